What follows belongs to an exercise in optimizing a design on an open flow for small area, a short achievable clock period and few clock cycles; a production flow would make more cautious choices.
At most, simulation tests tie the RTL to the original design; equivalence was not proved.
Order is by start time. A run may have started before the one above it ended, and the first run may already hold edits.
Some runs may be left out. An edit can pass the tests and still lose a function that they never use.
Only the layout flow was run in runs 14 and 19; the RTL was not checked for function there.
Power is estimated from default activity; no workload was simulated.

==> flow/run.sh <==
#!/bin/bash
# synth_recipe.tcl (not shown) runs the flow's synth.tcl, then flattens the netlist and writes it again
# the make line also repeats each setting of config.mk as NAME=value (left out here)
make -C /OpenROAD-flow-scripts/flow DESIGN_CONFIG=/design/flow/config.mk WORK_HOME=/design/flow/orfs CLKGATE_MAP_FILE= SYNTH_SCRIPT=/design/flow/synth_recipe.tcl finish
==> flow/config.mk <==
export PLATFORM = sky130hd
export DESIGN_NAME = crc_codeword_stream_checker
export DESIGN_NICKNAME = crc_codeword_stream_checker
export VERILOG_FILES = /design/flow/design.v
export SDC_FILE = /design/flow/constraint.sdc
export NUM_CORES = 4
export LEC_CHECK = 0
export CAP_MARGIN = 20
export CORE_MARGIN = 2
export CORE_UTILIZATION = 40
export SLEW_MARGIN = 20
==> flow/constraint.sdc <==
create_clock -name core_clock -period 22.0 [get_ports {clk_i}]
set_input_delay 4.4000 -clock core_clock [delete_from_list [all_inputs] [get_ports {clk_i}]]
set_output_delay 4.4000 -clock core_clock [all_outputs]
set_load 0.01 [all_outputs]
==> flow/design.v <==
package ccsc_pkg;
  localparam int GEN_W      = 17;
  localparam int GEN_LEN_W  = 5;
  localparam int CFG_W      = 17;
  localparam int CFG_IDX_W  = 2;
  localparam int BYTE_BITS  = 8;
  localparam int DATA_W     = 8;
  localparam int CNT_OUT_W  = 16;
  localparam int LEN_W      = 6;
  localparam logic [GEN_W-1:0]     GEN_BITS_RST = 17'd7;
  localparam logic [GEN_LEN_W-1:0] GEN_LEN_RST  = 5'd3;
  localparam logic                 DW_EIGHT_RST = 1'b0;
  typedef enum logic [CFG_IDX_W-1:0] {
    CFG_GEN_BITS = 2'd0,
    CFG_GEN_LEN  = 2'd1,
    CFG_DW_EIGHT = 2'd2
  } cfg_idx_e;
  typedef struct packed {
    logic [BYTE_BITS-1:0] data_byte;
    logic                 last_byte;
  } in_item_t;
  typedef struct packed {
    logic                 has_codeword;
    logic [DATA_W-1:0]    dataword;
    logic                 codeword_error;
    logic [CNT_OUT_W-1:0] codewords_seen;
    logic [CNT_OUT_W-1:0] errors_seen;
    logic                 final_result;
  } out_item_t;
  typedef struct packed {
    logic [GEN_W-1:0] gen_bits;
    logic [LEN_W-1:0] glen;
    logic [LEN_W-1:0] deg;
    logic [LEN_W-1:0] size;
    logic             dw8;
  } cfg_t;
endpackage
module ccsc_fifo #(
  parameter int WIDTH = 8,
  parameter int DEPTH = 2
) (
  input  logic             clk_i,
  input  logic             rst_ni,
  input  logic             wr_i,
  input  logic [WIDTH-1:0] wdata_i,
  input  logic             rd_i,
  output logic [WIDTH-1:0] rdata_o,
  output logic             full_o,
  output logic             empty_o
);
  localparam int PW = (DEPTH > 1) ? $clog2(DEPTH) : 1;
  localparam int CW = $clog2(DEPTH + 1);
  logic [WIDTH-1:0] mem_q [DEPTH];
  logic [PW-1:0]    wptr_q, wptr_d, rptr_q, rptr_d;
  logic [CW-1:0]    cnt_q, cnt_d;
  logic             wr_en, rd_en;
  assign full_o  = (cnt_q == CW'(DEPTH));
  assign empty_o = (cnt_q == '0);
  assign wr_en   = wr_i && !full_o;
  assign rd_en   = rd_i && !empty_o;
  assign rdata_o = mem_q[rptr_q];
  always_comb begin
    wptr_d = wptr_q;
    rptr_d = rptr_q;
    cnt_d  = cnt_q;
    if (wr_en) begin
      wptr_d = (wptr_q == PW'(DEPTH - 1)) ? '0 : wptr_q + 1'b1;
    end
    if (rd_en) begin
      rptr_d = (rptr_q == PW'(DEPTH - 1)) ? '0 : rptr_q + 1'b1;
    end
    case ({wr_en, rd_en})
      2'b10:   cnt_d = cnt_q + 1'b1;
      2'b01:   cnt_d = cnt_q - 1'b1;
      default: cnt_d = cnt_q;
    endcase
  end
  always_ff @(posedge clk_i or negedge rst_ni) begin
    if (!rst_ni) begin
      wptr_q <= '0;
      rptr_q <= '0;
      cnt_q  <= '0;
    end else begin
      wptr_q <= wptr_d;
      rptr_q <= rptr_d;
      cnt_q  <= cnt_d;
    end
  end
  always_ff @(posedge clk_i) begin
    if (wr_en) begin
      mem_q[wptr_q] <= wdata_i;
    end
  end
endmodule
module ccsc_front #(
  parameter int MAX_DEGREE = 16
) (
  input  logic                    clk_i,
  input  logic                    rst_ni,
  input  logic                    push_i,
  input  ccsc_pkg::in_item_t                in_data_i,
  input  logic                    mid_full_i,
  input  ccsc_pkg::cfg_t                    cfg_i,
  output logic                    wr_o,
  output logic [1:0]              ncw_o,
  output logic [MAX_DEGREE+7:0]   cw0_o,
  output logic [MAX_DEGREE+7:0]   cw1_o,
  output logic                    last_o
);
  localparam int W     = MAX_DEGREE + 8;
  localparam int CNT_W = $clog2(W + 1);
  localparam int CMP_W = (CNT_W > ccsc_pkg::LEN_W) ? CNT_W : ccsc_pkg::LEN_W;
  logic                 hdr_q, hdr_d;
  logic [ccsc_pkg::BYTE_BITS-1:0] skip_q, skip_d;
  logic [W-1:0]         sh_q, sh_d;
  logic [CNT_W-1:0]     cnt_q, cnt_d;
  logic [ccsc_pkg::BYTE_BITS-1:0] skip_w;
  logic [W-1:0]         sh_w, cw_mask, cw0_w, cw1_w;
  logic [CNT_W-1:0]     cnt_w;
  logic [1:0]           ncw_w;
  logic                 accept;
  assign accept  = push_i && !mid_full_i;
  assign cw_mask = ~({W{1'b1}} << cfg_i.size);
  always_comb begin
    skip_w = skip_q;
    sh_w   = sh_q;
    cnt_w  = cnt_q;
    ncw_w  = '0;
    cw0_w  = '0;
    cw1_w  = '0;
    for (int b = ccsc_pkg::BYTE_BITS - 1; b >= 0; b--) begin
      if (skip_w != '0) begin
        skip_w = skip_w - 1'b1;
      end else begin
        sh_w  = {sh_w[W-2:0], in_data_i.data_byte[b]};
        cnt_w = cnt_w + 1'b1;
        if (CMP_W'(cnt_w) >= CMP_W'(cfg_i.size)) begin
          if (ncw_w == 2'd0) begin
            cw0_w = sh_w & cw_mask;
          end else begin
            cw1_w = sh_w & cw_mask;
          end
          ncw_w = ncw_w + 1'b1;
          sh_w  = '0;
          cnt_w = '0;
        end
      end
    end
  end
  always_comb begin
    hdr_d  = hdr_q;
    skip_d = skip_q;
    sh_d   = sh_q;
    cnt_d  = cnt_q;
    if (accept) begin
      if (!hdr_q) begin
        hdr_d  = 1'b1;
        skip_d = in_data_i.data_byte;
      end else begin
        skip_d = skip_w;
        sh_d   = sh_w;
        cnt_d  = cnt_w;
      end
      if (in_data_i.last_byte) begin
        hdr_d  = 1'b0;
        skip_d = '0;
        sh_d   = '0;
        cnt_d  = '0;
      end
    end
  end
  assign wr_o   = accept;
  assign ncw_o  = hdr_q ? ncw_w : 2'd0;
  assign cw0_o  = cw0_w;
  assign cw1_o  = cw1_w;
  assign last_o = in_data_i.last_byte;
  always_ff @(posedge clk_i or negedge rst_ni) begin
    if (!rst_ni) begin
      hdr_q  <= 1'b0;
      skip_q <= '0;
      sh_q   <= '0;
      cnt_q  <= '0;
    end else begin
      hdr_q  <= hdr_d;
      skip_q <= skip_d;
      sh_q   <= sh_d;
      cnt_q  <= cnt_d;
    end
  end
endmodule
module ccsc_back #(
  parameter int MAX_DEGREE  = 16,
  parameter int COUNT_WIDTH = 32
) (
  input  logic                  clk_i,
  input  logic                  rst_ni,
  input  logic                  mid_empty_i,
  input  logic [1:0]            ncw_i,
  input  logic [MAX_DEGREE+7:0] cw0_i,
  input  logic [MAX_DEGREE+7:0] cw1_i,
  input  logic                  last_i,
  input  ccsc_pkg::cfg_t                  cfg_i,
  input  logic                  out_full_i,
  output logic                  mid_pop_o,
  output logic                  out_wr_o,
  output ccsc_pkg::out_item_t             out_item_o
);
  localparam int W    = MAX_DEGREE + 8;
  localparam int GW   = MAX_DEGREE + 1;
  localparam int SH_W = $clog2(W + 1);
  logic [1:0]             step_q, step_d;
  logic [COUNT_WIDTH-1:0] tot_q, tot_d, err_q, err_d, tot_inc, err_inc;
  logic [GW+ccsc_pkg::GEN_W-1:0] gen_ext;
  logic [GW-1:0]       gen, gen_mask;
  logic [W-1:0]        gen_al, cw, cw_al, rem_al, r;
  logic [SH_W-1:0]     gen_sh, cw_sh;
  logic                cw_err, has_cw, more;
  logic [ccsc_pkg::DATA_W-1:0]   dword;
  assign gen_ext  = (GW + ccsc_pkg::GEN_W)'(cfg_i.gen_bits);
  assign gen_mask = ~({GW{1'b1}} << cfg_i.glen);
  assign gen      = gen_ext[GW-1:0] & gen_mask;
  assign gen_sh   = SH_W'(W) - SH_W'(cfg_i.glen);
  assign cw_sh    = SH_W'(W) - SH_W'(cfg_i.size);
  assign gen_al   = W'(gen) << gen_sh;
  assign rem_al   = (~({W{1'b1}} << cfg_i.deg)) << cw_sh;
  assign has_cw = (step_q < ncw_i);
  assign more   = ((step_q + 2'd1) < ncw_i) || last_i;
  assign cw     = step_q[0] ? cw1_i : cw0_i;
  assign cw_al  = cw << cw_sh;
  assign dword  = ccsc_pkg::DATA_W'(cw >> cfg_i.deg);
  always_comb begin
    r = cw_al;
    for (int x = 0; x < ccsc_pkg::DATA_W; x++) begin
      if ((x < 4 || cfg_i.dw8) && r[W-1-x]) begin
        r = r ^ (gen_al >> x);
      end
    end
  end
  assign cw_err  = |(r & rem_al);
  assign tot_inc = (tot_q == '1) ? tot_q : tot_q + 1'b1;
  assign err_inc = (!cw_err || err_q == '1) ? err_q : err_q + 1'b1;
  always_comb begin
    step_d    = step_q;
    tot_d     = tot_q;
    err_d     = err_q;
    mid_pop_o = 1'b0;
    out_wr_o  = 1'b0;
    if (!mid_empty_i) begin
      if (has_cw) begin
        if (!out_full_i) begin
          out_wr_o = 1'b1;
          tot_d    = tot_inc;
          err_d    = err_inc;
          if (more) begin
            step_d = step_q + 2'd1;
          end else begin
            step_d    = '0;
            mid_pop_o = 1'b1;
          end
        end
      end else if (last_i) begin
        if (!out_full_i) begin
          out_wr_o  = 1'b1;
          tot_d     = '0;
          err_d     = '0;
          step_d    = '0;
          mid_pop_o = 1'b1;
        end
      end else begin
        step_d    = '0;
        mid_pop_o = 1'b1;
      end
    end
  end
  always_comb begin
    out_item_o.has_codeword   = has_cw;
    out_item_o.dataword       = has_cw ? dword : '0;
    out_item_o.codeword_error = has_cw && cw_err;
    out_item_o.codewords_seen = has_cw ? ccsc_pkg::CNT_OUT_W'(tot_inc) : ccsc_pkg::CNT_OUT_W'(tot_q);
    out_item_o.errors_seen    = has_cw ? ccsc_pkg::CNT_OUT_W'(err_inc) : ccsc_pkg::CNT_OUT_W'(err_q);
    out_item_o.final_result   = !has_cw;
  end
  always_ff @(posedge clk_i or negedge rst_ni) begin
    if (!rst_ni) begin
      step_q <= '0;
      tot_q  <= '0;
      err_q  <= '0;
    end else begin
      step_q <= step_d;
      tot_q  <= tot_d;
      err_q  <= err_d;
    end
  end
endmodule
module crc_codeword_stream_checker #(
  parameter int MAX_DEGREE  = 16,
  parameter int COUNT_WIDTH = 16
) (
  input  logic                 clk_i,
  input  logic                 rst_ni,
  input  logic                 push,
  output logic                 full,
  input  logic [8:0]           in_data_i,
  output logic                 empty,
  input  logic                 pop,
  output logic [42:0]          out_data_o,
  input  logic                 cfg_we_i,
  input  logic [1:0]           cfg_index_i,
  input  logic [16:0]          cfg_data_i
);
  localparam int W     = MAX_DEGREE + 8;
  localparam int MID_W = 1 + 2 + 2 * W;
  localparam int OUT_W = ccsc_pkg::DATA_W + 2 * ccsc_pkg::CNT_OUT_W + 3;
  logic [ccsc_pkg::GEN_W-1:0]     gen_bits_q;
  logic [ccsc_pkg::GEN_LEN_W-1:0] gen_len_q;
  logic                 dw8_q;
  logic [ccsc_pkg::LEN_W-1:0]     glen, len_in;
  ccsc_pkg::cfg_t                 cfg;
  logic             f_wr, mid_full, mid_empty, mid_pop, f_last;
  logic [1:0]       f_ncw;
  logic [W-1:0]     f_cw0, f_cw1;
  logic [MID_W-1:0] mid_wdata, mid_rdata;
  logic             out_wr, out_full;
  ccsc_pkg::out_item_t        out_item;
  logic [OUT_W-1:0] out_rdata;
  always_ff @(posedge clk_i or negedge rst_ni) begin
    if (!rst_ni) begin
      gen_bits_q <= ccsc_pkg::GEN_BITS_RST;
      gen_len_q  <= ccsc_pkg::GEN_LEN_RST;
      dw8_q      <= ccsc_pkg::DW_EIGHT_RST;
    end else if (cfg_we_i) begin
      case (cfg_index_i)
        ccsc_pkg::CFG_GEN_BITS: gen_bits_q <= cfg_data_i[ccsc_pkg::GEN_W-1:0];
        ccsc_pkg::CFG_GEN_LEN:  gen_len_q  <= cfg_data_i[ccsc_pkg::GEN_LEN_W-1:0];
        ccsc_pkg::CFG_DW_EIGHT: dw8_q      <= cfg_data_i[0];
        default:      ;
      endcase
    end
  end
  assign len_in = ccsc_pkg::LEN_W'(gen_len_q);
  always_comb begin
    if (len_in < ccsc_pkg::LEN_W'(2)) begin
      glen = ccsc_pkg::LEN_W'(2);
    end else if (len_in > ccsc_pkg::LEN_W'(MAX_DEGREE + 1)) begin
      glen = ccsc_pkg::LEN_W'(MAX_DEGREE + 1);
    end else begin
      glen = len_in;
    end
  end
  always_comb begin
    cfg.gen_bits = gen_bits_q;
    cfg.glen     = glen;
    cfg.deg      = glen - ccsc_pkg::LEN_W'(1);
    cfg.size     = glen - ccsc_pkg::LEN_W'(1) + (dw8_q ? ccsc_pkg::LEN_W'(8) : ccsc_pkg::LEN_W'(4));
    cfg.dw8      = dw8_q;
  end
  ccsc_front #(
    .MAX_DEGREE (MAX_DEGREE)
  ) u_front (
    .clk_i      (clk_i),
    .rst_ni     (rst_ni),
    .push_i     (push),
    .in_data_i  (in_data_i),
    .mid_full_i (mid_full),
    .cfg_i      (cfg),
    .wr_o       (f_wr),
    .ncw_o      (f_ncw),
    .cw0_o      (f_cw0),
    .cw1_o      (f_cw1),
    .last_o     (f_last)
  );
  assign full      = mid_full;
  assign mid_wdata = {f_last, f_ncw, f_cw1, f_cw0};
  ccsc_fifo #(
    .WIDTH (MID_W),
    .DEPTH (2)
  ) u_mid_fifo (
    .clk_i   (clk_i),
    .rst_ni  (rst_ni),
    .wr_i    (f_wr),
    .wdata_i (mid_wdata),
    .rd_i    (mid_pop),
    .rdata_o (mid_rdata),
    .full_o  (mid_full),
    .empty_o (mid_empty)
  );
  ccsc_back #(
    .MAX_DEGREE  (MAX_DEGREE),
    .COUNT_WIDTH (COUNT_WIDTH)
  ) u_back (
    .clk_i       (clk_i),
    .rst_ni      (rst_ni),
    .mid_empty_i (mid_empty),
    .ncw_i       (mid_rdata[2*W+1:2*W]),
    .cw0_i       (mid_rdata[W-1:0]),
    .cw1_i       (mid_rdata[2*W-1:W]),
    .last_i      (mid_rdata[MID_W-1]),
    .cfg_i       (cfg),
    .out_full_i  (out_full),
    .mid_pop_o   (mid_pop),
    .out_wr_o    (out_wr),
    .out_item_o  (out_item)
  );
  ccsc_fifo #(
    .WIDTH (OUT_W),
    .DEPTH (2)
  ) u_out_fifo (
    .clk_i   (clk_i),
    .rst_ni  (rst_ni),
    .wr_i    (out_wr),
    .wdata_i (out_item),
    .rd_i    (pop),
    .rdata_o (out_rdata),
    .full_o  (out_full),
    .empty_o (empty)
  );
  assign out_data_o = out_rdata;
endmodule
==> reports/results.ini, run 1 <==
[setup_path]
path_max_fanout = 40
worstPathArrival_ns = 20.95
reg2reg_from = gen_len_q[3]
path_common_cell = ha_1
ff2ff_path_depth = 98
critPathMaxStageDelay_ns = 0.69
rrSetupSlack_ns = 1.51
r2r-end = u_front.sh_q[18]
critPathCaptureType = flip-flop
cp-start-kind = flip-flop
crit_slowest_cell = or4b_4
critPathRequiredTime_ns = 22.47
crit_type = reg2reg

[yosys]
synth_edf_count = 188
ys_ff_latch = 290
synth_compound_area_frac = 0.2619
synth_largest_area_cell = edfxtp_1
async_reset_ff_frac = 0.3517
ys_warn_count = 5
synth-xor-area-share = 0.07269
syn-cell-area_um2 = 30170
synth.yosys.seq_area_share = 0.2719
yosys.area_share.adder = 0.02803
muxShareOfSynthArea = 0.1098
synth_fp_nets = 3846
yosysUniqueCellTypes = 116
synth-simple-area-share = 0.2088
avgSynthCellArea_um2 = 8.055
synth_ff_type = edfxtp_1
synth_top_area_frac = 0.1871
synth_comb_area_leader = compound AO/OA/AOI/OAI gates
ys_top_cells_by_area = edfxtp_1 (19%), dfrtp_1 (8.0%), nand2_1 (5.9%)
synthCells = 3746

[clock_tree]
h-tree-depth = 2
clock_latency_ns = 0.56
cts_tree = done
clock_path_buffers = 3
root_buffer = clkbuf_16
cts.clk_slew.worst_paths_ns = 0.05
hold_buffers = 0
numCtsBuffers = 35
cts.sinks = 290

[hold_path]
min_to = gen_bits_q[9]
whs_path_depth = 1
worstHoldStart = gen_bits_q[9]
min_path_type = reg2reg

[timing]
setup_viol_count_final = 0
fin_skew_ns = 0.02519
finalCriticalPeriod_ns = 20.49
tightest_slew_ns = 1.104
report.final.hold_viol_count = 0
slew_headroom = 0.2585
finalWorstSetupSlack_ns = 1.513
max_freq_ghz = 0.04881
hold_slack_ns = 0.5054
fin_crit_sh = 0.9312
drv_slew = 0

[status]
status = timing/DRC/antenna clean

[floorplanning]
die_area_um2 = 77650
rows = 100
fp.dieW_um = 278.7
core_um2 = 74570
initial_utilization = 0.4046
io-pin-count = 78
die_h_um = 278.7

[drt]
wl_met2_mm = 44.59
avgRoutedWirePerCell_um = 21.09
dr.pass1.iters = 6
top_layer = met4
vias_per_cell = 6.228
vias = 28990
wirelength_mm = 98.18
final_antenna_net_count = 0
dr_wl_met3_mm = 7.125
drc = 0
drt_iter0_markers = 2883
wl_met1_mm = 43.21

[global_routing]
grt.overflow.total = 0
antenna_found_initial = 2
grt_pass1_wl_mm = 154.2
grt_pass1_vias = 26600
grt_max_degree = 68
grt_usage = 0.2455

[place]
place_congestion = 0.9427
portBuffers = 77
dp_slack_ns = 0.2040
hpwlAfterDp_mm = 72.90

[layout]
final_common_cell = nand2_1
area_delta_synth_final_pct = 9.455
nNetsFinal = 3759
antenna_cells = 0
num-fill-cells = 7431
drive_gt1_frac = 0.1218
mostFrequentLayoutCells = nand2_1 (476), nor2_1 (351), a21oi_1 (260)

[run]
max_cap_violations = 0

-- metal layers --
layer  global-route usage  vias to the layer above
li1                     -                    13860
met1               0.3410                    13690
met2               0.3940                     1261
met3              0.03205                      183
met4              0.08258                        0
met5                    0                        -
-- sequential cells by signal, indices dropped and copies added (netlist names), 2 cells and up --
name              cells
u_front.sh_q         23
gen_len_q             5
u_front.cnt_q         5
gen_bits_q           17
u_out_fifo.cnt_q      2
u_back.step_q         2
u_mid_fifo.mem_q    102
u_back.err_q         16
u_back.tot_q         16
u_mid_fifo.cnt_q      2
u_front.skip_q        8
u_out_fifo.mem_q     86
-- stage by stage --
step	utilization	TNS [ns]	instances	area, um2
2_1_floorplan	-	0	3746	30170
3_3_place_gp	0.4250	0	4582	31690
3_5_place_dp	0.4250	0	4582	31690
4_1_cts	0.4402	0	4646	32830
5_1_grt	0.4429	-0.03604	4655	33030
6_report	0.4429	0	4655	33030
-- final cells by class --
class / instances / area (um2) / share of cell area
Clock buffer: 45 / 943.4 / 0.02857
Tap cell: 969 / 1212 / 0.03671
Sequential cell: 290 / 8207 / 0.2485
Clock inverter: 19 / 191.4 / 0.005797
Inverter: 66 / 247.7 / 0.007501
Multi-Input combinational cell: 3099 / 20750 / 0.6283
Timing Repair Buffer: 167 / 1473 / 0.04459
-- kinds of logic (layout without fill, tap and decap cells) --
logic type	Yosys count	after routing
compound gates	1183	1183
mux	252	252
fa+ha+maj	67	67
buf+inv	357	297
flops	290	290
xor+xnor	241	241
simple gates	1356	1356
-- repair_timing --
item,CTS,global route
endpoints found under the setup margin,0,128
hold endpoints to repair,0,0
resized for setup,0,29
setup buffers,0,8
-- cells in the mapped netlist, drive strengths merged (8+ instances only) --
cell	instances
a2111oi	13
a211o	12
a211oi	104
a21o	20
a21oi	264
a221oi	30
a222oi	23
a22o	11
a22oi	16
a2bb2oi	9
a31oi	44
a32oi	9
and2	34
and3	47
buf	61
clkbuf	230
dfrtp	97
edfxtp	188
ha	66
inv	65
mux2	103
mux2i	96
mux4	53
nand2	481
nand2b	38
nand3	111
nand4	22
nor2	365
nor2b	22
nor3	102
nor4	23
o211ai	58
o21a	27
o21ai	307
o221ai	19
o22a	8
o22ai	57
o311ai	11
o31a	9
o31ai	43
o32ai	16
or2	46
or3	29
xnor2	185
xor2	53
-- how the worst max path moves through the flow --
stage                  from  slack (ns)                      end
2_1_floorplan  gen_len_q[0]        0.25  u_mid_fifo.mem_q[0][11]
3_3_place_gp   gen_len_q[3]        0.68   u_mid_fifo.mem_q[0][5]
3_5_place_dp   gen_len_q[3]        0.20         u_front.sh_q[18]
4_1_cts        gen_len_q[3]        0.11         u_front.sh_q[18]
5_1_grt        gen_len_q[3]       -0.02  u_mid_fifo.mem_q[1][34]
6_report       gen_len_q[3]        1.51         u_front.sh_q[18]
-- critical path, delay by kind of cell (launching register included) --
family | cells | cell delay, ns
fa+ha+maj | 18 | 5.28
flops | 1 | 0.40
xor+xnor | 5 | 0.73
mux | 1 | 0.25
simple gates | 22 | 3.92
buf+inv | 11 | 1.70
compound gates | 41 | 8.09
Testbench counts, summed over its fixed seeds: cycles 6,629.
Power of run 1 is left out: the tool's default activity adds up to more than one toggle a clock period on the data nets, which glitch-free logic cannot reach.
==> inputs of run 2 (changes only) <==
==> flow/design.v (replaced) <==
package ccsc_pkg;
  localparam int GEN_W      = 17;
  localparam int GEN_LEN_W  = 5;
  localparam int CFG_W      = 17;
  localparam int CFG_IDX_W  = 2;
  localparam int BYTE_BITS  = 8;
  localparam int DATA_W     = 8;
  localparam int CNT_OUT_W  = 16;
  localparam int LEN_W      = 6;
  localparam logic [GEN_W-1:0]     GEN_BITS_RST = 17'd7;
  localparam logic [GEN_LEN_W-1:0] GEN_LEN_RST  = 5'd3;
  localparam logic                 DW_EIGHT_RST = 1'b0;
  typedef enum logic [CFG_IDX_W-1:0] {
    CFG_GEN_BITS = 2'd0,
    CFG_GEN_LEN  = 2'd1,
    CFG_DW_EIGHT = 2'd2
  } cfg_idx_e;
  typedef struct packed {
    logic [BYTE_BITS-1:0] data_byte;
    logic                 last_byte;
  } in_item_t;
  typedef struct packed {
    logic                 has_codeword;
    logic [DATA_W-1:0]    dataword;
    logic                 codeword_error;
    logic [CNT_OUT_W-1:0] codewords_seen;
    logic [CNT_OUT_W-1:0] errors_seen;
    logic                 final_result;
  } out_item_t;
  typedef struct packed {
    logic [GEN_W-1:0] gen_bits;
    logic [LEN_W-1:0] glen;
    logic [LEN_W-1:0] deg;
    logic [LEN_W-1:0] size;
    logic             dw8;
  } cfg_t;
endpackage
module crc_codeword_stream_checker #(
  parameter int MAX_DEGREE  = 16,
  parameter int COUNT_WIDTH = 16
) (
  input  logic                 clk_i,
  input  logic                 rst_ni,
  input  logic                 push,
  output logic                 full,
  input  logic [8:0]           in_data_i,
  output logic                 empty,
  input  logic                 pop,
  output logic [42:0]          out_data_o,
  input  logic                 cfg_we_i,
  input  logic [1:0]           cfg_index_i,
  input  logic [16:0]          cfg_data_i
);
  logic [15:0] gen_q;
  logic [3:0]  degm1_q;    
  logic        dw8_q;
  logic [3:0]  len_wr;
  always_comb begin
    if (cfg_data_i[4:0] < 5'd2)       len_wr = 4'd0;
    else if (cfg_data_i[4:0] > 5'd17) len_wr = 4'd15;
    else                              len_wr = 4'(cfg_data_i[4:0] - 5'd2);
  end
  always_ff @(posedge clk_i or negedge rst_ni) begin
    if (!rst_ni) begin
      gen_q   <= 16'd7;
      degm1_q <= 4'd1;
      dw8_q   <= 1'b0;
    end else if (cfg_we_i) begin
      case (cfg_index_i)
        2'd0: gen_q   <= cfg_data_i[15:0];
        2'd1: degm1_q <= len_wr;
        2'd2: dw8_q   <= cfg_data_i[0];
        default: ;
      endcase
    end
  end
  logic [4:0]  size;
  logic [3:0]  dw;
  logic [15:0] gen_al;
  assign dw     = dw8_q ? 4'd8 : 4'd4;
  assign size   = {1'b0, degm1_q} + 5'd1 + {1'b0, dw};
  assign gen_al = gen_q << (4'd15 - degm1_q);
  logic       in_v_q;
  logic [8:0] in_q;
  logic [1:0] n_q;         
  logic       fin_q;       
  logic       hdr_q;       
  logic [7:0] l_q;         
  logic [3:0] dl_q;        
  logic       dm_q;        
  logic [15:0] r_q;        
  logic [7:0] w_q;         
  logic       e_q;         
  logic [7:0]  byte_i;
  logic [8:0]  l_ext, l2, ldw;
  logic        end1, end2;   
  logic [1:0]  ncw;
  logic [7:0]  is_data, chk0, chk1;
  assign byte_i = in_q[8:1];
  assign l_ext  = {1'b0, l_q};
  assign l2     = l_ext + {4'd0, size};
  assign ldw    = l_ext + {5'd0, dw};
  assign end1   = (l_q <= 8'd8);
  assign end2   = (l2 <= 9'd8);
  assign ncw    = {1'b0, end1 && !dm_q} + {1'b0, end2};
  always_comb begin
    for (int t = 0; t < 8; t++) begin
      chk0[t] = (9'(t) < l_ext) && !(4'(t) < dl_q);
      chk1[t] = (9'(t) >= ldw) && (9'(t) < l2);
      if (9'(t) < l_ext) is_data[t] = (4'(t) < dl_q);
      else               is_data[t] = !chk1[t];
    end
  end
  logic [15:0] r;
  logic [7:0]  fb;
  always_comb begin
    r = r_q;
    for (int t = 0; t < 8; t++) begin
      fb[t] = byte_i[7 - t] ^ r[15];
      r = {r[14:0], 1'b0} ^ ((fb[t] && is_data[t]) ? gen_al : 16'd0);
    end
  end
  logic        err0, err1, e;
  logic [15:0] wcat;
  logic [7:0]  s_w, b_al, w;
  logic [9:0]  cw0, cw1;
  assign err0 = e_q || |(fb & chk0);
  assign err1 = |(fb & chk1);
  assign e    = !end1 ? err0 : (!end2 ? err1 : 1'b0);
  assign wcat = {w_q, byte_i} << dl_q;
  assign s_w  = wcat[15:8];
  assign b_al = byte_i >> (3'd4 - l_q[2:0]);
  assign w    = (end1 && l_q != 8'd8) ? ((ldw <= 9'd7 && !end2) ? b_al : byte_i) : s_w;
  assign cw0 = (end1 && !dm_q) ? {1'b1, dw8_q ? s_w[7:4] : 4'd0, s_w[3:0], err0}
                               : {1'b1, 4'd0, b_al[3:0], err1};
  assign cw1 = {1'b1, 4'd0, b_al[3:0], err1};
  logic [1:0] kb, k;
  logic       proc, fin_emit, accept;
  logic [9:0] nw0, nw1;
  assign kb       = hdr_q ? ncw : 2'd0;
  assign fin_emit = fin_q && (n_q <= 2'd1);
  assign proc     = in_v_q && (!fin_q || n_q <= 2'd1) &&
                    (kb == 2'd0 || (kb == 2'd1 && n_q <= 2'd1) || n_q == 2'd0);
  assign full     = in_v_q && !proc;
  assign accept   = push && !full;
  assign k   = fin_emit ? 2'd1 : (proc ? kb : 2'd0);
  assign nw0 = fin_emit ? 10'd0 : cw0;
  assign nw1 = cw1;
  always_ff @(posedge clk_i or negedge rst_ni) begin
    if (!rst_ni) begin
      in_v_q <= 1'b0;
      fin_q  <= 1'b0;
      hdr_q  <= 1'b0;
    end else begin
      if (accept)    in_v_q <= 1'b1;
      else if (proc) in_v_q <= 1'b0;
      fin_q <= (fin_q && !fin_emit) || (proc && in_q[0]);
      if (proc) hdr_q <= !in_q[0];
    end
  end
  always_ff @(posedge clk_i) begin
    if (accept) in_q <= in_data_i;
  end
  always_ff @(posedge clk_i) begin
    if (proc) begin
      if (!hdr_q) begin
        if (in_q[8:1] == 8'd0) begin
          l_q  <= {3'd0, size};
          dl_q <= dw;
          dm_q <= 1'b0;
        end else begin
          l_q  <= in_q[8:1];
          dl_q <= 4'd0;
          dm_q <= 1'b1;
        end
        r_q <= '0;
        e_q <= 1'b0;
      end else begin
        if (!end1) begin
          l_q  <= l_q - 8'd8;
          dl_q <= (dl_q > 4'd8) ? dl_q - 4'd8 : 4'd0;
        end else if (!end2) begin
          l_q  <= 8'(l2 - 9'd8);
          dl_q <= (l_ext + {5'd0, dw} > 9'd8) ? 4'(l_ext + {5'd0, dw} - 9'd8) : 4'd0;
          dm_q <= 1'b0;
        end else begin
          l_q  <= 8'(l2 + {4'd0, size} - 9'd8);
          dl_q <= (l2 + {5'd0, dw} > 9'd8) ? 4'(l2 + {5'd0, dw} - 9'd8) : 4'd0;
          dm_q <= 1'b0;
        end
        r_q <= r;
        w_q <= w;
        e_q <= e;
      end
    end
  end
  logic [9:0]  q0_q, q1_q, q0_d, q1_d;
  logic [1:0]  m, n_d;
  logic        pf, load;
  logic        lastfin_q;
  logic [15:0] tot_q, err_q;
  assign pf   = pop && (n_q != 2'd0);
  assign m    = n_q - {1'b0, pf};
  assign n_d  = m + k;
  assign q0_d = (m != 2'd0) ? (pf ? q1_q : q0_q) : nw0;
  assign q1_d = (m == 2'd2) ? q1_q : ((m == 2'd1) ? nw0 : nw1);
  assign load = (pf || n_q == 2'd0) && (n_d != 2'd0);
  always_ff @(posedge clk_i or negedge rst_ni) begin
    if (!rst_ni) n_q <= 2'd0;
    else         n_q <= n_d;
  end
  always_ff @(posedge clk_i) begin
    q0_q <= q0_d;
    q1_q <= q1_d;
  end
  logic [15:0] tot_b, err_b;
  logic        tot_c, err_c;
  assign tot_b = tot_q & {16{!lastfin_q}};
  assign err_b = err_q & {16{!lastfin_q}};
  assign tot_c = q0_d[9] && !(&tot_b);
  assign err_c = q0_d[9] && q0_d[0] && !(&err_b);
  always_ff @(posedge clk_i or negedge rst_ni) begin
    if (!rst_ni)   lastfin_q <= 1'b1;
    else if (load) lastfin_q <= !q0_d[9];
  end
  always_ff @(posedge clk_i) begin
    if (load) begin
      tot_q <= tot_b + {15'd0, tot_c};
      err_q <= err_b + {15'd0, err_c};
    end
  end
  assign empty      = (n_q == 2'd0);
  assign out_data_o = {q0_q, tot_q, err_q, !q0_q[9]};
endmodule
==> reports/results.ini, run 2 <==
[timing]
slew_headroom = 0.2653  ; +0.006833
tns_ns = 0  ; unchanged
finalCriticalPeriod_ns = 10.68  ; -9.803 ns
report.final.hold_viol_count = 0  ; unchanged
setup_viol_count_final = 0  ; unchanged
fin_skew_ns = 0.01201  ; -0.01317 ns
tightest_slew_ns = 1.099  ; -0.005287 ns
fin_crit_sh = 0.4856  ; -0.4456
rsz0062_at_grt = no
max_freq_ghz = 0.09360  ; +92%
drv_slew = 0  ; unchanged

[place]
place_congestion = 0.9128  ; -3.2%
portBuffers = 76  ; -1.3%
hpwlAfterDp_mm = 22.46  ; -69%

[clock_tree]
cts-resized-gates = 0  ; unchanged
root_buffer = clkbuf_16
numCtsBuffers = 17  ; -51%
cts.clk_slew.worst_paths_ns = 0.06  ; about the same
clock_latency_ns = 0.44  ; -0.12 ns
cts.sinks = 126  ; -57%
cts_setup_buffers = 0  ; unchanged
clock_path_buffers = 2  ; -1
h-tree-depth = 4  ; +2
hold_buffers = 0  ; unchanged
cts_tree = done

[yosys]
ys_warn_count = 1  ; -4
synth_edf_count = 97  ; -48%
ys_top_cells_by_area = edfxtp_1 (26%), xnor2_1 (9.1%), dfrtp_1 (4.9%)
yosysMostFrequentCell = nand2_1
synth_ff_type = edfxtp_1
synth.yosys.seq_area_share = 0.3215  ; +0.04955
synthCells = 1272  ; -66%
synth_top_area_frac = 0.2576  ; +0.07050
syn-cell-area_um2 = 11310  ; -63%
yosysUniqueCellTypes = 90  ; -22%
ys_ff_latch = 126  ; -57%
synth_fp_nets = 1353  ; -65%
synth_largest_area_cell = edfxtp_1
avgSynthCellArea_um2 = 8.889  ; +10%
synth_top_cells_by_count = nand2_1 (129), xnor2_1 (117), nor2_1 (116), edfxtp_1 (97), a21oi_1 (81)
async_reset_ff_frac = 0.2143  ; -0.1374

[layout]
drive_gt1_frac = 0.09235  ; -0.02946
nNetsFinal = 1389  ; -63%
multi_input_area_um2 = 7227  ; -65%
antenna_cells = 0  ; unchanged
seqCellArea_um2 = 3635  ; -56%
area_delta_synth_final_pct = 14.40
mostFrequentLayoutCells = nand2_1 (129), nor2_1 (116), xnor2_1 (116)
num-fill-cells = 2644  ; -64%
final_common_cell = nand2_1

[setup_path]
critPathCaptureType = primary output
crit_type = reg2out
worstPathArrival_ns = 6.28  ; -14.67 ns
rrSetupSlack_ns = 11.73  ; +10.22 ns
cp_top_family = buffers and inverters
path_buf_inv = 4  ; -7
cp.depth = 19  ; -81%
critPathRequiredTime_ns = 17.60  ; -4.87 ns
crit_slowest_cell = dfrtp_1
ff2ff_path_depth = 29  ; -70%
path_max_fanout = 14  ; -65%
critPathMaxStageDelay_ns = 0.62  ; -0.07 ns
reg2reg_from = dw8_q
cp_cell_sequence = inv_1 -> ha_1 -> a31oi_1 -> xnor2_1 -> ha_1 -> o21a_1 -> o31a_1 -> o21ai_0 -> xor2_1 -> ha_1 -> nand3_1 -> inv_1 -> ha_1 -> o21ai_0 -> a21oi_1 -> a21oi_1 -> nand2b_1 -> inv_1 -> clkdlybuf4s50_1
path_common_cell = ha_1
r2r-end = err_q[14]
cp-start-kind = flip-flop

[global_routing]
grt_max_degree = 39  ; -43%
antenna_found_initial = 0  ; -2
grt_usage = 0.2141  ; -0.03141
grt_pass1_vias = 9188  ; -65%
grt.overflow.total = 0  ; unchanged
grt_pass1_wl_mm = 49.77  ; -68%

[floorplanning]
die_h_um = 172.1  ; -38%
rows = 61  ; -39%
core_um2 = 27780  ; -63%
io-pin-count = 78  ; unchanged
fp.dieW_um = 172.1  ; -38%
die_area_um2 = 29630  ; -62%
initial_utilization = 0.4070  ; +0.002385

[status]
status = timing/DRC/antenna clean

[drt]
wirelength_mm = 30.81  ; -69%
drc = 0  ; unchanged
avgRoutedWirePerCell_um = 18.13  ; -14%
drt_iter0_markers = 765  ; -73%
vias = 9680  ; -67%
dr.pass1.iters = 7  ; +1
final_antenna_net_count = 0  ; unchanged
vias_per_cell = 5.697  ; -8.5%

[run]
max_cap_violations = 0  ; unchanged

[hold_path]
min_to = hdr_q
whs_path_depth = 1  ; unchanged
worstHoldStart = in_q[0]
min_path_type = reg2reg

-- run 2: layer usage --
layer  track usage  share of wire
met5             0              0
met4       0.05773          0.020
met3       0.03342          0.058
met1        0.2915           0.45
met2        0.3548           0.47
-- run 2: logic make-up (layout without fill, tap and decap cells) --
| kind of cell | count (synthesis) | count (layout) | share of synthesized area |
|---|---|---|---|
| buffers and inverters | 119 | 168 | 0.04139 |
| and+or+nand+nor | 487 | 487 | 0.2129 |
| xor gates and xnor gates | 152 | 152 | 0.1177 |
| adders and majority gates | 48 | 48 | 0.05577 |
| AOI/OAI and AO/OA | 263 | 263 | 0.1572 |
| DFF | 126 | 126 | 0.3215 |
| muxes | 77 | 77 | 0.09350 |
-- run 2: area by class of cell --
type / instances / area share
Timing Repair Buffer: 83 / 0.06287
Clock inverter: 15 / 0.01257
Clock buffer: 17 / 0.03289
Inverter: 53 / 0.01538
Multi-Input combinational cell: 1027 / 0.5587
Tap cell: 378 / 0.03656
Sequential cell: 126 / 0.2810
-- run 2: stage by stage --
stage	hold slack (ns)	cells	cell area [um2]	setup slack, ns	utilization
floorplan	0.4199	1272	11310	13.09	-
global placement	0.4517	1667	12340	11.86	0.4442
detailed placement	0.4576	1667	12350	11.77	0.4444
CTS	0.4670	1699	12930	11.27	0.4656
global route	0.4911	1699	12930	10.87	0.4656
finish	0.4626	1699	12930	11.32	0.4656
-- run 2: worst max-delay path by stage --
stage,from,endpoint,slack [ns]
finish,dw8_q,full,11.32
floorplan,degm1_q[0],full,13.09
CTS,dw8_q,full,11.27
global route,dw8_q,full,10.87
detailed placement,dw8_q,full,11.77
global placement,dw8_q,full,11.86
Testbench counts for the RTL of run 2, summed over its fixed seeds: cycles 6,315.
Power of run 2 is left out for the same reason.
==> inputs of run 3 (changes only) <==
==> flow/design.v (replaced) <==
package ccsc_pkg;
  localparam int GEN_W      = 17;
  localparam int GEN_LEN_W  = 5;
  localparam int CFG_W      = 17;
  localparam int CFG_IDX_W  = 2;
  localparam int BYTE_BITS  = 8;
  localparam int DATA_W     = 8;
  localparam int CNT_OUT_W  = 16;
  localparam int LEN_W      = 6;
  localparam logic [GEN_W-1:0]     GEN_BITS_RST = 17'd7;
  localparam logic [GEN_LEN_W-1:0] GEN_LEN_RST  = 5'd3;
  localparam logic                 DW_EIGHT_RST = 1'b0;
  typedef enum logic [CFG_IDX_W-1:0] {
    CFG_GEN_BITS = 2'd0,
    CFG_GEN_LEN  = 2'd1,
    CFG_DW_EIGHT = 2'd2
  } cfg_idx_e;
  typedef struct packed {
    logic [BYTE_BITS-1:0] data_byte;
    logic                 last_byte;
  } in_item_t;
  typedef struct packed {
    logic                 has_codeword;
    logic [DATA_W-1:0]    dataword;
    logic                 codeword_error;
    logic [CNT_OUT_W-1:0] codewords_seen;
    logic [CNT_OUT_W-1:0] errors_seen;
    logic                 final_result;
  } out_item_t;
  typedef struct packed {
    logic [GEN_W-1:0] gen_bits;
    logic [LEN_W-1:0] glen;
    logic [LEN_W-1:0] deg;
    logic [LEN_W-1:0] size;
    logic             dw8;
  } cfg_t;
endpackage
module crc_codeword_stream_checker #(
  parameter int MAX_DEGREE  = 16,
  parameter int COUNT_WIDTH = 16
) (
  input  logic                 clk_i,
  input  logic                 rst_ni,
  input  logic                 push,
  output logic                 full,
  input  logic [8:0]           in_data_i,
  output logic                 empty,
  input  logic                 pop,
  output logic [42:0]          out_data_o,
  input  logic                 cfg_we_i,
  input  logic [1:0]           cfg_index_i,
  input  logic [16:0]          cfg_data_i
);
  logic [15:0] gen_q;
  logic [3:0]  degm1_q;    
  logic        dw8_q;
  logic [3:0]  len_wr;
  always_comb begin
    if (cfg_data_i[4:0] < 5'd2)       len_wr = 4'd0;
    else if (cfg_data_i[4:0] > 5'd17) len_wr = 4'd15;
    else                              len_wr = 4'(cfg_data_i[4:0] - 5'd2);
  end
  always_ff @(posedge clk_i or negedge rst_ni) begin
    if (!rst_ni) begin
      gen_q   <= 16'd7;
      degm1_q <= 4'd1;
      dw8_q   <= 1'b0;
    end else if (cfg_we_i) begin
      case (cfg_index_i)
        2'd0: gen_q   <= cfg_data_i[15:0];
        2'd1: degm1_q <= len_wr;
        2'd2: dw8_q   <= cfg_data_i[0];
        default: ;
      endcase
    end
  end
  logic [4:0]  size_q;
  logic [15:0] gen_al_q;   
  always_ff @(posedge clk_i) begin
    size_q   <= {1'b0, degm1_q} + (dw8_q ? 5'd9 : 5'd5);
    gen_al_q <= gen_q << (4'd15 - degm1_q);
  end
  logic       in_v_q;
  logic [8:0] in_q;
  logic       fin_q;       
  logic       hdr_q;       
  logic [7:0] l_q;         
  logic [3:0] dl_q;        
  logic       dm_q;        
  logic [7:0] isd_q;       
  logic       e2_q;        
  logic [15:0] r_q;        
  logic [7:0] w_q;         
  logic       e_q;         
  logic [7:0]  byte_i;
  logic [15:0] r;
  logic [7:0]  fb;
  assign byte_i = in_q[8:1];
  always_comb begin
    r = r_q;
    for (int t = 0; t < 8; t++) begin
      fb[t] = byte_i[7 - t] ^ r[15];
      r = {r[14:0], 1'b0} ^ ((fb[t] && isd_q[t]) ? gen_al_q : 16'd0);
    end
  end
  logic        end1;
  logic [7:0]  cur, chk0, chk1;
  logic        err0, err1, e;
  assign end1 = e1_q;
  always_comb begin
    for (int t = 0; t < 8; t++) cur[t] = (l_q > 8'(t));
  end
  assign chk0 = cur & ~isd_q;
  assign chk1 = ~cur & ~isd_q;
  assign err0 = e_q || |(fb & chk0);
  assign err1 = |(fb & chk1);
  assign e    = !end1 ? err0 : (!e2_q ? err1 : 1'b0);
  logic [15:0] wcat;
  logic [7:0]  s_w, b_al, w;
  logic [9:0]  cw0, cw1;
  assign wcat = {w_q, byte_i} << dl_q;
  assign s_w  = wcat[15:8];
  assign b_al = byte_i >> (3'd4 - l_q[2:0]);
  assign w    = (end1 && l_q != 8'd8) ? ((!dw8_q && l_q <= 8'd3 && !e2_q) ? b_al : byte_i) : s_w;
  assign cw0 = (end1 && !dm_q) ? {1'b1, dw8_q ? s_w[7:4] : 4'd0, s_w[3:0], err0}
                               : {1'b1, 4'd0, b_al[3:0], err1};
  assign cw1 = {1'b1, 4'd0, b_al[3:0], err1};
  logic [8:0]  l2, l3;
  logic [7:0]  l_n;
  logic [3:0]  dl_n;
  logic        dm_n;
  logic [8:0]  l2_n;
  logic [7:0]  isd_n;
  assign l2 = {1'b0, l_q} + {4'd0, size_q};
  assign l3 = l2 + {4'd0, size_q};
  always_comb begin
    if (!hdr_q) begin
      if (byte_i == 8'd0) begin
        l_n  = {3'd0, size_q};
        dl_n = dw8_q ? 4'd8 : 4'd4;
        dm_n = 1'b0;
      end else begin
        l_n  = byte_i;
        dl_n = 4'd0;
        dm_n = 1'b1;
      end
    end else if (!end1) begin
      l_n  = l_q - 8'd8;
      dl_n = 4'd0;
      dm_n = dm_q;
    end else if (!e2_q) begin
      l_n  = 8'(l2 - 9'd8);
      dl_n = dw8_q ? l_q[3:0] : ((l_q[3:0] > 4'd4) ? l_q[3:0] - 4'd4 : 4'd0);
      dm_n = 1'b0;
    end else begin
      l_n  = 8'(l3 - 9'd8);
      dl_n = 4'(l2 - 9'd4);
      dm_n = 1'b0;
    end
  end
  assign l2_n = {1'b0, l_n} + {4'd0, size_q};
  always_comb begin
    for (int t = 0; t < 8; t++) begin
      isd_n[t] = (dl_n > 4'(t)) ||
                 ((l_n <= 8'(t)) && (dw8_q || l_n + 8'd4 > 8'(t))) ||
                 (l2_n <= 9'(t));
    end
  end
  logic       v0_q, v1_q;   
  logic       pa_q, e1_q;
  logic [1:0] kb_q;         
  logic       proc, fin_emit, accept;
  logic [1:0] k;
  logic [9:0] nw0, nw1;
  assign proc     = in_v_q && pa_q;
  assign full     = in_v_q && !pa_q;
  assign accept   = push && !full;
  assign fin_emit = fin_q && !v1_q;
  assign k   = fin_emit ? 2'd1 : (proc ? kb_q : 2'd0);
  assign nw0 = fin_emit ? 10'd0 : cw0;
  assign nw1 = cw1;
  logic       in_v_n, hdr_n, fin_n, e1_n, e2_n;
  logic [1:0] kb_n;
  assign in_v_n = accept || (in_v_q && !proc);
  assign hdr_n  = proc ? !in_q[0] : hdr_q;
  assign fin_n  = (fin_q && !fin_emit) || (proc && in_q[0]);
  assign e1_n   = (l_n <= 8'd8);
  assign e2_n   = (l2_n <= 9'd8);
  assign kb_n   = !hdr_n ? 2'd0 : (proc ? ({1'b0, e1_n && !dm_n} + {1'b0, e2_n}) : kb_q);
  always_ff @(posedge clk_i or negedge rst_ni) begin
    if (!rst_ni) begin
      in_v_q <= 1'b0;
      fin_q  <= 1'b0;
      hdr_q  <= 1'b0;
      kb_q   <= 2'd0;
    end else begin
      in_v_q <= in_v_n;
      fin_q  <= fin_n;
      hdr_q  <= hdr_n;
      kb_q   <= kb_n;
    end
  end
  always_ff @(posedge clk_i) begin
    if (accept) in_q <= in_data_i;
  end
  always_ff @(posedge clk_i) begin
    if (proc) begin
      l_q   <= l_n;
      dl_q  <= dl_n;
      dm_q  <= dm_n;
      isd_q <= isd_n;
      e1_q  <= e1_n;
      e2_q  <= e2_n;
      if (!hdr_q) begin
        r_q <= '0;
        e_q <= 1'b0;
      end else begin
        r_q <= r;
        w_q <= w;
        e_q <= e;
      end
    end
  end
  logic [9:0]  q0_q, q1_q;
  logic [9:0]  q0_a, q1_a, q0_b, q1_b;    
  logic        v0_a, v1_a, v0_b, v1_b, ld_a, ld_b;
  logic        v0_n, v1_n, pf_a_pa, pa_a, pa_b;
  always_comb begin
    if (v1_q) begin
      q0_a = q1_q;
      q1_a = nw0;
      v0_a = 1'b1;
      v1_a = (k != 2'd0);
      ld_a = 1'b1;
    end else begin
      q0_a = nw0;
      q1_a = nw1;
      v0_a = (k != 2'd0);
      v1_a = (k == 2'd2);
      ld_a = (k != 2'd0);
    end
  end
  always_comb begin
    if (v0_q) begin
      q0_b = q0_q;
      q1_b = v1_q ? q1_q : nw0;
      v0_b = 1'b1;
      v1_b = v1_q || (k != 2'd0);
      ld_b = 1'b0;
    end else begin
      q0_b = nw0;
      q1_b = nw1;
      v0_b = (k != 2'd0);
      v1_b = (k == 2'd2);
      ld_b = (k != 2'd0);
    end
  end
  assign pa_a = (!fin_n || !v1_a) && (kb_n == 2'd0 || (kb_n == 2'd1 && !v1_a) || !v0_a);
  assign pa_b = (!fin_n || !v1_b) && (kb_n == 2'd0 || (kb_n == 2'd1 && !v1_b) || !v0_b);
  logic pp;
  assign pp = pop && v0_q;
  always_ff @(posedge clk_i or negedge rst_ni) begin
    if (!rst_ni) begin
      v0_q <= 1'b0;
      v1_q <= 1'b0;
      pa_q <= 1'b1;
    end else begin
      v0_q <= pp ? v0_a : v0_b;
      v1_q <= pp ? v1_a : v1_b;
      pa_q <= pp ? pa_a : pa_b;
    end
  end
  always_ff @(posedge clk_i) begin
    q0_q <= pp ? q0_a : q0_b;
    q1_q <= pp ? q1_a : q1_b;
  end
  logic        lastfin_q;
  logic [15:0] tot_q, err_q, tot_b, err_b, tot_i, err_i, tot_a, err_a, tot_c, err_c;
  logic        lf_a, lf_c;
  assign tot_b = tot_q & {16{!lastfin_q}};
  assign err_b = err_q & {16{!lastfin_q}};
  assign tot_i = (&tot_b) ? tot_b : tot_b + 16'd1;
  assign err_i = (&err_b) ? err_b : err_b + 16'd1;
  assign tot_a = !ld_a ? tot_q : (q0_a[9] ? tot_i : tot_b);
  assign err_a = !ld_a ? err_q : ((q0_a[9] && q0_a[0]) ? err_i : err_b);
  assign lf_a  = !ld_a ? lastfin_q : !q0_a[9];
  assign tot_c = !ld_b ? tot_q : (q0_b[9] ? tot_i : tot_b);
  assign err_c = !ld_b ? err_q : ((q0_b[9] && q0_b[0]) ? err_i : err_b);
  assign lf_c  = !ld_b ? lastfin_q : !q0_b[9];
  always_ff @(posedge clk_i or negedge rst_ni) begin
    if (!rst_ni) lastfin_q <= 1'b1;
    else         lastfin_q <= pp ? lf_a : lf_c;
  end
  always_ff @(posedge clk_i) begin
    tot_q <= pp ? tot_a : tot_c;
    err_q <= pp ? err_a : err_c;
  end
  assign empty      = !v0_q;
  assign out_data_o = {q0_q, tot_q, err_q, !q0_q[9]};
endmodule
==> reports/results.ini, run 3 <==
[global_routing]
antenna_found_initial = 0  ; unchanged
grt_max_degree = 49  ; +26%
grt_pass1_vias = 9209  ; +0.23%
grt.overflow.total = 0  ; unchanged
grt_usage = 0.1841  ; -0.03002
grt_pass1_wl_mm = 48.42  ; -2.7%

[setup_path]
r2r-end = pa_q
cp-start-kind = primary input
critPathRequiredTime_ns = 22.17  ; +4.57 ns
crit_path_end = tot_q[15]
reg2reg_from = l_q[0]
critPathCaptureType = flip-flop
rrSetupSlack_ns = 15.24  ; +3.51 ns
worstPathArrival_ns = 8.03  ; +1.75 ns
ff2ff_path_depth = 27  ; -6.9%
critPathLaunch = pop
path_max_fanout = 24  ; +10
crit_type = in2reg

[floorplanning]
io-pin-count = 78  ; unchanged
initial_utilization = 0.4050  ; -0.001982
rows = 64  ; +4.9%
die_area_um2 = 32230  ; +8.8%
core_um2 = 30430  ; +9.5%
die_h_um = 179.5  ; +4.3%
fp.dieW_um = 179.5  ; +4.3%

[layout]
final_common_cell = nand2_1
multi_input_area_um2 = 7466  ; +3.3%
area_delta_synth_final_pct = 13.34
antenna_cells = 0  ; unchanged
num-fill-cells = 2944  ; +11%
mostFrequentLayoutCells = nand2_1 (216), xnor2_1 (125), nor2_1 (118)
seqCellArea_um2 = 4332  ; +19%
drive_gt1_frac = 0.08095  ; -0.01141
nNetsFinal = 1497  ; +7.8%

[drt]
wl_met2_mm = 13.65  ; -5.3%
wirelength_mm = 29.70  ; -3.6%
avgRoutedWirePerCell_um = 16.24  ; -10%
wl_met1_mm = 14.39  ; +2.7%
vias = 9873  ; +2.0%
drt_iter0_markers = 772  ; +0.92%
drc = 0  ; unchanged
dr_wl_met3_mm = 1.299  ; -27%
dr.pass1.iters = 5  ; -2
final_antenna_net_count = 0  ; unchanged
vias_per_cell = 5.398  ; -5.3%
top_layer = met4

[timing]
tightest_slew_ns = 0.9717  ; -0.1268 ns
tns_ns = 0  ; unchanged
report.final.hold_viol_count = 0  ; unchanged
max_freq_ghz = 0.1272  ; +36%
fin_skew_ns = 0.01411  ; +0.002093 ns
slew_headroom = 0.3502  ; +0.08488
setup_viol_count_final = 0  ; unchanged
finalCriticalPeriod_ns = 7.863  ; -2.821 ns
fin_crit_sh = 0.3574  ; -0.1282
rsz0062_at_grt = no
drv_slew = 0  ; unchanged

[yosys]
ys_warn_count = 1  ; unchanged
synth_fp_nets = 1482  ; +9.5%
ys_top_cells_by_area = edfxtp_1 (24%), xnor2_1 (8.9%), nand2_1 (6.6%)
async_reset_ff_frac = 0.1875  ; -0.02679
synth_top_area_frac = 0.2363  ; -0.02126
synth.yosys.seq_area_share = 0.3515  ; +0.03002
yosysUniqueCellTypes = 89  ; -1.1%
synth_edf_count = 97  ; unchanged
ys_ff_latch = 160  ; +27%
synthCells = 1405  ; +10%
synth_top_cells_by_count = nand2_1 (216), xnor2_1 (125), nor2_1 (119), edfxtp_1 (97), a21oi_1 (70)
syn-cell-area_um2 = 12320  ; +9.0%
synth_largest_area_cell = edfxtp_1
yosysMostFrequentCell = nand2_1
avgSynthCellArea_um2 = 8.772  ; -1.3%
synth_ff_type = edfxtp_1

[clock_tree]
root_buffer = clkbuf_16
hold_buffers = 0  ; unchanged
clock_latency_ns = 0.44  ; about the same
cts.sinks = 160  ; +27%
cts.clk_slew.worst_paths_ns = 0.07  ; about the same
clock_path_buffers = 2  ; unchanged
h-tree-depth = 4  ; unchanged
cts-resized-gates = 0  ; unchanged
cts_tree = done
numCtsBuffers = 17  ; unchanged
cts_setup_buffers = 0  ; unchanged

[place]
hpwlAfterDp_mm = 21.43  ; -4.6%
portBuffers = 76  ; unchanged
place_congestion = 0.8719  ; -4.5%

[status]
status = timing/DRC/antenna clean

[hold_path]
min_path_type = reg2reg

[run]
max_cap_violations = 0  ; unchanged

[run 3: cell types whose count changed in the layout (fill, tap and decap cells not counted), sizes merged, moves of 13 or more]
cell,previous run,this run
nor2b,19,35
nand2,129,217
mux2i,28,46
xnor2,117,130
dfxtp,2,33
nand3,63,33
nor3,40,21
[run 3: worst min path at each step]
stage / start / to / slack, ns / depth (start not counted)
CTS: gen_q[15] / gen_q[15] / 0.52 / 1
floorplan: in_q[0] / fin_q / 0.45 / 2
global route: gen_q[15] / gen_q[15] / 0.55 / 1
global placement: gen_q[15] / gen_q[15] / 0.49 / 1
detailed placement: gen_q[15] / gen_q[15] / 0.50 / 1
finish: gen_q[15] / gen_q[15] / 0.52 / 1
[run 3: through the flow]
stage	std cells	instance area, um2	setup slack, ns	hold WS (ns)	utilization
final	1829	13970	14.14	0.5165	0.4590
after global routing	1829	13970	13.84	0.5459	0.4590
after CTS	1828	13940	14.17	0.5214	0.4581
after detailed placement	1796	13280	13.70	0.5041	0.4364
after global placement	1796	13270	13.79	0.4938	0.4362
after floorplan	1405	12320	15.45	0.4472	-
[run 3: logic make-up after synthesis]
kind of cell    synth area share
mux                      0.09310
compound gates            0.1428
simple gates              0.1972
flops                     0.3515
xor+xnor                  0.1241
buf+inv                  0.04487
fa+ha+maj                0.04650
[run 3: layout make-up]
| cell class | count | share of cell area |
|---|---|---|
| sequential | 160 | 0.3101 |
| timing repair buffer | 80 | 0.05769 |
| multi-input combinational | 1105 | 0.5345 |
| tap | 396 | 0.03547 |
| inverter | 56 | 0.01505 |
| clock inverter | 13 | 0.01317 |
| clock buffer | 19 | 0.03404 |
[run 3: routing by layer]
| metal | global-route usage | vias to the layer above |
|---|---|---|
| met5 | 0 | - |
| li1 | - | 4961 |
| met1 | 0.2593 | 4647 |
| met3 | 0.02938 | 23 |
| met4 | 0.04650 | 0 |
| met2 | 0.2952 | 242 |
[run 3: critical path: stages]
cell and delay, ns:
clkdlybuf4s50_1 0.91, nor2_1 0.56, o21ai_0 0.32, a21oi_1 0.48, nand4_1 0.23, or3_1 0.41, nor3_1 0.34, nand4_1 0.16
xor2_1 0.16, nor2_1 0.05
Testbench counts for the RTL of run 3, summed over its fixed seeds: cycles 6,315.
Power of run 3 is not shown: the default activity estimate is doubtful for this run.
==> inputs of run 4 (changes only) <==
--- a/flow/design.v
+++ b/flow/design.v
@@ -127,4 +127,5 @@
   assign cw1 = {1'b1, 4'd0, b_al[3:0], err1};
   logic [8:0]  l2, l3;
+  logic        e1_n, e2_n;
   logic [7:0]  l_n;
   logic [3:0]  dl_n;
@@ -180,11 +181,26 @@
   assign nw0 = fin_emit ? 10'd0 : cw0;
   assign nw1 = cw1;
-  logic       in_v_n, hdr_n, fin_n, e1_n, e2_n;
+  logic       in_v_n, hdr_n, fin_n;
   logic [1:0] kb_n;
   assign in_v_n = accept || (in_v_q && !proc);
   assign hdr_n  = proc ? !in_q[0] : hdr_q;
   assign fin_n  = (fin_q && !fin_emit) || (proc && in_q[0]);
-  assign e1_n   = (l_n <= 8'd8);
-  assign e2_n   = (l2_n <= 9'd8);
+  logic [8:0] l4;
+  assign l4 = l3 + {4'd0, size_q};
+  always_comb begin
+    if (!hdr_q) begin
+      e1_n = (byte_i == 8'd0) ? (size_q <= 5'd8) : (byte_i <= 8'd8);
+      e2_n = (byte_i != 8'd0) && ({1'b0, byte_i} + {4'd0, size_q} <= 9'd8);
+    end else if (!end1) begin
+      e1_n = (l_q <= 8'd16);
+      e2_n = (l2 <= 9'd16);
+    end else if (!e2_q) begin
+      e1_n = (l2 <= 9'd16);
+      e2_n = (l3 <= 9'd16);
+    end else begin
+      e1_n = (l3 <= 9'd16);
+      e2_n = (l4 <= 9'd16);
+    end
+  end
   assign kb_n   = !hdr_n ? 2'd0 : (proc ? ({1'b0, e1_n && !dm_n} + {1'b0, e2_n}) : kb_q);
   always_ff @(posedge clk_i or negedge rst_ni) begin
@@ -222,42 +238,17 @@
     end
   end
-  logic [9:0]  q0_q, q1_q;
-  logic [9:0]  q0_a, q1_a, q0_b, q1_b;    
-  logic        v0_a, v1_a, v0_b, v1_b, ld_a, ld_b;
-  logic        v0_n, v1_n, pf_a_pa, pa_a, pa_b;
-  always_comb begin
-    if (v1_q) begin
-      q0_a = q1_q;
-      q1_a = nw0;
-      v0_a = 1'b1;
-      v1_a = (k != 2'd0);
-      ld_a = 1'b1;
-    end else begin
-      q0_a = nw0;
-      q1_a = nw1;
-      v0_a = (k != 2'd0);
-      v1_a = (k == 2'd2);
-      ld_a = (k != 2'd0);
-    end
-  end
-  always_comb begin
-    if (v0_q) begin
-      q0_b = q0_q;
-      q1_b = v1_q ? q1_q : nw0;
-      v0_b = 1'b1;
-      v1_b = v1_q || (k != 2'd0);
-      ld_b = 1'b0;
-    end else begin
-      q0_b = nw0;
-      q1_b = nw1;
-      v0_b = (k != 2'd0);
-      v1_b = (k == 2'd2);
-      ld_b = (k != 2'd0);
-    end
-  end
+  logic [9:0]  q0_q, q1_q, nh;
+  logic        ld, lastfin_q;
+  logic [15:0] tot_q, err_q, tot_b, err_b, tot_i, err_i;
+  logic        v0_a, v1_a, v0_b, v1_b, pa_a, pa_b, pp;
+  assign nh = (v0_q && v1_q) ? q1_q : nw0;
+  assign ld = (v0_q && v1_q) || (k != 2'd0);
+  assign pp = pop && v0_q;
+  assign v0_a = ld;
+  assign v1_a = v1_q && (k != 2'd0);
+  assign v0_b = v0_q || (k != 2'd0);
+  assign v1_b = v0_q ? (v1_q || (k != 2'd0)) : (k == 2'd2);
   assign pa_a = (!fin_n || !v1_a) && (kb_n == 2'd0 || (kb_n == 2'd1 && !v1_a) || !v0_a);
   assign pa_b = (!fin_n || !v1_b) && (kb_n == 2'd0 || (kb_n == 2'd1 && !v1_b) || !v0_b);
-  logic pp;
-  assign pp = pop && v0_q;
   always_ff @(posedge clk_i or negedge rst_ni) begin
     if (!rst_ni) begin
@@ -272,27 +263,20 @@
   end
   always_ff @(posedge clk_i) begin
-    q0_q <= pp ? q0_a : q0_b;
-    q1_q <= pp ? q1_a : q1_b;
-  end
-  logic        lastfin_q;
-  logic [15:0] tot_q, err_q, tot_b, err_b, tot_i, err_i, tot_a, err_a, tot_c, err_c;
-  logic        lf_a, lf_c;
+    if (!v0_q || pop) q0_q <= nh;
+    if (!v0_q || !v1_q || pop) q1_q <= v0_q ? nw0 : nw1;
+  end
   assign tot_b = tot_q & {16{!lastfin_q}};
   assign err_b = err_q & {16{!lastfin_q}};
   assign tot_i = (&tot_b) ? tot_b : tot_b + 16'd1;
   assign err_i = (&err_b) ? err_b : err_b + 16'd1;
-  assign tot_a = !ld_a ? tot_q : (q0_a[9] ? tot_i : tot_b);
-  assign err_a = !ld_a ? err_q : ((q0_a[9] && q0_a[0]) ? err_i : err_b);
-  assign lf_a  = !ld_a ? lastfin_q : !q0_a[9];
-  assign tot_c = !ld_b ? tot_q : (q0_b[9] ? tot_i : tot_b);
-  assign err_c = !ld_b ? err_q : ((q0_b[9] && q0_b[0]) ? err_i : err_b);
-  assign lf_c  = !ld_b ? lastfin_q : !q0_b[9];
-  always_ff @(posedge clk_i or negedge rst_ni) begin
-    if (!rst_ni) lastfin_q <= 1'b1;
-    else         lastfin_q <= pp ? lf_a : lf_c;
-  end
-  always_ff @(posedge clk_i) begin
-    tot_q <= pp ? tot_a : tot_c;
-    err_q <= pp ? err_a : err_c;
+  always_ff @(posedge clk_i or negedge rst_ni) begin
+    if (!rst_ni)                       lastfin_q <= 1'b1;
+    else if ((!v0_q || pop) && ld)     lastfin_q <= !nh[9];
+  end
+  always_ff @(posedge clk_i) begin
+    if ((!v0_q || pop) && ld) begin
+      tot_q <= nh[9] ? tot_i : tot_b;
+      err_q <= (nh[9] && nh[0]) ? err_i : err_b;
+    end
   end
   assign empty      = !v0_q;
==> reports/results.ini, run 4 <==
[status]
status = timing/DRC/antenna clean

[drt]
drt_iter0_markers = 708  ; -8.3%
avgRoutedWirePerCell_um = 16.72  ; +3.0%
vias = 10130  ; +2.6%
wirelength_mm = 30.64  ; +3.2%
final_antenna_net_count = 0  ; unchanged
dr.pass1.iters = 5  ; unchanged
vias_per_cell = 5.528  ; +2.4%
drc = 0  ; unchanged

[setup_path]
worstPathArrival_ns = 6.65  ; -1.38 ns
critPathMaxStageDelay_ns = 0.76  ; -0.15 ns
path_max_fanout = 26  ; +8.3%
crit_type = reg2reg
ff2ff_path_depth = 16  ; -41%
critPathRequiredTime_ns = 22.28  ; +0.11 ns
crit_slowest_cell = nor3_2
cp-start-kind = flip-flop
critPathCaptureType = flip-flop
cp_top_family = simple AND/OR/NAND/NOR gates
cp.depth = 16  ; +6
path_buf_inv = 2  ; +1
cp_cell_sequence = xnor2_1 -> or4b_1 -> a311o_1 -> and4_4 -> nor3_2 -> o211ai_1 -> and4_1 -> nor3_2 -> buf_4 -> mux2_2 -> or4b_1 -> a31oi_2 -> o31ai_2 -> buf_4 -> or3_1 -> a21oi_1

[yosys]
synth_top_cells_by_count = nand2_1 (199), xnor2_1 (116), edfxtp_1 (109), nor2_1 (96), a21oi_1 (90)
synth-simple-area-share = 0.1988  ; +0.001595
ys_top_cells_by_area = edfxtp_1 (26%), xnor2_1 (8.2%), nand2_1 (6.0%)
synth_fp_nets = 1483  ; +0.067%
synthCells = 1403  ; -0.14%
avgSynthCellArea_um2 = 8.862  ; +1.0%
synth_comb_area_leader = simple AND/OR/NAND/NOR gates
synth_edf_count = 109  ; +12%
synth_ff_type = edfxtp_1
muxShareOfSynthArea = 0.08212  ; -0.01098
syn-cell-area_um2 = 12430  ; +0.88%
synth_largest_area_cell = edfxtp_1
synth_top_area_frac = 0.2633  ; +0.02691
ys_ff_latch = 160  ; unchanged
yosysUniqueCellTypes = 82  ; -7.9%
synth.yosys.seq_area_share = 0.3581  ; +0.006584
async_reset_ff_frac = 0.1875  ; unchanged
synth_compound_area_frac = 0.1555  ; +0.01264
yosysMostFrequentCell = nand2_1
yosys.area_share.adder = 0.05032  ; +0.003820
ys_warn_count = 1  ; unchanged
synth-xor-area-share = 0.1121  ; -0.01195

[hold_path]
whs_path_depth = 1  ; unchanged
min_path_type = reg2reg

[global_routing]
grt_max_degree = 46  ; -6.1%
grt.overflow.total = 0  ; unchanged
antenna_found_initial = 0  ; unchanged
grt_usage = 0.1893  ; +0.005204
grt_pass1_vias = 9690  ; +5.2%
grt_pass1_wl_mm = 50.63  ; +4.6%

[timing]
finalCriticalPeriod_ns = 6.378  ; -1.485 ns
tns_ns = 0  ; unchanged
tightest_slew_ns = 1.111  ; +0.1390 ns
setup_viol_count_final = 0  ; unchanged
hold_slack_ns = 0.5156  ; -0.0009680 ns
fin_skew_ns = 0.01639  ; +0.002280 ns
rsz0062_at_grt = no
report.final.hold_viol_count = 0  ; unchanged
drv_slew = 0  ; unchanged
slew_headroom = 0.2585  ; -0.09171
fin_crit_sh = 0.2899  ; -0.06752
finalWorstSetupSlack_ns = 15.62  ; +1.485 ns
max_freq_ghz = 0.1568  ; +23%

[run]
max_cap_violations = 0  ; unchanged

[clock_tree]
numCtsBuffers = 17  ; unchanged
cts.sinks = 160  ; unchanged
clock_path_buffers = 2  ; unchanged
cts_tree = done
cts_setup_buffers = 0  ; unchanged
cts.clk_slew.worst_paths_ns = 0.07  ; about the same
root_buffer = clkbuf_16
hold_buffers = 0  ; unchanged
cts-resized-gates = 0  ; unchanged
clock_latency_ns = 0.44  ; about the same
h-tree-depth = 4  ; unchanged

[layout]
drive_gt1_frac = 0.07237  ; -0.008576
mostFrequentLayoutCells = nand2_1 (199), xnor2_1 (116), edfxtp_1 (109)
area_delta_synth_final_pct = 13.15
final_cells = 1833  ; +0.22%
nNetsFinal = 1504  ; +0.47%
antenna_cells = 0  ; unchanged
num-fill-cells = 3003  ; +2.0%
final_common_cell = nand2_1

[place]
place_congestion = 0.8620  ; -1.1%
dp_cells = 1800  ; +0.22%
dp_slack_ns = 15.62  ; +1.916 ns
hpwlAfterDp_mm = 22.39  ; +4.5%
portBuffers = 76  ; unchanged

[floorplanning]
die_h_um = 180.3  ; +0.43%
die_area_um2 = 32510  ; +0.87%
rows = 64  ; unchanged
core_um2 = 30590  ; +0.53%
initial_utilization = 0.4065  ; +0.001438
fp.dieW_um = 180.3  ; +0.43%
io-pin-count = 78  ; unchanged

==> run 4: changes by cell type after synthesis, moves of 10 or more <==
cell      delta
o21ai_0     +10
a21oi_1     +20
or3_1       +15
and3b_1     +10
nor2b_1     -12
nand2_1     -17
dfxtp_1     -12
a22oi_1     -10
nand3_1     +15
nor2_1      -23
edfxtp_1    +12
==> run 4: area by class of cell <==
class	instances	area [um2]	share of cell area
clock inverters	15	170.2	0.01210
inverters	55	206.4	0.01467
clock buffers	17	425.4	0.03024
flip-flops and latches	160	4452	0.3164
repair buffers	85	848.3	0.06030
multi-input cells	1105	7471	0.5310
well taps	396	495.5	0.03522
==> run 4: through the flow <==
stage / area (um2) / utilization
5_1_grt: 14070 / 0.4599
2_1_floorplan: 12430 / -
4_1_cts: 14040 / 0.4590
3_5_place_dp: 13450 / 0.4395
6_report: 14070 / 0.4599
3_3_place_gp: 13440 / 0.4393
==> run 4: final timing paths <==
path | start | endpoint | slack [ns]
min in group asynchronous | rst_ni | gen_q[7] | 4.36
hold / removal | gen_q[15] | gen_q[15] | 0.52
setup / recovery | in_q[8] | err_q[6] | 15.62
hold reg to reg | gen_q[15] | gen_q[15] | 0.52
setup reg to reg | in_q[8] | err_q[6] | 15.62
max in group asynchronous | rst_ni | pa_q | 17.30
==> run 4: kinds of logic after synthesis <==
family | after synthesis
flip-flops | 160
buffers and inverters | 138
XOR/XNOR | 155
adder cells (fa/ha/maj) | 47
multiplexers | 88
AO/OA/AOI/OAI | 303
AND/OR/NAND/NOR | 512
==> run 4: routing by layer <==
metal | wire length (um) | track usage
met1 | 14180 | 0.2498
met2 | 14620 | 0.3234
met3 | 1280 | 0.02749
met4 | 565 | 0.05290
met5 | 0 | 0
Testbench counts for the RTL of run 4, summed over its fixed seeds: cycles 6,315.
Power of run 4 is not shown: the default activity estimate is doubtful for this run.
==> inputs of run 5 (changes only) <==
==> flow/flow/run.sh (new file) <==
#!/bin/bash
# Standard layout, with plain buffers (instead of delay cells) on the ports.
export BUFFER_PORTS_ARGS="-buffer_cell sky130_fd_sc_hd__buf_2"
bash standard.sh > standard.log 2>&1
==> flow/standard.sh (new file) <==
#!/bin/bash
# synth_recipe.tcl (not shown) runs the flow's synth.tcl, then flattens the netlist and writes it again
# the make line also repeats each setting of config.mk as NAME=value (left out here)
make -C /OpenROAD-flow-scripts/flow DESIGN_CONFIG=/design/flow/config.mk WORK_HOME=/design/flow/orfs CLKGATE_MAP_FILE= SYNTH_SCRIPT=/design/flow/synth_recipe.tcl "${@:-finish}"
removed: flow/run.sh
==> reports/results.ini, run 5 <==
[setup_path]
r2r-end = err_q[9]
ff2ff_path_depth = 16  ; unchanged
critPathRequiredTime_ns = 22.28  ; about the same
reg2reg_from = in_q[8]
path_max_fanout = 26  ; unchanged
cp-start-kind = flip-flop
crit_type = reg2reg
worstPathArrival_ns = 6.58  ; -0.07 ns
critPathCaptureType = flip-flop
rrSetupSlack_ns = 15.69  ; +0.07 ns

[drt]
vias_per_cell = 5.571  ; +0.79%
vias = 10210  ; +0.79%
wirelength_mm = 30.52  ; -0.39%
drc = 0  ; unchanged
dr.pass1.iters = 5  ; unchanged
final_antenna_net_count = 0  ; unchanged
avgRoutedWirePerCell_um = 16.65  ; -0.39%
drt_iter0_markers = 727  ; +2.7%

[yosys]
yosysMostFrequentCell = nand2_1
synth_top_cells_by_count = nand2_1 (199), xnor2_1 (116), edfxtp_1 (109), nor2_1 (96), a21oi_1 (90)
ys_ff_latch = 160  ; unchanged
avgSynthCellArea_um2 = 8.862  ; unchanged
synth_comb_area_leader = simple AND/OR/NAND/NOR gates
synth_edf_count = 109  ; unchanged
synth.yosys.seq_area_share = 0.3581  ; unchanged
syn-cell-area_um2 = 12430  ; unchanged
synth_ff_type = edfxtp_1
synthCells = 1403  ; unchanged
yosys.area_share.adder = 0.05032  ; unchanged
synth-xor-area-share = 0.1121  ; unchanged
synth_largest_area_cell = edfxtp_1
ys_top_cells_by_area = edfxtp_1 (26%), xnor2_1 (8.2%), nand2_1 (6.0%)
yosysUniqueCellTypes = 82  ; unchanged
synth_top_area_frac = 0.2633  ; unchanged
synth-simple-area-share = 0.1988  ; unchanged
synth_compound_area_frac = 0.1555  ; unchanged
muxShareOfSynthArea = 0.08212  ; unchanged
async_reset_ff_frac = 0.1875  ; unchanged
ys_warn_count = 1  ; unchanged
synth_fp_nets = 1483  ; unchanged

[timing]
tightest_slew_ns = 1.083  ; -0.02769 ns
tns_ns = 0  ; unchanged
fin_crit_sh = 0.2866  ; -0.003282
setup_viol_count_final = 0  ; unchanged
max_freq_ghz = 0.1586  ; +1.1%
fin_skew_ns = 0.01334  ; -0.003048 ns
slew_headroom = 0.2769  ; +0.01849
drv_slew = 0  ; unchanged
rsz0062_at_grt = no
finalCriticalPeriod_ns = 6.305  ; -0.07220 ns
report.final.hold_viol_count = 0  ; unchanged

[clock_tree]
cts_tree = done
cts.sinks = 160  ; unchanged
root_buffer = clkbuf_16
cts.clk_slew.worst_paths_ns = 0.07  ; about the same
cts-resized-gates = 0  ; unchanged
cts_setup_buffers = 0  ; unchanged
numCtsBuffers = 17  ; unchanged
hold_buffers = 0  ; unchanged
clock_path_buffers = 2  ; unchanged
clock_latency_ns = 0.44  ; about the same
h-tree-depth = 4  ; unchanged

[global_routing]
grt_pass1_vias = 9802  ; +1.2%
grt_max_degree = 46  ; unchanged
grt.overflow.total = 0  ; unchanged
grt_usage = 0.1903  ; +0.001037
grt_pass1_wl_mm = 51.18  ; +1.1%
antenna_found_initial = 0  ; unchanged

[layout]
final_cells = 1833  ; unchanged
seqCellArea_um2 = 4452  ; unchanged
final_common_cell = nand2_1
area_delta_synth_final_pct = 9.912
nNetsFinal = 1504  ; unchanged
multi_input_area_um2 = 7471  ; unchanged
antenna_cells = 0  ; unchanged
drive_gt1_frac = 0.1253  ; +0.05289
mostFrequentLayoutCells = nand2_1 (199), xnor2_1 (116), edfxtp_1 (109)
num-fill-cells = 3034  ; +1.0%

[hold_path]
whs_path_depth = 1  ; unchanged
min_to = gen_q[15]
worstHoldStart = gen_q[15]
min_path_type = reg2reg

[floorplanning]
core_um2 = 30590  ; unchanged
initial_utilization = 0.4065  ; unchanged
rows = 64  ; unchanged
die_area_um2 = 32510  ; unchanged
die_h_um = 180.3  ; unchanged
fp.dieW_um = 180.3  ; unchanged
io-pin-count = 78  ; unchanged

[place]
portBuffers = 76  ; unchanged
hpwlAfterDp_mm = 22.21  ; -0.80%
place_congestion = 0.8527  ; -1.1%
dp_cells = 1800  ; unchanged

[run]
max_cap_violations = 0  ; unchanged

[status]
status = timing/DRC/antenna clean

==> run 5: per-stage QoR <==
step / util / worst slack, ns / hold WS (ns) / cell area, um2
global route: 0.4467 / 15.34 / 0.5552 / 13670
finish: 0.4467 / 15.69 / 0.5160 / 13670
detailed placement: 0.4269 / 15.71 / 0.5059 / 13060
CTS: 0.4456 / 15.67 / 0.5195 / 13630
global placement: 0.4269 / 15.75 / 0.4963 / 13060
floorplan: - / 15.45 / 0.4472 / 12430
==> run 5: how the worst max path moves through the flow <==
stage	start	endpoint	depth (start not counted)	slack, ns
3_5_place_dp	in_q[8]	err_q[9]	16	15.71
3_3_place_gp	in_q[8]	err_q[7]	16	15.75
6_report	in_q[8]	err_q[9]	16	15.69
2_1_floorplan	pop	err_q[0]	2	15.45
4_1_cts	in_q[8]	err_q[9]	16	15.67
5_1_grt	in_q[8]	err_q[7]	16	15.34
==> run 5: worst max-delay path, stage by stage, from the launching register on <==
cell and delay [ns]:
edfxtp_1 0.68, xnor2_1 0.34, or4b_1 0.71, a311o_1 0.34
and4_4 0.22, nor3_2 0.74, o211ai_1 0.33, and4_1 0.31
nor3_2 0.10, buf_4 0.26, mux2_2 0.41, or4b_1 0.51
a31oi_2 0.35, o31ai_2 0.10, buf_4 0.21, or3_1 0.37
a21oi_1 0.16
==> run 5: final cells by class <==
type | instances | area share
Clock buffer | 17 | 0.03113
Inverter | 55 | 0.01511
Tap cell | 396 | 0.03626
Timing Repair Buffer | 85 | 0.03424
Sequential cell | 160 | 0.3258
Multi-Input combinational cell | 1105 | 0.5467
Clock inverter | 15 | 0.01080
==> run 5: metal layers <==
layer	up-vias	global-route usage	routed length, um
met5	-	0	0
met2	247	0.3169	14290
met1	4853	0.2525	14150
li1	5072	-	-
met3	40	0.03436	1396
met4	0	0.05645	685
==> run 5: cells by family (layout without fill, tap and decap cells) <==
kind of cell,after synthesis,after routing
muxes,88,88
xor gates and xnor gates,155,155
and+or+nand+nor,512,512
AOI/OAI and AO/OA,303,303
DFF,160,160
adders and majority gates,47,47
buffers and inverters,138,172
Power of run 5 is not shown: the default activity estimate is doubtful for this run.
==> inputs of run 6 (changes only) <==
==> flow/flow/run.sh (replaced) <==
#!/bin/bash
# Standard layout, with plain buffers (instead of delay cells) on the ports, and timing
# repair asked to reach more setup slack than the period needs.
export BUFFER_PORTS_ARGS="-buffer_cell sky130_fd_sc_hd__buf_2"
export SETUP_SLACK_MARGIN=17
bash standard.sh > standard.log 2>&1
==> reports/results.ini, run 6 <==
[status]
status = timing/DRC/antenna clean

[setup_path]
worstPathArrival_ns = 1.25  ; -5.33 ns
critPathLaunch = pa_q
cp-start-kind = flip-flop
critPathRequiredTime_ns = 17.60  ; -4.68 ns
rrSetupSlack_ns = 16.98  ; +1.29 ns
cp_top_family = flip-flops
reg2reg_from = r_q[15]
crit_type = reg2out
critPathMaxStageDelay_ns = 0.54  ; -0.20 ns
path_buf_inv = 2  ; unchanged
crit_slowest_cell = dfstp_2
cp_cell_sequence = nand2b_4 -> inv_2 -> buf_6
path_max_fanout = 3  ; -88%
critPathCaptureType = primary output

[timing]
rsz0062_at_grt = yes
max_freq_ghz = 0.1770  ; +12%
tightest_slew_ns = 0.8865  ; -0.1965 ns
finalCriticalPeriod_ns = 5.651  ; -0.6548 ns
fin_skew_ns = 0.009797  ; -0.003541 ns
report.final.hold_viol_count = 0  ; unchanged
tns_ns = 0  ; unchanged
fin_crit_sh = 0.2568  ; -0.02976
setup_viol_count_final = 0  ; unchanged
drv_slew = 0  ; unchanged
slew_headroom = 0.4068  ; +0.1299
finalWorstSetupSlack_ns = 16.35  ; +0.6548 ns

[yosys]
synth_top_area_frac = 0.2633  ; unchanged
ys_top_cells_by_area = edfxtp_1 (26%), xnor2_1 (8.2%), nand2_1 (6.0%)
ys_warn_count = 1  ; unchanged
synth-xor-area-share = 0.1121  ; unchanged
synth-simple-area-share = 0.1988  ; unchanged
synth_fp_nets = 1483  ; unchanged
ys_ff_latch = 160  ; unchanged
synth_largest_area_cell = edfxtp_1
synth_comb_area_leader = simple AND/OR/NAND/NOR gates
muxShareOfSynthArea = 0.08212  ; unchanged
async_reset_ff_frac = 0.1875  ; unchanged
yosysUniqueCellTypes = 82  ; unchanged
yosysMostFrequentCell = nand2_1
synth.yosys.seq_area_share = 0.3581  ; unchanged
synth_edf_count = 109  ; unchanged
synthCells = 1403  ; unchanged
synth_ff_type = edfxtp_1
yosys.area_share.adder = 0.05032  ; unchanged
synth_top_cells_by_count = nand2_1 (199), xnor2_1 (116), edfxtp_1 (109), nor2_1 (96), a21oi_1 (90)
avgSynthCellArea_um2 = 8.862  ; unchanged
syn-cell-area_um2 = 12430  ; unchanged
synth_compound_area_frac = 0.1555  ; unchanged

[floorplanning]
fp.dieW_um = 180.3  ; unchanged
core_um2 = 30590  ; unchanged
die_h_um = 180.3  ; unchanged
rows = 64  ; unchanged
die_area_um2 = 32510  ; unchanged
io-pin-count = 78  ; unchanged
initial_utilization = 0.4065  ; unchanged

[drt]
avgRoutedWirePerCell_um = 16.98  ; +2.0%
vias_per_cell = 5.583  ; +0.21%
wirelength_mm = 32.52  ; +6.5%
drt_iter0_markers = 754  ; +3.7%
drc = 0  ; unchanged
final_antenna_net_count = 0  ; unchanged
vias = 10690  ; +4.7%
dr.pass1.iters = 5  ; unchanged

[clock_tree]
root_buffer = clkbuf_16
numCtsBuffers = 17  ; unchanged
cts_tree = done
h-tree-depth = 4  ; unchanged
cts.sinks = 160  ; unchanged
cts.clk_slew.worst_paths_ns = 0.07  ; about the same
clock_path_buffers = 2  ; unchanged
clock_latency_ns = 0.44  ; about the same

[place]
portBuffers = 76  ; unchanged
place_congestion = 0.8376  ; -1.8%
hpwlAfterDp_mm = 22.44  ; +1.1%
dp_slack_ns = 15.71  ; +0.002500 ns

[global_routing]
grt_pass1_vias = 10170  ; +3.8%
grt_usage = 0.1947  ; +0.004374
grt_pass1_wl_mm = 52.10  ; +1.8%
antenna_found_initial = 0  ; unchanged
grt.overflow.total = 0  ; unchanged
grt_max_degree = 46  ; unchanged

[layout]
postLayoutCoreUtil = 0.4889  ; +0.04217
nNetsFinal = 1586  ; +5.5%
num-fill-cells = 2856  ; -5.9%
antenna_cells = 0  ; unchanged
mostFrequentLayoutCells = nand2_1 (197), xnor2_1 (110), edfxtp_1 (109)
drive_gt1_frac = 0.2330  ; +0.1078
final_common_cell = nand2_1
area_delta_synth_final_pct = 20.29

[hold_path]
worstHoldStart = gen_q[15]
min_path_type = reg2reg

[run]
max_cap_violations = 0  ; unchanged

## run 6: logic make-up (layout without fill, tap and decap cells)
family,after synthesis,count (layout)
and+or+nand+nor,512,512
AOI/OAI and AO/OA,303,304
DFF,160,160
xor gates and xnor gates,155,155
buffers and inverters,138,253
muxes,88,88
adders and majority gates,47,47
## run 6: worst paths after layout
path	cells after the start	endpoint
max	3	full
min	1	gen_q[15]
max reg2reg	16	err_q[4]
min reg2reg	1	gen_q[15]
max in group asynchronous	1	v0_q
min in group asynchronous	1	gen_q[10]
## run 6: per-stage QoR
stage / area, um2 / cells / hold slack, ns
final: 14960 / 1915 / 0.5222
after global routing: 14960 / 1915 / 0.5444
after CTS: 14330 / 1885 / 0.5227
after detailed placement: 13140 / 1799 / 0.5082
after global placement: 13140 / 1799 / 0.5131
after floorplan: 12550 / 1403 / 0.4472
## run 6: routing by layer
layer / track usage / share of wire / vias to the layer above / wire [um]
li1: - / - / 5231 / -
met4: 0.06516 / 0.022 / 0 / 714
met2: 0.3295 / 0.48 / 300 / 15700
met5: 0 / 0 / - / 0
met1: 0.2483 / 0.44 / 5110 / 14410
met3: 0.03941 / 0.052 / 50 / 1697
## run 6: worst register-to-register path: stages (launching register included)
cell and delay (ns):
edfxtp_1 0.54, xnor2_4 0.21, or4b_4 0.61, a311o_1 0.35
and4_4 0.21, or4_4 0.42, xnor3_2 0.30, xnor2_4 0.17
nor3b_2 0.17, a31o_1 0.25, or4b_4 0.55, a31oi_4 0.24
o31ai_4 0.13, buf_4 0.15, buf_6 0.12, or3_1 0.35
a21oi_2 0.12
## run 6: cell type report
cell class                 count  area, um2  area share
multi-input combinational   1106       8059      0.5389
tap                          396      495.5     0.03313
sequential                   160       4463      0.2984
clock inverter                14      140.1    0.009370
clock buffer                  18      429.2     0.02870
timing repair buffer         166       1140     0.07621
inverter                      55      229.0     0.01531
## run 6: repair_timing
| item | CTS | global route |
|---|---|---|
| setup buffers | 53 | 27 |
| gates resized for setup | 41 | 88 |
| setup endpoints to repair | 139 | 88 |
| hold buffers | 0 | 0 |
| hold endpoints to repair | 0 | 0 |
| gates cloned | 1 | 2 |
| pin swaps | 11 | 33 |
Power of run 6 is not shown: the default activity estimate is doubtful for this run.
==> inputs of run 7 (changes only) <==
==> flow/run.sh (new file) <==
#!/bin/bash
# synth_recipe.tcl (not shown) runs the flow's synth.tcl, then flattens the netlist and writes it again
# the make line also repeats each setting of config.mk as NAME=value (left out here)
make -C /OpenROAD-flow-scripts/flow DESIGN_CONFIG=/design/flow/config.mk WORK_HOME=/design/flow/orfs CLKGATE_MAP_FILE= SYNTH_SCRIPT=/design/flow/synth_recipe.tcl finish
--- a/flow/config.mk
+++ b/flow/config.mk
@@ -8,4 +8,4 @@
 export CAP_MARGIN = 20
 export CORE_MARGIN = 2
-export CORE_UTILIZATION = 40
+export CORE_UTILIZATION = 70
 export SLEW_MARGIN = 20
removed: flow/flow/run.sh
removed: flow/standard.sh
==> reports/results.ini, run 7 <==
[status]
status = timing/DRC/antenna clean

[global_routing]
grt_pass1_wl_mm = 49.70  ; -4.6%
grt_usage = 0.3340  ; +0.1393
grt_max_degree = 36  ; -22%
grt.overflow.total = 0  ; unchanged
grt_pass1_vias = 10060  ; -1.1%
antenna_found_initial = 0  ; unchanged

[setup_path]
critPathLaunch = v0_q
path_max_fanout = 17  ; +14
r2r-end = err_q[11]
critPathRequiredTime_ns = 17.60  ; about the same
crit_slowest_cell = dfrtp_1
reg2reg_from = in_q[8]
path_buf_inv = 2  ; unchanged
cp_top_family = buffers and inverters
ff2ff_path_depth = 16  ; unchanged
critPathCaptureType = primary output
cp-start-kind = flip-flop
worstPathArrival_ns = 1.85  ; +0.60 ns
critPathMaxStageDelay_ns = 0.69  ; +0.15 ns
rrSetupSlack_ns = 15.83  ; -1.15 ns
crit_type = reg2out
cp_cell_sequence = inv_1 -> clkdlybuf4s50_1

[timing]
report.final.hold_viol_count = 0  ; unchanged
hold_slack_ns = 0.5251  ; +0.002954 ns
fin_skew_ns = 0.01195  ; +0.002156 ns
slew_headroom = 0.3045  ; -0.1023
tightest_slew_ns = 1.041  ; +0.1544 ns
drv_slew = 0  ; unchanged
finalCriticalPeriod_ns = 6.247  ; +0.5968 ns
tns_ns = 0  ; unchanged
fin_crit_sh = 0.2840  ; +0.02713
max_freq_ghz = 0.1601  ; -9.6%
rsz0062_at_grt = no
setup_viol_count_final = 0  ; unchanged

[layout]
final_cells = 1660  ; -13%
drive_gt1_frac = 0.07038  ; -0.1627
final_common_cell = nand2_1
postLayoutCoreUtil = 0.7979  ; +0.3090
nNetsFinal = 1502  ; -5.3%
antenna_cells = 0  ; unchanged
seqCellArea_um2 = 4452  ; -0.25%
area_delta_synth_final_pct = 11.38
num-fill-cells = 1185  ; -59%
multi_input_area_um2 = 7478  ; -7.2%
mostFrequentLayoutCells = nand2_1 (199), xnor2_1 (116), edfxtp_1 (109)

[floorplanning]
die_h_um = 137.3  ; -24%
io-pin-count = 78  ; unchanged
fp.dieW_um = 137.3  ; -24%
initial_utilization = 0.7163  ; +0.3099
die_area_um2 = 18840  ; -42%
core_um2 = 17360  ; -43%
rows = 48  ; -25%

[hold_path]
min_path_type = reg2reg
worstHoldStart = gen_q[15]
min_to = gen_q[15]
whs_path_depth = 1  ; unchanged

[drt]
final_antenna_net_count = 0  ; unchanged
drc = 0  ; unchanged
wirelength_mm = 30.17  ; -7.2%
vias = 10620  ; -0.66%
dr.pass1.iters = 6  ; +1
vias_per_cell = 6.398  ; +15%
avgRoutedWirePerCell_um = 18.17  ; +7.0%
drt_iter0_markers = 991  ; +31%

[clock_tree]
root_buffer = clkbuf_16
numCtsBuffers = 17  ; unchanged
cts_tree = done
hold_buffers = 0  ; unchanged
cts-resized-gates = 0  ; -100%
h-tree-depth = 4  ; unchanged
cts.sinks = 160  ; unchanged
cts.clk_slew.worst_paths_ns = 0.07  ; about the same
clock_path_buffers = 2  ; unchanged
clock_latency_ns = 0.45  ; about the same
cts_setup_buffers = 0  ; -100%

[yosys]
avgSynthCellArea_um2 = 8.862  ; unchanged
synthCells = 1403  ; unchanged
synth_top_cells_by_count = nand2_1 (199), xnor2_1 (116), edfxtp_1 (109), nor2_1 (96), a21oi_1 (90)
synth_top_area_frac = 0.2633  ; unchanged
synth_fp_nets = 1483  ; unchanged
yosysMostFrequentCell = nand2_1
ys_top_cells_by_area = edfxtp_1 (26%), xnor2_1 (8.2%), nand2_1 (6.0%)
ys_ff_latch = 160  ; unchanged
synth_largest_area_cell = edfxtp_1
synth_edf_count = 109  ; unchanged
syn-cell-area_um2 = 12430  ; unchanged
ys_warn_count = 1  ; unchanged
synth_ff_type = edfxtp_1
async_reset_ff_frac = 0.1875  ; unchanged
yosysUniqueCellTypes = 82  ; unchanged
synth.yosys.seq_area_share = 0.3581  ; unchanged

[place]
dp_cells = 1628  ; -9.5%
portBuffers = 76  ; unchanged
place_congestion = 0.9492  ; +13%
hpwlAfterDp_mm = 21.33  ; -5.0%

[run]
max_cap_violations = 0  ; unchanged

-- run 7: cell count changes in the layout (fill, tap and decap cells not counted), sizes merged --
cell           change
buf              -159
clkdlybuf4s50     +76
inv                +5
clkbuf             +3
clkinv             -3
clkinvlp           -3
bufinv             -2
a21oi              -1
-- run 7: worst reg2reg max path: cells and delay by family (launching register included) --
family,cells,cell delay (ns)
simple gates,6,2.66
compound gates,7,1.92
flops,1,0.67
buf+inv,2,0.42
xor+xnor,1,0.35
-- run 7: worst max-delay path by stage --
stage,to,slack [ns],cells past startpoint
6_report,empty,15.75,2
5_1_grt,err_q[11],15.43,16
4_1_cts,empty,15.78,2
3_5_place_dp,gen_q[14],15.62,3
3_3_place_gp,gen_q[15],15.63,3
2_1_floorplan,err_q[0],15.45,2
-- run 7: final cells by class --
type | count | area share
Clock buffer | 21 | 0.03713
Timing Repair Buffer | 83 | 0.05873
Inverter | 55 | 0.01491
Tap cell | 225 | 0.02033
Sequential cell | 160 | 0.3215
Multi-Input combinational cell | 1105 | 0.5400
Clock inverter | 11 | 0.007409
-- run 7: cells by family after synthesis --
| kind of cell | after synthesis | share of synthesized area |
|---|---|---|
| AO/OA/AOI/OAI | 303 | 0.1555 |
| adder cells (fa/ha/maj) | 47 | 0.05032 |
| buffers and inverters | 138 | 0.04317 |
| XOR/XNOR | 155 | 0.1121 |
| multiplexers | 88 | 0.08212 |
| AND/OR/NAND/NOR | 512 | 0.1988 |
| flip-flops | 160 | 0.3581 |
-- run 7: through the flow --
step / setup slack [ns] / instance area, um2
3_5_place_dp: 15.62 / 13220
2_1_floorplan: 15.45 / 12430
3_3_place_gp: 15.63 / 13220
5_1_grt: 15.43 / 13850
4_1_cts: 15.78 / 13830
6_report: 15.75 / 13850
-- run 7: layer usage --
layer / global-route usage / share of wire
met3: 0.06990 / 0.095
met5: 0 / 0
met4: 0.1105 / 0.027
met2: 0.5503 / 0.47
met1: 0.4404 / 0.41
Power of run 7 is not shown: the default activity estimate is doubtful for this run.
==> inputs of run 8 (changes only) <==
--- a/flow/design.v
+++ b/flow/design.v
@@ -126,13 +126,16 @@
                                : {1'b1, 4'd0, b_al[3:0], err1};
   assign cw1 = {1'b1, 4'd0, b_al[3:0], err1};
-  logic [8:0]  l2, l3;
+  logic [5:0]  s2, s3;
+  logic [6:0]  s4;
   logic        e1_n, e2_n;
   logic [7:0]  l_n;
   logic [3:0]  dl_n;
   logic        dm_n;
-  logic [8:0]  l2_n;
+  logic        ln_big;
+  logic [5:0]  l2_n;
   logic [7:0]  isd_n;
-  assign l2 = {1'b0, l_q} + {4'd0, size_q};
-  assign l3 = l2 + {4'd0, size_q};
+  assign s2 = {2'd0, l_q[3:0]} + {1'b0, size_q};
+  assign s3 = s2 + {1'b0, size_q};
+  assign s4 = {1'b0, s3} + {2'd0, size_q};
   always_comb begin
     if (!hdr_q) begin
@@ -146,24 +149,33 @@
         dm_n = 1'b1;
       end
+      e1_n = (byte_i == 8'd0) ? (size_q <= 5'd8) : (byte_i <= 8'd8);
+      e2_n = (byte_i != 8'd0) && (byte_i[7:3] == 5'd0) && ({3'd0, byte_i[2:0]} + size_q <= 5'd8);
     end else if (!end1) begin
       l_n  = l_q - 8'd8;
       dl_n = 4'd0;
       dm_n = dm_q;
+      e1_n = (l_q <= 8'd16);
+      e2_n = (l_q[7:4] == 4'd0) && (s2 <= 6'd16);
     end else if (!e2_q) begin
-      l_n  = 8'(l2 - 9'd8);
+      l_n  = {2'd0, s2 - 6'd8};
       dl_n = dw8_q ? l_q[3:0] : ((l_q[3:0] > 4'd4) ? l_q[3:0] - 4'd4 : 4'd0);
       dm_n = 1'b0;
+      e1_n = (s2 <= 6'd16);
+      e2_n = (s3 <= 6'd16);
     end else begin
-      l_n  = 8'(l3 - 9'd8);
-      dl_n = 4'(l2 - 9'd4);
+      l_n  = {2'd0, s3 - 6'd8};
+      dl_n = 4'(s2 - 6'd4);
       dm_n = 1'b0;
-    end
-  end
-  assign l2_n = {1'b0, l_n} + {4'd0, size_q};
+      e1_n = (s3 <= 6'd16);
+      e2_n = (s4 <= 7'd16);
+    end
+  end
+  assign ln_big = (l_n[7:3] != 5'd0);
+  assign l2_n   = {3'd0, l_n[2:0]} + {1'b0, size_q};
   always_comb begin
     for (int t = 0; t < 8; t++) begin
       isd_n[t] = (dl_n > 4'(t)) ||
-                 ((l_n <= 8'(t)) && (dw8_q || l_n + 8'd4 > 8'(t))) ||
-                 (l2_n <= 9'(t));
+                 (!ln_big && (l_n[2:0] <= 3'(t)) && (dw8_q || {1'b0, l_n[2:0]} + 4'd4 > 4'(t))) ||
+                 (!ln_big && (l2_n <= 6'(t)));
     end
   end
@@ -186,21 +198,4 @@
   assign hdr_n  = proc ? !in_q[0] : hdr_q;
   assign fin_n  = (fin_q && !fin_emit) || (proc && in_q[0]);
-  logic [8:0] l4;
-  assign l4 = l3 + {4'd0, size_q};
-  always_comb begin
-    if (!hdr_q) begin
-      e1_n = (byte_i == 8'd0) ? (size_q <= 5'd8) : (byte_i <= 8'd8);
-      e2_n = (byte_i != 8'd0) && ({1'b0, byte_i} + {4'd0, size_q} <= 9'd8);
-    end else if (!end1) begin
-      e1_n = (l_q <= 8'd16);
-      e2_n = (l2 <= 9'd16);
-    end else if (!e2_q) begin
-      e1_n = (l2 <= 9'd16);
-      e2_n = (l3 <= 9'd16);
-    end else begin
-      e1_n = (l3 <= 9'd16);
-      e2_n = (l4 <= 9'd16);
-    end
-  end
   assign kb_n   = !hdr_n ? 2'd0 : (proc ? ({1'b0, e1_n && !dm_n} + {1'b0, e2_n}) : kb_q);
   always_ff @(posedge clk_i or negedge rst_ni) begin
@@ -242,4 +237,5 @@
   logic [15:0] tot_q, err_q, tot_b, err_b, tot_i, err_i;
   logic        v0_a, v1_a, v0_b, v1_b, pa_a, pa_b, pp;
+  logic        em_q;      
   assign nh = (v0_q && v1_q) ? q1_q : nw0;
   assign ld = (v0_q && v1_q) || (k != 2'd0);
@@ -254,8 +250,10 @@
     if (!rst_ni) begin
       v0_q <= 1'b0;
+      em_q <= 1'b1;
       v1_q <= 1'b0;
       pa_q <= 1'b1;
     end else begin
       v0_q <= pp ? v0_a : v0_b;
+      em_q <= pp ? !v0_a : !v0_b;
       v1_q <= pp ? v1_a : v1_b;
       pa_q <= pp ? pa_a : pa_b;
@@ -280,5 +278,5 @@
     end
   end
-  assign empty      = !v0_q;
+  assign empty      = em_q;
   assign out_data_o = {q0_q, tot_q, err_q, !q0_q[9]};
 endmodule
==> flow/flow/run.sh (new file) <==
#!/bin/bash
# Standard layout, with plain buffers (instead of delay cells) on the ports.
export BUFFER_PORTS_ARGS="-buffer_cell sky130_fd_sc_hd__buf_2"
bash standard.sh > standard.log 2>&1
==> flow/standard.sh (new file) <==
#!/bin/bash
# synth_recipe.tcl (not shown) runs the flow's synth.tcl, then flattens the netlist and writes it again
# the make line also repeats each setting of config.mk as NAME=value (left out here)
make -C /OpenROAD-flow-scripts/flow DESIGN_CONFIG=/design/flow/config.mk WORK_HOME=/design/flow/orfs CLKGATE_MAP_FILE= SYNTH_SCRIPT=/design/flow/synth_recipe.tcl "${@:-finish}"
--- a/flow/config.mk
+++ b/flow/config.mk
@@ -8,4 +8,5 @@
 export CAP_MARGIN = 20
 export CORE_MARGIN = 2
-export CORE_UTILIZATION = 70
+export CORE_UTILIZATION = 40
+export CTS_BUF_LIST = sky130_fd_sc_hd__clkbuf_8
 export SLEW_MARGIN = 20
removed: flow/run.sh
==> reports/results.ini, run 8 <==
[status]
status = timing/DRC/antenna clean

[clock_tree]
clock_path_buffers = 2  ; unchanged
cts_tree = done
cts_setup_buffers = 0  ; unchanged
cts-resized-gates = 0  ; unchanged
numCtsBuffers = 17  ; unchanged
h-tree-depth = 4  ; unchanged
clock_latency_ns = 0.47  ; +0.02 ns
hold_buffers = 0  ; unchanged
cts.sinks = 161  ; +0.63%
cts.clk_slew.worst_paths_ns = 0.09  ; +0.02 ns
root_buffer = clkbuf_8

[yosys]
synth_edf_count = 109  ; unchanged
synth_top_area_frac = 0.2678  ; +0.004500
synth_fp_nets = 1434  ; -3.3%
yosysUniqueCellTypes = 88  ; +7.3%
ys_warn_count = 1  ; unchanged
avgSynthCellArea_um2 = 8.969  ; +1.2%
async_reset_ff_frac = 0.1925  ; +0.005047
ys_ff_latch = 161  ; +0.63%
synth_largest_area_cell = edfxtp_1
synthCells = 1363  ; -2.9%
yosysMostFrequentCell = nand2_1
synth_ff_type = edfxtp_1
synth_top_cells_by_count = nand2_1 (211), edfxtp_1 (109), xnor2_1 (106), nor2_1 (83), a21oi_1 (81)
syn-cell-area_um2 = 12220  ; -1.7%
ys_top_cells_by_area = edfxtp_1 (27%), xnor2_1 (7.6%), nand2_1 (6.5%)
synth.yosys.seq_area_share = 0.3663  ; +0.008270

[global_routing]
antenna_found_initial = 0  ; unchanged
grt_usage = 0.1854  ; -0.1486
use_met3 = 0.02523  ; -0.04467
grt_use_met2 = 0.3063  ; -0.2441
grt_max_degree = 45  ; +25%
grt_util_met1 = 0.2487  ; -0.1918
grt_pass1_vias = 9018  ; -10%
grt.overflow.total = 0  ; unchanged
busiest_layer = met2
grt_pass1_wl_mm = 47.17  ; -5.1%

[drt]
vias_per_cell = 5.452  ; -15%
final_antenna_net_count = 0  ; unchanged
avgRoutedWirePerCell_um = 16.23  ; -11%
vias = 9749  ; -8.2%
drc = 0  ; unchanged
drt_iter0_markers = 661  ; -33%
dr.pass1.iters = 5  ; -1
wirelength_mm = 29.03  ; -3.8%

[timing]
tns_ns = 0  ; unchanged
setup_viol_count_final = 0  ; unchanged
fin_crit_sh = 0.2604  ; -0.02360
report.final.hold_viol_count = 0  ; unchanged
drv_slew = 0  ; unchanged
finalCriticalPeriod_ns = 5.728  ; -0.5192 ns
fin_skew_ns = 0.01869  ; +0.006735 ns
slew_headroom = 0.3285  ; +0.02392
max_freq_ghz = 0.1746  ; +9.1%
tightest_slew_ns = 1.007  ; -0.03356 ns
rsz0062_at_grt = no

[place]
place_congestion = 0.8701  ; -8.3%
hpwlAfterDp_mm = 21.10  ; -1.1%
portBuffers = 76  ; unchanged

[floorplanning]
io-pin-count = 78  ; unchanged
initial_utilization = 0.4028  ; -0.3135
rows = 64  ; +33%
core_um2 = 30350  ; +75%
die_area_um2 = 31970  ; +70%
die_h_um = 178.8  ; +30%
fp.dieW_um = 178.8  ; +30%

[layout]
drive_gt1_frac = 0.1307  ; +0.06036
antenna_cells = 0  ; unchanged
area_delta_synth_final_pct = 7.799
nNetsFinal = 1450  ; -3.5%
mostFrequentLayoutCells = nand2_1 (211), edfxtp_1 (109), xnor2_1 (106)
postLayoutCoreUtil = 0.4342  ; -0.3637
final_common_cell = nand2_1

[run]
max_cap_violations = 0  ; unchanged

[setup_path]
critPathCaptureType = primary output
critPathRequiredTime_ns = 17.60  ; about the same
path_max_fanout = 3  ; -14
crit_type = reg2out
cp-start-kind = flip-flop
worstPathArrival_ns = 1.33  ; -0.52 ns

[hold_path]
min_path_type = reg2reg

## run 8: changes by cell type after synthesis, moves of 5 or more
cell      previous run  this run
xnor2_1            116       106
or3_1               21        12
ha_1                42        33
nor2_1              96        83
a21oi_1             90        81
nand2_1            199       211
o22ai_1             10        16
o211ai_1            13         8
and3_1              21        11
nand3_1             47        40
## run 8: per-layer routing
layer	part of all wire	wire length, um
met4	0.026	756
met3	0.041	1182
met1	0.48	13800
met5	0	0
met2	0.46	13290
## run 8: final timing paths
path                        endpoint  slack, ns  cells past startpoint  startpoint
setup / recovery                full      16.27                      3        pa_q
hold / removal             gen_q[15]       0.53                      1   gen_q[15]
setup reg to reg            err_q[4]      16.30                     14     in_q[8]
hold reg to reg            gen_q[15]       0.53                      1   gen_q[15]
max in group asynchronous    kb_q[0]      17.50                      1      rst_ni
min in group asynchronous  gen_q[15]       4.01                      1      rst_ni
## run 8: cell type report
class,count,area (um2)
fill,2956,17170
multi-input combinational,1058,7181
sequential,161,4478
tap,396,495.5
timing repair buffer,85,447.9
clock buffer,17,234.0
inverter,56,210.2
clock inverter,15,131.4
## run 8: worst max-delay path, stage by stage (launching register included)
cell and delay [ns]:
dfstp_2 0.56, nand2b_1 0.14, inv_1 0.04, buf_2 0.13
## run 8: cell families (layout without fill, tap and decap cells)
kind of cell | after synthesis | after routing | share of synthesized area
and+or+nand+nor | 496 | 496 | 0.1963
AOI/OAI and AO/OA | 287 | 287 | 0.1501
DFF | 161 | 161 | 0.3663
xor gates and xnor gates | 147 | 147 | 0.1125
buffers and inverters | 144 | 173 | 0.04739
muxes | 90 | 90 | 0.08547
adders and majority gates | 38 | 38 | 0.04197
## run 8: stage by stage
stage	setup WS, ns	area (um2)	hold slack (ns)	cells
after CTS	16.24	13180	0.5261	1788
final	16.27	13180	0.5286	1788
after floorplan	15.68	12220	0.4472	1363
after global routing	15.87	13180	0.5409	1788
after global placement	15.98	12810	0.5034	1756
after detailed placement	16.27	12810	0.5043	1756
Testbench counts for the RTL of run 8, summed over its fixed seeds: cycles 6,315.
Power of run 8 is not shown: the default activity estimate is doubtful for this run.
==> inputs of run 9 (changes only) <==
--- a/flow/config.mk
+++ b/flow/config.mk
@@ -8,5 +8,5 @@
 export CAP_MARGIN = 20
 export CORE_MARGIN = 2
-export CORE_UTILIZATION = 40
+export CORE_UTILIZATION = 65
 export CTS_BUF_LIST = sky130_fd_sc_hd__clkbuf_8
 export SLEW_MARGIN = 20
==> reports/results.ini, run 9 <==
[setup_path]
path_max_fanout = 3  ; unchanged
critPathLaunch = pa_q
worstPathArrival_ns = 1.34  ; about the same
crit_path_end = full
cp-start-kind = flip-flop
crit_type = reg2out
reg2reg_from = in_q[8]
ff2ff_path_depth = 14  ; unchanged
r2r-end = err_q[4]
critPathCaptureType = primary output
rrSetupSlack_ns = 16.40  ; +0.10 ns
critPathRequiredTime_ns = 17.60  ; about the same

[timing]
tns_ns = 0  ; unchanged
fin_crit_sh = 0.2611  ; +0.0007273
max_freq_ghz = 0.1741  ; -0.28%
slew_headroom = 0.3446  ; +0.01616
tightest_slew_ns = 0.9831  ; -0.02424 ns
rsz0062_at_grt = no
setup_viol_count_final = 0  ; unchanged
fin_skew_ns = 0.01792  ; -0.0007697 ns
finalCriticalPeriod_ns = 5.744  ; +0.01600 ns
hold_slack_ns = 0.5210  ; -0.007593 ns
drv_slew = 0  ; unchanged
report.final.hold_viol_count = 0  ; unchanged

[drt]
dr.pass1.iters = 5  ; unchanged
drc = 0  ; unchanged
wirelength_mm = 26.93  ; -7.2%
final_antenna_net_count = 0  ; unchanged
vias_per_cell = 6.033  ; +11%
avgRoutedWirePerCell_um = 16.55  ; +2.0%
vias = 9816  ; +0.69%
drt_iter0_markers = 738  ; +12%

[layout]
postLayoutCoreUtil = 0.7003  ; +0.2661
antenna_cells = 0  ; unchanged
area_delta_synth_final_pct = 6.438
num-fill-cells = 1484  ; -50%
nNetsFinal = 1451  ; +0.069%
drive_gt1_frac = 0.1314  ; +0.0006240
mostFrequentLayoutCells = nand2_1 (211), edfxtp_1 (109), xnor2_1 (106)
final_common_cell = nand2_1
fin_area_um2 = 13010  ; -1.3%

[floorplanning]
die_area_um2 = 19920  ; -38%
initial_utilization = 0.6579  ; +0.2551
io-pin-count = 78  ; unchanged
core_um2 = 18580  ; -39%
die_h_um = 141.1  ; -21%
fp.dieW_um = 141.1  ; -21%
rows = 50  ; -22%

[yosys]
synth.yosys.seq_area_share = 0.3663  ; unchanged
synth_ff_type = edfxtp_1
synth_top_area_frac = 0.2678  ; unchanged
synth_edf_count = 109  ; unchanged
synth_top_cells_by_count = nand2_1 (211), edfxtp_1 (109), xnor2_1 (106), nor2_1 (83), a21oi_1 (81)
yosysUniqueCellTypes = 88  ; unchanged
avgSynthCellArea_um2 = 8.969  ; unchanged
synth_largest_area_cell = edfxtp_1
ys_warn_count = 1  ; unchanged
async_reset_ff_frac = 0.1925  ; unchanged
syn-cell-area_um2 = 12220  ; unchanged
yosysMostFrequentCell = nand2_1
synthCells = 1363  ; unchanged
ys_ff_latch = 161  ; unchanged
synth_fp_nets = 1434  ; unchanged
ys_top_cells_by_area = edfxtp_1 (27%), xnor2_1 (7.6%), nand2_1 (6.5%)

[global_routing]
grt_max_degree = 45  ; unchanged
grt_pass1_vias = 8931  ; -0.96%
antenna_found_initial = 0  ; unchanged
grt.overflow.total = 0  ; unchanged
grt_usage = 0.2789  ; +0.09348
grt_pass1_wl_mm = 44.99  ; -4.6%

[clock_tree]
h-tree-depth = 4  ; unchanged
root_buffer = clkbuf_8
clock_path_buffers = 2  ; unchanged
cts_tree = done
clock_latency_ns = 0.47  ; about the same
numCtsBuffers = 17  ; unchanged
hold_buffers = 0  ; unchanged
cts.sinks = 161  ; unchanged
cts_setup_buffers = 0  ; unchanged
cts.clk_slew.worst_paths_ns = 0.09  ; about the same
cts-resized-gates = 0  ; unchanged

[place]
place_congestion = 0.8934  ; +2.7%
hpwlAfterDp_mm = 19.46  ; -7.8%
placed_area_um2 = 12610  ; -1.5%
portBuffers = 76  ; unchanged

[run]
max_cap_violations = 0  ; unchanged

[hold_path]
min_path_type = reg2reg
whs_path_depth = 1  ; unchanged

[status]
status = timing/DRC/antenna clean

-- run 9: cell counts after synthesis --
No cell type changed its count.
-- run 9: cells by family (layout without fill, tap and decap cells) --
logic type / count (synthesis) / after routing / share of synthesized area
simple gates: 496 / 496 / 0.1963
fa+ha+maj: 38 / 38 / 0.04197
flops: 161 / 161 / 0.3663
mux: 90 / 90 / 0.08547
xor+xnor: 147 / 147 / 0.1125
compound gates: 287 / 287 / 0.1501
buf+inv: 144 / 174 / 0.04739
-- run 9: worst min-delay path by stage --
stage,from,slack (ns),to
final,gen_q[15],0.52,gen_q[15]
after global routing,gen_q[15],0.55,gen_q[15]
after CTS,gen_q[15],0.52,gen_q[15]
after detailed placement,gen_q[15],0.50,gen_q[15]
after global placement,gen_q[15],0.50,gen_q[15]
after floorplan,in_q[0],0.45,fin_q
-- run 9: worst max-delay path, cell delays in order, from the launching register on --
cell      delay [ns]
dfstp_2         0.55
nand2b_1        0.14
inv_1           0.05
buf_2           0.13
-- run 9: layout make-up --
type	instances	area (um2)	share of cell area
Multi-Input combinational cell	1058	7174	0.5514
Sequential cell	161	4478	0.3442
Timing Repair Buffer	86	459.2	0.03529
Tap cell	234	292.8	0.02250
Clock buffer	19	261.5	0.02010
Inverter	56	210.2	0.01616
Clock inverter	13	135.1	0.01039
-- run 9: layer usage --
metal	vias up	global-route usage	part of all wire
met5	-	0	0
met4	0	0.07895	0.016
met3	26	0.03974	0.060
met2	336	0.4320	0.45
met1	4574	0.4107	0.48
li1	4880	-	-
-- run 9: per-stage QoR --
stage,instances,setup WS (ns)
3_5_place_dp,1595,16.33
4_1_cts,1627,16.23
2_1_floorplan,1363,15.68
6_report,1627,16.26
3_3_place_gp,1594,15.99
5_1_grt,1627,15.92
Power of run 9 is not shown: the default activity estimate is doubtful for this run.
==> inputs of run 10 (changes only) <==
==> flow/flow/run.sh (replaced) <==
#!/bin/bash
# Standard layout, with plain buffers (instead of delay cells) on the ports, and timing
# repair asked to reach more setup slack than the period needs.
export BUFFER_PORTS_ARGS="-buffer_cell sky130_fd_sc_hd__buf_2"
export SETUP_SLACK_MARGIN=16.8
bash standard.sh > standard.log 2>&1
==> reports/results.ini, run 10 <==
[status]
status = timing/DRC/antenna clean

[layout]
final_common_cell = nand2_1
seqCellArea_um2 = 4482  ; about the same
multi_input_area_um2 = 7302  ; +1.8%
fin_area_um2 = 13510  ; +3.8%
antenna_cells = 0  ; unchanged
mostFrequentLayoutCells = nand2_1 (211), edfxtp_1 (109), xnor2_1 (105)
num-fill-cells = 1460  ; -1.6%
nNetsFinal = 1500  ; +3.4%
area_delta_synth_final_pct = 10.52
drive_gt1_frac = 0.1775  ; +0.04616

[timing]
tightest_slew_ns = 0.9985  ; +0.01542 ns
max_freq_ghz = 0.1754  ; +0.75%
rsz0062_at_grt = yes
finalCriticalPeriod_ns = 5.701  ; -0.04270 ns
finalWorstSetupSlack_ns = 16.30  ; +0.04270 ns
slew_headroom = 0.3292  ; -0.01540
setup_viol_count_final = 0  ; unchanged
report.final.hold_viol_count = 0  ; unchanged
tns_ns = 0  ; unchanged
fin_crit_sh = 0.2592  ; -0.001941
drv_slew = 0  ; unchanged
fin_skew_ns = 0.01303  ; -0.004886 ns

[floorplanning]
rows = 50  ; unchanged
core_um2 = 18580  ; unchanged
fp.dieW_um = 141.1  ; unchanged
die_area_um2 = 19920  ; unchanged
initial_utilization = 0.6579  ; unchanged
io-pin-count = 78  ; unchanged
die_h_um = 141.1  ; unchanged

[setup_path]
rrSetupSlack_ns = 17.04  ; +0.64 ns
path_max_fanout = 3  ; unchanged
critPathCaptureType = primary output
crit_type = reg2out
reg2reg_from = l_q[0]
worstPathArrival_ns = 1.30  ; -0.04 ns
critPathLaunch = pa_q
r2r-end = pa_q
cp-start-kind = flip-flop
crit_path_end = full
critPathRequiredTime_ns = 17.60  ; about the same
ff2ff_path_depth = 22  ; +8

[drt]
avgRoutedWirePerCell_um = 17.17  ; +3.7%
wl_met1_mm = 12.90  ; +0.77%
drc = 0  ; unchanged
top_layer = met4
vias = 10180  ; +3.7%
wirelength_mm = 28.77  ; +6.8%
drt_iter0_markers = 661  ; -10%
wl_met2_mm = 13.41  ; +11%
vias_per_cell = 6.076  ; +0.72%
final_antenna_net_count = 0  ; unchanged
dr.pass1.iters = 5  ; unchanged
dr_wl_met3_mm = 1.688  ; +5.1%

[global_routing]
grt.overflow.total = 0  ; unchanged
grt_pass1_wl_mm = 46.93  ; +4.3%
grt_max_degree = 46  ; +2.2%
grt_usage = 0.2923  ; +0.01338
grt_pass1_vias = 9431  ; +5.6%
antenna_found_initial = 0  ; unchanged

[yosys]
synth_ff_type = edfxtp_1
async_reset_ff_frac = 0.1925  ; unchanged
yosysMostFrequentCell = nand2_1
avgSynthCellArea_um2 = 8.969  ; unchanged
ys_warn_count = 1  ; unchanged
synthCells = 1363  ; unchanged
syn-cell-area_um2 = 12220  ; unchanged
synth_top_cells_by_count = nand2_1 (211), edfxtp_1 (109), xnor2_1 (106), nor2_1 (83), a21oi_1 (81)
synth_largest_area_cell = edfxtp_1
synth_edf_count = 109  ; unchanged
synth_fp_nets = 1434  ; unchanged
synth_top_area_frac = 0.2678  ; unchanged
ys_top_cells_by_area = edfxtp_1 (27%), xnor2_1 (7.6%), nand2_1 (6.5%)
synth.yosys.seq_area_share = 0.3663  ; unchanged
yosysUniqueCellTypes = 88  ; unchanged
ys_ff_latch = 161  ; unchanged

[place]
placed_area_um2 = 12610  ; about the same
hpwlAfterDp_mm = 20.05  ; +3.0%
dp_slack_ns = 16.27  ; -0.05500 ns
portBuffers = 76  ; unchanged
place_congestion = 0.8900  ; -0.38%

[clock_tree]
clock_path_buffers = 2  ; unchanged
clock_latency_ns = 0.47  ; about the same
h-tree-depth = 4  ; unchanged
numCtsBuffers = 17  ; unchanged
cts.sinks = 161  ; unchanged
cts.clk_slew.worst_paths_ns = 0.10  ; about the same
cts_tree = done
root_buffer = clkbuf_8

[hold_path]
min_path_type = reg2reg

[run]
max_cap_violations = 0  ; unchanged

==> run 10: area by class of cell <==
type	instances	share of cell area
clock buffer	18	0.01834
multi-input combinational	1059	0.5405
clock inverter	14	0.009539
timing repair buffer	134	0.06270
sequential	161	0.3317
tap	234	0.02167
inverter	56	0.01556
==> run 10: kinds of logic (layout without fill, tap and decap cells) <==
kind of cell               after synthesis  after routing  synth area share
AOI/OAI and AO/OA                      287            287            0.1501
xor gates and xnor gates               147            147            0.1125
muxes                                   90             90           0.08547
DFF                                    161            161            0.3663
and+or+nand+nor                        496            497            0.1963
adders and majority gates               38             38           0.04197
buffers and inverters                  144            222           0.04739
==> run 10: what timing repair did <==
action	CTS	global route
gates cloned	1	0
pin swaps	2	6
setup buffers	29	22
hold buffers	0	0
gates resized for setup	10	17
endpoints found under the setup margin	115	92
==> run 10: critical path, cell delays in order, from the launching register on <==
cell and delay (ns):
dfstp_2 0.56, nand2b_4 0.13, inv_2 0.04, buf_6 0.11
==> run 10: stage by stage <==
step | util | hold WS [ns] | std cells
2_1_floorplan | - | 0.4472 | 1363
3_3_place_gp | 0.6785 | 0.4965 | 1592
3_5_place_dp | 0.6785 | 0.5106 | 1592
4_1_cts | 0.7135 | 0.5342 | 1654
5_1_grt | 0.7271 | 0.5522 | 1676
6_report | 0.7271 | 0.5273 | 1676
==> run 10: per-layer routing <==
layer | up-vias | GRT usage
met5 | - | 0
met4 | 0 | 0.1100
met3 | 52 | 0.03465
met2 | 356 | 0.4686
met1 | 4796 | 0.4098
li1 | 4980 | -
==> run 10: worst min-delay path by stage <==
stage	from	to	cells past startpoint
2_1_floorplan	in_q[0]	fin_q	2
3_3_place_gp	gen_q[15]	gen_q[15]	1
3_5_place_dp	gen_q[15]	gen_q[15]	1
5_1_grt	gen_q[4]	gen_q[4]	1
4_1_cts	gen_q[15]	gen_q[15]	1
6_report	gen_q[15]	gen_q[15]	1
Power of run 10 is not shown: the default activity estimate is doubtful for this run.
==> inputs of run 11 (changes only) <==
--- a/flow/design.v
+++ b/flow/design.v
@@ -182,4 +182,5 @@
   logic       v0_q, v1_q;   
   logic       pa_q, e1_q;
+  logic       full_q;       
   logic [1:0] kb_q;         
   logic       proc, fin_emit, accept;
@@ -187,5 +188,5 @@
   logic [9:0] nw0, nw1;
   assign proc     = in_v_q && pa_q;
-  assign full     = in_v_q && !pa_q;
+  assign full     = full_q;
   assign accept   = push && !full;
   assign fin_emit = fin_q && !v1_q;
@@ -249,9 +250,11 @@
   always_ff @(posedge clk_i or negedge rst_ni) begin
     if (!rst_ni) begin
-      v0_q <= 1'b0;
-      em_q <= 1'b1;
-      v1_q <= 1'b0;
-      pa_q <= 1'b1;
+      v0_q   <= 1'b0;
+      em_q   <= 1'b1;
+      v1_q   <= 1'b0;
+      pa_q   <= 1'b1;
+      full_q <= 1'b0;
     end else begin
+      full_q <= in_v_n && !(pp ? pa_a : pa_b);
       v0_q <= pp ? v0_a : v0_b;
       em_q <= pp ? !v0_a : !v0_b;
@@ -261,5 +264,4 @@
   end
   always_ff @(posedge clk_i) begin
-    if (!v0_q || pop) q0_q <= nh;
     if (!v0_q || !v1_q || pop) q1_q <= v0_q ? nw0 : nw1;
   end
@@ -269,7 +271,11 @@
   assign err_i = (&err_b) ? err_b : err_b + 16'd1;
   always_ff @(posedge clk_i or negedge rst_ni) begin
-    if (!rst_ni)                       lastfin_q <= 1'b1;
-    else if ((!v0_q || pop) && ld)     lastfin_q <= !nh[9];
-  end
+    if (!rst_ni)                   q0_q[9] <= 1'b0;
+    else if ((!v0_q || pop) && ld) q0_q[9] <= nh[9];
+  end
+  always_ff @(posedge clk_i) begin
+    if ((!v0_q || pop) && ld) q0_q[8:0] <= nh[8:0];
+  end
+  assign lastfin_q = !q0_q[9];
   always_ff @(posedge clk_i) begin
     if ((!v0_q || pop) && ld) begin
==> flow/flow/run.sh (replaced) <==
#!/bin/bash
# Standard layout, with plain buffers (instead of delay cells) on the ports.
export BUFFER_PORTS_ARGS="-buffer_cell sky130_fd_sc_hd__buf_2"
bash standard.sh > standard.log 2>&1
==> reports/results.ini, run 11 <==
[place]
place_congestion = 0.8994  ; +1.1%
portBuffers = 76  ; unchanged
hpwlAfterDp_mm = 19.94  ; -0.53%
dp_slack_ns = 16.03  ; -0.2443 ns

[yosys]
syn-cell-area_um2 = 12060  ; -1.3%
yosysMostFrequentCell = nand2_1
async_reset_ff_frac = 0.1988  ; +0.006211
avgSynthCellArea_um2 = 9.076  ; +1.2%
ys_ff_latch = 161  ; unchanged
synth.yosys.seq_area_share = 0.3707  ; +0.004421
synth_top_cells_by_count = nand2_1 (230), xnor2_1 (116), edfxtp_1 (108), nor2_1 (88), o21ai_0 (73)
synth_ff_type = edfxtp_1
synth_top_area_frac = 0.2689  ; +0.001121
synth_fp_nets = 1400  ; -2.4%
yosysUniqueCellTypes = 86  ; -2.3%
synth_edf_count = 108  ; -0.92%
synthCells = 1329  ; -2.5%
synth_largest_area_cell = edfxtp_1
ys_warn_count = 1  ; unchanged
ys_top_cells_by_area = edfxtp_1 (27%), xnor2_1 (8.4%), nand2_1 (7.2%)

[drt]
dr.pass1.iters = 6  ; +1
vias = 9695  ; -4.8%
avgRoutedWirePerCell_um = 17.34  ; +1.0%
final_antenna_net_count = 0  ; unchanged
drt_iter0_markers = 678  ; +2.6%
wirelength_mm = 27.62  ; -4.0%
drc = 0  ; unchanged
vias_per_cell = 6.086  ; +0.16%

[clock_tree]
cts_tree = done
clock_path_buffers = 2  ; unchanged
hold_buffers = 0  ; unchanged
cts.sinks = 161  ; unchanged
cts.clk_slew.worst_paths_ns = 0.10  ; about the same
h-tree-depth = 4  ; unchanged
clock_latency_ns = 0.47  ; about the same
root_buffer = clkbuf_8
cts-resized-gates = 0  ; -10
cts_setup_buffers = 0  ; -100%
numCtsBuffers = 17  ; unchanged

[global_routing]
antenna_found_initial = 0  ; unchanged
grt_max_degree = 47  ; +2.2%
grt_pass1_wl_mm = 45.85  ; -2.3%
grt_pass1_vias = 9179  ; -2.7%
grt.overflow.total = 0  ; unchanged
grt_usage = 0.2896  ; -0.002706

[hold_path]
worstHoldStart = gen_q[15]
whs_path_depth = 1  ; unchanged
min_to = gen_q[15]
min_path_type = reg2reg

[layout]
seqCellArea_um2 = 4472  ; -0.22%
num-fill-cells = 1464  ; +0.27%
mostFrequentLayoutCells = nand2_1 (230), xnor2_1 (116), edfxtp_1 (108)
multi_input_area_um2 = 7067  ; -3.2%
nNetsFinal = 1422  ; -5.2%
drive_gt1_frac = 0.1393  ; -0.03824
final_common_cell = nand2_1
area_delta_synth_final_pct = 6.618
antenna_cells = 0  ; unchanged

[timing]
tns_ns = 0  ; unchanged
setup_viol_count_final = 0  ; unchanged
report.final.hold_viol_count = 0  ; unchanged
max_freq_ghz = 0.1634  ; -6.8%
finalWorstSetupSlack_ns = 15.88  ; -0.4187 ns
fin_skew_ns = 0.01682  ; +0.003786 ns
drv_slew = 0  ; unchanged
finalCriticalPeriod_ns = 6.120  ; +0.4187 ns
tightest_slew_ns = 1.080  ; +0.08110 ns
rsz0062_at_grt = no
fin_crit_sh = 0.2782  ; +0.01903
slew_headroom = 0.2788  ; -0.05043

[floorplanning]
core_um2 = 18090  ; -2.7%
io-pin-count = 78  ; unchanged
initial_utilization = 0.6669  ; +0.008985
fp.dieW_um = 140.2  ; -0.65%
die_area_um2 = 19660  ; -1.3%
die_h_um = 140.2  ; -0.65%
rows = 49  ; -2.0%

[setup_path]
path_max_fanout = 26  ; +23
cp-start-kind = flip-flop
worstPathArrival_ns = 1.72  ; +0.42 ns
reg2reg_from = in_q[8]
critPathCaptureType = primary output
r2r-end = err_q[1]
crit_type = reg2out
critPathRequiredTime_ns = 17.60  ; about the same
ff2ff_path_depth = 14  ; -36%
rrSetupSlack_ns = 16.26  ; -0.78 ns

[status]
status = timing/DRC/antenna clean

[run]
max_cap_violations = 0  ; unchanged

[run 11: final cells by class]
class / instances / share of cell area
multi-input cells: 1036 / 0.5495
flip-flops and latches: 161 / 0.3477
repair buffers: 84 / 0.03425
well taps: 229 / 0.02228
clock buffers: 17 / 0.01819
inverters: 51 / 0.01489
clock inverters: 15 / 0.01313
[run 11: how the worst max path moves through the flow]
stage,end,start,slack [ns],cells past startpoint
global placement,gen_q[9],cfg_index_i[0],16.03,3
finish,out_data_o[0],q0_q[9],15.88,3
CTS,out_data_o[0],q0_q[9],15.85,3
global route,out_data_o[0],q0_q[9],15.75,3
detailed placement,gen_q[13],cfg_index_i[0],16.03,3
floorplan,err_q[0],pop,14.93,2
[run 11: worst max-delay path, cell delays in order, from the launching register on]
cell	delay [ns]
dfrtp_1	0.36
buf_4	0.21
inv_1	0.45
buf_2	0.24
[run 11: cells by family after synthesis]
group	after synthesis	synth area share
and+or+nand+nor	486	0.1865
AOI/OAI and AO/OA	263	0.1481
DFF	161	0.3707
xor gates and xnor gates	158	0.1194
buffers and inverters	132	0.04564
muxes	90	0.08620
adders and majority gates	39	0.04336
[run 11: metal layers]
metal | global-route usage | up-vias | share of wire
met5 | 0 | - | 0
met4 | 0.08612 | 0 | 0.018
met3 | 0.03487 | 34 | 0.050
met2 | 0.5101 | 287 | 0.50
met1 | 0.3768 | 4622 | 0.43
li1 | - | 4752 | -
[run 11: per-stage QoR]
stage | instance area (um2) | std cells | hold slack [ns] | util
floorplan | 12060 | 1329 | 0.4458 | -
global placement | 12450 | 1561 | 0.4986 | 0.6884
detailed placement | 12450 | 1561 | 0.5054 | 0.6884
CTS | 12850 | 1593 | 0.5271 | 0.7107
global route | 12860 | 1593 | 0.5562 | 0.7110
finish | 12860 | 1593 | 0.5234 | 0.7110
Testbench counts for the RTL of run 11, summed over its fixed seeds: cycles 6,315.
Power of run 11 is not shown: the default activity estimate is doubtful for this run.
==> inputs of run 12 (changes only) <==
==> flow/flow/run.sh (replaced) <==
#!/bin/bash
# Standard layout, with plain buffers (instead of delay cells) on the ports.
export BUFFER_PORTS_ARGS="-buffer_cell sky130_fd_sc_hd__buf_1"
bash standard.sh > standard.log 2>&1
==> reports/results.ini, run 12 <==
[yosys]
avgSynthCellArea_um2 = 9.076  ; unchanged
synth_top_cells_by_count = nand2_1 (230), xnor2_1 (116), edfxtp_1 (108), nor2_1 (88), o21ai_0 (73)
ys_top_cells_by_area = edfxtp_1 (27%), xnor2_1 (8.4%), nand2_1 (7.2%)
synth_largest_area_cell = edfxtp_1
synth_top_area_frac = 0.2689  ; unchanged
yosysMostFrequentCell = nand2_1
syn-cell-area_um2 = 12060  ; unchanged
ys_ff_latch = 161  ; unchanged
ys_warn_count = 1  ; unchanged
synth_edf_count = 108  ; unchanged
async_reset_ff_frac = 0.1988  ; unchanged
synth.yosys.seq_area_share = 0.3707  ; unchanged
yosysUniqueCellTypes = 86  ; unchanged
synthCells = 1329  ; unchanged
synth_ff_type = edfxtp_1
synth_fp_nets = 1400  ; unchanged

[drt]
wirelength_mm = 27.61  ; about the same
vias = 9711  ; +0.17%
avgRoutedWirePerCell_um = 17.33  ; about the same
final_antenna_net_count = 0  ; unchanged
drc = 0  ; unchanged
dr.pass1.iters = 5  ; -1
vias_per_cell = 6.096  ; +0.17%
drt_iter0_markers = 683  ; +0.74%

[setup_path]
critPathRequiredTime_ns = 17.60  ; about the same
cp-start-kind = flip-flop
critPathCaptureType = primary output
worstPathArrival_ns = 1.47  ; -0.25 ns
path_max_fanout = 16  ; -38%
crit_type = reg2out

[layout]
nNetsFinal = 1422  ; unchanged
mostFrequentLayoutCells = nand2_1 (230), xnor2_1 (116), edfxtp_1 (108)
area_delta_synth_final_pct = 5.633
drive_gt1_frac = 0.08358  ; -0.05572
antenna_cells = 0  ; unchanged
final_common_cell = nand2_1

[clock_tree]
h-tree-depth = 4  ; unchanged
cts.clk_slew.worst_paths_ns = 0.08  ; -0.02 ns
cts.sinks = 161  ; unchanged
cts_setup_buffers = 0  ; unchanged
cts-resized-gates = 0  ; unchanged
cts_tree = done
clock_path_buffers = 2  ; unchanged
clock_latency_ns = 0.47  ; about the same
hold_buffers = 0  ; unchanged
root_buffer = clkbuf_8
numCtsBuffers = 17  ; unchanged

[timing]
fin_skew_ns = 0.01756  ; +0.0007390 ns
rsz0062_at_grt = no
finalCriticalPeriod_ns = 5.870  ; -0.2504 ns
slew_headroom = 0.2917  ; +0.01289
setup_viol_count_final = 0  ; unchanged
max_freq_ghz = 0.1704  ; +4.3%
fin_crit_sh = 0.2668  ; -0.01138
drv_slew = 0  ; unchanged
tns_ns = 0  ; unchanged
report.final.hold_viol_count = 0  ; unchanged
tightest_slew_ns = 1.060  ; -0.01929 ns

[global_routing]
grt_usage = 0.2888  ; -0.0007602
grt_max_degree = 47  ; unchanged
grt.overflow.total = 0  ; unchanged
antenna_found_initial = 0  ; unchanged
grt_pass1_vias = 9129  ; -0.54%
grt_pass1_wl_mm = 45.89  ; about the same

[status]
status = timing/DRC/antenna clean

[place]
hpwlAfterDp_mm = 20.02  ; +0.37%
place_congestion = 0.8989  ; about the same
portBuffers = 76  ; unchanged

[floorplanning]
die_area_um2 = 19660  ; unchanged
die_h_um = 140.2  ; unchanged
initial_utilization = 0.6669  ; unchanged
io-pin-count = 78  ; unchanged
fp.dieW_um = 140.2  ; unchanged
rows = 49  ; unchanged
core_um2 = 18090  ; unchanged

[run]
max_cap_violations = 0  ; unchanged

[hold_path]
min_path_type = reg2reg

run 12: cell types whose count changed in the layout (fill, tap and decap cells not counted), sizes merged:
cell,delta
clkbuf,+2
bufinv,-1
inv,-1
buf,-1
clkinv,+1
run 12: metal layers:
layer  share of wire  wire length (um)  global-route usage  up-vias
li1                -                 -                   -     4744
met1            0.44             12140              0.3819     4607
met2            0.49             13530              0.4982      325
met3           0.053              1463             0.04137       35
met4           0.018               488             0.08293        0
met5               0                 0                   0        -
run 12: logic make-up (layout without fill, tap and decap cells):
logic type | Yosys count | in the layout | synth area share
adders and majority gates | 39 | 39 | 0.04336
and+or+nand+nor | 486 | 486 | 0.1865
AOI/OAI and AO/OA | 263 | 263 | 0.1481
xor gates and xnor gates | 158 | 158 | 0.1194
buffers and inverters | 132 | 167 | 0.04564
muxes | 90 | 90 | 0.08620
DFF | 161 | 161 | 0.3707
run 12: path summary, 6_finish.rpt:
path / end / slack (ns) / cells after the start / start
hold / removal: fin_q / 0.52 / 2 / fin_q
max in group asynchronous: v0_q / 17.42 / 1 / rst_ni
min in group asynchronous: degm1_q[1] / 4.03 / 1 / rst_ni
setup reg to reg: err_q[1] / 16.21 / 14 / in_q[8]
hold reg to reg: fin_q / 0.52 / 2 / fin_q
setup / recovery: out_data_o[0] / 16.13 / 2 / q0_q[9]
run 12: area by class of cell:
type,instances,area (um2)
clock buffers,18,247.7
clock inverters,14,130.1
fillers,1470,5345
inverters,51,191.4
multi-input cells,1036,7067
flip-flops and latches,161,4472
well taps,229,286.5
repair buffers,84,346.6
run 12: metrics by stage:
stage                     cells  hold slack [ns]  utilization  cell area (um2)  worst slack [ns]
after floorplan            1329           0.4458            -            12060             14.93
after global placement     1561           0.4985       0.6832            12360             16.01
after detailed placement   1561           0.5043       0.6832            12360             15.99
after CTS                  1593           0.5242       0.7041            12730             16.11
after global routing       1593           0.5414       0.7045            12740             15.81
final                      1593           0.5228       0.7045            12740             16.13
run 12: critical path, cell delays in order, from the launching register on:
cell     delay [ns]
dfrtp_1        0.38
inv_1          0.42
buf_1          0.21
Power of run 12 is not shown: the default activity estimate is doubtful for this run.
==> inputs of run 13 (changes only) <==
--- a/flow/design.v
+++ b/flow/design.v
@@ -264,4 +264,5 @@
   end
   always_ff @(posedge clk_i) begin
+    if (!v0_q || pop) q0_q <= nh;
     if (!v0_q || !v1_q || pop) q1_q <= v0_q ? nw0 : nw1;
   end
@@ -271,11 +272,7 @@
   assign err_i = (&err_b) ? err_b : err_b + 16'd1;
   always_ff @(posedge clk_i or negedge rst_ni) begin
-    if (!rst_ni)                   q0_q[9] <= 1'b0;
-    else if ((!v0_q || pop) && ld) q0_q[9] <= nh[9];
-  end
-  always_ff @(posedge clk_i) begin
-    if ((!v0_q || pop) && ld) q0_q[8:0] <= nh[8:0];
-  end
-  assign lastfin_q = !q0_q[9];
+    if (!rst_ni)                       lastfin_q <= 1'b1;
+    else if ((!v0_q || pop) && ld)     lastfin_q <= !nh[9];
+  end
   always_ff @(posedge clk_i) begin
     if ((!v0_q || pop) && ld) begin
==> flow/flow/run.sh (replaced) <==
#!/bin/bash
# Standard layout, with plain buffers (instead of delay cells) on the ports.
export BUFFER_PORTS_ARGS="-buffer_cell sky130_fd_sc_hd__buf_2"
bash standard.sh > standard.log 2>&1
==> reports/results.ini, run 13 <==
[clock_tree]
cts_tree = done
h-tree-depth = 4  ; unchanged
cts.sinks = 162  ; +0.62%
clock_path_buffers = 2  ; unchanged
cts.clk_slew.worst_paths_ns = 0.08  ; about the same
cts_setup_buffers = 0  ; unchanged
root_buffer = clkbuf_8
clock_latency_ns = 0.48  ; about the same
numCtsBuffers = 17  ; unchanged
hold_buffers = 0  ; unchanged
cts-resized-gates = 0  ; unchanged

[setup_path]
critPathRequiredTime_ns = 22.21  ; +4.61 ns
cp_cell_sequence = xor2_2 -> nand4_2 -> nand2_2 -> mux2i_1 -> or4_1 -> and4_1 -> nor4_1 -> and4b_1 -> xor2_2 -> a31oi_1 -> o31a_1 -> a22oi_4 -> nand3_1 -> mux2_1
rrSetupSlack_ns = 16.44  ; +0.23 ns
crit_slowest_cell = xor2_2
cp-start-kind = flip-flop
cp_top_family = simple AND/OR/NAND/NOR gates
critPathCaptureType = flip-flop
crit_type = reg2reg
reg2reg_from = in_q[8]
worstPathArrival_ns = 5.78  ; +4.31 ns
path_buf_inv = 0  ; -2
ff2ff_path_depth = 14  ; unchanged
r2r-end = err_q[1]
critPathMaxStageDelay_ns = 0.71  ; +0.29 ns
path_common_cell = xor2_2
path_max_fanout = 16  ; unchanged

[layout]
final_common_cell = nand2_1
nNetsFinal = 1444  ; +1.5%
num-fill-cells = 1481  ; +0.75%
postLayoutCoreUtil = 0.7049  ; about the same
mostFrequentLayoutCells = nand2_1 (202), edfxtp_1 (109), xnor2_1 (105)
drive_gt1_frac = 0.1407  ; +0.05711
antenna_cells = 0  ; unchanged
area_delta_synth_final_pct = 7.420
fin_area_um2 = 13100  ; +2.8%
multi_input_area_um2 = 7169  ; +1.5%
seqCellArea_um2 = 4503  ; +0.70%

[timing]
max_freq_ghz = 0.1797  ; +5.5%
rsz0062_at_grt = no
slew_headroom = 0.3477  ; +0.05602
drv_slew = 0  ; unchanged
tns_ns = 0  ; unchanged
fin_crit_sh = 0.2529  ; -0.01387
report.final.hold_viol_count = 0  ; unchanged
fin_skew_ns = 0.01967  ; +0.002114 ns
tightest_slew_ns = 0.9765  ; -0.08385 ns
setup_viol_count_final = 0  ; unchanged
finalCriticalPeriod_ns = 5.565  ; -0.3052 ns

[drt]
dr.pass1.iters = 5  ; unchanged
vias_per_cell = 6.078  ; -0.29%
avgRoutedWirePerCell_um = 16.95  ; -2.2%
drc = 0  ; unchanged
wirelength_mm = 27.46  ; -0.57%
final_antenna_net_count = 0  ; unchanged
vias = 9847  ; +1.4%
drt_iter0_markers = 711  ; +4.1%

[floorplanning]
io-pin-count = 78  ; unchanged
die_h_um = 141.0  ; +0.53%
rows = 50  ; +2.0%
initial_utilization = 0.6562  ; -0.01067
core_um2 = 18580  ; +2.7%
die_area_um2 = 19870  ; +1.1%
fp.dieW_um = 141.0  ; +0.53%

[global_routing]
busiest_layer = met2
grt_pass1_wl_mm = 46.07  ; +0.39%
grt_usage = 0.2865  ; -0.002337
grt_pass1_vias = 9143  ; +0.15%
grt_use_met2 = 0.4570  ; -0.04120
grt.overflow.total = 0  ; unchanged
antenna_found_initial = 0  ; unchanged
grt_util_met1 = 0.4127  ; +0.03077
use_met3 = 0.03635  ; -0.005022
grt_max_degree = 47  ; unchanged

[yosys]
ys_warn_count = 1  ; unchanged
async_reset_ff_frac = 0.1975  ; -0.001227
syn-cell-area_um2 = 12190  ; +1.1%
ys_top_cells_by_area = edfxtp_1 (27%), xnor2_1 (7.5%), nand2_1 (6.2%)
ys_ff_latch = 162  ; +0.62%
synth_top_cells_by_count = nand2_1 (202), edfxtp_1 (109), xnor2_1 (105), nor2_1 (97), o21ai_0 (78)
yosysMostFrequentCell = nand2_1
synth_edf_count = 109  ; +0.93%
synth_largest_area_cell = edfxtp_1
yosysUniqueCellTypes = 91  ; +5.8%
synthCells = 1354  ; +1.9%
synth_fp_nets = 1425  ; +1.8%
synth.yosys.seq_area_share = 0.3693  ; -0.001429
synth_ff_type = edfxtp_1
synth_top_area_frac = 0.2684  ; -0.0004343
avgSynthCellArea_um2 = 9.005  ; -0.78%

[place]
hpwlAfterDp_mm = 19.68  ; -1.7%
place_congestion = 0.8910  ; -0.88%
portBuffers = 76  ; unchanged
placed_area_um2 = 12590  ; +1.9%

[hold_path]
min_path_type = reg2reg
min_to = fin_q
worstHoldStart = in_q[0]
whs_path_depth = 2  ; unchanged

[status]
status = timing/DRC/antenna clean

[run]
max_cap_violations = 0  ; unchanged

-- run 13: changes by cell type in the layout (fill, tap and decap cells not counted), moves of 6 or more --
cell / delta
bufinv_16: +6
mux2i_1: -7
and2_1: +9
buf_1: -75
nor2b_1: +11
inv_1: +9
nand2_1: -28
buf_2: +76
nor2_1: +7
a21oi_1: +7
xor2_1: +10
xnor2_1: -11
mux2_2: +7
nand3_1: +15
-- run 13: layout make-up --
cell class | count | area share
Clock inverter | 14 | 0.01958
Inverter | 58 | 0.01662
Sequential cell | 162 | 0.3438
Clock buffer | 18 | 0.01891
Tap cell | 234 | 0.02235
Timing Repair Buffer | 80 | 0.03133
Multi-Input combinational cell | 1054 | 0.5474
-- run 13: how the worst max path moves through the flow --
stage / startpoint / endpoint / slack, ns / cells past startpoint
2_1_floorplan: pop / err_q[0] / 15.69 / 2
3_3_place_gp: cfg_index_i[1] / gen_q[4] / 15.98 / 3
3_5_place_dp: cfg_index_i[1] / gen_q[10] / 16.26 / 3
4_1_cts: tot_q[10] / out_data_o[27] / 16.45 / 1
5_1_grt: l_q[0] / full_q / 15.98 / 23
6_report: in_q[8] / err_q[1] / 16.44 / 14
-- run 13: tightest hold or removal path: stages, from the launching register on --
cell      delay [ns]
edfxtp_1        0.33
nand2_1         0.08
nand2_1         0.07
-- run 13: cell families (layout without fill, tap and decap cells) --
| logic type | count (synthesis) | count (layout) | share of synthesized area |
|---|---|---|---|
| mux | 93 | 93 | 0.08876 |
| buf+inv | 138 | 170 | 0.04464 |
| fa+ha+maj | 39 | 39 | 0.04289 |
| compound gates | 253 | 253 | 0.1334 |
| flops | 162 | 162 | 0.3693 |
| xor+xnor | 157 | 157 | 0.1180 |
| simple gates | 512 | 512 | 0.2030 |
-- run 13: per-layer routing --
| layer | vias up | part of all wire | wire (um) |
|---|---|---|---|
| met5 | - | 0 | 0 |
| met4 | 0 | 0.017 | 468 |
| met3 | 33 | 0.059 | 1607 |
| met2 | 325 | 0.47 | 12850 |
| met1 | 4679 | 0.46 | 12530 |
| li1 | 4810 | - | - |
-- run 13: through the flow --
step / hold WS, ns / setup WS, ns / std cells
finish: 0.5200 / 16.44 / 1620
global route: 0.5301 / 15.98 / 1620
CTS: 0.5177 / 16.45 / 1620
detailed placement: 0.4937 / 16.26 / 1588
global placement: 0.4622 / 15.98 / 1588
floorplan: 0.4458 / 15.69 / 1354
Testbench counts for the RTL of run 13, summed over its fixed seeds: cycles 6,315.
Power of run 13 is not shown: the default activity estimate is doubtful for this run.
==> inputs of run 14 (changes only) <==
--- a/flow/design.v
+++ b/flow/design.v
@@ -89,4 +89,5 @@
   logic       dm_q;        
   logic [7:0] isd_q;       
+  logic       e1_q;        
   logic       e2_q;        
   logic [15:0] r_q;        
@@ -181,5 +182,5 @@
   end
   logic       v0_q, v1_q;   
-  logic       pa_q, e1_q;
+  logic       pa_q;
   logic       full_q;       
   logic [1:0] kb_q;         
==> flow/flow/run.sh (replaced) <==
#!/bin/bash
# Standard layout, with plain buffers (instead of delay cells) on the ports, and timing
# repair asked for a little more setup slack than the period needs.
export BUFFER_PORTS_ARGS="-buffer_cell sky130_fd_sc_hd__buf_2"
export SETUP_SLACK_MARGIN=16.45
bash standard.sh > standard.log 2>&1
==> reports/results.ini, run 14 <==
[status]
status = timing/DRC/antenna clean

[yosys]
ys_top_cells_by_area = edfxtp_1 (27%), xnor2_1 (7.5%), nand2_1 (6.2%)
ys_warn_count = 1  ; unchanged
synth_fp_nets = 1425  ; unchanged
yosysUniqueCellTypes = 91  ; unchanged
yosysMostFrequentCell = nand2_1
synth_largest_area_cell = edfxtp_1
avgSynthCellArea_um2 = 9.005  ; unchanged
synth_top_cells_by_count = nand2_1 (202), edfxtp_1 (109), xnor2_1 (105), nor2_1 (97), o21ai_0 (78)
synth.yosys.seq_area_share = 0.3693  ; unchanged
synth_top_area_frac = 0.2684  ; unchanged
syn-cell-area_um2 = 12190  ; unchanged
ys_ff_latch = 162  ; unchanged
async_reset_ff_frac = 0.1975  ; unchanged
synth_edf_count = 109  ; unchanged
synth_ff_type = edfxtp_1
synthCells = 1354  ; unchanged

[place]
hpwlAfterDp_mm = 19.62  ; -0.30%
placed_area_um2 = 12590  ; about the same
portBuffers = 76  ; unchanged
place_congestion = 0.8830  ; -0.90%

[drt]
final_antenna_net_count = 0  ; unchanged
dr.pass1.iters = 5  ; unchanged
vias = 9837  ; -0.10%
drt_iter0_markers = 714  ; +0.42%
vias_per_cell = 6.039  ; -0.65%
drc = 0  ; unchanged
avgRoutedWirePerCell_um = 16.78  ; -0.99%
wirelength_mm = 27.34  ; -0.44%

[timing]
max_freq_ghz = 0.1819  ; +1.2%
fin_crit_sh = 0.2499  ; -0.002995
fin_skew_ns = 0.01598  ; -0.003688 ns
drv_slew = 0  ; unchanged
finalCriticalPeriod_ns = 5.499  ; -0.06590 ns
rsz0062_at_grt = no
setup_viol_count_final = 0  ; unchanged
report.final.hold_viol_count = 0  ; unchanged
tns_ns = 0  ; unchanged
tightest_slew_ns = 1.156  ; +0.1796 ns
slew_headroom = 0.2234  ; -0.1243

[clock_tree]
cts.sinks = 162  ; unchanged
clock_path_buffers = 2  ; unchanged
root_buffer = clkbuf_8
numCtsBuffers = 17  ; unchanged
cts_tree = done
cts.clk_slew.worst_paths_ns = 0.09  ; about the same
clock_latency_ns = 0.46  ; -0.02 ns
h-tree-depth = 4  ; unchanged
hold_buffers = 0  ; unchanged

[setup_path]
cp_top_family = flip-flops
critPathMaxStageDelay_ns = 0.47  ; -0.24 ns
crit_slowest_cell = edfxtp_1
critPathCaptureType = primary output
path_buf_inv = 1  ; +1
worstPathArrival_ns = 1.10  ; -4.68 ns
crit_type = reg2out
cp-start-kind = flip-flop
critPathRequiredTime_ns = 17.60  ; -4.61 ns
cp_cell_sequence = buf_2
path_max_fanout = 5  ; -11

[floorplanning]
die_h_um = 141.0  ; unchanged
rows = 50  ; unchanged
fp.dieW_um = 141.0  ; unchanged
initial_utilization = 0.6562  ; unchanged
io-pin-count = 78  ; unchanged
die_area_um2 = 19870  ; unchanged
core_um2 = 18580  ; unchanged

[layout]
fin_area_um2 = 13070  ; -0.24%
area_delta_synth_final_pct = 7.163
seqCellArea_um2 = 4503  ; unchanged
nNetsFinal = 1453  ; +0.62%
antenna_cells = 0  ; unchanged
final_common_cell = nand2_1
drive_gt1_frac = 0.1448  ; +0.004110
mostFrequentLayoutCells = nand2_1 (202), edfxtp_1 (109), xnor2_1 (105)
multi_input_area_um2 = 7207  ; +0.52%
num-fill-cells = 1504  ; +1.6%

[global_routing]
grt_usage = 0.2838  ; -0.002714
grt_max_degree = 47  ; unchanged
grt.overflow.total = 0  ; unchanged
antenna_found_initial = 0  ; unchanged
grt_pass1_vias = 9022  ; -1.3%
grt_pass1_wl_mm = 45.66  ; -0.90%

[hold_path]
min_path_type = reg2reg

[run]
max_cap_violations = 0  ; unchanged

-- run 14: cell counts after synthesis --
Identical to the previous run, type by type.
-- run 14: through the flow --
stage	setup slack [ns]	std cells	utilization	hold slack, ns
2_1_floorplan	16.47	1354	-	0.4458
4_1_cts	16.46	1620	0.6976	0.4899
3_5_place_dp	16.02	1588	0.6778	0.4710
3_3_place_gp	16.01	1588	0.6775	0.4657
6_report	16.50	1629	0.7032	0.4844
5_1_grt	16.45	1629	0.7032	0.5233
-- run 14: worst paths after layout --
| check | start | endpoint | slack (ns) | cells after the start |
|---|---|---|---|---|
| setup / recovery | err_q[2] | out_data_o[3] | 16.50 | 1 |
| hold / removal | in_q[0] | fin_q | 0.48 | 2 |
| setup reg to reg | isd_q[0] | err_q[1] | 16.85 | 14 |
| hold reg to reg | in_q[0] | fin_q | 0.48 | 2 |
| max in group asynchronous | rst_ni | v1_q | 17.46 | 1 |
| min in group asynchronous | rst_ni | v0_q | 4.03 | 1 |
-- run 14: layout make-up --
| cell class | instances | area share |
|---|---|---|
| clock buffers | 17 | 0.01791 |
| multi-input cells | 1054 | 0.5516 |
| clock inverters | 15 | 0.01025 |
| inverters | 58 | 0.01666 |
| flip-flops and latches | 162 | 0.3446 |
| well taps | 234 | 0.02241 |
| repair buffers | 89 | 0.03658 |
-- run 14: logic make-up after synthesis --
group                    Yosys count  synth area share
adder cells (fa/ha/maj)           39           0.04289
AO/OA/AOI/OAI                    253            0.1334
XOR/XNOR                         157            0.1180
flip-flops                       162            0.3693
AND/OR/NAND/NOR                  512            0.2030
multiplexers                      93           0.08876
buffers and inverters            138           0.04464
-- run 14: layer usage --
layer / track usage / routed length, um / vias to the layer above
met5: 0 / 0 / -
li1: - / - / 4825
met2: 0.4539 / 12640 / 328
met1: 0.4025 / 12700 / 4637
met3: 0.03431 / 1357 / 47
met4: 0.1000 / 638 / 0
-- run 14: timing repair --
action                                  4_1_cts  5_1_grt
setup buffers                                 0        9
endpoints found under the setup margin        0       20
resized for setup                             0        4
Power of run 14 is not shown: the default activity estimate is doubtful for this run.
==> inputs of run 15 (changes only) <==
--- a/flow/design.v
+++ b/flow/design.v
@@ -128,5 +128,4 @@
   assign cw1 = {1'b1, 4'd0, b_al[3:0], err1};
   logic [5:0]  s2, s3;
-  logic [6:0]  s4;
   logic        e1_n, e2_n;
   logic [7:0]  l_n;
@@ -138,5 +137,4 @@
   assign s2 = {2'd0, l_q[3:0]} + {1'b0, size_q};
   assign s3 = s2 + {1'b0, size_q};
-  assign s4 = {1'b0, s3} + {2'd0, size_q};
   always_comb begin
     if (!hdr_q) begin
@@ -168,6 +166,6 @@
       dl_n = 4'(s2 - 6'd4);
       dm_n = 1'b0;
-      e1_n = (s3 <= 6'd16);
-      e2_n = (s4 <= 7'd16);
+      e1_n = !(size_q == 5'd7 && l_q[1:0] == 2'd3);
+      e2_n = (size_q == 5'd5) && (l_q[1:0] <= 2'd1);
     end
   end
==> reports/results.ini, run 15 <==
[layout]
fin_area_um2 = 12790  ; -2.1%
final_common_cell = nand2_1
mostFrequentLayoutCells = nand2_1 (174), xnor2_1 (121), nor2_1 (111)
antenna_cells = 0  ; unchanged
nNetsFinal = 1387  ; -4.5%
final_cells = 1562  ; -4.1%
area_delta_synth_final_pct = 8.041
drive_gt1_frac = 0.1478  ; +0.002984

[drt]
final_antenna_net_count = 0  ; unchanged
avgRoutedWirePerCell_um = 17.41  ; +3.8%
vias = 9431  ; -4.1%
wirelength_mm = 27.20  ; -0.51%
vias_per_cell = 6.038  ; about the same
drt_iter0_markers = 814  ; +14%
drc = 0  ; unchanged
dr.pass1.iters = 6  ; +1

[power]
intPower_w = 0.0008472
p_sw_w = 0.0006722
p_leak_nw = 4.901
p_seq_frac = 0.346
comb_power_share = 0.504
max-vdd-ir-drop_uv = 140.8
swShare = 0.4424
pwr-share-clk = 0.150
power_density_nw_per_um2 = 118.8

[yosys]
synth_top_area_frac = 0.2764  ; +0.007971
synth_ff_type = edfxtp_1
synthCells = 1282  ; -5.3%
avgSynthCellArea_um2 = 9.237  ; +2.6%
synth_largest_area_cell = edfxtp_1
ys_warn_count = 1  ; unchanged
synth.yosys.seq_area_share = 0.3803  ; +0.01097
synth_edf_count = 109  ; unchanged
syn-cell-area_um2 = 11840  ; -2.9%
async_reset_ff_frac = 0.1975  ; unchanged
synth_top_cells_by_count = nand2_1 (174), xnor2_1 (122), nor2_1 (113), edfxtp_1 (109), a21oi_1 (61)
synth_fp_nets = 1349  ; -5.3%
ys_top_cells_by_area = edfxtp_1 (28%), xnor2_1 (9.0%), nand2_1 (5.5%)
ys_ff_latch = 162  ; unchanged
yosysMostFrequentCell = nand2_1
yosysUniqueCellTypes = 83  ; -8.8%

[clock_tree]
clock_path_buffers = 2  ; unchanged
cts_tree = done
cts.sinks = 162  ; unchanged
hold_buffers = 0  ; unchanged
cts.clk_slew.worst_paths_ns = 0.10  ; about the same
root_buffer = clkbuf_8
numCtsBuffers = 17  ; unchanged
clock_latency_ns = 0.47  ; about the same
h-tree-depth = 4  ; unchanged

[setup_path]
critPathCaptureType = primary output
path_max_fanout = 5  ; unchanged
crit_slowest_cell = edfxtp_1
critPathMaxStageDelay_ns = 0.48  ; about the same
worstPathArrival_ns = 1.12  ; +0.02 ns
crit_type = reg2out
cp-start-kind = flip-flop
path_buf_inv = 1  ; unchanged
critPathRequiredTime_ns = 17.60  ; about the same
cp_top_family = flip-flops
cp_cell_sequence = buf_2

[floorplanning]
io-pin-count = 78  ; unchanged
die_area_um2 = 19310  ; -2.8%
core_um2 = 17900  ; -3.6%
rows = 49  ; -2.0%
fp.dieW_um = 139.0  ; -1.4%
initial_utilization = 0.6614  ; +0.005219
die_h_um = 139.0  ; -1.4%

[timing]
finalWorstSetupSlack_ns = 16.48  ; -0.01700 ns
rsz0062_at_grt = yes
fin_crit_sh = 0.2507  ; +0.0007727
slew_headroom = 0.3113  ; +0.08785
tns_ns = 0  ; unchanged
tightest_slew_ns = 1.031  ; -0.1250 ns
report.final.hold_viol_count = 0  ; unchanged
finalCriticalPeriod_ns = 5.516  ; +0.01700 ns
setup_viol_count_final = 0  ; unchanged
max_freq_ghz = 0.1813  ; -0.31%
fin_skew_ns = 0.01350  ; -0.002486 ns
drv_slew = 0  ; unchanged

[place]
place_congestion = 0.8886  ; +0.63%
dp_slack_ns = 16.24  ; +0.2188 ns
portBuffers = 76  ; unchanged
hpwlAfterDp_mm = 19.32  ; -1.5%
dp_cells = 1517  ; -4.5%
placed_area_um2 = 12270  ; -2.6%

[global_routing]
grt_pass1_wl_mm = 44.70  ; -2.1%
grt.overflow.total = 0  ; unchanged
grt_pass1_vias = 8828  ; -2.2%
grt_usage = 0.2840  ; about the same
antenna_found_initial = 0  ; unchanged
grt_max_degree = 41  ; -13%

[run]
max_cap_violations = 0  ; unchanged

[status]
status = timing/DRC/antenna clean

[hold_path]
min_path_type = reg2reg

==> run 15: changes by cell type in the layout (fill, tap and decap cells not counted), sizes merged, moves of 11 or more <==
cell and delta:
nand2 -29, nand4 -11, xnor2 +15, nor2 +15, o21ai -23, and2 -14
==> run 15: cells by family (layout without fill, tap and decap cells) <==
family | count (synthesis) | after routing | synth area share
adder cells (fa/ha/maj) | 35 | 35 | 0.03931
buffers and inverters | 123 | 174 | 0.04047
multiplexers | 86 | 86 | 0.09362
flip-flops | 162 | 162 | 0.3803
AO/OA/AOI/OAI | 240 | 240 | 0.1348
XOR/XNOR | 167 | 167 | 0.1264
AND/OR/NAND/NOR | 469 | 469 | 0.1851
==> run 15: stage by stage <==
step	hold slack, ns	power (W)	util
after detailed placement	0.4915	0.001275	0.6851
after global placement	0.4890	0.001260	0.6848
after global routing	0.5439	0.001627	0.7146
after CTS	0.5147	0.001508	0.7087
after floorplan	0.4704	0.001102	-
final	0.5139	0.001519	0.7146
==> run 15: layout make-up <==
class	count	area, um2
Clock inverter	14	166.4
Clock buffer	18	247.7
Fill cell	1396	5109
Tap cell	229	286.5
Timing Repair Buffer	94	521.8
Inverter	48	180.2
Multi-Input combinational cell	997	6888
Sequential cell	162	4503
==> run 15: what timing repair did <==
item | 4_1_cts | 5_1_grt
setup buffers | 1 | 12
gates resized for setup | 0 | 3
endpoints found under the setup margin | 1 | 14
hold endpoints to repair | 0 | 0
==> run 15: routing by layer <==
layer / global-route usage / share of wire / vias to the layer above
li1: - / - / 4611
met1: 0.4085 / 0.46 / 4443
met5: 0 / 0 / -
met3: 0.04282 / 0.061 / 48
met4: 0.09516 / 0.024 / 0
met2: 0.4446 / 0.45 / 329
==> run 15: power by group through the flow <==
stage	combinational, W	sequential (W)	clock [W]
after CTS	0.000751	0.000525	0.000232
after detailed placement	0.000743	0.000531	0
after floorplan	0.000636	0.000466	0
final	0.000766	0.000525	0.000228
after global placement	0.000731	0.000529	0
after global routing	0.000845	0.000539	0.000244
==> run 15: final timing paths <==
path                            from             to  slack [ns]  cells after the start
setup reg to reg             in_q[7]       err_q[4]       16.85                     14
setup / recovery            err_q[2]  out_data_o[3]       16.48                      1
hold / removal             gen_q[15]      gen_q[15]        0.51                      1
max in group asynchronous     rst_ni     degm1_q[3]       17.47                      1
hold reg to reg            gen_q[15]      gen_q[15]        0.51                      1
min in group asynchronous     rst_ni         full_q        4.01                      1
Testbench counts for the RTL of run 15, summed over its fixed seeds: cycles 6,315.
==> inputs of run 16 (changes only) <==
--- a/flow/flow/run.sh
+++ b/flow/flow/run.sh
@@ -3,4 +3,4 @@
 # repair asked for a little more setup slack than the period needs.
 export BUFFER_PORTS_ARGS="-buffer_cell sky130_fd_sc_hd__buf_2"
-export SETUP_SLACK_MARGIN=16.45
+export SETUP_SLACK_MARGIN=16.75
 bash standard.sh > standard.log 2>&1
==> reports/results.ini, run 16 <==
[timing]
max_freq_ghz = 0.1815  ; +0.12%
report.final.hold_viol_count = 0  ; unchanged
finalCriticalPeriod_ns = 5.509  ; -0.006800 ns
drv_slew = 0  ; unchanged
tns_ns = 0  ; unchanged
tightest_slew_ns = 0.8434  ; -0.1876 ns
fin_crit_sh = 0.2504  ; -0.0003091
slew_headroom = 0.4357  ; +0.1244
fin_skew_ns = 0.01255  ; -0.0009453 ns
rsz0062_at_grt = yes
setup_viol_count_final = 0  ; unchanged

[yosys]
synth_ff_type = edfxtp_1
syn-cell-area_um2 = 11840  ; unchanged
yosysUniqueCellTypes = 83  ; unchanged
synth_top_area_frac = 0.2764  ; unchanged
ys_ff_latch = 162  ; unchanged
async_reset_ff_frac = 0.1975  ; unchanged
ys_warn_count = 1  ; unchanged
synth_edf_count = 109  ; unchanged
ys_top_cells_by_area = edfxtp_1 (28%), xnor2_1 (9.0%), nand2_1 (5.5%)
yosysMostFrequentCell = nand2_1
synth_top_cells_by_count = nand2_1 (174), xnor2_1 (122), nor2_1 (113), edfxtp_1 (109), a21oi_1 (61)
synth.yosys.seq_area_share = 0.3803  ; unchanged
synth_largest_area_cell = edfxtp_1
synth_fp_nets = 1349  ; unchanged
avgSynthCellArea_um2 = 9.237  ; unchanged
synthCells = 1282  ; unchanged

[setup_path]
path_max_fanout = 1  ; -4
critPathRequiredTime_ns = 17.60  ; about the same
crit_slowest_cell = dfstp_2
cp_cell_sequence = buf_6
critPathCaptureType = primary output
critPathMaxStageDelay_ns = 0.55  ; +0.07 ns
cp-start-kind = flip-flop
cp_top_family = flip-flops
crit_type = reg2out
path_buf_inv = 1  ; unchanged
worstPathArrival_ns = 1.11  ; about the same

[place]
portBuffers = 76  ; unchanged
hpwlAfterDp_mm = 19.47  ; +0.79%
place_congestion = 0.8864  ; -0.25%
placed_area_um2 = 12290  ; +0.18%

[power]
power_density_nw_per_um2 = 117.9  ; -0.70%
power_w = 0.001549  ; +1.9%
max-vdd-ir-drop_uv = 132.8  ; -5.7%
p_seq_frac = 0.337  ; -0.009
pwr-share-clk = 0.152  ; +0.002
p_sw_w = 0.0006676  ; -0.68%
p_leak_nw = 5.107  ; +4.2%
comb_power_share = 0.510  ; +0.006
intPower_w = 0.0008811  ; +4.0%
swShare = 0.4311  ; -0.01132

[global_routing]
grt_usage = 0.2906  ; +0.006607
antenna_found_initial = 0  ; unchanged
grt_pass1_vias = 8924  ; +1.1%
grt_max_degree = 41  ; unchanged
grt.overflow.total = 0  ; unchanged
grt_pass1_wl_mm = 45.49  ; +1.8%

[floorplanning]
rows = 49  ; unchanged
fp.dieW_um = 139.0  ; unchanged
io-pin-count = 78  ; unchanged
core_um2 = 17900  ; unchanged
die_h_um = 139.0  ; unchanged
initial_utilization = 0.6614  ; unchanged
die_area_um2 = 19310  ; unchanged

[drt]
drt_iter0_markers = 786  ; -3.4%
wirelength_mm = 28.01  ; +3.0%
dr.pass1.iters = 5  ; -1
drc = 0  ; unchanged
vias_per_cell = 6.064  ; +0.43%
vias = 9672  ; +2.6%
avgRoutedWirePerCell_um = 17.56  ; +0.87%
final_antenna_net_count = 0  ; unchanged

[clock_tree]
clock_path_buffers = 2  ; unchanged
root_buffer = clkbuf_8
h-tree-depth = 4  ; unchanged
cts.clk_slew.worst_paths_ns = 0.09  ; about the same
clock_latency_ns = 0.47  ; about the same
cts.sinks = 162  ; unchanged
numCtsBuffers = 17  ; unchanged
cts_tree = done

[run]
max_cap_violations = 0  ; unchanged

[layout]
nNetsFinal = 1420  ; +2.4%
antenna_cells = 0  ; unchanged
fin_area_um2 = 13130  ; +2.6%
drive_gt1_frac = 0.1757  ; +0.02791
mostFrequentLayoutCells = nand2_1 (173), xnor2_1 (120), nor2_1 (111)
area_delta_synth_final_pct = 10.89
final_common_cell = nand2_1

[hold_path]
min_path_type = reg2reg

[status]
status = timing/DRC/antenna clean

==> run 16: per-stage QoR <==
stage               utilization  worst slack (ns)  std cells  hold WS, ns
floorplan                     -             16.61       1282       0.4698
global placement         0.6864             16.24       1517       0.4905
detailed placement       0.6864             16.23       1517       0.4911
CTS                      0.7240             16.48       1579       0.5118
global route             0.7335             16.46       1595       0.5376
finish                   0.7335             16.49       1595       0.5134
==> run 16: cell families (layout without fill, tap and decap cells) <==
family,Yosys count,in the layout,synth area share
and+or+nand+nor,469,470,0.1851
AOI/OAI and AO/OA,240,240,0.1348
xor gates and xnor gates,167,167,0.1264
DFF,162,162,0.3803
buffers and inverters,123,206,0.04047
muxes,86,86,0.09362
adders and majority gates,35,35,0.03931
==> run 16: worst reg2reg max path: stages, from the launching register on <==
cell      delay, ns
edfxtp_1       0.64
xnor2_2        0.29
a311o_1        0.43
a21boi_1       0.20
xnor2_1        0.16
xnor2_1        0.44
a311oi_2       0.20
or2_4          0.32
xor2_4         0.22
and4_1         0.23
o311a_1        0.41
o311ai_4       0.43
nand3_2        0.26
nand4_1        0.19
mux2_1         0.33
==> run 16: power groups by stage <==
stage / registers, W / clock network (W) / logic, W
final: 0.000523 / 0.000236 / 0.000790
after floorplan: 0.000466 / 0 / 0.000637
after CTS: 0.000520 / 0.000238 / 0.000773
after global routing: 0.000535 / 0.000252 / 0.000875
after detailed placement: 0.000531 / 0 / 0.000745
after global placement: 0.000529 / 0 / 0.000732
==> run 16: final timing paths <==
check	slack [ns]	cells after the start	endpoint	from
min in group asynchronous	4.02	1	full_q	rst_ni
max in group asynchronous	17.47	1	degm1_q[1]	rst_ni
worst max register to register	17.02	14	err_q[4]	in_q[7]
worst min register to register	0.51	1	gen_q[15]	gen_q[15]
worst max-delay path	16.49	1	empty	em_q
worst min-delay path	0.51	1	gen_q[15]	gen_q[15]
==> run 16: layout make-up <==
| type | instances | area (um2) |
|---|---|---|
| repair buffers | 126 | 774.5 |
| well taps | 229 | 286.5 |
| fillers | 1415 | 4771 |
| flip-flops and latches | 162 | 4503 |
| multi-input cells | 998 | 6957 |
| inverters | 48 | 187.7 |
| clock buffers | 18 | 247.7 |
| clock inverters | 14 | 175.2 |
==> run 16: repair_timing <==
item / CTS / global route
setup buffers: 29 / 16
endpoints found under the setup margin: 95 / 79
pin swaps: 2 / 0
resized for setup: 3 / 8
cloned: 1 / 0
hold buffers: 0 / 0
==> run 16: metal layers <==
metal | GRT usage | routed length, um
met4 | 0.1037 | 770
met5 | 0 | 0
met2 | 0.4612 | 12900
met3 | 0.05007 | 1806
met1 | 0.4059 | 12540
==> inputs of run 17 (changes only) <==
--- a/flow/design.v
+++ b/flow/design.v
@@ -75,8 +75,8 @@
     end
   end
-  logic [4:0]  size_q;
-  logic [15:0] gen_al_q;   
-  always_ff @(posedge clk_i) begin
-    size_q   <= {1'b0, degm1_q} + (dw8_q ? 5'd9 : 5'd5);
+  logic [4:0]  cw_size;    
+  logic [15:0] gen_al_q;
+  assign cw_size = {1'b0, degm1_q} + (dw8_q ? 5'd9 : 5'd5);
+  always_ff @(posedge clk_i) begin
     gen_al_q <= gen_q << (4'd15 - degm1_q);
   end
@@ -135,10 +135,10 @@
   logic [5:0]  l2_n;
   logic [7:0]  isd_n;
-  assign s2 = {2'd0, l_q[3:0]} + {1'b0, size_q};
-  assign s3 = s2 + {1'b0, size_q};
+  assign s2 = {2'd0, l_q[3:0]} + {1'b0, cw_size};
+  assign s3 = s2 + {1'b0, cw_size};
   always_comb begin
     if (!hdr_q) begin
       if (byte_i == 8'd0) begin
-        l_n  = {3'd0, size_q};
+        l_n  = {3'd0, cw_size};
         dl_n = dw8_q ? 4'd8 : 4'd4;
         dm_n = 1'b0;
@@ -148,6 +148,6 @@
         dm_n = 1'b1;
       end
-      e1_n = (byte_i == 8'd0) ? (size_q <= 5'd8) : (byte_i <= 8'd8);
-      e2_n = (byte_i != 8'd0) && (byte_i[7:3] == 5'd0) && ({3'd0, byte_i[2:0]} + size_q <= 5'd8);
+      e1_n = (byte_i == 8'd0) ? (cw_size <= 5'd8) : (byte_i <= 8'd8);
+      e2_n = (byte_i != 8'd0) && (byte_i[7:3] == 5'd0) && ({3'd0, byte_i[2:0]} + cw_size <= 5'd8);
     end else if (!end1) begin
       l_n  = l_q - 8'd8;
@@ -166,10 +166,10 @@
       dl_n = 4'(s2 - 6'd4);
       dm_n = 1'b0;
-      e1_n = !(size_q == 5'd7 && l_q[1:0] == 2'd3);
-      e2_n = (size_q == 5'd5) && (l_q[1:0] <= 2'd1);
+      e1_n = !(cw_size == 5'd7 && l_q[1:0] == 2'd3);
+      e2_n = (cw_size == 5'd5) && (l_q[1:0] <= 2'd1);
     end
   end
   assign ln_big = (l_n[7:3] != 5'd0);
-  assign l2_n   = {3'd0, l_n[2:0]} + {1'b0, size_q};
+  assign l2_n   = {3'd0, l_n[2:0]} + {1'b0, cw_size};
   always_comb begin
     for (int t = 0; t < 8; t++) begin
@@ -182,5 +182,5 @@
   logic       pa_q;
   logic       full_q;       
-  logic [1:0] kb_q;         
+  logic [1:0] kb;           
   logic       proc, fin_emit, accept;
   logic [1:0] k;
@@ -190,5 +190,5 @@
   assign accept   = push && !full;
   assign fin_emit = fin_q && !v1_q;
-  assign k   = fin_emit ? 2'd1 : (proc ? kb_q : 2'd0);
+  assign k   = fin_emit ? 2'd1 : (proc ? kb : 2'd0);
   assign nw0 = fin_emit ? 10'd0 : cw0;
   assign nw1 = cw1;
@@ -198,5 +198,6 @@
   assign hdr_n  = proc ? !in_q[0] : hdr_q;
   assign fin_n  = (fin_q && !fin_emit) || (proc && in_q[0]);
-  assign kb_n   = !hdr_n ? 2'd0 : (proc ? ({1'b0, e1_n && !dm_n} + {1'b0, e2_n}) : kb_q);
+  assign kb     = !hdr_q ? 2'd0 : ({1'b0, e1_q && !dm_q} + {1'b0, e2_q});
+  assign kb_n   = !hdr_n ? 2'd0 : (proc ? ({1'b0, e1_n && !dm_n} + {1'b0, e2_n}) : kb);
   always_ff @(posedge clk_i or negedge rst_ni) begin
     if (!rst_ni) begin
@@ -204,10 +205,8 @@
       fin_q  <= 1'b0;
       hdr_q  <= 1'b0;
-      kb_q   <= 2'd0;
     end else begin
       in_v_q <= in_v_n;
       fin_q  <= fin_n;
       hdr_q  <= hdr_n;
-      kb_q   <= kb_n;
     end
   end
--- a/flow/flow/run.sh
+++ b/flow/flow/run.sh
@@ -3,4 +3,4 @@
 # repair asked for a little more setup slack than the period needs.
 export BUFFER_PORTS_ARGS="-buffer_cell sky130_fd_sc_hd__buf_2"
-export SETUP_SLACK_MARGIN=16.75
+export SETUP_SLACK_MARGIN=16.45
 bash standard.sh > standard.log 2>&1
==> reports/results.ini, run 17 <==
[status]
status = timing/DRC/antenna clean

[clock_tree]
h-tree-depth = 4  ; unchanged
clock_latency_ns = 0.46  ; about the same
numCtsBuffers = 17  ; unchanged
clock_path_buffers = 2  ; unchanged
cts_tree = done
root_buffer = clkbuf_8
cts.sinks = 155  ; -4.3%
cts.clk_slew.worst_paths_ns = 0.09  ; about the same
hold_buffers = 0  ; unchanged

[layout]
mostFrequentLayoutCells = nand2_1 (228), xnor2_1 (125), edfxtp_1 (109)
num-fill-cells = 1424  ; +0.64%
nNetsFinal = 1442  ; +1.5%
final_common_cell = nand2_1
drive_gt1_frac = 0.1508  ; -0.02490
antenna_cells = 0  ; unchanged
multi_input_area_um2 = 7162  ; +2.9%
area_delta_synth_final_pct = 7.987
seqCellArea_um2 = 4360  ; -3.2%

[yosys]
synth_fp_nets = 1407  ; +4.3%
ys_warn_count = 1  ; unchanged
synth_edf_count = 109  ; unchanged
synthCells = 1338  ; +4.4%
yosysMostFrequentCell = nand2_1
synth-xor-area-share = 0.1236  ; -0.002748
synth_top_cells_by_count = nand2_1 (228), xnor2_1 (125), edfxtp_1 (109), nor2_1 (105), a21oi_1 (67)
avgSynthCellArea_um2 = 8.933  ; -3.3%
synth_ff_type = edfxtp_1
synth.yosys.seq_area_share = 0.3642  ; -0.01610
synth-simple-area-share = 0.2026  ; +0.01743
synth_compound_area_frac = 0.1371  ; +0.002303
yosys.area_share.adder = 0.04041  ; +0.001099
synth_top_area_frac = 0.2738  ; -0.002575
syn-cell-area_um2 = 11950  ; +0.94%
muxShareOfSynthArea = 0.09076  ; -0.002861
synth_comb_area_leader = simple AND/OR/NAND/NOR gates
synth_largest_area_cell = edfxtp_1
ys_ff_latch = 155  ; -4.3%
async_reset_ff_frac = 0.1935  ; -0.003982
yosysUniqueCellTypes = 85  ; +2.4%
ys_top_cells_by_area = edfxtp_1 (27%), xnor2_1 (9.2%), nand2_1 (7.2%)

[global_routing]
antenna_found_initial = 0  ; unchanged
grt.overflow.total = 0  ; unchanged
grt_pass1_wl_mm = 46.80  ; +2.9%
grt_usage = 0.2941  ; +0.003518
grt_max_degree = 40  ; -2.4%
grt_pass1_vias = 9267  ; +3.8%

[setup_path]
critPathCaptureType = primary output
reg2reg_from = degm1_q[2]
path_max_fanout = 4  ; +3
ff2ff_path_depth = 18  ; +4
crit_slowest_cell = edfxtp_1
cp_cell_sequence = buf_2
critPathMaxStageDelay_ns = 0.48  ; -0.07 ns
crit_type = reg2out
cp-start-kind = flip-flop
worstPathArrival_ns = 1.12  ; about the same
critPathRequiredTime_ns = 17.60  ; about the same
path_buf_inv = 1  ; unchanged
cp_top_family = flip-flops
rrSetupSlack_ns = 16.70  ; -0.32 ns
r2r-end = isd_q[5]

[drt]
final_antenna_net_count = 0  ; unchanged
dr.pass1.iters = 5  ; unchanged
vias_per_cell = 6.153  ; +1.5%
drc = 0  ; unchanged
avgRoutedWirePerCell_um = 17.73  ; +0.95%
vias = 9937  ; +2.7%
wirelength_mm = 28.64  ; +2.2%
drt_iter0_markers = 647  ; -18%

[timing]
hold_slack_ns = 0.4896  ; -0.02382 ns
finalCriticalPeriod_ns = 5.516  ; +0.006800 ns
tightest_slew_ns = 1.067  ; +0.2231 ns
fin_skew_ns = 0.01773  ; +0.005177 ns
setup_viol_count_final = 0  ; unchanged
max_freq_ghz = 0.1813  ; -0.12%
fin_crit_sh = 0.2507  ; +0.0003091
report.final.hold_viol_count = 0  ; unchanged
finalWorstSetupSlack_ns = 16.48  ; -0.006800 ns
rsz0062_at_grt = yes
slew_headroom = 0.2842  ; -0.1515
tns_ns = 0  ; unchanged
drv_slew = 0  ; unchanged

[floorplanning]
die_h_um = 139.6  ; +0.46%
fp.dieW_um = 139.6  ; +0.46%
io-pin-count = 78  ; unchanged
initial_utilization = 0.6631  ; +0.001678
rows = 49  ; unchanged
core_um2 = 18020  ; +0.68%
die_area_um2 = 19490  ; +0.92%

[hold_path]
whs_path_depth = 1  ; unchanged
worstHoldStart = in_q[0]
min_to = hdr_q
min_path_type = reg2reg

[place]
dp_slack_ns = 16.01  ; -0.2169 ns
portBuffers = 76  ; unchanged
place_congestion = 0.9004  ; +1.6%
hpwlAfterDp_mm = 20.27  ; +4.1%

[run]
max_cap_violations = 0  ; unchanged

## run 17: changes by cell type after synthesis, moves of 6 or more
cell	previous run	this run
buf_2	7	14
xor2_1	42	35
a21oi_1	61	67
mux4_2	16	9
nand4_1	8	18
nand2_1	174	228
mux2i_1	35	48
nor2_1	113	105
clkbuf_2	7	0
## run 17: cell families after synthesis
group,count (synthesis)
and+or+nand+nor,524
AOI/OAI and AO/OA,246
xor gates and xnor gates,164
DFF,155
buffers and inverters,121
muxes,91
adders and majority gates,37
## run 17: area by class of cell
class / instances / area share
well taps: 229 / 0.02220
clock buffers: 17 / 0.01813
clock inverters: 15 / 0.01154
inverters: 44 / 0.01309
flip-flops and latches: 155 / 0.3378
repair buffers: 93 / 0.04236
multi-input cells: 1062 / 0.5549
## run 17: per-layer routing
metal  up-vias  GRT usage  part of all wire
met3        53    0.03923             0.057
met1      4772     0.3803              0.42
met4         0    0.09421             0.026
li1       4782          -                 -
met2       330     0.5150              0.49
met5         -          0                 0
## run 17: worst max-delay path by stage
stage	slack, ns	startpoint	endpoint	cells past startpoint
4_1_cts	16.45	dw8_q	isd_q[5]	19
3_5_place_dp	16.01	cfg_index_i[1]	gen_q[4]	3
5_1_grt	16.39	degm1_q[0]	isd_q[5]	19
2_1_floorplan	16.47	cfg_index_i[1]	gen_q[10]	3
3_3_place_gp	16.03	cfg_index_i[1]	gen_q[14]	3
6_report	16.48	tot_q[12]	out_data_o[29]	1
## run 17: repair_timing
item | in CTS | in global routing
endpoints found under the hold margin | 0 | 0
setup buffers | 1 | 9
pin swaps | 0 | 1
resized for setup | 5 | 5
gates cloned | 0 | 0
setup endpoints to repair | 8 | 22
## run 17: per-stage QoR
stage	utilization	area (um2)	cells
2_1_floorplan	-	11970	1338
3_3_place_gp	0.6855	12360	1572
3_5_place_dp	0.6858	12360	1572
4_1_cts	0.7089	12780	1605
5_1_grt	0.7161	12910	1615
6_report	0.7161	12910	1615
Testbench counts for the RTL of run 17, summed over its fixed seeds: cycles 6,315.
Power of run 17 is not shown: the default activity estimate is doubtful for this run.
==> inputs of run 18 (changes only) <==
--- a/flow/design.v
+++ b/flow/design.v
@@ -76,7 +76,7 @@
   end
   logic [4:0]  cw_size;    
-  logic [15:0] gen_al_q;
-  assign cw_size = {1'b0, degm1_q} + (dw8_q ? 5'd9 : 5'd5);
-  always_ff @(posedge clk_i) begin
+  logic [15:0] gen_al_q;   
+  always_ff @(posedge clk_i) begin
+    cw_size  <= {1'b0, degm1_q} + (dw8_q ? 5'd9 : 5'd5);
     gen_al_q <= gen_q << (4'd15 - degm1_q);
   end
@@ -88,6 +88,4 @@
   logic [3:0] dl_q;        
   logic       dm_q;        
-  logic [7:0] isd_q;       
-  logic       e1_q;        
   logic       e2_q;        
   logic [15:0] r_q;        
@@ -95,12 +93,24 @@
   logic       e_q;         
   logic [7:0]  byte_i;
+  logic [7:0]  isd;
+  logic        l_big;
+  assign byte_i = in_q[8:1];
+  assign l_big  = (l_q[7:3] != 5'd0);
+  always_comb begin
+    for (int t = 0; t < 8; t++) begin
+      isd[t] = (dl_q > 4'(t)) ||
+               (!l_big && (l_q[2:0] <= 3'(t)) && (dw8_q || {1'b0, l_q[2:0]} + 4'd4 > 4'(t)));
+    end
+    isd[6] = isd[6] || (!l_big && l_q[2:0] == 3'd1 && cw_size == 5'd5);
+    isd[7] = isd[7] || (!l_big && ((l_q[2:0] == 3'd1 && cw_size <= 5'd6) ||
+                                   (l_q[2:0] == 3'd2 && cw_size == 5'd5)));
+  end
   logic [15:0] r;
   logic [7:0]  fb;
-  assign byte_i = in_q[8:1];
   always_comb begin
     r = r_q;
     for (int t = 0; t < 8; t++) begin
       fb[t] = byte_i[7 - t] ^ r[15];
-      r = {r[14:0], 1'b0} ^ ((fb[t] && isd_q[t]) ? gen_al_q : 16'd0);
+      r = {r[14:0], 1'b0} ^ ((fb[t] && isd[t]) ? gen_al_q : 16'd0);
     end
   end
@@ -108,10 +118,10 @@
   logic [7:0]  cur, chk0, chk1;
   logic        err0, err1, e;
-  assign end1 = e1_q;
+  assign end1 = (l_q <= 8'd8);
   always_comb begin
     for (int t = 0; t < 8; t++) cur[t] = (l_q > 8'(t));
   end
-  assign chk0 = cur & ~isd_q;
-  assign chk1 = ~cur & ~isd_q;
+  assign chk0 = cur & ~isd;
+  assign chk1 = ~cur & ~isd;
   assign err0 = e_q || |(fb & chk0);
   assign err1 = |(fb & chk1);
@@ -132,7 +142,4 @@
   logic [3:0]  dl_n;
   logic        dm_n;
-  logic        ln_big;
-  logic [5:0]  l2_n;
-  logic [7:0]  isd_n;
   assign s2 = {2'd0, l_q[3:0]} + {1'b0, cw_size};
   assign s3 = s2 + {1'b0, cw_size};
@@ -170,13 +177,4 @@
     end
   end
-  assign ln_big = (l_n[7:3] != 5'd0);
-  assign l2_n   = {3'd0, l_n[2:0]} + {1'b0, cw_size};
-  always_comb begin
-    for (int t = 0; t < 8; t++) begin
-      isd_n[t] = (dl_n > 4'(t)) ||
-                 (!ln_big && (l_n[2:0] <= 3'(t)) && (dw8_q || {1'b0, l_n[2:0]} + 4'd4 > 4'(t))) ||
-                 (!ln_big && (l2_n <= 6'(t)));
-    end
-  end
   logic       v0_q, v1_q;   
   logic       pa_q;
@@ -198,5 +196,5 @@
   assign hdr_n  = proc ? !in_q[0] : hdr_q;
   assign fin_n  = (fin_q && !fin_emit) || (proc && in_q[0]);
-  assign kb     = !hdr_q ? 2'd0 : ({1'b0, e1_q && !dm_q} + {1'b0, e2_q});
+  assign kb     = !hdr_q ? 2'd0 : ({1'b0, end1 && !dm_q} + {1'b0, e2_q});
   assign kb_n   = !hdr_n ? 2'd0 : (proc ? ({1'b0, e1_n && !dm_n} + {1'b0, e2_n}) : kb);
   always_ff @(posedge clk_i or negedge rst_ni) begin
@@ -219,6 +217,4 @@
       dl_q  <= dl_n;
       dm_q  <= dm_n;
-      isd_q <= isd_n;
-      e1_q  <= e1_n;
       e2_q  <= e2_n;
       if (!hdr_q) begin
==> reports/results.ini, run 18 <==
[yosys]
synth_largest_area_cell = edfxtp_1
synth_compound_area_frac = 0.1421  ; +0.004977
synth_fp_nets = 1384  ; -1.6%
synth-simple-area-share = 0.2117  ; +0.009106
synth_top_area_frac = 0.2572  ; -0.01663
synth_edf_count = 100  ; -8.3%
synth_top_cells_by_count = nand2_1 (214), xnor2_1 (117), edfxtp_1 (100), nor2_1 (80), o21ai_0 (73)
ys_warn_count = 1  ; unchanged
synth_ff_type = edfxtp_1
ys_top_cells_by_area = edfxtp_1 (26%), xnor2_1 (8.8%), nand2_1 (6.9%)
synth_comb_area_leader = simple AND/OR/NAND/NOR gates
synth.yosys.seq_area_share = 0.3583  ; -0.005911
synth-xor-area-share = 0.1232  ; -0.0003810
ys_ff_latch = 151  ; -2.6%
synthCells = 1317  ; -1.6%
yosys.area_share.adder = 0.03922  ; -0.001182
muxShareOfSynthArea = 0.07802  ; -0.01274
avgSynthCellArea_um2 = 8.865  ; -0.77%
yosysUniqueCellTypes = 90  ; +5.9%
yosysMostFrequentCell = nand2_1
async_reset_ff_frac = 0.1987  ; +0.005127
syn-cell-area_um2 = 11670  ; -2.3%

[place]
portBuffers = 76  ; unchanged
place_congestion = 0.9226  ; +2.5%
hpwlAfterDp_mm = 19.58  ; -3.4%
dp_slack_ns = 14.86  ; -1.149 ns
placed_area_um2 = 12020  ; -2.8%

[floorplanning]
rows = 49  ; unchanged
die_h_um = 138.0  ; -1.1%
fp.dieW_um = 138.0  ; -1.1%
initial_utilization = 0.6567  ; -0.006476
core_um2 = 17780  ; -1.4%
die_area_um2 = 19050  ; -2.3%
io-pin-count = 78  ; unchanged

[drt]
avgRoutedWirePerCell_um = 17.92  ; +1.1%
vias_per_cell = 6.152  ; about the same
drc = 0  ; unchanged
drt_iter0_markers = 676  ; +4.5%
vias = 9899  ; -0.38%
final_antenna_net_count = 0  ; unchanged
wirelength_mm = 28.83  ; +0.69%
dr.pass1.iters = 7  ; +2

[layout]
area_delta_synth_final_pct = 10.15
num-fill-cells = 1422  ; -0.14%
final_common_cell = nand2_1
nNetsFinal = 1434  ; -0.55%
mostFrequentLayoutCells = nand2_1 (213), xnor2_1 (116), edfxtp_1 (100)
drive_gt1_frac = 0.1768  ; +0.02602
fin_area_um2 = 12860  ; -0.37%
antenna_cells = 0  ; unchanged

[timing]
drv_slew = 0  ; unchanged
finalWorstSetupSlack_ns = 16.49  ; +0.007800 ns
finalCriticalPeriod_ns = 5.508  ; -0.007800 ns
slew_headroom = 0.3251  ; +0.04087
fin_crit_sh = 0.2504  ; -0.0003545
tightest_slew_ns = 1.012  ; -0.05415 ns
report.final.hold_viol_count = 0  ; unchanged
tns_ns = 0  ; unchanged
fin_skew_ns = 0.01810  ; +0.0003664 ns
max_freq_ghz = 0.1816  ; +0.14%
setup_viol_count_final = 0  ; unchanged
rsz0062_at_grt = no

[power]
p_leak_nw = 4.946
power_density_nw_per_um2 = 138.9
power_w = 0.001786
max-vdd-ir-drop_uv = 118.3

[setup_path]
path_buf_inv = 1  ; unchanged
path_max_fanout = 4  ; unchanged
critPathCaptureType = primary output
critPathRequiredTime_ns = 17.60  ; about the same
cp-start-kind = flip-flop
crit_type = reg2out
cp_cell_sequence = buf_2
critPathMaxStageDelay_ns = 0.47  ; about the same
crit_slowest_cell = edfxtp_1
cp_top_family = flip-flops
worstPathArrival_ns = 1.11  ; about the same

[clock_tree]
clock_latency_ns = 0.46  ; about the same
h-tree-depth = 4  ; unchanged
numCtsBuffers = 17  ; unchanged
cts_tree = done
hold_buffers = 0  ; unchanged
cts.sinks = 151  ; -2.6%
cts.clk_slew.worst_paths_ns = 0.09  ; about the same
root_buffer = clkbuf_8
clock_path_buffers = 2  ; unchanged

[global_routing]
grt.overflow.total = 0  ; unchanged
grt_max_degree = 49  ; +23%
grt_pass1_wl_mm = 46.84  ; about the same
antenna_found_initial = 0  ; unchanged
grt_pass1_vias = 9230  ; -0.40%
grt_usage = 0.2990  ; +0.004828

[hold_path]
min_path_type = reg2reg

[run]
max_cap_violations = 0  ; unchanged

[status]
status = timing/DRC/antenna clean

-- run 18: changes by cell type after synthesis, moves of 12 or more --
cell	before	now
nand2_1	228	214
nor2_1	105	80
and2_1	12	25
nand3_1	37	62
buf_2	14	2
o21ai_0	56	73
-- run 18: kinds of logic after synthesis --
logic type | count (synthesis)
AND/OR/NAND/NOR | 510
AO/OA/AOI/OAI | 249
XOR/XNOR | 160
flip-flops | 151
buffers and inverters | 132
multiplexers | 80
adder cells (fa/ha/maj) | 35
-- run 18: repair_timing --
| item | in CTS | in global routing |
|---|---|---|
| pin swaps | 3 | 4 |
| gates cloned | 2 | 1 |
| setup buffers | 17 | 15 |
| endpoints found under the setup margin | 36 | 38 |
| gates resized for setup | 21 | 9 |
-- run 18: report_power, final --
| group | internal (W) | switching, W | total, W |
|---|---|---|---|
| clock network | 0.0000953 | 0.000120 | 0.000216 |
| registers | 0.000396 | 0.000104 | 0.000500 |
| logic | 0.000477 | 0.000593 | 0.00107 |
| total | 0.000969 | 0.000817 | 0.00179 |
-- run 18: path summary, 6_finish.rpt --
kind / start / end / cells past startpoint / slack, ns
max: tot_q[14] / out_data_o[31] / 1 / 16.49
min: gen_q[15] / gen_q[15] / 1 / 0.52
max reg2reg: l_q[4] / err_q[3] / 19 / 16.54
min reg2reg: gen_q[15] / gen_q[15] / 1 / 0.52
max in group asynchronous: rst_ni / hdr_q / 1 / 17.59
min in group asynchronous: rst_ni / gen_q[13] / 1 / 3.96
-- run 18: per-layer routing --
metal	track usage	vias to the layer above	share of wire	wire [um]
met5	0	-	0	0
met4	0.09130	0	0.020	590
met3	0.04641	54	0.066	1908
met2	0.4732	376	0.46	13280
met1	0.4280	4712	0.45	13060
li1	-	4757	-	-
-- run 18: final cells by class --
| class | instances | area, um2 | area share |
|---|---|---|---|
| inverters | 45 | 168.9 | 0.01313 |
| well taps | 229 | 286.5 | 0.02228 |
| multi-input cells | 1036 | 7143 | 0.5555 |
| flip-flops and latches | 151 | 4183 | 0.3253 |
| clock buffers | 18 | 247.7 | 0.01926 |
| clock inverters | 14 | 138.9 | 0.01080 |
| repair buffers | 116 | 691.9 | 0.05380 |
-- run 18: metrics by stage --
| stage | std cells | hold WS (ns) | utilization |
|---|---|---|---|
| after floorplan | 1317 | 0.4724 | - |
| after global placement | 1542 | 0.4966 | 0.6761 |
| after detailed placement | 1542 | 0.5033 | 0.6761 |
| after CTS | 1593 | 0.5254 | 0.7136 |
| after global routing | 1609 | 0.5470 | 0.7233 |
| final | 1609 | 0.5177 | 0.7233 |
Testbench counts for the RTL of run 18, summed over its fixed seeds: cycles 6,315.
==> inputs of run 19 (changes only) <==
--- a/flow/design.v
+++ b/flow/design.v
@@ -77,7 +77,7 @@
   logic [4:0]  cw_size;    
   logic [15:0] gen_al_q;   
+  assign gen_al_q = gen_q << (4'd15 - degm1_q);
   always_ff @(posedge clk_i) begin
     cw_size  <= {1'b0, degm1_q} + (dw8_q ? 5'd9 : 5'd5);
-    gen_al_q <= gen_q << (4'd15 - degm1_q);
   end
   logic       in_v_q;
==> reports/results.ini, run 19 <==
[yosys]
async_reset_ff_frac = 0.2222  ; +0.02355
avgSynthCellArea_um2 = 9.002  ; +1.5%
synth.yosys.seq_area_share = 0.3368  ; -0.02148
ys_ff_latch = 135  ; -11%
ys_top_cells_by_area = edfxtp_1 (26%), xnor2_1 (8.2%), dfrtp_1 (5.0%)
yosysMostFrequentCell = nor2_1
synth_ff_type = edfxtp_1
synth_largest_area_cell = edfxtp_1
synth_top_cells_by_count = nor2_1 (148), nand2_1 (131), xnor2_1 (108), edfxtp_1 (100), o21ai_0 (73)
ys_warn_count = 1  ; unchanged
synth_fp_nets = 1341  ; -3.1%
synth_edf_count = 100  ; unchanged
synthCells = 1274  ; -3.3%
yosysUniqueCellTypes = 92  ; +2.2%
syn-cell-area_um2 = 11470  ; -1.8%
synth_top_area_frac = 0.2618  ; +0.004630

[floorplanning]
rows = 48  ; -2.0%
die_area_um2 = 18720  ; -1.7%
initial_utilization = 0.6630  ; +0.006400
die_h_um = 136.8  ; -0.86%
fp.dieW_um = 136.8  ; -0.86%
core_um2 = 17300  ; -2.7%
io-pin-count = 78  ; unchanged

[drt]
avgRoutedWirePerCell_um = 19.01  ; +6.1%
wirelength_mm = 30.53  ; +5.9%
vias_per_cell = 6.342  ; +3.1%
vias = 10190  ; +2.9%
dr.pass1.iters = 6  ; -1
drc = 0  ; unchanged
final_antenna_net_count = 0  ; unchanged
drt_iter0_markers = 1001  ; +48%

[timing]
max_freq_ghz = 0.1723  ; -5.1%
tightest_slew_ns = 1.019  ; +0.006266 ns
finalCriticalPeriod_ns = 5.802  ; +0.2946 ns
setup_viol_count_final = 0  ; unchanged
tns_ns = 0  ; unchanged
fin_skew_ns = 0.01547  ; -0.002624 ns
hold_slack_ns = 0.5180  ; +0.0002840 ns
drv_slew = 0  ; unchanged
slew_headroom = 0.3146  ; -0.01044
fin_crit_sh = 0.2637  ; +0.01339
report.final.hold_viol_count = 0  ; unchanged
rsz0062_at_grt = yes

[layout]
fin_area_um2 = 13180  ; +2.5%
nNetsFinal = 1435  ; +0.070%
drive_gt1_frac = 0.2223  ; +0.04549
area_delta_synth_final_pct = 14.95
final_cells = 1606  ; -0.19%
antenna_cells = 0  ; unchanged
final_common_cell = nor2_1
num-fill-cells = 1248  ; -12%
mostFrequentLayoutCells = nor2_1 (144), nand2_1 (128), xnor2_1 (105)

[setup_path]
path_max_fanout = 7  ; +3
reg2reg_from = degm1_q[0]
critPathCaptureType = flip-flop
crit_type = reg2reg
ff2ff_path_depth = 19  ; unchanged
cp-start-kind = flip-flop
worstPathArrival_ns = 6.01  ; +4.90 ns
rrSetupSlack_ns = 16.20  ; -0.34 ns
r2r-end = err_q[1]
critPathRequiredTime_ns = 22.21  ; +4.61 ns

[hold_path]
min_to = gen_q[15]
worstHoldStart = gen_q[15]
min_path_type = reg2reg
whs_path_depth = 1  ; unchanged

[global_routing]
grt_pass1_vias = 9205  ; -0.27%
grt_max_degree = 51  ; +4.1%
antenna_found_initial = 0  ; unchanged
grt_pass1_wl_mm = 47.93  ; +2.3%
grt_usage = 0.3261  ; +0.02717
grt.overflow.total = 0  ; unchanged

[clock_tree]
hold_buffers = 0  ; unchanged
root_buffer = clkbuf_8
cts.clk_slew.worst_paths_ns = 0.09  ; about the same
clock_latency_ns = 0.47  ; about the same
clock_path_buffers = 2  ; unchanged
cts_tree = done
numCtsBuffers = 17  ; unchanged
h-tree-depth = 4  ; unchanged
cts.sinks = 135  ; -11%

[power]
power_density_nw_per_um2 = 146.8  ; +5.7%
max-vdd-ir-drop_uv = 101.7  ; -14%
power_w = 0.001936  ; +8.4%
p_leak_nw = 5.104  ; +3.2%

[place]
portBuffers = 76  ; unchanged
hpwlAfterDp_mm = 20.31  ; +3.7%
dp_cells = 1521  ; -1.4%
place_congestion = 0.9441  ; +2.3%
placed_area_um2 = 11940  ; -0.66%

[run]
max_cap_violations = 0  ; unchanged

[status]
status = timing/DRC/antenna clean

## run 19: cell types whose count changed after synthesis, moves of 9 or more
cell,change
and2_1,-12
nor2_1,+68
nand2_1,-83
dfxtp_1,-16
mux2i_1,-15
or3_1,+15
clkbuf_1,-12
xnor2_1,-9
o31ai_1,-9
mux4_2,+19
nand3_1,-27
## run 19: how the worst max path moves through the flow
stage	cells past startpoint	start	end
after global placement	19	l_q[0]	r_q[10]
after floorplan	7	pop	full_q
final	19	degm1_q[0]	err_q[1]
after CTS	19	degm1_q[0]	err_q[1]
after global routing	18	degm1_q[0]	err_q[1]
after detailed placement	18	l_q[0]	r_q[6]
## run 19: critical path: stages (launching register included)
cell and delay, ns:
dfstp_4 0.64, buf_12 0.13, buf_6 0.09, mux4_2 0.48, mux2_4 0.30, mux2_4 0.32
and3_4 0.19, o31a_1 0.34, buf_4 0.16, o21ai_4 0.19, o21ai_0 0.15, a22o_1 0.23
a21oi_2 0.14, mux2i_1 0.22, xnor3_1 0.47, or3_4 0.38, a32oi_4 0.29, nand3_4 0.17
a31oi_4 0.29, mux2_4 0.34
## run 19: stage by stage
step	setup WS, ns	util
2_1_floorplan	16.45	-
3_3_place_gp	14.57	0.6905
3_5_place_dp	14.48	0.6905
5_1_grt	16.04	0.7622
6_report	16.20	0.7622
4_1_cts	16.31	0.7423
## run 19: area by class of cell
class | count | area (um2) | share of cell area
well taps | 225 | 281.5 | 0.02136
repair buffers | 140 | 904.6 | 0.06862
inverters | 51 | 191.4 | 0.01452
flip-flops and latches | 135 | 3867 | 0.2934
clock buffers | 17 | 234.0 | 0.01775
multi-input cells | 1023 | 7515 | 0.5700
clock inverters | 15 | 188.9 | 0.01433
## run 19: repair_timing
action / in CTS / in global routing
gates resized for setup: 51 / 31
gates cloned: 0 / 3
pin swaps: 22 / 9
endpoints found under the hold margin: 0 / 0
endpoints found under the setup margin: 35 / 36
setup buffers: 33 / 17
## run 19: metal layers
layer | routed length, um | track usage
met2 | 14260 | 0.5217
met4 | 664 | 0.08305
met3 | 2473 | 0.05074
met1 | 13140 | 0.4658
met5 | 0 | 0
## run 19: power by group
part | leakage (nW) | internal (W) | switching (W) | total (W)
logic | 3.49 | 0.000566 | 0.000704 | 0.00127
registers | 1.40 | 0.000359 | 0.0000781 | 0.000437
clock network | 0.214 | 0.000115 | 0.000113 | 0.000228
## run 19: kinds of logic after synthesis
logic type | after synthesis | synth area share
and+or+nand+nor | 481 | 0.2018
buffers and inverters | 119 | 0.04331
muxes | 91 | 0.1114
adders and majority gates | 35 | 0.03993
xor gates and xnor gates | 143 | 0.1140
AOI/OAI and AO/OA | 270 | 0.1527
DFF | 135 | 0.3368

## port drivers added, routing unchanged
How much do the figures lean on ideal ports? The routed layouts below were timed once more, with nothing changed but the port constraints.
Step 1, drivers: a clkbuf_16 drives clk_i and a buf_2 each remaining input, both assumed.
Step 2 times the ports against the registers' clock, not the clock port: input delays grow and output delays shrink by t, the midpoint of the rising clock arrivals with the driver on.
Slacks: ideal / step 1 / step 2; pairs: ideal / step 1.
| run | t, ns | setup slack, ns | worst register clock-pin slew, ns | pins driven straight from the clock port |
|---|---|---|---|---|
| run 1 | 0.608 | 1.513 / 1.513 / 1.513 | 0.07 / 0.07 | 1 |
| run 2 | 0.484 | 11.316 / 11.264 / 11.726 | 0.07 / 0.07 | 1 |
| run 3 | 0.488 | 14.137 / 14.166 / 13.677 | 0.07 / 0.07 | 1 |
| run 4 | 0.478 | 15.622 / 15.622 / 15.622 | 0.08 / 0.08 | 1 |
| run 5 | 0.476 | 15.695 / 15.695 / 15.695 | 0.08 / 0.08 | 1 |
| run 6 | 0.482 | 16.349 / 16.301 / 16.596 | 0.07 / 0.07 | 1 |
| run 7 | 0.487 | 15.753 / 15.708 / 15.655 | 0.07 / 0.07 | 1 |
| run 8 | 0.501 | 16.272 / 16.226 / 16.268 | 0.10 / 0.10 | 1 |
| run 9 | 0.506 | 16.256 / 16.212 / 16.277 | 0.09 / 0.09 | 1 |
| run 10 | 0.504 | 16.298 / 16.256 / 16.536 | 0.10 / 0.10 | 1 |
| run 11 | 0.500 | 15.880 / 15.840 / 16.042 | 0.10 / 0.10 | 1 |
| run 12 | 0.506 | 16.130 / 16.087 / 15.989 | 0.10 / 0.10 | 1 |
| run 13 | 0.510 | 16.435 / 16.415 / 16.280 | 0.10 / 0.10 | 1 |
| run 14 | 0.496 | 16.501 / 16.457 / 16.291 | 0.10 / 0.10 | 1 |
| run 15 | 0.504 | 16.484 / 16.443 / 16.256 | 0.10 / 0.10 | 1 |
| run 16 | 0.504 | 16.491 / 16.451 / 16.425 | 0.09 / 0.09 | 1 |
| run 17 | 0.492 | 16.484 / 16.442 / 16.279 | 0.10 / 0.10 | 1 |
| run 18 | 0.496 | 16.492 / 16.452 / 16.181 | 0.10 / 0.10 | 1 |
| run 19 | 0.504 | 16.198 / 16.198 / 16.177 | 0.09 / 0.09 | 1 |
After both steps setup and hold are still met in every run listed. The setup slack of run 3, which loses most, moves by +0.029 ns with the drivers and by -0.460 ns with both steps.
